What follows belongs to an exercise in optimizing a design on an open flow for a short achievable clock period and few clock cycles per item; a production flow would make more cautious choices.
At most, simulation tests tie the RTL to the original design; equivalence was not proved.
Order is by start time. A run may have started before the one above it ended, and the first run may already hold edits.
The series may have gaps, and a smaller design here may also do less where the tests do not look.
No functional check of the RTL was part of runs 2 and 4 to 6.
Power is estimated from default activity; no workload was simulated.

==> flow/design.v <==
package mhbs_pkg;
  localparam int unsigned HASH_W        = 32;
  localparam int unsigned CNT_W         = 5;
  localparam int unsigned IDX_W         = 4;
  localparam int unsigned KLEN_W        = 8;
  localparam logic [HASH_W-1:0] MIX_MUL    = 32'h5bd1_e995;
  localparam int unsigned       MIX_SHIFT  = 24;
  localparam int unsigned       FIN_SHIFT1 = 13;
  localparam int unsigned       FIN_SHIFT2 = 15;
  localparam logic [HASH_W-1:0] RESET_SEED    = 32'h1234_abcd;
  localparam logic [CNT_W-1:0]  RESET_SERVERS = 5'd2;
  localparam logic [CNT_W-1:0]  MAX_SERVERS   = 5'd16;
  localparam logic CFG_IDX_SEED    = 1'b0;
  localparam logic CFG_IDX_SERVERS = 1'b1;
  localparam int unsigned MOD_BITS   = 4;
  localparam int unsigned MOD_STAGES = HASH_W / MOD_BITS;
  function automatic logic [HASH_W-1:0] mul_m(logic [HASH_W-1:0] x);
    mul_m = x + (x << 2) + (x << 4) - (x << 7) + (x << 9) + (x << 11)
          - (x << 13) + (x << 17) + (x << 20) - (x << 22) - (x << 26)
          - (x << 29) + (x << 31);
  endfunction
  function automatic logic [IDX_W-1:0] mod_step(logic [IDX_W-1:0] rem,
                                                 logic bit_in,
                                                 logic [CNT_W-1:0] div);
    logic [CNT_W-1:0] t;
    t = {rem, bit_in};
    if (t >= div) begin
      t = t - div;
    end
    mod_step = t[IDX_W-1:0];
  endfunction
endpackage
module murmur2_hash_bucket_select (
  input  logic        clk,
  input  logic        rst_n,
  input  logic        in_valid,
  output logic        in_stall,
  input  logic [31:0] in_data_word,
  input  logic [2:0]  in_valid_bytes,
  input  logic        in_last_word,
  input  logic [7:0]  in_key_length,
  output logic        out_valid,
  input  logic        out_stall,
  output logic [3:0]  out_bucket,
  output logic [31:0] out_hash_value,
  input  logic        cfg_valid,
  output logic        cfg_ready,
  input  logic        cfg_index,
  input  logic [31:0] cfg_data
);
  localparam int W  = mhbs_pkg::HASH_W;
  localparam int NS = mhbs_pkg::MOD_STAGES;
  localparam int MB = mhbs_pkg::MOD_BITS;
  localparam int FD      = 32;
  localparam int FA_W    = 5;
  localparam int INFLIGHT = 6 + NS + 2;
  logic [W-1:0]                 seed_r;
  logic [mhbs_pkg::CNT_W-1:0]   servers_r;
  logic [mhbs_pkg::CNT_W-1:0]   div_r;
  always_ff @(posedge clk) begin
    if (!rst_n) begin
      seed_r    <= mhbs_pkg::RESET_SEED;
      servers_r <= mhbs_pkg::RESET_SERVERS;
    end else if (cfg_valid) begin
      if (cfg_index == mhbs_pkg::CFG_IDX_SEED) seed_r <= cfg_data;
      else                                     servers_r <= cfg_data[mhbs_pkg::CNT_W-1:0];
    end
  end
  always_ff @(posedge clk) begin
    if (servers_r == '0)                        div_r <= mhbs_pkg::CNT_W'(1);
    else if (servers_r > mhbs_pkg::MAX_SERVERS) div_r <= mhbs_pkg::MAX_SERVERS;
    else                                        div_r <= servers_r;
  end
  assign cfg_ready = 1'b1;
  logic        in_stall_r;
  logic        in_key_r;
  logic        in_acc;
  assign in_stall = in_stall_r;
  assign in_acc   = in_valid && !in_stall_r;
  logic         v0;
  logic [W-1:0] w0;
  logic [2:0]   nb0;
  logic         last0, first0;
  logic [W-1:0] init0;
  always_ff @(posedge clk) begin
    if (!rst_n) begin
      v0       <= 1'b0;
      in_key_r <= 1'b0;
    end else begin
      v0 <= in_acc;
      if (in_acc) in_key_r <= !in_last_word;
    end
  end
  always_ff @(posedge clk) begin
    w0     <= in_data_word;
    nb0    <= in_valid_bytes;
    last0  <= in_last_word;
    first0 <= !in_key_r;
    init0  <= seed_r ^ W'(in_key_length);
  end
  logic         v1, blk1, tl1, last1, first1;
  logic [W-1:0] k1, x1, init1;
  logic [W-1:0] tmask0;
  always_comb begin
    unique case (nb0[1:0])
      2'd1:    tmask0 = 32'h0000_00ff;
      2'd2:    tmask0 = 32'h0000_ffff;
      default: tmask0 = 32'h00ff_ffff;
    endcase
  end
  always_ff @(posedge clk) begin
    if (!rst_n) v1 <= 1'b0;
    else        v1 <= v0;
  end
  always_ff @(posedge clk) begin
    k1     <= mhbs_pkg::mul_m(w0);
    blk1   <= nb0[2];
    tl1    <= !nb0[2] && (nb0[1:0] != 2'd0);
    x1     <= (!nb0[2] && (nb0[1:0] != 2'd0)) ? (w0 & tmask0) : '0;
    last1  <= last0;
    first1 <= first0;
    init1  <= init0;
  end
  logic         v2, blk2, tl2, last2, first2;
  logic [W-1:0] k2, x2, init2;
  always_ff @(posedge clk) begin
    if (!rst_n) v2 <= 1'b0;
    else        v2 <= v1;
  end
  always_ff @(posedge clk) begin
    k2     <= mhbs_pkg::mul_m(k1 ^ (k1 >> mhbs_pkg::MIX_SHIFT));
    blk2   <= blk1;
    tl2    <= tl1;
    x2     <= x1;
    last2  <= last1;
    first2 <= first1;
    init2  <= init1;
  end
  logic         v3, mix3, last3, first3;
  logic [W-1:0] x3, y3, r3;
  always_ff @(posedge clk) begin
    if (!rst_n) v3 <= 1'b0;
    else        v3 <= v2;
  end
  always_ff @(posedge clk) begin
    mix3   <= blk2 || tl2;
    x3     <= x2;
    y3     <= blk2 ? k2 : '0;
    last3  <= last2;
    first3 <= first2;
    if (blk2 || tl2) r3 <= mhbs_pkg::mul_m(init2 ^ x2) ^ (blk2 ? k2 : '0);
    else             r3 <= init2;
  end
  logic [W-1:0] h_r, h_new;
  always_comb begin
    if (first3)    h_new = r3;
    else if (mix3) h_new = mhbs_pkg::mul_m(h_r ^ x3) ^ y3;
    else           h_new = h_r;
  end
  always_ff @(posedge clk) begin
    if (v3) h_r <= h_new;
  end
  logic         fv1, fv2;
  logic [W-1:0] fh0, fb1, fz2;
  logic         fv0;
  always_ff @(posedge clk) begin
    if (!rst_n) begin
      fv0 <= 1'b0;
      fv1 <= 1'b0;
      fv2 <= 1'b0;
    end else begin
      fv0 <= v3 && last3;
      fv1 <= fv0;
      fv2 <= fv1;
    end
  end
  always_ff @(posedge clk) begin
    fh0 <= h_new;
    fb1 <= mhbs_pkg::mul_m(fh0 ^ (fh0 >> mhbs_pkg::FIN_SHIFT1));
    fz2 <= fb1 ^ (fb1 >> mhbs_pkg::FIN_SHIFT2);
  end
  logic                       rv  [NS+1];
  logic [W-1:0]               rh  [NS+1];
  logic [mhbs_pkg::IDX_W-1:0] rr  [NS+1];
  assign rv[0] = fv2;
  assign rh[0] = fz2;
  assign rr[0] = '0;
  for (genvar s = 0; s < NS; s++) begin : g_mod
    logic [mhbs_pkg::IDX_W-1:0] chain;
    always_comb begin
      chain = rr[s];
      for (int i = 0; i < MB; i++) begin
        chain = mhbs_pkg::mod_step(chain, rh[s][W-1-s*MB-i], div_r);
      end
    end
    always_ff @(posedge clk) begin
      if (!rst_n) rv[s+1] <= 1'b0;
      else        rv[s+1] <= rv[s];
    end
    always_ff @(posedge clk) begin
      rh[s+1] <= rh[s];
      rr[s+1] <= chain;
    end
  end
  logic                       res_v;
  logic [W+mhbs_pkg::IDX_W-1:0] res_d;
  assign res_v = rv[NS];
  assign res_d = {rr[NS], rh[NS]};
  logic [W+mhbs_pkg::IDX_W-1:0] fifo_mem [FD];
  logic [FA_W-1:0]              wr_ptr, rd_ptr;
  logic [FA_W:0]                f_cnt, f_cnt_nxt;
  logic                         out_valid_r;
  logic [mhbs_pkg::IDX_W-1:0]   out_idx_r;
  logic [W-1:0]                 out_hash_r;
  logic                         load, from_fifo, push, pop_f;
  assign load      = !out_valid_r || !out_stall;
  assign from_fifo = (f_cnt != '0);
  assign pop_f     = load && from_fifo;
  assign push      = res_v && !(load && !from_fifo);
  assign f_cnt_nxt = f_cnt + (push ? 1'b1 : 1'b0) - (pop_f ? 1'b1 : 1'b0);
  always_ff @(posedge clk) begin
    if (!rst_n) begin
      out_valid_r <= 1'b0;
      wr_ptr      <= '0;
      rd_ptr      <= '0;
      f_cnt       <= '0;
      in_stall_r  <= 1'b0;
    end else begin
      if (load) out_valid_r <= from_fifo || res_v;
      if (push)  wr_ptr <= wr_ptr + 1'b1;
      if (pop_f) rd_ptr <= rd_ptr + 1'b1;
      f_cnt      <= f_cnt_nxt;
      in_stall_r <= (f_cnt_nxt >= (FA_W+1)'(FD - INFLIGHT - 2));
    end
  end
  always_ff @(posedge clk) begin
    if (push) fifo_mem[wr_ptr] <= res_d;
    if (load) begin
      if (from_fifo) {out_idx_r, out_hash_r} <= fifo_mem[rd_ptr];
      else           {out_idx_r, out_hash_r} <= res_d;
    end
  end
  assign out_valid      = out_valid_r;
  assign out_bucket     = out_idx_r;
  assign out_hash_value = out_hash_r;
endmodule
==> flow/run.sh <==
#!/bin/bash
# synth_recipe.tcl (not shown) runs the flow's synth.tcl, then flattens the netlist and writes it again
# the make line also repeats each setting of config.mk as NAME=value (left out here)
make -C /OpenROAD-flow-scripts/flow DESIGN_CONFIG=/design/flow/config.mk WORK_HOME=/design/flow/orfs CLKGATE_MAP_FILE= SYNTH_SCRIPT=/design/flow/synth_recipe.tcl finish
==> flow/config.mk <==
export PLATFORM = sky130hd
export DESIGN_NAME = murmur2_hash_bucket_select
export DESIGN_NICKNAME = murmur2_hash_bucket_select
export VERILOG_FILES = /design/flow/design.v
export SDC_FILE = /design/flow/constraint.sdc
export NUM_CORES = 4
export LEC_CHECK = 0
export CAP_MARGIN = 20
export CORE_MARGIN = 2
export CORE_UTILIZATION = 40
export SLEW_MARGIN = 20
==> flow/constraint.sdc <==
create_clock -name core_clock -period 9.0 [get_ports {clk}]
set_input_delay 1.8000 -clock core_clock [delete_from_list [all_inputs] [get_ports {clk}]]
set_output_delay 1.8000 -clock core_clock [all_outputs]
set_load 0.01 [all_outputs]
==> impl_metrics.csv, run 1 <==
group,metric,value,unit
outcome,outcome,"finished clean",
setup_path,critPathMaxFanout,17,
route,vias,55800,
clocking,cts_tree,"done",
yosys,synth_cells,7164,
timing,tightest_slew,1.16,ns
setup_path,cpMostUsedCell,"a21o_1",
timing,finalSetupViolCount,0,
route,dr.pass1.iters,5,
placed_design,port-buffer-count,119,
clocking,root_buffer,"clkbuf_16",
grt,grt_start_max_net_pins,128,
floorplan,fp.dieW,514,um
timing,max_freq,128,MHz
floorplan,start_util,40.1,%
worst_hold_path,whs_path_depth,0,
floorplan,core.rowCount,187,
placed_design,place.gp.congestion,0.868,
yosys,synthArstFlopShare,0,%
layout,ff_latch_area,0.0529,mm^2
placed_design,hpwl,178,mm
worst_hold_path,holdPathEnd,"rh[5][27]$_DFF_P_",
layout,regMostFlops,"fifo_mem",
setup_path,slowest_stage,"inv_2",
timing,period_minus_slack,7.79,ns
yosys,netlist-cell-type-count,87,
grt,grt_pass1_vias,59700,
yosys,synth_edf_count,1220,
setup_path,start_kind,"flip-flop",
timing,skew,0.139,ns
clocking,cts.repair.resized,0,
grt,grt_first_pass_wirelength,384,mm
timing,maxSlewViolCount,0,
yosys,ys_ff_latch,2029,
yosys,muxShareOfSynthArea,9.20,%
clocking,htreeDepth,4,
timing,fin_crit_sh,86.6,%
layout,area_growth,12.8,%
setup_path,cp.buffers_inverters,4,
route,topRoutingLayerUsed,"met5",
setup_path,r2r-start,"div_r[1]$_SDFF_PP0_",
worst_hold_path,hold_path_class,"flip-flop to flip-flop",
yosys,synth_comb_area_leader,"adder cells",
setup_path,required,9.69,ns
worst_hold_path,min_from,"rh[4][27]$_DFF_P_",
setup_path,r2r_setup_slack,1.21,ns
setup_path,r2r-end,"rr[2][3]$_DFF_P_",
timing,rsz0062_at_grt,"no",
yosys,synth-simple-area-share,3.20,%
grt,globalRouteOverflowTotal,0,
floorplan,pin_count,121,
route,met1_length,107,mm
yosys,syn_area,0.104,mm^2
layout,multi_input_comb_area,0.0464,mm^2
yosys,avgSynthCellArea,14.5,um^2
layout,largest_reg_flops,1152,
clocking,cts_setup_buffers,0,
floorplan,die_area,0.264,mm^2
setup_path,critPathTopFamily,"compound AO/OA/AOI/OAI gates",
yosys,synthXorXnorAreaFrac,4.02,%
floorplan,fp.coreArea,0.259,mm^2
yosys,synth_warnings,4,
route,drcViolationCount,0,
clocking,cts_buffers,209,
setup_path,worstRegToRegCells,33,
yosys,ys.flop_type,"edfxtp_1",
clocking,clockBufferDepth,3,
route,drtIter0Drc,4108,
setup_path,crit_arrival,8.48,ns
clocking,path_clk_slew,0.06,ns
route,wl_met3,11.8,mm
layout,layout-drive-gt1-share,12.9,%
route,viasPerCell,5.05,
yosys,synth_compound_area_share,4.22,%
yosys,ys_seq_area_share,50.9,%
timing,finalHoldViolCount,0,
clocking,hold_buffers,0,
layout,fillers,22700,
yosys,synth-adder-area-share,23.8,%
flow_run,drv_cap,0,
grt,antenna_found_initial,8,
timing,max_slew_margin,22.5,%
grt,grt.total_usage,19.6,%
setup_path,critPathKind,"flip-flop to flip-flop",
setup_path,endpoint_kind,"flip-flop",
layout,nets,9063,
route,totalWireLength,257,mm
yosys,synth_nets,8761,
route,dr_wl_met2,131,mm
timing,fin_setup_tns,0,ns
route,wl_per_cell,23.2,um
floorplan,fp.dieH,514,um
clocking,clk_latency,0.94,ns
route,postRouteAntennaNets,0,
setup_path,cp_slowest_stage_delay,0.41,ns
clocking,cts_num_sinks,2029,
worst max path at each step:
stage                                   start          endpoint  slack (ns)  cells after the start
final                     div_r[1]$_SDFF_PP0_  rr[2][3]$_DFF_P_        1.21                     33
after global routing      div_r[1]$_SDFF_PP0_  rr[2][1]$_DFF_P_        0.69                     33
after CTS                 div_r[1]$_SDFF_PP0_  rr[2][1]$_DFF_P_        1.17                     33
after detailed placement  div_r[1]$_SDFF_PP0_  rr[2][1]$_DFF_P_        1.22                     33
after global placement    div_r[1]$_SDFF_PP0_  rr[2][3]$_DFF_P_        1.32                     33
after floorplan           div_r[1]$_SDFF_PP0_  rr[4][1]$_DFF_P_        0.83                     31
worst register-to-register path, delay by kind of cell (launching register included):
family	cells	cell delay, ns
AND/OR/NAND/NOR	4	0.48
multiplexers	4	1.23
adder cells (fa/ha/maj)	4	1.16
buffers and inverters	4	1.08
flip-flops	1	0.30
AO/OA/AOI/OAI	17	3.44
stage by stage:
step / instances / utilization, % / instance area (um^2) / hold WS, ns / worst slack [ns]
global placement: 10700 / 42.4 / 110000 / 0.310 / 1.32
global route: 11100 / 45.2 / 117000 / 0.291 / 0.685
floorplan: 7164 / - / 104000 / 0.310 / 0.826
CTS: 11000 / 45.2 / 117000 / 0.286 / 1.17
detailed placement: 10700 / 42.4 / 110000 / 0.312 / 1.22
finish: 11100 / 45.2 / 117000 / 0.288 / 1.21
layer usage:
metal  track usage, %  vias up
met5                0        -
met1             25.2    28900
met3             2.64      300
met2             34.7     1280
met4             5.51        2
li1                 -    25300
cell families after synthesis:
| logic type | after synthesis |
|---|---|
| compound gates | 657 |
| xor+xnor | 473 |
| fa+ha+maj | 1515 |
| buf+inv | 1290 |
| flops | 2029 |
| mux | 496 |
| other cells | 1 |
| simple gates | 703 |
synthesized netlist by cell type (7+ instances only):
library cell     n  area [um^2]
edfxtp_1      1220        36600
buf_1           11         41.3
a21oi_1        174          871
clkbuf_1       106          398
o21ai_0        132          661
nor3b_1          7         52.6
mux4_2         360         8110
mux2i_1         69          691
and3_1          14         87.6
nand3_1         54          270
o211ai_1         9         67.6
a21boi_0        27          203
a31oi_1         15         93.8
nand2_1        227          852
a211o_1         10         87.6
dfxtp_1        809        16200
a22oi_1          7         52.6
inv_1         1144         4290
nand2b_1        30          188
nor2b_1         31          194
nor3_1          43          215
o21ai_1          9         45.0
a21o_1         136         1020
nor2_1         173          649
a211oi_1        23          173
fa_1           767        15400
mux2_2          62          698
ha_1           748         9360
o21a_1          27          203
and2_1          82          513
o21bai_1        11         82.6
xor2_1         164         1440
xnor2_1        307         2690
nand3b_1         9         67.6
buf_2           25          125
a31o_2          23          201
area by class of cell:
type / count / area share, %
antenna: 2 / 0.00427
clock buffer: 272 / 4.89
clock inverter: 120 / 1.28
inverter: 1146 / 3.67
multi-input combinational: 3845 / 39.6
sequential: 2029 / 45.1
tap: 3402 / 3.63
timing repair buffer: 235 / 1.80
placed cells by master, fill, tap and decap left out, drive strengths merged, types with 30 or more instances in the layout:
cell type / n
a21o: 136
a21oi: 179
and2: 82
buf: 117
clkbuf: 272
clkdlybuf4s50: 118
clkinv: 78
dfxtp: 809
edfxtp: 1220
fa: 767
ha: 748
inv: 1157
mux2: 67
mux2i: 69
mux4: 360
nand2: 227
nand2b: 30
nand3: 54
nor2: 173
nor2b: 31
nor3: 43
o21ai: 143
xnor2: 307
xor2: 164
Testbench counts, summed over its fixed seeds: cycles 19,860, keys 3,000.
Power of run 1 is left out: the tool's default activity adds up to more than one toggle a clock period on the data nets, which glitch-free logic cannot reach.
==> run 2: changes to the inputs <==
--- a/flow/design.v
+++ b/flow/design.v
@@ -55,3 +55,3 @@
   localparam int FA_W    = 5;
-  localparam int INFLIGHT = 6 + NS + 2;
+  localparam int INFLIGHT = 7 + NS + 3;
   logic [W-1:0]                 seed_r;
@@ -181,2 +181,6 @@
   end
+  logic [7:0] dmul_r [1:15];
+  always_ff @(posedge clk) begin
+    for (int q = 1; q < 16; q++) dmul_r[q] <= 8'(q) * 8'(div_r);
+  end
   logic                       rv  [NS+1];
@@ -188,7 +192,12 @@
   for (genvar s = 0; s < NS; s++) begin : g_mod
-    logic [mhbs_pkg::IDX_W-1:0] chain;
+    logic [7:0]  t;
+    logic [15:0] ge;
+    logic [3:0]  nrem;
     always_comb begin
-      chain = rr[s];
-      for (int i = 0; i < MB; i++) begin
-        chain = mhbs_pkg::mod_step(chain, rh[s][W-1-s*MB-i], div_r);
+      t = {rr[s], rh[s][W-1-s*MB -: MB]};
+      ge[0] = 1'b1;
+      for (int q = 1; q < 16; q++) ge[q] = (t >= dmul_r[q]);
+      nrem = ge[1] ? '0 : t[3:0];
+      for (int q = 1; q < 16; q++) begin
+        if (ge[q] && (q == 15 || !ge[(q+1) % 16])) nrem = nrem | (t[3:0] - dmul_r[q][3:0]);
       end
@@ -201,3 +210,3 @@
       rh[s+1] <= rh[s];
-      rr[s+1] <= chain;
+      rr[s+1] <= nrem;
     end
@@ -232,3 +241,3 @@
       f_cnt      <= f_cnt_nxt;
-      in_stall_r <= (f_cnt_nxt >= (FA_W+1)'(FD - INFLIGHT - 2));
+      in_stall_r <= (f_cnt >= (FA_W+1)'(FD - INFLIGHT));
     end
--- a/flow/config.mk
+++ b/flow/config.mk
@@ -10,2 +10,3 @@
 export CORE_UTILIZATION = 40
+export SETUP_SLACK_MARGIN = 5
 export SLEW_MARGIN = 20
==> run 2 against run 1 <==
  * Global-route usage is 2.7 points higher
  * Critical path type unchanged
  * Synthesized area is 12% higher
  * Via count is 27% higher
  * Wire length is 29% higher
  * Non-clock buffer count is 442 higher
  * Hold slack worse by 0.059 ns
  * Critical path depth is 12 lower
  * Register-to-register slack better by 2.1 ns
  * Count of clock-buffer cells in the layout is 34 higher
  * Sequential share of layout area is 6.5 points lower
  * Critical endpoint is now h_r[29]$_DFFE_PP_
  * Clock skew is 0.0093 ns higher
==> impl_metrics.csv, run 2 <==
group,metric,value,unit
yosys,synthMostInstantiatedCell,"edfxtp_1",
yosys,synthArstFlopShare,0,%
clocking,clockBufferDepth,4,
yosys,yosys-top-cells-area,"edfxtp_1 31%, dfxtp_1 15%, fa_1 14%",
clocking,cts_tree,"done",
floorplan,die_area,0.295,mm^2
timing,maxSlewViolCount,0,
timing,finalHoldViolCount,0,
setup_path,path_cells,"xor2_4, buf_12, fa_1, inv_2, ha_4, fa_1, inv_1, fa_1, fa_1, ha_4, a21o_4, o21a_1, a211oi_4, buf_12, nand3_4, a221o_2, a31o_4, a31oi_4, xnor2_1, mux2i_1, o21ai_1",
worst_hold_path,hold_path_class,"flip-flop to flip-flop",
setup_path,critPathKind,"flip-flop to flip-flop",
timing,max_slew_margin,26.5,%
setup_path,crit_start,"h_r[4]$_DFFE_PP_",
yosys,syn_area,0.116,mm^2
yosys,netlist-cell-type-count,91,
setup_path,crit_end,"h_r[29]$_DFFE_PP_",
outcome,outcome,"finished clean",
timing,period_minus_slack,5.66,ns
setup_path,r2r-end,"h_r[29]$_DFFE_PP_",
yosys,synthTopCellsByCount,"1220 x edfxtp_1, 1210 x inv_1, 1208 x ha_1",
grt,grt_start_max_net_pins,123,
timing,rsz0062_at_grt,"yes",
floorplan,fp.dieW,543,um
clocking,clk_latency,0.96,ns
grt,antenna_found_initial,14,
yosys,synth_nets,10700,
layout,layout-drive-gt1-share,22.4,%
floorplan,fp.coreArea,0.290,mm^2
yosys,synth_warnings,5,
setup_path,endpoint_kind,"flip-flop",
clocking,path_clk_slew,0.06,ns
setup_path,start_kind,"flip-flop",
setup_path,r2r-start,"h_r[4]$_DFFE_PP_",
floorplan,start_util,40.1,%
placed_design,hpwl,223,mm
route,dr.pass1.iters,5,
timing,fin_setup_tns,0,ns
setup_path,slowest_stage,"fa_1",
clocking,cts_buffers,217,
layout,mostFrequentLayoutCell,"edfxtp_1",
route,wl_met3,15.2,mm
timing,finalSetupViolCount,0,
floorplan,pin_count,121,
placed_design,port-buffer-count,119,
setup_path,cp.buffers_inverters,4,
yosys,netlist.area_leader.share,31.5,%
yosys,yosysTopAreaCell,"edfxtp_1",
route,totalWireLength,330,mm
route,postRouteAntennaNets,0,
timing,max_freq,177,MHz
clocking,htreeDepth,4,
layout,final_cell_mix,"1220 x edfxtp_1, 1107 x inv_1, 1035 x ha_1",
setup_path,critPathTopFamily,"adder cells",
route,topRoutingLayerUsed,"met5",
route,wl_per_cell,24.5,um
timing,tightest_slew,1.10,ns
clocking,cts_num_sinks,2072,
clocking,root_buffer,"clkbuf_16",
timing,fin_crit_sh,62.9,%
yosys,ys.flop_type,"edfxtp_1",
yosys,avgSynthCellArea,13.4,um^2
setup_path,critPathMaxFanout,4,
setup_path,path_depth,21,
route,drcViolationCount,0,
grt,globalRouteOverflowTotal,0,
setup_path,required,9.58,ns
layout,ff_latch_area,0.0541,mm^2
floorplan,fp.dieH,543,um
layout,multi_input_comb_area,0.0630,mm^2
yosys,ys_ff_latch,2072,
floorplan,core.rowCount,198,
layout,largest_reg_flops,1152,
flow_run,drv_cap,0,
setup_path,cp_slowest_stage_delay,0.56,ns
layout,nets,11500,
setup_path,crit_arrival,6.24,ns
setup_path,r2r_setup_slack,3.34,ns
setup_path,cpMostUsedCell,"fa_1",
route,vias,70800,
grt,grt.total_usage,22.4,%
grt,grt_pass1_vias,74800,
route,drtIter0Drc,4821,
layout,fillers,24800,
layout,area_growth,20.6,%
placed_design,place.gp.congestion,0.920,
setup_path,worstRegToRegCells,21,
route,met1_length,139,mm
route,dr_wl_met2,163,mm
route,viasPerCell,5.24,
yosys,synth_cells,8652,
yosys,synth_edf_count,1220,
yosys,ys_seq_area_share,46.1,%
layout,regMostFlops,"fifo_mem",
timing,skew,0.148,ns
grt,grt_first_pass_wirelength,490,mm
[run 2: changes by cell type after synthesis, sizes merged, moves of 28 or more]
cell	before	now
xor2	164	192
a21o	136	179
nor3	43	75
inv	1145	1210
a21oi	179	326
o21ai	143	286
nor2	173	205
mux2	67	2
fa	767	801
xnor2	307	353
o21a	27	113
nand2	227	333
dfxtp	809	852
ha	748	1208
[run 2: final cells by class]
type	count	area share (%)
repair buffers	677	4.52
diodes	9	0.0161
inverters	1210	3.36
multi-input cells	5231	44.9
clock buffers	306	4.45
clock inverters	98	0.708
flip-flops and latches	2072	38.6
well taps	3900	3.48
[run 2: worst min path at each step]
stage	from	end	slack, ns	depth (start not counted)
CTS	rh[7][20]$_DFF_P_	rh[8][20]$_DFF_P_	0.22	0
finish	rh[7][20]$_DFF_P_	rh[8][20]$_DFF_P_	0.23	0
global placement	rh[2][2]$_DFF_P_	rh[3][2]$_DFF_P_	0.31	0
floorplan	init1[10]$_DFF_P_	init2[10]$_DFF_P_	0.31	0
global route	rh[7][20]$_DFF_P_	rh[8][20]$_DFF_P_	0.21	0
detailed placement	fz2[24]$_DFF_P_	rh[1][24]$_DFF_P_	0.31	0
[run 2: cells by family (layout without fill, tap and decap cells)]
kind of cell | count (synthesis) | after routing | synth area share [%]
flops | 2072 | 2072 | 46.1
other cells | 1 | 10 | 0.00322
buf+inv | 1349 | 2291 | 4.39
xor+xnor | 545 | 545 | 4.10
mux | 404 | 404 | 7.35
simple gates | 996 | 996 | 4.11
fa+ha+maj | 2009 | 2009 | 26.8
compound gates | 1276 | 1276 | 7.14
[run 2: per-stage QoR]
step	instances	hold WS (ns)	setup WS [ns]	area (um^2)	util (%)
global route	13500	0.213	3.17	140000	48.3
CTS	13400	0.215	3.36	138000	47.7
detailed placement	12600	0.312	2.87	126000	43.4
floorplan	8652	0.309	3.59	120000	-
finish	13500	0.229	3.34	140000	48.4
global placement	12600	0.310	2.87	126000	43.4
[run 2: what timing repair did]
item / CTS / global route
setup buffers: 350 / 106
hold buffers: 0 / 0
endpoints found under the hold margin: 0 / 0
setup endpoints to repair: 864 / 151
pin swaps: 302 / 258
gates resized for setup: 457 / 213
[run 2: routing by layer]
layer | GRT usage, % | vias to the layer above
li1 | - | 32000
met1 | 29.1 | 36300
met2 | 38.8 | 1832
met3 | 2.59 | 574
met4 | 7.18 | 8
met5 | 0 | -
Power of run 2 is left out for the same reason.
==> run 3: changes to the inputs <==
--- a/flow/design.v
+++ b/flow/design.v
@@ -53,5 +53,5 @@
   localparam int MB = mhbs_pkg::MOD_BITS;
-  localparam int FD      = 32;
-  localparam int FA_W    = 5;
-  localparam int INFLIGHT = 7 + NS + 3;
+  localparam int FD       = 32;
+  localparam int FA_W     = 5;
+  localparam int INFLIGHT = 11 + NS + 3;
   logic [W-1:0]                 seed_r;
@@ -74,12 +74,15 @@
   assign cfg_ready = 1'b1;
-  logic        in_stall_r;
+  logic        in_stall_r, fifo_stall;
   logic        in_key_r;
   logic        in_acc;
+  logic        mid_tail;
+  logic        pend_r;
   assign in_stall = in_stall_r;
   assign in_acc   = in_valid && !in_stall_r;
-  logic         v0;
+  assign mid_tail = in_key_r && !in_last_word && !in_valid_bytes[2] &&
+                    (in_valid_bytes[1:0] != 2'd0);
+  logic         v0, blk0, tl0, mo0, last0, first0;
   logic [W-1:0] w0;
-  logic [2:0]   nb0;
-  logic         last0, first0;
-  logic [W-1:0] init0;
+  logic [1:0]   nb0;
+  logic [7:0]   klen0;
   always_ff @(posedge clk) begin
@@ -88,4 +91,6 @@
       in_key_r <= 1'b0;
+      pend_r   <= 1'b0;
     end else begin
-      v0 <= in_acc;
+      v0     <= in_acc || pend_r;
+      pend_r <= in_acc && mid_tail;
       if (in_acc) in_key_r <= !in_last_word;
@@ -95,12 +100,22 @@
     w0     <= in_data_word;
-    nb0    <= in_valid_bytes;
+    nb0    <= in_valid_bytes[1:0];
+    klen0  <= in_key_length;
     last0  <= in_last_word;
     first0 <= !in_key_r;
-    init0  <= seed_r ^ W'(in_key_length);
+    blk0   <= in_valid_bytes[2];
+    tl0    <= !in_valid_bytes[2] && (in_valid_bytes[1:0] != 2'd0);
+    mo0    <= pend_r;
+    if (pend_r) begin
+      last0  <= 1'b0;
+      first0 <= 1'b0;
+      blk0   <= 1'b0;
+      tl0    <= 1'b0;
+    end
   end
-  logic         v1, blk1, tl1, last1, first1;
-  logic [W-1:0] k1, x1, init1;
+  logic         v1, blk1, tl1, mo1, last1, first1;
+  logic [W-1:0] x1, ks1, kc1;
+  logic [7:0]   klen1;
   logic [W-1:0] tmask0;
   always_comb begin
-    unique case (nb0[1:0])
+    unique case (nb0)
       2'd1:    tmask0 = 32'h0000_00ff;
@@ -110,2 +125,4 @@
   end
+  logic [W-1:0] t1s, t1c;
+  mhbs_mul_tree u_t1 (.x(w0), .s(t1s), .c(t1c));
   always_ff @(posedge clk) begin
@@ -115,11 +132,13 @@
   always_ff @(posedge clk) begin
-    k1     <= mhbs_pkg::mul_m(w0);
-    blk1   <= nb0[2];
-    tl1    <= !nb0[2] && (nb0[1:0] != 2'd0);
-    x1     <= (!nb0[2] && (nb0[1:0] != 2'd0)) ? (w0 & tmask0) : '0;
+    ks1    <= t1s;
+    kc1    <= t1c;
+    x1     <= tl0 ? (w0 & tmask0) : '0;
+    blk1   <= blk0;
+    tl1    <= tl0;
+    mo1    <= mo0;
     last1  <= last0;
     first1 <= first0;
-    init1  <= init0;
+    klen1  <= klen0;
   end
-  logic         v2, blk2, tl2, last2, first2;
+  logic         v2, blk2, tl2, mo2, last2, first2;
   logic [W-1:0] k2, x2, init2;
@@ -130,12 +149,16 @@
   always_ff @(posedge clk) begin
-    k2     <= mhbs_pkg::mul_m(k1 ^ (k1 >> mhbs_pkg::MIX_SHIFT));
+    k2     <= ks1 + kc1;
+    x2     <= x1;
+    init2  <= seed_r ^ W'(klen1) ^ x1;
     blk2   <= blk1;
     tl2    <= tl1;
-    x2     <= x1;
+    mo2    <= mo1;
     last2  <= last1;
     first2 <= first1;
-    init2  <= init1;
   end
-  logic         v3, mix3, last3, first3;
-  logic [W-1:0] x3, y3, r3;
+  logic         v3, blk3, tl3, mo3, last3, first3;
+  logic [W-1:0] x3, init3, ks3, kc3, is3, ic3;
+  logic [W-1:0] t3s, t3c, t4s, t4c;
+  mhbs_mul_tree u_t3 (.x(k2 ^ (k2 >> mhbs_pkg::MIX_SHIFT)), .s(t3s), .c(t3c));
+  mhbs_mul_tree u_t4 (.x(init2), .s(t4s), .c(t4c));
   always_ff @(posedge clk) begin
@@ -145,31 +168,44 @@
   always_ff @(posedge clk) begin
-    mix3   <= blk2 || tl2;
+    ks3    <= t3s;
+    kc3    <= t3c;
+    is3    <= t4s;
+    ic3    <= t4c;
     x3     <= x2;
-    y3     <= blk2 ? k2 : '0;
+    init3  <= init2;
+    blk3   <= blk2;
+    tl3    <= tl2;
+    mo3    <= mo2;
     last3  <= last2;
     first3 <= first2;
-    if (blk2 || tl2) r3 <= mhbs_pkg::mul_m(init2 ^ x2) ^ (blk2 ? k2 : '0);
-    else             r3 <= init2;
   end
-  logic [W-1:0] h_r, h_new;
-  always_comb begin
-    if (first3)    h_new = r3;
-    else if (mix3) h_new = mhbs_pkg::mul_m(h_r ^ x3) ^ y3;
-    else           h_new = h_r;
+  logic         v4, blk4, tl4, mo4, last4, first4;
+  logic [W-1:0] x4, init4, k4, p4;
+  always_ff @(posedge clk) begin
+    if (!rst_n) v4 <= 1'b0;
+    else        v4 <= v3;
   end
   always_ff @(posedge clk) begin
-    if (v3) h_r <= h_new;
+    k4     <= ks3 + kc3;
+    p4     <= is3 + ic3;
+    x4     <= x3;
+    init4  <= init3;
+    blk4   <= blk3;
+    tl4    <= tl3;
+    mo4    <= mo3;
+    last4  <= last3;
+    first4 <= first3;
   end
-  logic         fv1, fv2;
-  logic [W-1:0] fh0, fb1, fz2;
-  logic         fv0;
+  logic         v5, first5, mul5, last5, tmul5;
+  logic [W-1:0] y5, r5;
   always_ff @(posedge clk) begin
     if (!rst_n) begin
-      fv0 <= 1'b0;
-      fv1 <= 1'b0;
-      fv2 <= 1'b0;
+      v5     <= 1'b0;
+      first5 <= 1'b0;
+      mul5   <= 1'b0;
+      last5  <= 1'b0;
     end else begin
-      fv0 <= v3 && last3;
-      fv1 <= fv0;
-      fv2 <= fv1;
+      v5     <= v4;
+      first5 <= v4 && first4;
+      mul5   <= v4 && (blk4 || mo4);
+      last5  <= v4 && last4;
     end
@@ -177,5 +213,52 @@
   always_ff @(posedge clk) begin
-    fh0 <= h_new;
-    fb1 <= mhbs_pkg::mul_m(fh0 ^ (fh0 >> mhbs_pkg::FIN_SHIFT1));
-    fz2 <= fb1 ^ (fb1 >> mhbs_pkg::FIN_SHIFT2);
+    tmul5 <= tl4 && last4;
+    y5    <= !v4 ? '0 : blk4 ? k4 : x4;
+    if (blk4)               r5 <= p4 ^ k4;
+    else if (tl4 && !last4) r5 <= p4;
+    else                    r5 <= init4;
+  end
+  logic [W-1:0] h_r, h_new, hs, hc, hm;
+  mhbs_mul_tree u_th (.x(h_r), .s(hs), .c(hc));
+  assign hm = hs + hc;
+  always_comb begin
+    if (first5)    h_new = r5;
+    else if (mul5) h_new = hm ^ y5;
+    else           h_new = h_r ^ y5;
+  end
+  always_ff @(posedge clk) begin
+    h_r <= h_new;
+  end
+  logic         pv0, pv1, pv2, pv3, pv4;
+  logic         pm0, pm1;
+  logic [W-1:0] ph0, ph1, ps1, pc1, ph2, ps3, pc3, pz4;
+  logic [W-1:0] tps, tpc, tfs, tfc, pb3;
+  always_ff @(posedge clk) begin
+    if (!rst_n) begin
+      pv0 <= 1'b0;
+      pv1 <= 1'b0;
+      pv2 <= 1'b0;
+      pv3 <= 1'b0;
+      pv4 <= 1'b0;
+    end else begin
+      pv0 <= last5;
+      pv1 <= pv0;
+      pv2 <= pv1;
+      pv3 <= pv2;
+      pv4 <= pv3;
+    end
+  end
+  mhbs_mul_tree u_tp (.x(ph0), .s(tps), .c(tpc));
+  mhbs_mul_tree u_tf (.x(ph2 ^ (ph2 >> mhbs_pkg::FIN_SHIFT1)), .s(tfs), .c(tfc));
+  assign pb3 = ps3 + pc3;
+  always_ff @(posedge clk) begin
+    ph0 <= h_new;
+    pm0 <= tmul5;
+    ph1 <= ph0;
+    pm1 <= pm0;
+    ps1 <= tps;
+    pc1 <= tpc;
+    ph2 <= pm1 ? (ps1 + pc1) : ph1;
+    ps3 <= tfs;
+    pc3 <= tfc;
+    pz4 <= pb3 ^ (pb3 >> mhbs_pkg::FIN_SHIFT2);
   end
@@ -188,4 +271,4 @@
   logic [mhbs_pkg::IDX_W-1:0] rr  [NS+1];
-  assign rv[0] = fv2;
-  assign rh[0] = fz2;
+  assign rv[0] = pv4;
+  assign rh[0] = pz4;
   assign rr[0] = '0;
@@ -213,3 +296,3 @@
   end
-  logic                       res_v;
+  logic                         res_v;
   logic [W+mhbs_pkg::IDX_W-1:0] res_d;
@@ -219,3 +302,3 @@
   logic [FA_W-1:0]              wr_ptr, rd_ptr;
-  logic [FA_W:0]                f_cnt, f_cnt_nxt;
+  logic [FA_W:0]                f_cnt;
   logic                         out_valid_r;
@@ -228,3 +311,3 @@
   assign push      = res_v && !(load && !from_fifo);
-  assign f_cnt_nxt = f_cnt + (push ? 1'b1 : 1'b0) - (pop_f ? 1'b1 : 1'b0);
+  assign fifo_stall = (f_cnt >= (FA_W+1)'(FD - INFLIGHT));
   always_ff @(posedge clk) begin
@@ -240,4 +323,4 @@
       if (pop_f) rd_ptr <= rd_ptr + 1'b1;
-      f_cnt      <= f_cnt_nxt;
-      in_stall_r <= (f_cnt >= (FA_W+1)'(FD - INFLIGHT));
+      f_cnt      <= f_cnt + (push ? 1'b1 : 1'b0) - (pop_f ? 1'b1 : 1'b0);
+      in_stall_r <= fifo_stall || (in_acc && mid_tail);
     end
@@ -255 +338,731 @@
 endmodule
+module mhbs_mul_tree (
+  input  logic [31:0] x,
+  output logic [31:0] s,
+  output logic [31:0] c
+);
+  logic t1;
+  logic t2;
+  logic t3;
+  logic t4;
+  logic t5;
+  logic t6;
+  logic t7;
+  logic t8;
+  logic t9;
+  logic t10;
+  logic t11;
+  logic t12;
+  logic t13;
+  logic t14;
+  logic t15;
+  logic t16;
+  logic t17;
+  logic t18;
+  logic t19;
+  logic t20;
+  logic t21;
+  logic t22;
+  logic t23;
+  logic t24;
+  logic t25;
+  logic t26;
+  logic t27;
+  logic t28;
+  logic t29;
+  logic t30;
+  logic t31;
+  logic t32;
+  logic t33;
+  logic t34;
+  logic t35;
+  logic t36;
+  logic t37;
+  logic t38;
+  logic t39;
+  logic t40;
+  logic t41;
+  logic t42;
+  logic t43;
+  logic t44;
+  logic t45;
+  logic t46;
+  logic t47;
+  logic t48;
+  logic t49;
+  logic t50;
+  logic t51;
+  logic t52;
+  logic t53;
+  logic t54;
+  logic t55;
+  logic t56;
+  logic t57;
+  logic t58;
+  logic t59;
+  logic t60;
+  logic t61;
+  logic t62;
+  logic t63;
+  logic t64;
+  logic t65;
+  logic t66;
+  logic t67;
+  logic t68;
+  logic t69;
+  logic t70;
+  logic t71;
+  logic t72;
+  logic t73;
+  logic t74;
+  logic t75;
+  logic t76;
+  logic t77;
+  logic t78;
+  logic t79;
+  logic t80;
+  logic t81;
+  logic t82;
+  logic t83;
+  logic t84;
+  logic t85;
+  logic t86;
+  logic t87;
+  logic t88;
+  logic t89;
+  logic t90;
+  logic t91;
+  logic t92;
+  logic t93;
+  logic t94;
+  logic t95;
+  logic t96;
+  logic t97;
+  logic t98;
+  logic t99;
+  logic t100;
+  logic t101;
+  logic t102;
+  logic t103;
+  logic t104;
+  logic t105;
+  logic t106;
+  logic t107;
+  logic t108;
+  logic t109;
+  logic t110;
+  logic t111;
+  logic t112;
+  logic t113;
+  logic t114;
+  logic t115;
+  logic t116;
+  logic t117;
+  logic t118;
+  logic t119;
+  logic t120;
+  logic t121;
+  logic t122;
+  logic t123;
+  logic t124;
+  logic t125;
+  logic t126;
+  logic t127;
+  logic t128;
+  logic t129;
+  logic t130;
+  logic t131;
+  logic t132;
+  logic t133;
+  logic t134;
+  logic t135;
+  logic t136;
+  logic t137;
+  logic t138;
+  logic t139;
+  logic t140;
+  logic t141;
+  logic t142;
+  logic t143;
+  logic t144;
+  logic t145;
+  logic t146;
+  logic t147;
+  logic t148;
+  logic t149;
+  logic t150;
+  logic t151;
+  logic t152;
+  logic t153;
+  logic t154;
+  logic t155;
+  logic t156;
+  logic t157;
+  logic t158;
+  logic t159;
+  logic t160;
+  logic t161;
+  logic t162;
+  logic t163;
+  logic t164;
+  logic t165;
+  logic t166;
+  logic t167;
+  logic t168;
+  logic t169;
+  logic t170;
+  logic t171;
+  logic t172;
+  logic t173;
+  logic t174;
+  logic t175;
+  logic t176;
+  logic t177;
+  logic t178;
+  logic t179;
+  logic t180;
+  logic t181;
+  logic t182;
+  logic t183;
+  logic t184;
+  logic t185;
+  logic t186;
+  logic t187;
+  logic t188;
+  logic t189;
+  logic t190;
+  logic t191;
+  logic t192;
+  logic t193;
+  logic t194;
+  logic t195;
+  logic t196;
+  logic t197;
+  logic t198;
+  logic t199;
+  logic t200;
+  logic t201;
+  logic t202;
+  logic t203;
+  logic t204;
+  logic t205;
+  logic t206;
+  logic t207;
+  logic t208;
+  logic t209;
+  logic t210;
+  logic t211;
+  logic t212;
+  logic t213;
+  logic t214;
+  logic t215;
+  logic t216;
+  logic t217;
+  logic t218;
+  logic t219;
+  logic t220;
+  logic t221;
+  logic t222;
+  logic t223;
+  logic t224;
+  logic t225;
+  logic t226;
+  logic t227;
+  logic t228;
+  logic t229;
+  logic t230;
+  logic t231;
+  logic t232;
+  logic t233;
+  logic t234;
+  logic t235;
+  logic t236;
+  logic t237;
+  logic t238;
+  logic t239;
+  logic t240;
+  logic t241;
+  logic t242;
+  logic t243;
+  logic t244;
+  logic t245;
+  logic t246;
+  logic t247;
+  logic t248;
+  logic t249;
+  logic t250;
+  logic t251;
+  logic t252;
+  logic t253;
+  logic t254;
+  logic t255;
+  logic t256;
+  logic t257;
+  logic t258;
+  logic t259;
+  logic t260;
+  logic t261;
+  logic t262;
+  logic t263;
+  logic t264;
+  logic t265;
+  logic t266;
+  logic t267;
+  logic t268;
+  logic t269;
+  logic t270;
+  logic t271;
+  logic t272;
+  logic t273;
+  logic t274;
+  logic t275;
+  logic t276;
+  logic t277;
+  logic t278;
+  logic t279;
+  logic t280;
+  logic t281;
+  logic t282;
+  logic t283;
+  logic t284;
+  logic t285;
+  logic t286;
+  logic t287;
+  logic t288;
+  logic t289;
+  logic t290;
+  logic t291;
+  logic t292;
+  logic t293;
+  logic t294;
+  logic t295;
+  logic t296;
+  logic t297;
+  logic t298;
+  logic t299;
+  logic t300;
+  logic t301;
+  logic t302;
+  logic t303;
+  logic t304;
+  logic t305;
+  logic t306;
+  logic t307;
+  logic t308;
+  logic t309;
+  logic t310;
+  logic t311;
+  logic t312;
+  logic t313;
+  logic t314;
+  logic t315;
+  logic t316;
+  logic t317;
+  logic t318;
+  logic t319;
+  logic t320;
+  logic t321;
+  logic t322;
+  logic t323;
+  logic t324;
+  logic t325;
+  logic t326;
+  logic t327;
+  logic t328;
+  logic t329;
+  logic t330;
+  assign t1 = x[22] ^ x[20] ^ x[18];
+  assign t2 = (x[22] & x[20]) | (x[22] & x[18]) | (x[20] & x[18]);
+  assign t3 = x[23] ^ x[21] ^ x[19];
+  assign t4 = (x[23] & x[21]) | (x[23] & x[19]) | (x[21] & x[19]);
+  assign t5 = x[24] ^ x[22] ^ x[20];
+  assign t6 = (x[24] & x[22]) | (x[24] & x[20]) | (x[22] & x[20]);
+  assign t7 = x[25] ^ x[23] ^ x[21];
+  assign t8 = (x[25] & x[23]) | (x[25] & x[21]) | (x[23] & x[21]);
+  assign t9 = x[26] ^ x[24] ^ x[22];
+  assign t10 = (x[26] & x[24]) | (x[26] & x[22]) | (x[24] & x[22]);
+  assign t11 = ~x[19] ^ x[17] ^ x[15];
+  assign t12 = (~x[19] & x[17]) | (~x[19] & x[15]) | (x[17] & x[15]);
+  assign t13 = x[27] ^ x[25] ^ x[23];
+  assign t14 = (x[27] & x[25]) | (x[27] & x[23]) | (x[25] & x[23]);
+  assign t15 = ~x[20] ^ x[18] ^ x[16];
+  assign t16 = (~x[20] & x[18]) | (~x[20] & x[16]) | (x[18] & x[16]);
+  assign t17 = x[28] ^ x[26] ^ x[24];
+  assign t18 = (x[28] & x[26]) | (x[28] & x[24]) | (x[26] & x[24]);
+  assign t19 = ~x[21] ^ x[19] ^ x[17];
+  assign t20 = (~x[21] & x[19]) | (~x[21] & x[17]) | (x[19] & x[17]);
+  assign t21 = x[29] ^ x[27] ^ x[25];
+  assign t22 = (x[29] & x[27]) | (x[29] & x[25]) | (x[27] & x[25]);
+  assign t23 = ~x[22] ^ x[20] ^ x[18];
+  assign t24 = (~x[22] & x[20]) | (~x[22] & x[18]) | (x[20] & x[18]);
+  assign t25 = ~x[16] ^ x[12] ^ x[9];
+  assign t26 = (~x[16] & x[12]) | (~x[16] & x[9]) | (x[12] & x[9]);
+  assign t27 = x[30] ^ x[28] ^ x[26];
+  assign t28 = (x[30] & x[28]) | (x[30] & x[26]) | (x[28] & x[26]);
+  assign t29 = ~x[23] ^ x[21] ^ x[19];
+  assign t30 = (~x[23] & x[21]) | (~x[23] & x[19]) | (x[21] & x[19]);
+  assign t31 = ~x[17] ^ x[13] ^ x[10];
+  assign t32 = (~x[17] & x[13]) | (~x[17] & x[10]) | (x[13] & x[10]);
+  assign t33 = x[31] ^ x[29] ^ x[27];
+  assign t34 = (x[31] & x[29]) | (x[31] & x[27]) | (x[29] & x[27]);
+  assign t35 = ~x[24] ^ x[22] ^ x[20];
+  assign t36 = (~x[24] & x[22]) | (~x[24] & x[20]) | (x[22] & x[20]);
+  assign t37 = ~x[18] ^ x[14] ^ x[11];
+  assign t38 = (~x[18] & x[14]) | (~x[18] & x[11]) | (x[14] & x[11]);
+  assign t39 = ~x[9] ^ ~x[5];
+  assign t40 = ~x[9] & ~x[5];
+  assign t41 = x[13] ^ x[11] ^ x[9];
+  assign t42 = (x[13] & x[11]) | (x[13] & x[9]) | (x[11] & x[9]);
+  assign t43 = x[14] ^ x[12] ^ x[10];
+  assign t44 = (x[14] & x[12]) | (x[14] & x[10]) | (x[12] & x[10]);
+  assign t45 = x[15] ^ x[13] ^ x[11];
+  assign t46 = (x[15] & x[13]) | (x[15] & x[11]) | (x[13] & x[11]);
+  assign t47 = x[16] ^ x[14] ^ x[12];
+  assign t48 = (x[16] & x[14]) | (x[16] & x[12]) | (x[14] & x[12]);
+  assign t49 = x[17] ^ x[15] ^ x[13];
+  assign t50 = (x[17] & x[15]) | (x[17] & x[13]) | (x[15] & x[13]);
+  assign t51 = ~x[10] ^ x[8];
+  assign t52 = ~x[10] & x[8];
+  assign t53 = x[18] ^ x[16] ^ x[14];
+  assign t54 = (x[18] & x[16]) | (x[18] & x[14]) | (x[16] & x[14]);
+  assign t55 = ~x[11] ^ x[9] ^ x[7];
+  assign t56 = (~x[11] & x[9]) | (~x[11] & x[7]) | (x[9] & x[7]);
+  assign t57 = x[19] ^ x[17] ^ x[15];
+  assign t58 = (x[19] & x[17]) | (x[19] & x[15]) | (x[17] & x[15]);
+  assign t59 = ~x[12] ^ x[10] ^ x[8];
+  assign t60 = (~x[12] & x[10]) | (~x[12] & x[8]) | (x[10] & x[8]);
+  assign t61 = x[20] ^ x[18] ^ x[16];
+  assign t62 = (x[20] & x[18]) | (x[20] & x[16]) | (x[18] & x[16]);
+  assign t63 = ~x[13] ^ x[11] ^ x[9];
+  assign t64 = (~x[13] & x[11]) | (~x[13] & x[9]) | (x[11] & x[9]);
+  assign t65 = ~x[7] ^ x[3];
+  assign t66 = ~x[7] & x[3];
+  assign t67 = x[21] ^ x[19] ^ x[17];
+  assign t68 = (x[21] & x[19]) | (x[21] & x[17]) | (x[19] & x[17]);
+  assign t69 = ~x[14] ^ x[12] ^ x[10];
+  assign t70 = (~x[14] & x[12]) | (~x[14] & x[10]) | (x[12] & x[10]);
+  assign t71 = ~x[8] ^ x[4] ^ x[1];
+  assign t72 = (~x[8] & x[4]) | (~x[8] & x[1]) | (x[4] & x[1]);
+  assign t73 = t1 ^ ~x[15] ^ x[13];
+  assign t74 = (t1 & ~x[15]) | (t1 & x[13]) | (~x[15] & x[13]);
+  assign t75 = x[11] ^ ~x[9] ^ x[5];
+  assign t76 = (x[11] & ~x[9]) | (x[11] & x[5]) | (~x[9] & x[5]);
+  assign t77 = x[2] ^ ~x[0] ^ 1'b1;
+  assign t78 = (x[2] & ~x[0]) | (x[2] & 1'b1) | (~x[0] & 1'b1);
+  assign t79 = t3 ^ ~x[16] ^ x[14];
+  assign t80 = (t3 & ~x[16]) | (t3 & x[14]) | (~x[16] & x[14]);
+  assign t81 = x[12] ^ ~x[10] ^ x[6];
+  assign t82 = (x[12] & ~x[10]) | (x[12] & x[6]) | (~x[10] & x[6]);
+  assign t83 = x[3] ^ ~x[1] ^ t2;
+  assign t84 = (x[3] & ~x[1]) | (x[3] & t2) | (~x[1] & t2);
+  assign t85 = t5 ^ ~x[17] ^ x[15];
+  assign t86 = (t5 & ~x[17]) | (t5 & x[15]) | (~x[17] & x[15]);
+  assign t87 = x[13] ^ ~x[11] ^ x[7];
+  assign t88 = (x[13] & ~x[11]) | (x[13] & x[7]) | (~x[11] & x[7]);
+  assign t89 = x[4] ^ ~x[2] ^ t4;
+  assign t90 = (x[4] & ~x[2]) | (x[4] & t4) | (~x[2] & t4);
+  assign t91 = t7 ^ ~x[18] ^ x[16];
+  assign t92 = (t7 & ~x[18]) | (t7 & x[16]) | (~x[18] & x[16]);
+  assign t93 = x[14] ^ ~x[12] ^ x[8];
+  assign t94 = (x[14] & ~x[12]) | (x[14] & x[8]) | (~x[12] & x[8]);
+  assign t95 = x[5] ^ ~x[3] ^ t6;
+  assign t96 = (x[5] & ~x[3]) | (x[5] & t6) | (~x[3] & t6);
+  assign t97 = t9 ^ t11 ^ ~x[13];
+  assign t98 = (t9 & t11) | (t9 & ~x[13]) | (t11 & ~x[13]);
+  assign t99 = x[9] ^ x[6] ^ ~x[4];
+  assign t100 = (x[9] & x[6]) | (x[9] & ~x[4]) | (x[6] & ~x[4]);
+  assign t101 = ~x[0] ^ 1'b1 ^ t8;
+  assign t102 = (~x[0] & 1'b1) | (~x[0] & t8) | (1'b1 & t8);
+  assign t103 = t13 ^ t15 ^ ~x[14];
+  assign t104 = (t13 & t15) | (t13 & ~x[14]) | (t15 & ~x[14]);
+  assign t105 = x[10] ^ x[7] ^ ~x[5];
+  assign t106 = (x[10] & x[7]) | (x[10] & ~x[5]) | (x[7] & ~x[5]);
+  assign t107 = ~x[1] ^ t10 ^ t12;
+  assign t108 = (~x[1] & t10) | (~x[1] & t12) | (t10 & t12);
+  assign t109 = t17 ^ t19 ^ ~x[15];
+  assign t110 = (t17 & t19) | (t17 & ~x[15]) | (t19 & ~x[15]);
+  assign t111 = x[11] ^ x[8] ^ ~x[6];
+  assign t112 = (x[11] & x[8]) | (x[11] & ~x[6]) | (x[8] & ~x[6]);
+  assign t113 = ~x[2] ^ t14 ^ t16;
+  assign t114 = (~x[2] & t14) | (~x[2] & t16) | (t14 & t16);
+  assign t115 = t21 ^ t23 ^ t25;
+  assign t116 = (t21 & t23) | (t21 & t25) | (t23 & t25);
+  assign t117 = ~x[7] ^ ~x[3] ^ ~x[0];
+  assign t118 = (~x[7] & ~x[3]) | (~x[7] & ~x[0]) | (~x[3] & ~x[0]);
+  assign t119 = 1'b1 ^ t18 ^ t20;
+  assign t120 = (1'b1 & t18) | (1'b1 & t20) | (t18 & t20);
+  assign t121 = t27 ^ t29 ^ t31;
+  assign t122 = (t27 & t29) | (t27 & t31) | (t29 & t31);
+  assign t123 = ~x[8] ^ ~x[4] ^ ~x[1];
+  assign t124 = (~x[8] & ~x[4]) | (~x[8] & ~x[1]) | (~x[4] & ~x[1]);
+  assign t125 = t22 ^ t24 ^ t26;
+  assign t126 = (t22 & t24) | (t22 & t26) | (t24 & t26);
+  assign t127 = t33 ^ t35 ^ t37;
+  assign t128 = (t33 & t35) | (t33 & t37) | (t35 & t37);
+  assign t129 = t39 ^ ~x[2] ^ x[0];
+  assign t130 = (t39 & ~x[2]) | (t39 & x[0]) | (~x[2] & x[0]);
+  assign t131 = t28 ^ t30 ^ t32;
+  assign t132 = (t28 & t30) | (t28 & t32) | (t30 & t32);
+  assign t133 = x[7] ^ x[5];
+  assign t134 = x[7] & x[5];
+  assign t135 = x[8] ^ x[6];
+  assign t136 = x[8] & x[6];
+  assign t137 = x[9] ^ x[7] ^ x[5];
+  assign t138 = (x[9] & x[7]) | (x[9] & x[5]) | (x[7] & x[5]);
+  assign t139 = x[10] ^ x[8] ^ x[6];
+  assign t140 = (x[10] & x[8]) | (x[10] & x[6]) | (x[8] & x[6]);
+  assign t141 = x[11] ^ x[9] ^ x[7];
+  assign t142 = (x[11] & x[9]) | (x[11] & x[7]) | (x[9] & x[7]);
+  assign t143 = ~x[4] ^ x[2];
+  assign t144 = ~x[4] & x[2];
+  assign t145 = x[12] ^ x[10] ^ x[8];
+  assign t146 = (x[12] & x[10]) | (x[12] & x[8]) | (x[10] & x[8]);
+  assign t147 = ~x[5] ^ x[3] ^ x[1];
+  assign t148 = (~x[5] & x[3]) | (~x[5] & x[1]) | (x[3] & x[1]);
+  assign t149 = t41 ^ ~x[6] ^ x[4];
+  assign t150 = (t41 & ~x[6]) | (t41 & x[4]) | (~x[6] & x[4]);
+  assign t151 = x[2] ^ ~x[0] ^ 1'b1;
+  assign t152 = (x[2] & ~x[0]) | (x[2] & 1'b1) | (~x[0] & 1'b1);
+  assign t153 = t43 ^ ~x[7] ^ x[5];
+  assign t154 = (t43 & ~x[7]) | (t43 & x[5]) | (~x[7] & x[5]);
+  assign t155 = x[3] ^ ~x[1] ^ t42;
+  assign t156 = (x[3] & ~x[1]) | (x[3] & t42) | (~x[1] & t42);
+  assign t157 = t45 ^ ~x[8] ^ x[6];
+  assign t158 = (t45 & ~x[8]) | (t45 & x[6]) | (~x[8] & x[6]);
+  assign t159 = x[4] ^ ~x[2] ^ t44;
+  assign t160 = (x[4] & ~x[2]) | (x[4] & t44) | (~x[2] & t44);
+  assign t161 = t47 ^ ~x[9] ^ x[7];
+  assign t162 = (t47 & ~x[9]) | (t47 & x[7]) | (~x[9] & x[7]);
+  assign t163 = x[5] ^ ~x[3] ^ t46;
+  assign t164 = (x[5] & ~x[3]) | (x[5] & t46) | (~x[3] & t46);
+  assign t165 = t49 ^ t51 ^ x[6];
+  assign t166 = (t49 & t51) | (t49 & x[6]) | (t51 & x[6]);
+  assign t167 = ~x[4] ^ x[0] ^ t48;
+  assign t168 = (~x[4] & x[0]) | (~x[4] & t48) | (x[0] & t48);
+  assign t169 = t53 ^ t55 ^ ~x[5];
+  assign t170 = (t53 & t55) | (t53 & ~x[5]) | (t55 & ~x[5]);
+  assign t171 = x[1] ^ t50 ^ t52;
+  assign t172 = (x[1] & t50) | (x[1] & t52) | (t50 & t52);
+  assign t173 = t57 ^ t59 ^ ~x[6];
+  assign t174 = (t57 & t59) | (t57 & ~x[6]) | (t59 & ~x[6]);
+  assign t175 = x[2] ^ t54 ^ t56;
+  assign t176 = (x[2] & t54) | (x[2] & t56) | (t54 & t56);
+  assign t177 = t61 ^ t63 ^ t65;
+  assign t178 = (t61 & t63) | (t61 & t65) | (t63 & t65);
+  assign t179 = x[0] ^ t58 ^ t60;
+  assign t180 = (x[0] & t58) | (x[0] & t60) | (t58 & t60);
+  assign t181 = t67 ^ t69 ^ t71;
+  assign t182 = (t67 & t69) | (t67 & t71) | (t69 & t71);
+  assign t183 = t62 ^ t64 ^ t66;
+  assign t184 = (t62 & t64) | (t62 & t66) | (t64 & t66);
+  assign t185 = t73 ^ t75 ^ t77;
+  assign t186 = (t73 & t75) | (t73 & t77) | (t75 & t77);
+  assign t187 = t68 ^ t70 ^ t72;
+  assign t188 = (t68 & t70) | (t68 & t72) | (t70 & t72);
+  assign t189 = t79 ^ t81 ^ t83;
+  assign t190 = (t79 & t81) | (t79 & t83) | (t81 & t83);
+  assign t191 = t74 ^ t76 ^ t78;
+  assign t192 = (t74 & t76) | (t74 & t78) | (t76 & t78);
+  assign t193 = t85 ^ t87 ^ t89;
+  assign t194 = (t85 & t87) | (t85 & t89) | (t87 & t89);
+  assign t195 = t80 ^ t82 ^ t84;
+  assign t196 = (t80 & t82) | (t80 & t84) | (t82 & t84);
+  assign t197 = t91 ^ t93 ^ t95;
+  assign t198 = (t91 & t93) | (t91 & t95) | (t93 & t95);
+  assign t199 = t86 ^ t88 ^ t90;
+  assign t200 = (t86 & t88) | (t86 & t90) | (t88 & t90);
+  assign t201 = t97 ^ t99 ^ t101;
+  assign t202 = (t97 & t99) | (t97 & t101) | (t99 & t101);
+  assign t203 = t92 ^ t94 ^ t96;
+  assign t204 = (t92 & t94) | (t92 & t96) | (t94 & t96);
+  assign t205 = t103 ^ t105 ^ t107;
+  assign t206 = (t103 & t105) | (t103 & t107) | (t105 & t107);
+  assign t207 = t98 ^ t100 ^ t102;
+  assign t208 = (t98 & t100) | (t98 & t102) | (t100 & t102);
+  assign t209 = t109 ^ t111 ^ t113;
+  assign t210 = (t109 & t111) | (t109 & t113) | (t111 & t113);
+  assign t211 = t104 ^ t106 ^ t108;
+  assign t212 = (t104 & t106) | (t104 & t108) | (t106 & t108);
+  assign t213 = t115 ^ t117 ^ t119;
+  assign t214 = (t115 & t117) | (t115 & t119) | (t117 & t119);
+  assign t215 = t110 ^ t112 ^ t114;
+  assign t216 = (t110 & t112) | (t110 & t114) | (t112 & t114);
+  assign t217 = t121 ^ t123 ^ t125;
+  assign t218 = (t121 & t123) | (t121 & t125) | (t123 & t125);
+  assign t219 = t116 ^ t118 ^ t120;
+  assign t220 = (t116 & t118) | (t116 & t120) | (t118 & t120);
+  assign t221 = t127 ^ t129 ^ t131;
+  assign t222 = (t127 & t129) | (t127 & t131) | (t129 & t131);
+  assign t223 = t122 ^ t124 ^ t126;
+  assign t224 = (t122 & t124) | (t122 & t126) | (t124 & t126);
+  assign t225 = t133 ^ x[3];
+  assign t226 = t133 & x[3];
+  assign t227 = t135 ^ x[4] ^ ~x[1];
+  assign t228 = (t135 & x[4]) | (t135 & ~x[1]) | (x[4] & ~x[1]);
+  assign t229 = t137 ^ ~x[2] ^ x[0];
+  assign t230 = (t137 & ~x[2]) | (t137 & x[0]) | (~x[2] & x[0]);
+  assign t231 = t139 ^ ~x[3] ^ x[1];
+  assign t232 = (t139 & ~x[3]) | (t139 & x[1]) | (~x[3] & x[1]);
+  assign t233 = t141 ^ t143 ^ x[0];
+  assign t234 = (t141 & t143) | (t141 & x[0]) | (t143 & x[0]);
+  assign t235 = t145 ^ t147 ^ t142;
+  assign t236 = (t145 & t147) | (t145 & t142) | (t147 & t142);
+  assign t237 = t149 ^ t151 ^ t146;
+  assign t238 = (t149 & t151) | (t149 & t146) | (t151 & t146);
+  assign t239 = t153 ^ t155 ^ t150;
+  assign t240 = (t153 & t155) | (t153 & t150) | (t155 & t150);
+  assign t241 = t157 ^ t159 ^ t154;
+  assign t242 = (t157 & t159) | (t157 & t154) | (t159 & t154);
+  assign t243 = t161 ^ t163 ^ t158;
+  assign t244 = (t161 & t163) | (t161 & t158) | (t163 & t158);
+  assign t245 = t165 ^ t167 ^ t162;
+  assign t246 = (t165 & t167) | (t165 & t162) | (t167 & t162);
+  assign t247 = t169 ^ t171 ^ t166;
+  assign t248 = (t169 & t171) | (t169 & t166) | (t171 & t166);
+  assign t249 = t173 ^ t175 ^ t170;
+  assign t250 = (t173 & t175) | (t173 & t170) | (t175 & t170);
+  assign t251 = t177 ^ t179 ^ t174;
+  assign t252 = (t177 & t179) | (t177 & t174) | (t179 & t174);
+  assign t253 = t181 ^ t183 ^ t178;
+  assign t254 = (t181 & t183) | (t181 & t178) | (t183 & t178);
+  assign t255 = t185 ^ t187 ^ t182;
+  assign t256 = (t185 & t187) | (t185 & t182) | (t187 & t182);
+  assign t257 = t189 ^ t191 ^ t186;
+  assign t258 = (t189 & t191) | (t189 & t186) | (t191 & t186);
+  assign t259 = t193 ^ t195 ^ t190;
+  assign t260 = (t193 & t195) | (t193 & t190) | (t195 & t190);
+  assign t261 = t197 ^ t199 ^ t194;
+  assign t262 = (t197 & t199) | (t197 & t194) | (t199 & t194);
+  assign t263 = t201 ^ t203 ^ t198;
+  assign t264 = (t201 & t203) | (t201 & t198) | (t203 & t198);
+  assign t265 = t205 ^ t207 ^ t202;
+  assign t266 = (t205 & t207) | (t205 & t202) | (t207 & t202);
+  assign t267 = t209 ^ t211 ^ t206;
+  assign t268 = (t209 & t211) | (t209 & t206) | (t211 & t206);
+  assign t269 = t213 ^ t215 ^ t210;
+  assign t270 = (t213 & t215) | (t213 & t210) | (t215 & t210);
+  assign t271 = t217 ^ t219 ^ t214;
+  assign t272 = (t217 & t219) | (t217 & t214) | (t219 & t214);
+  assign t273 = t221 ^ t223 ^ t218;
+  assign t274 = (t221 & t223) | (t221 & t218) | (t223 & t218);
+  assign t275 = x[4] ^ x[2];
+  assign t276 = x[4] & x[2];
+  assign t277 = x[5] ^ x[3] ^ x[1];
+  assign t278 = (x[5] & x[3]) | (x[5] & x[1]) | (x[3] & x[1]);
+  assign t279 = x[6] ^ x[4] ^ x[2];
+  assign t280 = (x[6] & x[4]) | (x[6] & x[2]) | (x[4] & x[2]);
+  assign t281 = t225 ^ ~x[0] ^ 1'b1;
+  assign t282 = (t225 & ~x[0]) | (t225 & 1'b1) | (~x[0] & 1'b1);
+  assign t283 = t227 ^ t134 ^ t226;
+  assign t284 = (t227 & t134) | (t227 & t226) | (t134 & t226);
+  assign t285 = t229 ^ t136 ^ t228;
+  assign t286 = (t229 & t136) | (t229 & t228) | (t136 & t228);
+  assign t287 = t231 ^ t138 ^ t230;
+  assign t288 = (t231 & t138) | (t231 & t230) | (t138 & t230);
+  assign t289 = t233 ^ t140 ^ t232;
+  assign t290 = (t233 & t140) | (t233 & t232) | (t140 & t232);
+  assign t291 = t235 ^ t144 ^ t234;
+  assign t292 = (t235 & t144) | (t235 & t234) | (t144 & t234);
+  assign t293 = t237 ^ t148 ^ t236;
+  assign t294 = (t237 & t148) | (t237 & t236) | (t148 & t236);
+  assign t295 = t239 ^ t152 ^ t238;
+  assign t296 = (t239 & t152) | (t239 & t238) | (t152 & t238);
+  assign t297 = t241 ^ t156 ^ t240;
+  assign t298 = (t241 & t156) | (t241 & t240) | (t156 & t240);
+  assign t299 = t243 ^ t160 ^ t242;
+  assign t300 = (t243 & t160) | (t243 & t242) | (t160 & t242);
+  assign t301 = t245 ^ t164 ^ t244;
+  assign t302 = (t245 & t164) | (t245 & t244) | (t164 & t244);
+  assign t303 = t247 ^ t168 ^ t246;
+  assign t304 = (t247 & t168) | (t247 & t246) | (t168 & t246);
+  assign t305 = t249 ^ t172 ^ t248;
+  assign t306 = (t249 & t172) | (t249 & t248) | (t172 & t248);
+  assign t307 = t251 ^ t176 ^ t250;
+  assign t308 = (t251 & t176) | (t251 & t250) | (t176 & t250);
+  assign t309 = t253 ^ t180 ^ t252;
+  assign t310 = (t253 & t180) | (t253 & t252) | (t180 & t252);
+  assign t311 = t255 ^ t184 ^ t254;
+  assign t312 = (t255 & t184) | (t255 & t254) | (t184 & t254);
+  assign t313 = t257 ^ t188 ^ t256;
+  assign t314 = (t257 & t188) | (t257 & t256) | (t188 & t256);
+  assign t315 = t259 ^ t192 ^ t258;
+  assign t316 = (t259 & t192) | (t259 & t258) | (t192 & t258);
+  assign t317 = t261 ^ t196 ^ t260;
+  assign t318 = (t261 & t196) | (t261 & t260) | (t196 & t260);
+  assign t319 = t263 ^ t200 ^ t262;
+  assign t320 = (t263 & t200) | (t263 & t262) | (t200 & t262);
+  assign t321 = t265 ^ t204 ^ t264;
+  assign t322 = (t265 & t204) | (t265 & t264) | (t204 & t264);
+  assign t323 = t267 ^ t208 ^ t266;
+  assign t324 = (t267 & t208) | (t267 & t266) | (t208 & t266);
+  assign t325 = t269 ^ t212 ^ t268;
+  assign t326 = (t269 & t212) | (t269 & t268) | (t212 & t268);
+  assign t327 = t271 ^ t216 ^ t270;
+  assign t328 = (t271 & t216) | (t271 & t270) | (t216 & t270);
+  assign t329 = t273 ^ t220 ^ t272;
+  assign t330 = (t273 & t220) | (t273 & t272) | (t220 & t272);
+  assign s[0] = x[0];
+  assign c[0] = 1'b0;
+  assign s[1] = x[1];
+  assign c[1] = 1'b0;
+  assign s[2] = x[2];
+  assign c[2] = x[0];
+  assign s[3] = x[3];
+  assign c[3] = x[1];
+  assign s[4] = t275;
+  assign c[4] = x[0];
+  assign s[5] = t277;
+  assign c[5] = t276;
+  assign s[6] = t279;
+  assign c[6] = t278;
+  assign s[7] = t281;
+  assign c[7] = t280;
+  assign s[8] = t283;
+  assign c[8] = t282;
+  assign s[9] = t285;
+  assign c[9] = t284;
+  assign s[10] = t287;
+  assign c[10] = t286;
+  assign s[11] = t289;
+  assign c[11] = t288;
+  assign s[12] = t291;
+  assign c[12] = t290;
+  assign s[13] = t293;
+  assign c[13] = t292;
+  assign s[14] = t295;
+  assign c[14] = t294;
+  assign s[15] = t297;
+  assign c[15] = t296;
+  assign s[16] = t299;
+  assign c[16] = t298;
+  assign s[17] = t301;
+  assign c[17] = t300;
+  assign s[18] = t303;
+  assign c[18] = t302;
+  assign s[19] = t305;
+  assign c[19] = t304;
+  assign s[20] = t307;
+  assign c[20] = t306;
+  assign s[21] = t309;
+  assign c[21] = t308;
+  assign s[22] = t311;
+  assign c[22] = t310;
+  assign s[23] = t313;
+  assign c[23] = t312;
+  assign s[24] = t315;
+  assign c[24] = t314;
+  assign s[25] = t317;
+  assign c[25] = t316;
+  assign s[26] = t319;
+  assign c[26] = t318;
+  assign s[27] = t321;
+  assign c[27] = t320;
+  assign s[28] = t323;
+  assign c[28] = t322;
+  assign s[29] = t325;
+  assign c[29] = t324;
+  assign s[30] = t327;
+  assign c[30] = t326;
+  assign s[31] = t329;
+  assign c[31] = t328;
+endmodule
==> run 3 against run 2 <==
  * Core utilization down 2.2 points
  * Synthesized cell count is 0.53% lower
  * Clock skew shrank 0.078 ns
  * Wire length decreased by 1.7%
  * Register-to-register slack better by 0.69 ns
  * Worst setup slack better by 0.69 ns
  * Sequential cell count rose by 378
  * Die area increased by 2.7%
==> impl_metrics.csv, run 3 <==
group,metric,value,unit
grt,grt_pass1_vias,73100,
route,wl_per_cell,24.5,um
timing,tightest_slew,1.17,ns
yosys,avgSynthCellArea,13.9,um^2
yosys,syn_area,0.120,mm^2
yosys,ys_ff_latch,2450,
yosys,synth-adder-area-share,22.4,%
clocking,clk_latency,0.88,ns
setup_path,r2r_setup_slack,4.02,ns
grt,grt.total_usage,21.4,%
route,drcViolationCount,0,
timing,max_freq,201,MHz
floorplan,fp.dieH,551,um
yosys,ys_seq_area_share,51.0,%
yosys,synth_comb_area_leader,"adder cells",
layout,area_growth,14.7,%
grt,globalRouteOverflowTotal,0,
floorplan,pin_count,121,
grt,antenna_found_initial,21,
layout,fin_area,0.137,mm^2
setup_path,start_kind,"flip-flop",
setup_path,endpoint_kind,"flip-flop",
yosys,muxShareOfSynthArea,7.57,%
clocking,path_clk_slew,0.06,ns
timing,period_minus_slack,4.98,ns
timing,skew,0.0700,ns
layout,largest_reg_flops,1152,
timing,finalHoldViolCount,0,
yosys,yosys-top-cells-area,"edfxtp_1 30%, dfxtp_1 21%, fa_1 13%",
timing,fin_crit_sh,55.3,%
timing,fin_setup_tns,0,ns
layout,mostFrequentLayoutCell,"dfxtp_1",
placed_design,placed_area,0.127,mm^2
grt,grt_first_pass_wirelength,482,mm
route,totalWireLength,325,mm
setup_path,critPathKind,"flip-flop to flip-flop",
route,viasPerCell,5.24,
worst_hold_path,hold_path_class,"flip-flop to flip-flop",
clocking,cts_num_sinks,2450,
outcome,outcome,"finished clean",
timing,maxSlewViolCount,0,
yosys,netlist-cell-type-count,92,
yosys,synth_compound_area_share,7.62,%
layout,layout-drive-gt1-share,14.1,%
route,vias,69400,
yosys,synthArstFlopShare,0,%
setup_path,required,9.72,ns
yosys,synth-simple-area-share,4.37,%
yosys,ys.flop_type,"dfxtp_1",
clocking,htreeDepth,5,
timing,finalSetupViolCount,0,
floorplan,core.rowCount,200,
clocking,clockBufferDepth,4,
clocking,root_buffer,"clkbuf_16",
setup_path,critPathMaxFanout,4,
timing,rsz0062_at_grt,"yes",
floorplan,fp.dieW,551,um
yosys,synthXorXnorAreaFrac,3.79,%
route,drtIter0Drc,5909,
placed_design,hpwl,227,mm
yosys,synthTopCellsByCount,"1262 x dfxtp_1, 1188 x edfxtp_1, 891 x ha_1",
yosys,yosysTopAreaCell,"edfxtp_1",
yosys,synth_edf_count,1188,
grt,grt_start_max_net_pins,145,
clocking,cts_buffers,266,
layout,nets,10800,
layout,final_cell_mix,"1190 x dfxtp_1, 1188 x edfxtp_1, 875 x ha_1",
yosys,netlist.area_leader.share,29.8,%
yosys,synth_warnings,5,
route,postRouteAntennaNets,0,
yosys,synth_cells,8606,
placed_design,place.gp.congestion,0.912,
clocking,cts_tree,"done",
layout,regMostFlops,"fifo_mem",
floorplan,fp.coreArea,0.297,mm^2
flow_run,drv_cap,0,
floorplan,start_util,40.3,%
yosys,synth_nets,10400,
setup_path,crit_arrival,5.69,ns
timing,max_slew_margin,21.4,%
placed_design,port-buffer-count,119,
floorplan,die_area,0.303,mm^2
yosys,synthMostInstantiatedCell,"dfxtp_1",
route,dr.pass1.iters,6,
## run 3: cell count changes in the layout (fill, tap and decap cells not counted), moves of 44 or more
| cell | before | now |
|---|---|---|
| dfxtp_1 | 708 | 1190 |
| inv_1 | 1107 | 836 |
| buf_4 | 414 | 219 |
| ha_1 | 1035 | 875 |
| ha_4 | 158 | 16 |
| a21oi_1 | 248 | 357 |
| a21o_1 | 178 | 274 |
| buf_6 | 95 | 12 |
| clkbuf_16 | 225 | 279 |
| dfxtp_4 | 88 | 34 |
| a21oi_2 | 65 | 14 |
| xor2_4 | 49 | 5 |
## run 3: layout make-up
type                       instances  area, um^2
clock inverter                   123        1280
multi-input combinational       5123       55800
clock buffer                     349        7470
timing repair buffer             359        3150
sequential                      2450       61100
antenna                           22        55.1
fill                           26000      160000
tap                             3939        4930
inverter                         879        3360
## run 3: kinds of logic after synthesis
kind of cell / after synthesis
buf+inv: 1034
mux: 452
simple gates: 1076
fa+ha+maj: 1674
other cells: 1
flops: 2450
compound gates: 1404
xor+xnor: 515
## run 3: worst max-delay path: stages, from the launching register on
cell	delay, ns
dfxtp_4	0.38
clkinvlp_4	0.16
fa_2	0.59
inv_2	0.04
fa_1	0.47
inv_1	0.05
fa_2	0.34
fa_1	0.56
inv_2	0.06
ha_4	0.21
and3_4	0.15
a221o_1	0.32
a21o_1	0.18
and2_4	0.16
a21oi_4	0.23
o211ai_1	0.19
a21oi_2	0.19
xnor2_1	0.09
mux2i_1	0.21
xor2_1	0.17
o21ai_1	0.07
## run 3: final timing paths
check                   start               end  cells after the start
max           ph0[11]$_DFF_P_   ph0[28]$_DFF_P_                     20
min          rh[4][7]$_DFF_P_  rh[5][7]$_DFF_P_                      0
max reg2reg   ph0[11]$_DFF_P_   ph0[28]$_DFF_P_                     20
min reg2reg  rh[4][7]$_DFF_P_  rh[5][7]$_DFF_P_                      0
## run 3: layer usage
layer	track usage (%)	up-vias	wire length (um)
li1	-	31400	-
met1	28.6	35400	138000
met2	36.3	2132	159000
met3	2.65	486	18000
met4	6.35	0	10000
met5	0	-	0
## run 3: timing repair
action | in CTS | in global routing
endpoints found under the setup margin | 276 | 53
hold buffers | 0 | 0
setup buffers | 75 | 24
cloned | 0 | 1
pin swaps | 59 | 45
gates resized for setup | 114 | 74
## run 3: stage by stage
| step | instances | setup slack (ns) | utilization [%] | hold WS, ns |
|---|---|---|---|---|
| 2_1_floorplan | 8606 | 4.32 | - | 0.310 |
| 3_3_place_gp | 12600 | 3.49 | 42.7 | 0.310 |
| 3_5_place_dp | 12600 | 3.54 | 42.7 | 0.312 |
| 4_1_cts | 13200 | 3.99 | 46.0 | 0.288 |
| 5_1_grt | 13200 | 3.84 | 46.2 | 0.300 |
| 6_report | 13200 | 4.02 | 46.2 | 0.284 |
Testbench counts for the RTL of run 3, summed over its fixed seeds: cycles 19,900, keys 3,000.
Power of run 3 is left out for the same reason.
==> run 4: changes to the inputs <==
--- a/flow/design.v
+++ b/flow/design.v
@@ -53,5 +53,9 @@
   localparam int MB = mhbs_pkg::MOD_BITS;
-  localparam int FD       = 32;
-  localparam int FA_W     = 5;
-  localparam int INFLIGHT = 11 + NS + 3;
+  localparam int QD   = 32;           
+  localparam int QA   = 5;
+  localparam int RD   = 32;           
+  localparam int RA   = 5;
+  localparam int SQ_W = RA + 1;       
+  localparam int RW   = 115;          
+  localparam int QE_W = 32 + 3 + 1 + 1 + 8 + RA;
   logic [W-1:0]                 seed_r;
@@ -74,24 +78,58 @@
   assign cfg_ready = 1'b1;
-  logic        in_stall_r, fifo_stall;
-  logic        in_key_r;
-  logic        in_acc;
-  logic        mid_tail;
-  logic        pend_r;
+  logic              in_stall_r;
+  logic              in_acc;
+  logic              in_key_r, cur_lane_r, pick_r;
+  logic [SQ_W-1:0]   seq_r, head_r;
+  logic [RA-1:0]     cur_seq_r;
+  logic              lane_now;
+  logic [RA-1:0]     seq_now;
   assign in_stall = in_stall_r;
   assign in_acc   = in_valid && !in_stall_r;
-  assign mid_tail = in_key_r && !in_last_word && !in_valid_bytes[2] &&
-                    (in_valid_bytes[1:0] != 2'd0);
-  logic         v0, blk0, tl0, mo0, last0, first0;
-  logic [W-1:0] w0;
-  logic [1:0]   nb0;
-  logic [7:0]   klen0;
+  assign lane_now = in_key_r ? cur_lane_r : pick_r;
+  assign seq_now  = in_key_r ? cur_seq_r : seq_r[RA-1:0];
+  logic              i0_v, i0_lane;
+  logic [QE_W-1:0]   i0_d;
   always_ff @(posedge clk) begin
     if (!rst_n) begin
-      v0       <= 1'b0;
+      i0_v     <= 1'b0;
       in_key_r <= 1'b0;
-      pend_r   <= 1'b0;
+      seq_r    <= '0;
     end else begin
-      v0     <= in_acc || pend_r;
-      pend_r <= in_acc && mid_tail;
-      if (in_acc) in_key_r <= !in_last_word;
+      i0_v <= in_acc;
+      if (in_acc) begin
+        in_key_r <= !in_last_word;
+        if (!in_key_r) seq_r <= seq_r + 1'b1;
+      end
+    end
+  end
+  always_ff @(posedge clk) begin
+    if (in_acc) begin
+      cur_lane_r <= lane_now;
+      cur_seq_r  <= seq_now;
+    end
+    i0_lane <= lane_now;
+    i0_d    <= {seq_now, in_key_length, !in_key_r, in_last_word,
+                in_valid_bytes, in_data_word};
+  end
+  logic [QE_W-1:0] q_mem0 [QD];
+  logic [QE_W-1:0] q_mem1 [QD];
+  logic [QA-1:0]   q_wp [2];
+  logic [QA-1:0]   q_rp [2];
+  logic [QA:0]     q_cnt [2];
+  logic            ph_r;              
+  logic            q_push [2];
+  logic            q_pop  [2];
+  for (genvar l = 0; l < 2; l++) begin : g_q
+    assign q_push[l] = i0_v && (i0_lane == l);
+    assign q_pop[l]  = (ph_r == l) && (q_cnt[l] != '0);
+    always_ff @(posedge clk) begin
+      if (!rst_n) begin
+        q_wp[l]  <= '0;
+        q_rp[l]  <= '0;
+        q_cnt[l] <= '0;
+      end else begin
+        if (q_push[l]) q_wp[l] <= q_wp[l] + 1'b1;
+        if (q_pop[l])  q_rp[l] <= q_rp[l] + 1'b1;
+        q_cnt[l] <= q_cnt[l] + (q_push[l] ? 1'b1 : 1'b0) - (q_pop[l] ? 1'b1 : 1'b0);
+      end
     end
@@ -99,113 +137,173 @@
   always_ff @(posedge clk) begin
-    w0     <= in_data_word;
-    nb0    <= in_valid_bytes[1:0];
-    klen0  <= in_key_length;
-    last0  <= in_last_word;
-    first0 <= !in_key_r;
-    blk0   <= in_valid_bytes[2];
-    tl0    <= !in_valid_bytes[2] && (in_valid_bytes[1:0] != 2'd0);
-    mo0    <= pend_r;
-    if (pend_r) begin
-      last0  <= 1'b0;
-      first0 <= 1'b0;
-      blk0   <= 1'b0;
-      tl0    <= 1'b0;
-    end
-  end
-  logic         v1, blk1, tl1, mo1, last1, first1;
-  logic [W-1:0] x1, ks1, kc1;
-  logic [7:0]   klen1;
-  logic [W-1:0] tmask0;
+    if (q_push[0]) q_mem0[q_wp[0]] <= i0_d;
+    if (q_push[1]) q_mem1[q_wp[1]] <= i0_d;
+  end
+  always_ff @(posedge clk) begin
+    if (!rst_n) ph_r <= 1'b0;
+    else        ph_r <= !ph_r;
+  end
+  logic [QA:0] occ0, occ1;
+  logic        in_key_nxt, lane_nxt;
+  assign occ0 = q_cnt[0] + ((i0_v && !i0_lane) ? 1'b1 : 1'b0);
+  assign occ1 = q_cnt[1] + ((i0_v &&  i0_lane) ? 1'b1 : 1'b0);
+  assign in_key_nxt = in_acc ? !in_last_word : in_key_r;
+  assign lane_nxt   = in_acc ? lane_now : cur_lane_r;
+  logic full0, full1, rob_full;
+  assign full0    = (occ0 >= (QA+1)'(QD - 3));
+  assign full1    = (occ1 >= (QA+1)'(QD - 3));
+  assign rob_full = ((seq_r - head_r) >= SQ_W'(RD - 3));
+  always_ff @(posedge clk) begin
+    if (!rst_n) begin
+      in_stall_r <= 1'b0;
+      pick_r     <= 1'b0;
+    end else begin
+      if (in_key_nxt) in_stall_r <= lane_nxt ? full1 : full0;
+      else            in_stall_r <= (full0 && full1) || rob_full;
+      if (occ0 < occ1)      pick_r <= 1'b0;
+      else if (occ1 < occ0) pick_r <= 1'b1;
+      else                  pick_r <= !pick_r;
+    end
+  end
+  logic            d0_v;
+  logic [QE_W-1:0] d0_d;
+  always_ff @(posedge clk) begin
+    if (!rst_n) d0_v <= 1'b0;
+    else        d0_v <= q_pop[0] || q_pop[1];
+  end
+  always_ff @(posedge clk) begin
+    d0_d <= ph_r ? q_mem1[q_rp[1]] : q_mem0[q_rp[0]];
+  end
+  logic [W-1:0]  d0_w;
+  logic [2:0]    d0_nb;
+  logic          d0_last, d0_first;
+  logic [7:0]    d0_klen;
+  logic [RA-1:0] d0_seq;
+  assign {d0_seq, d0_klen, d0_first, d0_last, d0_nb, d0_w} = d0_d;
+  logic         e1_v, e1_blk, e1_tl, e1_last, e1_first;
+  logic [W-1:0] e1_x;
+  logic [RW-1:0] e1_kr, t1r;
+  logic [7:0]   e1_klen;
+  logic [RA-1:0] e1_seq;
+  logic [W-1:0] tmask, t1s, t1c;
   always_comb begin
-    unique case (nb0)
-      2'd1:    tmask0 = 32'h0000_00ff;
-      2'd2:    tmask0 = 32'h0000_ffff;
-      default: tmask0 = 32'h00ff_ffff;
+    unique case (d0_nb[1:0])
+      2'd1:    tmask = 32'h0000_00ff;
+      2'd2:    tmask = 32'h0000_ffff;
+      default: tmask = 32'h00ff_ffff;
     endcase
   end
-  logic [W-1:0] t1s, t1c;
-  mhbs_mul_tree u_t1 (.x(w0), .s(t1s), .c(t1c));
+  mhbs_mul_lo u_t1 (.x(d0_w), .r(t1r));
   always_ff @(posedge clk) begin
-    if (!rst_n) v1 <= 1'b0;
-    else        v1 <= v0;
+    if (!rst_n) e1_v <= 1'b0;
+    else        e1_v <= d0_v;
   end
   always_ff @(posedge clk) begin
-    ks1    <= t1s;
-    kc1    <= t1c;
-    x1     <= tl0 ? (w0 & tmask0) : '0;
-    blk1   <= blk0;
-    tl1    <= tl0;
-    mo1    <= mo0;
-    last1  <= last0;
-    first1 <= first0;
-    klen1  <= klen0;
-  end
-  logic         v2, blk2, tl2, mo2, last2, first2;
-  logic [W-1:0] k2, x2, init2;
-  always_ff @(posedge clk) begin
-    if (!rst_n) v2 <= 1'b0;
-    else        v2 <= v1;
-  end
-  always_ff @(posedge clk) begin
-    k2     <= ks1 + kc1;
-    x2     <= x1;
-    init2  <= seed_r ^ W'(klen1) ^ x1;
-    blk2   <= blk1;
-    tl2    <= tl1;
-    mo2    <= mo1;
-    last2  <= last1;
-    first2 <= first1;
+    e1_kr    <= t1r;
+    e1_blk   <= d0_nb[2];
+    e1_tl    <= !d0_nb[2] && (d0_nb[1:0] != 2'd0);
+    e1_x     <= (!d0_nb[2] && (d0_nb[1:0] != 2'd0)) ? (d0_w & tmask) : '0;
+    e1_last  <= d0_last;
+    e1_first <= d0_first;
+    e1_klen  <= d0_klen;
+    e1_seq   <= d0_seq;
+  end
+  logic         e2_v, e2_blk, e2_tl, e2_last, e2_first;
+  logic [W-1:0] e2_x, e2_k, e2_init;
+  logic [RA-1:0] e2_seq;
+  always_ff @(posedge clk) begin
+    if (!rst_n) e2_v <= 1'b0;
+    else        e2_v <= e1_v;
   end
-  logic         v3, blk3, tl3, mo3, last3, first3;
-  logic [W-1:0] x3, init3, ks3, kc3, is3, ic3;
+  mhbs_mul_hi u_t2 (.r(e1_kr), .s(t1s), .c(t1c));
+  always_ff @(posedge clk) begin
+    e2_k     <= t1s + t1c;
+    e2_init  <= seed_r ^ W'(e1_klen);
+    e2_x     <= e1_x;
+    e2_blk   <= e1_blk;
+    e2_tl    <= e1_tl;
+    e2_last  <= e1_last;
+    e2_first <= e1_first;
+    e2_seq   <= e1_seq;
+  end
+  logic         e3_v, e3_blk, e3_tl, e3_last, e3_first;
+  logic [W-1:0] e3_x, e3_init;
+  logic [RW-1:0] e3_kr, e3_ir, t3r, t4r;
+  logic [RA-1:0] e3_seq;
   logic [W-1:0] t3s, t3c, t4s, t4c;
-  mhbs_mul_tree u_t3 (.x(k2 ^ (k2 >> mhbs_pkg::MIX_SHIFT)), .s(t3s), .c(t3c));
-  mhbs_mul_tree u_t4 (.x(init2), .s(t4s), .c(t4c));
+  mhbs_mul_lo u_t3 (.x(e2_k ^ (e2_k >> mhbs_pkg::MIX_SHIFT)), .r(t3r));
+  mhbs_mul_lo u_t4 (.x(e2_init ^ e2_x), .r(t4r));
+  always_ff @(posedge clk) begin
+    if (!rst_n) e3_v <= 1'b0;
+    else        e3_v <= e2_v;
+  end
+  always_ff @(posedge clk) begin
+    e3_kr    <= t3r;
+    e3_ir    <= t4r;
+    e3_x     <= e2_x;
+    e3_init  <= e2_init;
+    e3_blk   <= e2_blk;
+    e3_tl    <= e2_tl;
+    e3_last  <= e2_last;
+    e3_first <= e2_first;
+    e3_seq   <= e2_seq;
+  end
+  logic         e4_v, e4_blk, e4_tl, e4_last, e4_first;
+  logic [W-1:0] e4_x, e4_init, e4_k, e4_p;
+  logic [RA-1:0] e4_seq;
   always_ff @(posedge clk) begin
-    if (!rst_n) v3 <= 1'b0;
-    else        v3 <= v2;
+    if (!rst_n) e4_v <= 1'b0;
+    else        e4_v <= e3_v;
   end
+  mhbs_mul_hi u_t3h (.r(e3_kr), .s(t3s), .c(t3c));
+  mhbs_mul_hi u_t4h (.r(e3_ir), .s(t4s), .c(t4c));
   always_ff @(posedge clk) begin
-    ks3    <= t3s;
-    kc3    <= t3c;
-    is3    <= t4s;
-    ic3    <= t4c;
-    x3     <= x2;
-    init3  <= init2;
-    blk3   <= blk2;
-    tl3    <= tl2;
-    mo3    <= mo2;
-    last3  <= last2;
-    first3 <= first2;
-  end
-  logic         v4, blk4, tl4, mo4, last4, first4;
-  logic [W-1:0] x4, init4, k4, p4;
-  always_ff @(posedge clk) begin
-    if (!rst_n) v4 <= 1'b0;
-    else        v4 <= v3;
-  end
-  always_ff @(posedge clk) begin
-    k4     <= ks3 + kc3;
-    p4     <= is3 + ic3;
-    x4     <= x3;
-    init4  <= init3;
-    blk4   <= blk3;
-    tl4    <= tl3;
-    mo4    <= mo3;
-    last4  <= last3;
-    first4 <= first3;
+    e4_k     <= t3s + t3c;
+    e4_p     <= t4s + t4c;
+    e4_x     <= e3_x;
+    e4_init  <= e3_init;
+    e4_blk   <= e3_blk;
+    e4_tl    <= e3_tl;
+    e4_last  <= e3_last;
+    e4_first <= e3_first;
+    e4_seq   <= e3_seq;
+  end
+  logic         e5_v, e5_first, e5_mul, e5_last;
+  logic [W-1:0] e5_x, e5_y, e5_r;
+  logic [RA-1:0] e5_seq;
+  always_ff @(posedge clk) begin
+    if (!rst_n) begin
+      e5_v     <= 1'b0;
+      e5_first <= 1'b0;
+      e5_mul   <= 1'b0;
+      e5_last  <= 1'b0;
+    end else begin
+      e5_v     <= e4_v;
+      e5_first <= e4_v && e4_first;
+      e5_mul   <= e4_v && (e4_blk || e4_tl);
+      e5_last  <= e4_v && e4_last;
+    end
   end
-  logic         v5, first5, mul5, last5, tmul5;
-  logic [W-1:0] y5, r5;
+  always_ff @(posedge clk) begin
+    e5_x   <= e4_v ? e4_x : '0;
+    e5_y   <= (e4_v && e4_blk) ? e4_k : '0;
+    e5_seq <= e4_seq;
+    if (e4_blk)     e5_r <= e4_p ^ e4_k;
+    else if (e4_tl) e5_r <= e4_p;
+    else            e5_r <= e4_init;
+  end
+  logic [W-1:0]  hb_r;                
+  logic [RW-1:0] ra_rows, ra_rows_r;
+  logic [W-1:0]  ra_hy, ra_y, ra_r;
+  logic          ra_first, ra_mul, ra_last;
+  logic [RA-1:0] ra_seq;
+  mhbs_mul_lo u_lo (.x(hb_r ^ e5_x), .r(ra_rows));
   always_ff @(posedge clk) begin
     if (!rst_n) begin
-      v5     <= 1'b0;
-      first5 <= 1'b0;
-      mul5   <= 1'b0;
-      last5  <= 1'b0;
+      ra_first <= 1'b0;
+      ra_mul   <= 1'b0;
+      ra_last  <= 1'b0;
     end else begin
-      v5     <= v4;
-      first5 <= v4 && first4;
-      mul5   <= v4 && (blk4 || mo4);
-      last5  <= v4 && last4;
+      ra_first <= e5_first;
+      ra_mul   <= e5_mul;
+      ra_last  <= e5_last;
     end
@@ -213,52 +311,48 @@
   always_ff @(posedge clk) begin
-    tmul5 <= tl4 && last4;
-    y5    <= !v4 ? '0 : blk4 ? k4 : x4;
-    if (blk4)               r5 <= p4 ^ k4;
-    else if (tl4 && !last4) r5 <= p4;
-    else                    r5 <= init4;
-  end
-  logic [W-1:0] h_r, h_new, hs, hc, hm;
-  mhbs_mul_tree u_th (.x(h_r), .s(hs), .c(hc));
-  assign hm = hs + hc;
+    ra_rows_r <= ra_rows;
+    ra_hy     <= hb_r ^ e5_y;
+    ra_y      <= e5_y;
+    ra_r      <= e5_r;
+    ra_seq    <= e5_seq;
+  end
+  logic [W-1:0] rb_s, rb_c, rb_p, hb_new;
+  mhbs_mul_hi u_hi (.r(ra_rows_r), .s(rb_s), .c(rb_c));
+  assign rb_p = rb_s + rb_c;
   always_comb begin
-    if (first5)    h_new = r5;
-    else if (mul5) h_new = hm ^ y5;
-    else           h_new = h_r ^ y5;
+    if (ra_first)    hb_new = ra_r;
+    else if (ra_mul) hb_new = rb_p ^ ra_y;
+    else             hb_new = ra_hy;
   end
   always_ff @(posedge clk) begin
-    h_r <= h_new;
+    hb_r <= hb_new;
   end
-  logic         pv0, pv1, pv2, pv3, pv4;
-  logic         pm0, pm1;
-  logic [W-1:0] ph0, ph1, ps1, pc1, ph2, ps3, pc3, pz4;
-  logic [W-1:0] tps, tpc, tfs, tfc, pb3;
+  logic          fv0, fv1, fv2, fv3;
+  logic [W-1:0]  fh0, fz3, fb2;
+  logic [RW-1:0] fr1, tfr;
+  logic [RA-1:0] fq0, fq1, fq2, fq3;
+  logic [W-1:0]  tfs, tfc;
   always_ff @(posedge clk) begin
     if (!rst_n) begin
-      pv0 <= 1'b0;
-      pv1 <= 1'b0;
-      pv2 <= 1'b0;
-      pv3 <= 1'b0;
-      pv4 <= 1'b0;
+      fv0 <= 1'b0;
+      fv1 <= 1'b0;
+      fv2 <= 1'b0;
+      fv3 <= 1'b0;
     end else begin
-      pv0 <= last5;
-      pv1 <= pv0;
-      pv2 <= pv1;
-      pv3 <= pv2;
-      pv4 <= pv3;
-    end
-  end
-  mhbs_mul_tree u_tp (.x(ph0), .s(tps), .c(tpc));
-  mhbs_mul_tree u_tf (.x(ph2 ^ (ph2 >> mhbs_pkg::FIN_SHIFT1)), .s(tfs), .c(tfc));
-  assign pb3 = ps3 + pc3;
-  always_ff @(posedge clk) begin
-    ph0 <= h_new;
-    pm0 <= tmul5;
-    ph1 <= ph0;
-    pm1 <= pm0;
-    ps1 <= tps;
-    pc1 <= tpc;
-    ph2 <= pm1 ? (ps1 + pc1) : ph1;
-    ps3 <= tfs;
-    pc3 <= tfc;
-    pz4 <= pb3 ^ (pb3 >> mhbs_pkg::FIN_SHIFT2);
+      fv0 <= ra_last;
+      fv1 <= fv0;
+      fv2 <= fv1;
+      fv3 <= fv2;
+    end
+  end
+  mhbs_mul_lo u_tf  (.x(fh0 ^ (fh0 >> mhbs_pkg::FIN_SHIFT1)), .r(tfr));
+  mhbs_mul_hi u_tfh (.r(fr1), .s(tfs), .c(tfc));
+  always_ff @(posedge clk) begin
+    fh0 <= hb_new;
+    fq0 <= ra_seq;
+    fr1 <= tfr;
+    fq1 <= fq0;
+    fb2 <= tfs + tfc;
+    fq2 <= fq1;
+    fz3 <= fb2 ^ (fb2 >> mhbs_pkg::FIN_SHIFT2);
+    fq3 <= fq2;
   end
@@ -271,5 +365,7 @@
   logic [mhbs_pkg::IDX_W-1:0] rr  [NS+1];
-  assign rv[0] = pv4;
-  assign rh[0] = pz4;
+  logic [RA-1:0]              rq  [NS+1];
+  assign rv[0] = fv3;
+  assign rh[0] = fz3;
   assign rr[0] = '0;
+  assign rq[0] = fq3;
   for (genvar s = 0; s < NS; s++) begin : g_mod
@@ -294,11 +390,7 @@
       rr[s+1] <= nrem;
+      rq[s+1] <= rq[s];
     end
   end
-  logic                         res_v;
-  logic [W+mhbs_pkg::IDX_W-1:0] res_d;
-  assign res_v = rv[NS];
-  assign res_d = {rr[NS], rh[NS]};
-  logic [W+mhbs_pkg::IDX_W-1:0] fifo_mem [FD];
-  logic [FA_W-1:0]              wr_ptr, rd_ptr;
-  logic [FA_W:0]                f_cnt;
+  logic [W+mhbs_pkg::IDX_W-1:0] rob_mem [RD];
+  logic [RD-1:0]                rob_v;
   logic                         out_valid_r;
@@ -306,21 +398,17 @@
   logic [W-1:0]                 out_hash_r;
-  logic                         load, from_fifo, push, pop_f;
-  assign load      = !out_valid_r || !out_stall;
-  assign from_fifo = (f_cnt != '0);
-  assign pop_f     = load && from_fifo;
-  assign push      = res_v && !(load && !from_fifo);
-  assign fifo_stall = (f_cnt >= (FA_W+1)'(FD - INFLIGHT));
+  logic                         load, take;
+  assign load = !out_valid_r || !out_stall;
+  assign take = load && rob_v[head_r[RA-1:0]];
   always_ff @(posedge clk) begin
     if (!rst_n) begin
+      rob_v       <= '0;
+      head_r      <= '0;
       out_valid_r <= 1'b0;
-      wr_ptr      <= '0;
-      rd_ptr      <= '0;
-      f_cnt       <= '0;
-      in_stall_r  <= 1'b0;
     end else begin
-      if (load) out_valid_r <= from_fifo || res_v;
-      if (push)  wr_ptr <= wr_ptr + 1'b1;
-      if (pop_f) rd_ptr <= rd_ptr + 1'b1;
-      f_cnt      <= f_cnt + (push ? 1'b1 : 1'b0) - (pop_f ? 1'b1 : 1'b0);
-      in_stall_r <= fifo_stall || (in_acc && mid_tail);
+      for (int i = 0; i < RD; i++) begin
+        if (rv[NS] && (rq[NS] == RA'(i)))             rob_v[i] <= 1'b1;
+        else if (take && (head_r[RA-1:0] == RA'(i)))  rob_v[i] <= 1'b0;
+      end
+      if (take) head_r <= head_r + 1'b1;
+      if (load) out_valid_r <= rob_v[head_r[RA-1:0]];
     end
@@ -328,7 +416,4 @@
   always_ff @(posedge clk) begin
-    if (push) fifo_mem[wr_ptr] <= res_d;
-    if (load) begin
-      if (from_fifo) {out_idx_r, out_hash_r} <= fifo_mem[rd_ptr];
-      else           {out_idx_r, out_hash_r} <= res_d;
-    end
+    if (rv[NS]) rob_mem[rq[NS]] <= {rr[NS], rh[NS]};
+    if (take)   {out_idx_r, out_hash_r} <= rob_mem[head_r[RA-1:0]];
   end
@@ -338,6 +423,5 @@
 endmodule
-module mhbs_mul_tree (
+module mhbs_mul_lo (
   input  logic [31:0] x,
-  output logic [31:0] s,
-  output logic [31:0] c
+  output logic [114:0] r
 );
@@ -567,108 +651,2 @@
   logic t224;
-  logic t225;
-  logic t226;
-  logic t227;
-  logic t228;
-  logic t229;
-  logic t230;
-  logic t231;
-  logic t232;
-  logic t233;
-  logic t234;
-  logic t235;
-  logic t236;
-  logic t237;
-  logic t238;
-  logic t239;
-  logic t240;
-  logic t241;
-  logic t242;
-  logic t243;
-  logic t244;
-  logic t245;
-  logic t246;
-  logic t247;
-  logic t248;
-  logic t249;
-  logic t250;
-  logic t251;
-  logic t252;
-  logic t253;
-  logic t254;
-  logic t255;
-  logic t256;
-  logic t257;
-  logic t258;
-  logic t259;
-  logic t260;
-  logic t261;
-  logic t262;
-  logic t263;
-  logic t264;
-  logic t265;
-  logic t266;
-  logic t267;
-  logic t268;
-  logic t269;
-  logic t270;
-  logic t271;
-  logic t272;
-  logic t273;
-  logic t274;
-  logic t275;
-  logic t276;
-  logic t277;
-  logic t278;
-  logic t279;
-  logic t280;
-  logic t281;
-  logic t282;
-  logic t283;
-  logic t284;
-  logic t285;
-  logic t286;
-  logic t287;
-  logic t288;
-  logic t289;
-  logic t290;
-  logic t291;
-  logic t292;
-  logic t293;
-  logic t294;
-  logic t295;
-  logic t296;
-  logic t297;
-  logic t298;
-  logic t299;
-  logic t300;
-  logic t301;
-  logic t302;
-  logic t303;
-  logic t304;
-  logic t305;
-  logic t306;
-  logic t307;
-  logic t308;
-  logic t309;
-  logic t310;
-  logic t311;
-  logic t312;
-  logic t313;
-  logic t314;
-  logic t315;
-  logic t316;
-  logic t317;
-  logic t318;
-  logic t319;
-  logic t320;
-  logic t321;
-  logic t322;
-  logic t323;
-  logic t324;
-  logic t325;
-  logic t326;
-  logic t327;
-  logic t328;
-  logic t329;
-  logic t330;
   assign t1 = x[22] ^ x[20] ^ x[18];
@@ -897,172 +875,399 @@
   assign t224 = (t122 & t124) | (t122 & t126) | (t124 & t126);
-  assign t225 = t133 ^ x[3];
-  assign t226 = t133 & x[3];
-  assign t227 = t135 ^ x[4] ^ ~x[1];
-  assign t228 = (t135 & x[4]) | (t135 & ~x[1]) | (x[4] & ~x[1]);
-  assign t229 = t137 ^ ~x[2] ^ x[0];
-  assign t230 = (t137 & ~x[2]) | (t137 & x[0]) | (~x[2] & x[0]);
-  assign t231 = t139 ^ ~x[3] ^ x[1];
-  assign t232 = (t139 & ~x[3]) | (t139 & x[1]) | (~x[3] & x[1]);
-  assign t233 = t141 ^ t143 ^ x[0];
-  assign t234 = (t141 & t143) | (t141 & x[0]) | (t143 & x[0]);
-  assign t235 = t145 ^ t147 ^ t142;
-  assign t236 = (t145 & t147) | (t145 & t142) | (t147 & t142);
-  assign t237 = t149 ^ t151 ^ t146;
-  assign t238 = (t149 & t151) | (t149 & t146) | (t151 & t146);
-  assign t239 = t153 ^ t155 ^ t150;
-  assign t240 = (t153 & t155) | (t153 & t150) | (t155 & t150);
-  assign t241 = t157 ^ t159 ^ t154;
-  assign t242 = (t157 & t159) | (t157 & t154) | (t159 & t154);
-  assign t243 = t161 ^ t163 ^ t158;
-  assign t244 = (t161 & t163) | (t161 & t158) | (t163 & t158);
-  assign t245 = t165 ^ t167 ^ t162;
-  assign t246 = (t165 & t167) | (t165 & t162) | (t167 & t162);
-  assign t247 = t169 ^ t171 ^ t166;
-  assign t248 = (t169 & t171) | (t169 & t166) | (t171 & t166);
-  assign t249 = t173 ^ t175 ^ t170;
-  assign t250 = (t173 & t175) | (t173 & t170) | (t175 & t170);
-  assign t251 = t177 ^ t179 ^ t174;
-  assign t252 = (t177 & t179) | (t177 & t174) | (t179 & t174);
-  assign t253 = t181 ^ t183 ^ t178;
-  assign t254 = (t181 & t183) | (t181 & t178) | (t183 & t178);
-  assign t255 = t185 ^ t187 ^ t182;
-  assign t256 = (t185 & t187) | (t185 & t182) | (t187 & t182);
-  assign t257 = t189 ^ t191 ^ t186;
-  assign t258 = (t189 & t191) | (t189 & t186) | (t191 & t186);
-  assign t259 = t193 ^ t195 ^ t190;
-  assign t260 = (t193 & t195) | (t193 & t190) | (t195 & t190);
-  assign t261 = t197 ^ t199 ^ t194;
-  assign t262 = (t197 & t199) | (t197 & t194) | (t199 & t194);
-  assign t263 = t201 ^ t203 ^ t198;
-  assign t264 = (t201 & t203) | (t201 & t198) | (t203 & t198);
-  assign t265 = t205 ^ t207 ^ t202;
-  assign t266 = (t205 & t207) | (t205 & t202) | (t207 & t202);
-  assign t267 = t209 ^ t211 ^ t206;
-  assign t268 = (t209 & t211) | (t209 & t206) | (t211 & t206);
-  assign t269 = t213 ^ t215 ^ t210;
-  assign t270 = (t213 & t215) | (t213 & t210) | (t215 & t210);
-  assign t271 = t217 ^ t219 ^ t214;
-  assign t272 = (t217 & t219) | (t217 & t214) | (t219 & t214);
-  assign t273 = t221 ^ t223 ^ t218;
-  assign t274 = (t221 & t223) | (t221 & t218) | (t223 & t218);
-  assign t275 = x[4] ^ x[2];
-  assign t276 = x[4] & x[2];
-  assign t277 = x[5] ^ x[3] ^ x[1];
-  assign t278 = (x[5] & x[3]) | (x[5] & x[1]) | (x[3] & x[1]);
-  assign t279 = x[6] ^ x[4] ^ x[2];
-  assign t280 = (x[6] & x[4]) | (x[6] & x[2]) | (x[4] & x[2]);
-  assign t281 = t225 ^ ~x[0] ^ 1'b1;
-  assign t282 = (t225 & ~x[0]) | (t225 & 1'b1) | (~x[0] & 1'b1);
-  assign t283 = t227 ^ t134 ^ t226;
-  assign t284 = (t227 & t134) | (t227 & t226) | (t134 & t226);
-  assign t285 = t229 ^ t136 ^ t228;
-  assign t286 = (t229 & t136) | (t229 & t228) | (t136 & t228);
-  assign t287 = t231 ^ t138 ^ t230;
-  assign t288 = (t231 & t138) | (t231 & t230) | (t138 & t230);
-  assign t289 = t233 ^ t140 ^ t232;
-  assign t290 = (t233 & t140) | (t233 & t232) | (t140 & t232);
-  assign t291 = t235 ^ t144 ^ t234;
-  assign t292 = (t235 & t144) | (t235 & t234) | (t144 & t234);
-  assign t293 = t237 ^ t148 ^ t236;
-  assign t294 = (t237 & t148) | (t237 & t236) | (t148 & t236);
-  assign t295 = t239 ^ t152 ^ t238;
-  assign t296 = (t239 & t152) | (t239 & t238) | (t152 & t238);
-  assign t297 = t241 ^ t156 ^ t240;
-  assign t298 = (t241 & t156) | (t241 & t240) | (t156 & t240);
-  assign t299 = t243 ^ t160 ^ t242;
-  assign t300 = (t243 & t160) | (t243 & t242) | (t160 & t242);
-  assign t301 = t245 ^ t164 ^ t244;
-  assign t302 = (t245 & t164) | (t245 & t244) | (t164 & t244);
-  assign t303 = t247 ^ t168 ^ t246;
-  assign t304 = (t247 & t168) | (t247 & t246) | (t168 & t246);
-  assign t305 = t249 ^ t172 ^ t248;
-  assign t306 = (t249 & t172) | (t249 & t248) | (t172 & t248);
-  assign t307 = t251 ^ t176 ^ t250;
-  assign t308 = (t251 & t176) | (t251 & t250) | (t176 & t250);
-  assign t309 = t253 ^ t180 ^ t252;
-  assign t310 = (t253 & t180) | (t253 & t252) | (t180 & t252);
-  assign t311 = t255 ^ t184 ^ t254;
-  assign t312 = (t255 & t184) | (t255 & t254) | (t184 & t254);
-  assign t313 = t257 ^ t188 ^ t256;
-  assign t314 = (t257 & t188) | (t257 & t256) | (t188 & t256);
-  assign t315 = t259 ^ t192 ^ t258;
-  assign t316 = (t259 & t192) | (t259 & t258) | (t192 & t258);
-  assign t317 = t261 ^ t196 ^ t260;
-  assign t318 = (t261 & t196) | (t261 & t260) | (t196 & t260);
-  assign t319 = t263 ^ t200 ^ t262;
-  assign t320 = (t263 & t200) | (t263 & t262) | (t200 & t262);
-  assign t321 = t265 ^ t204 ^ t264;
-  assign t322 = (t265 & t204) | (t265 & t264) | (t204 & t264);
-  assign t323 = t267 ^ t208 ^ t266;
-  assign t324 = (t267 & t208) | (t267 & t266) | (t208 & t266);
-  assign t325 = t269 ^ t212 ^ t268;
-  assign t326 = (t269 & t212) | (t269 & t268) | (t212 & t268);
-  assign t327 = t271 ^ t216 ^ t270;
-  assign t328 = (t271 & t216) | (t271 & t270) | (t216 & t270);
-  assign t329 = t273 ^ t220 ^ t272;
-  assign t330 = (t273 & t220) | (t273 & t272) | (t220 & t272);
-  assign s[0] = x[0];
+  assign r[0] = x[0];
+  assign r[1] = x[1];
+  assign r[2] = x[2];
+  assign r[3] = x[0];
+  assign r[4] = x[3];
+  assign r[5] = x[1];
+  assign r[6] = x[4];
+  assign r[7] = x[2];
+  assign r[8] = x[0];
+  assign r[9] = x[5];
+  assign r[10] = x[3];
+  assign r[11] = x[1];
+  assign r[12] = x[6];
+  assign r[13] = x[4];
+  assign r[14] = x[2];
+  assign r[15] = t133;
+  assign r[16] = x[3];
+  assign r[17] = ~x[0];
+  assign r[18] = 1'b1;
+  assign r[19] = t135;
+  assign r[20] = x[4];
+  assign r[21] = ~x[1];
+  assign r[22] = t134;
+  assign r[23] = t137;
+  assign r[24] = ~x[2];
+  assign r[25] = x[0];
+  assign r[26] = t136;
+  assign r[27] = t139;
+  assign r[28] = ~x[3];
+  assign r[29] = x[1];
+  assign r[30] = t138;
+  assign r[31] = t141;
+  assign r[32] = t143;
+  assign r[33] = x[0];
+  assign r[34] = t140;
+  assign r[35] = t145;
+  assign r[36] = t147;
+  assign r[37] = t142;
+  assign r[38] = t144;
+  assign r[39] = t149;
+  assign r[40] = t151;
+  assign r[41] = t146;
+  assign r[42] = t148;
+  assign r[43] = t153;
+  assign r[44] = t155;
+  assign r[45] = t150;
+  assign r[46] = t152;
+  assign r[47] = t157;
+  assign r[48] = t159;
+  assign r[49] = t154;
+  assign r[50] = t156;
+  assign r[51] = t161;
+  assign r[52] = t163;
+  assign r[53] = t158;
+  assign r[54] = t160;
+  assign r[55] = t165;
+  assign r[56] = t167;
+  assign r[57] = t162;
+  assign r[58] = t164;
+  assign r[59] = t169;
+  assign r[60] = t171;
+  assign r[61] = t166;
+  assign r[62] = t168;
+  assign r[63] = t173;
+  assign r[64] = t175;
+  assign r[65] = t170;
+  assign r[66] = t172;
+  assign r[67] = t177;
+  assign r[68] = t179;
+  assign r[69] = t174;
+  assign r[70] = t176;
+  assign r[71] = t181;
+  assign r[72] = t183;
+  assign r[73] = t178;
+  assign r[74] = t180;
+  assign r[75] = t185;
+  assign r[76] = t187;
+  assign r[77] = t182;
+  assign r[78] = t184;
+  assign r[79] = t189;
+  assign r[80] = t191;
+  assign r[81] = t186;
+  assign r[82] = t188;
+  assign r[83] = t193;
+  assign r[84] = t195;
+  assign r[85] = t190;
+  assign r[86] = t192;
+  assign r[87] = t197;
+  assign r[88] = t199;
+  assign r[89] = t194;
+  assign r[90] = t196;
+  assign r[91] = t201;
+  assign r[92] = t203;
+  assign r[93] = t198;
+  assign r[94] = t200;
+  assign r[95] = t205;
+  assign r[96] = t207;
+  assign r[97] = t202;
+  assign r[98] = t204;
+  assign r[99] = t209;
+  assign r[100] = t211;
+  assign r[101] = t206;
+  assign r[102] = t208;
+  assign r[103] = t213;
+  assign r[104] = t215;
+  assign r[105] = t210;
+  assign r[106] = t212;
+  assign r[107] = t217;
+  assign r[108] = t219;
+  assign r[109] = t214;
+  assign r[110] = t216;
+  assign r[111] = t221;
+  assign r[112] = t223;
+  assign r[113] = t218;
+  assign r[114] = t220;
+endmodule
+module mhbs_mul_hi (
+  input  logic [114:0] r,
+  output logic [31:0] s,
+  output logic [31:0] c
+);
+  logic t1;
+  logic t2;
+  logic t3;
+  logic t4;
+  logic t5;
+  logic t6;
+  logic t7;
+  logic t8;
+  logic t9;
+  logic t10;
+  logic t11;
+  logic t12;
+  logic t13;
+  logic t14;
+  logic t15;
+  logic t16;
+  logic t17;
+  logic t18;
+  logic t19;
+  logic t20;
+  logic t21;
+  logic t22;
+  logic t23;
+  logic t24;
+  logic t25;
+  logic t26;
+  logic t27;
+  logic t28;
+  logic t29;
+  logic t30;
+  logic t31;
+  logic t32;
+  logic t33;
+  logic t34;
+  logic t35;
+  logic t36;
+  logic t37;
+  logic t38;
+  logic t39;
+  logic t40;
+  logic t41;
+  logic t42;
+  logic t43;
+  logic t44;
+  logic t45;
+  logic t46;
+  logic t47;
+  logic t48;
+  logic t49;
+  logic t50;
+  logic t51;
+  logic t52;
+  logic t53;
+  logic t54;
+  logic t55;
+  logic t56;
+  logic t57;
+  logic t58;
+  logic t59;
+  logic t60;
+  logic t61;
+  logic t62;
+  logic t63;
+  logic t64;
+  logic t65;
+  logic t66;
+  logic t67;
+  logic t68;
+  logic t69;
+  logic t70;
+  logic t71;
+  logic t72;
+  logic t73;
+  logic t74;
+  logic t75;
+  logic t76;
+  logic t77;
+  logic t78;
+  logic t79;
+  logic t80;
+  logic t81;
+  logic t82;
+  logic t83;
+  logic t84;
+  logic t85;
+  logic t86;
+  logic t87;
+  logic t88;
+  logic t89;
+  logic t90;
+  logic t91;
+  logic t92;
+  logic t93;
+  logic t94;
+  logic t95;
+  logic t96;
+  logic t97;
+  logic t98;
+  logic t99;
+  logic t100;
+  logic t101;
+  logic t102;
+  logic t103;
+  logic t104;
+  logic t105;
+  logic t106;
+  assign t1 = r[15] ^ r[16];
+  assign t2 = r[15] & r[16];
+  assign t3 = r[19] ^ r[20] ^ r[21];
+  assign t4 = (r[19] & r[20]) | (r[19] & r[21]) | (r[20] & r[21]);
+  assign t5 = r[23] ^ r[24] ^ r[25];
+  assign t6 = (r[23] & r[24]) | (r[23] & r[25]) | (r[24] & r[25]);
+  assign t7 = r[27] ^ r[28] ^ r[29];
+  assign t8 = (r[27] & r[28]) | (r[27] & r[29]) | (r[28] & r[29]);
+  assign t9 = r[31] ^ r[32] ^ r[33];
+  assign t10 = (r[31] & r[32]) | (r[31] & r[33]) | (r[32] & r[33]);
+  assign t11 = r[35] ^ r[36] ^ r[37];
+  assign t12 = (r[35] & r[36]) | (r[35] & r[37]) | (r[36] & r[37]);
+  assign t13 = r[39] ^ r[40] ^ r[41];
+  assign t14 = (r[39] & r[40]) | (r[39] & r[41]) | (r[40] & r[41]);
+  assign t15 = r[43] ^ r[44] ^ r[45];
+  assign t16 = (r[43] & r[44]) | (r[43] & r[45]) | (r[44] & r[45]);
+  assign t17 = r[47] ^ r[48] ^ r[49];
+  assign t18 = (r[47] & r[48]) | (r[47] & r[49]) | (r[48] & r[49]);
+  assign t19 = r[51] ^ r[52] ^ r[53];
+  assign t20 = (r[51] & r[52]) | (r[51] & r[53]) | (r[52] & r[53]);
+  assign t21 = r[55] ^ r[56] ^ r[57];
+  assign t22 = (r[55] & r[56]) | (r[55] & r[57]) | (r[56] & r[57]);
+  assign t23 = r[59] ^ r[60] ^ r[61];
+  assign t24 = (r[59] & r[60]) | (r[59] & r[61]) | (r[60] & r[61]);
+  assign t25 = r[63] ^ r[64] ^ r[65];
+  assign t26 = (r[63] & r[64]) | (r[63] & r[65]) | (r[64] & r[65]);
+  assign t27 = r[67] ^ r[68] ^ r[69];
+  assign t28 = (r[67] & r[68]) | (r[67] & r[69]) | (r[68] & r[69]);
+  assign t29 = r[71] ^ r[72] ^ r[73];
+  assign t30 = (r[71] & r[72]) | (r[71] & r[73]) | (r[72] & r[73]);
+  assign t31 = r[75] ^ r[76] ^ r[77];
+  assign t32 = (r[75] & r[76]) | (r[75] & r[77]) | (r[76] & r[77]);
+  assign t33 = r[79] ^ r[80] ^ r[81];
+  assign t34 = (r[79] & r[80]) | (r[79] & r[81]) | (r[80] & r[81]);
+  assign t35 = r[83] ^ r[84] ^ r[85];
+  assign t36 = (r[83] & r[84]) | (r[83] & r[85]) | (r[84] & r[85]);
+  assign t37 = r[87] ^ r[88] ^ r[89];
+  assign t38 = (r[87] & r[88]) | (r[87] & r[89]) | (r[88] & r[89]);
+  assign t39 = r[91] ^ r[92] ^ r[93];
+  assign t40 = (r[91] & r[92]) | (r[91] & r[93]) | (r[92] & r[93]);
+  assign t41 = r[95] ^ r[96] ^ r[97];
+  assign t42 = (r[95] & r[96]) | (r[95] & r[97]) | (r[96] & r[97]);
+  assign t43 = r[99] ^ r[100] ^ r[101];
+  assign t44 = (r[99] & r[100]) | (r[99] & r[101]) | (r[100] & r[101]);
+  assign t45 = r[103] ^ r[104] ^ r[105];
+  assign t46 = (r[103] & r[104]) | (r[103] & r[105]) | (r[104] & r[105]);
+  assign t47 = r[107] ^ r[108] ^ r[109];
+  assign t48 = (r[107] & r[108]) | (r[107] & r[109]) | (r[108] & r[109]);
+  assign t49 = r[111] ^ r[112] ^ r[113];
+  assign t50 = (r[111] & r[112]) | (r[111] & r[113]) | (r[112] & r[113]);
+  assign t51 = r[6] ^ r[7];
+  assign t52 = r[6] & r[7];
+  assign t53 = r[9] ^ r[10] ^ r[11];
+  assign t54 = (r[9] & r[10]) | (r[9] & r[11]) | (r[10] & r[11]);
+  assign t55 = r[12] ^ r[13] ^ r[14];
+  assign t56 = (r[12] & r[13]) | (r[12] & r[14]) | (r[13] & r[14]);
+  assign t57 = t1 ^ r[17] ^ r[18];
+  assign t58 = (t1 & r[17]) | (t1 & r[18]) | (r[17] & r[18]);
+  assign t59 = t3 ^ r[22] ^ t2;
+  assign t60 = (t3 & r[22]) | (t3 & t2) | (r[22] & t2);
+  assign t61 = t5 ^ r[26] ^ t4;
+  assign t62 = (t5 & r[26]) | (t5 & t4) | (r[26] & t4);
+  assign t63 = t7 ^ r[30] ^ t6;
+  assign t64 = (t7 & r[30]) | (t7 & t6) | (r[30] & t6);
+  assign t65 = t9 ^ r[34] ^ t8;
+  assign t66 = (t9 & r[34]) | (t9 & t8) | (r[34] & t8);
+  assign t67 = t11 ^ r[38] ^ t10;
+  assign t68 = (t11 & r[38]) | (t11 & t10) | (r[38] & t10);
+  assign t69 = t13 ^ r[42] ^ t12;
+  assign t70 = (t13 & r[42]) | (t13 & t12) | (r[42] & t12);
+  assign t71 = t15 ^ r[46] ^ t14;
+  assign t72 = (t15 & r[46]) | (t15 & t14) | (r[46] & t14);
+  assign t73 = t17 ^ r[50] ^ t16;
+  assign t74 = (t17 & r[50]) | (t17 & t16) | (r[50] & t16);
+  assign t75 = t19 ^ r[54] ^ t18;
+  assign t76 = (t19 & r[54]) | (t19 & t18) | (r[54] & t18);
+  assign t77 = t21 ^ r[58] ^ t20;
+  assign t78 = (t21 & r[58]) | (t21 & t20) | (r[58] & t20);
+  assign t79 = t23 ^ r[62] ^ t22;
+  assign t80 = (t23 & r[62]) | (t23 & t22) | (r[62] & t22);
+  assign t81 = t25 ^ r[66] ^ t24;
+  assign t82 = (t25 & r[66]) | (t25 & t24) | (r[66] & t24);
+  assign t83 = t27 ^ r[70] ^ t26;
+  assign t84 = (t27 & r[70]) | (t27 & t26) | (r[70] & t26);
+  assign t85 = t29 ^ r[74] ^ t28;
+  assign t86 = (t29 & r[74]) | (t29 & t28) | (r[74] & t28);
+  assign t87 = t31 ^ r[78] ^ t30;
+  assign t88 = (t31 & r[78]) | (t31 & t30) | (r[78] & t30);
+  assign t89 = t33 ^ r[82] ^ t32;
+  assign t90 = (t33 & r[82]) | (t33 & t32) | (r[82] & t32);
+  assign t91 = t35 ^ r[86] ^ t34;
+  assign t92 = (t35 & r[86]) | (t35 & t34) | (r[86] & t34);
+  assign t93 = t37 ^ r[90] ^ t36;
+  assign t94 = (t37 & r[90]) | (t37 & t36) | (r[90] & t36);
+  assign t95 = t39 ^ r[94] ^ t38;
+  assign t96 = (t39 & r[94]) | (t39 & t38) | (r[94] & t38);
+  assign t97 = t41 ^ r[98] ^ t40;
+  assign t98 = (t41 & r[98]) | (t41 & t40) | (r[98] & t40);
+  assign t99 = t43 ^ r[102] ^ t42;
+  assign t100 = (t43 & r[102]) | (t43 & t42) | (r[102] & t42);
+  assign t101 = t45 ^ r[106] ^ t44;
+  assign t102 = (t45 & r[106]) | (t45 & t44) | (r[106] & t44);
+  assign t103 = t47 ^ r[110] ^ t46;
+  assign t104 = (t47 & r[110]) | (t47 & t46) | (r[110] & t46);
+  assign t105 = t49 ^ r[114] ^ t48;
+  assign t106 = (t49 & r[114]) | (t49 & t48) | (r[114] & t48);
+  assign s[0] = r[0];
   assign c[0] = 1'b0;
-  assign s[1] = x[1];
+  assign s[1] = r[1];
   assign c[1] = 1'b0;
-  assign s[2] = x[2];
-  assign c[2] = x[0];
-  assign s[3] = x[3];
-  assign c[3] = x[1];
-  assign s[4] = t275;
-  assign c[4] = x[0];
-  assign s[5] = t277;
-  assign c[5] = t276;
-  assign s[6] = t279;
-  assign c[6] = t278;
-  assign s[7] = t281;
-  assign c[7] = t280;
-  assign s[8] = t283;
-  assign c[8] = t282;
-  assign s[9] = t285;
-  assign c[9] = t284;
-  assign s[10] = t287;
-  assign c[10] = t286;
-  assign s[11] = t289;
-  assign c[11] = t288;
-  assign s[12] = t291;
-  assign c[12] = t290;
-  assign s[13] = t293;
-  assign c[13] = t292;
-  assign s[14] = t295;
-  assign c[14] = t294;
-  assign s[15] = t297;
-  assign c[15] = t296;
-  assign s[16] = t299;
-  assign c[16] = t298;
-  assign s[17] = t301;
-  assign c[17] = t300;
-  assign s[18] = t303;
-  assign c[18] = t302;
-  assign s[19] = t305;
-  assign c[19] = t304;
-  assign s[20] = t307;
-  assign c[20] = t306;
-  assign s[21] = t309;
-  assign c[21] = t308;
-  assign s[22] = t311;
-  assign c[22] = t310;
-  assign s[23] = t313;
-  assign c[23] = t312;
-  assign s[24] = t315;
-  assign c[24] = t314;
-  assign s[25] = t317;
-  assign c[25] = t316;
-  assign s[26] = t319;
-  assign c[26] = t318;
-  assign s[27] = t321;
-  assign c[27] = t320;
-  assign s[28] = t323;
-  assign c[28] = t322;
-  assign s[29] = t325;
-  assign c[29] = t324;
-  assign s[30] = t327;
-  assign c[30] = t326;
-  assign s[31] = t329;
-  assign c[31] = t328;
+  assign s[2] = r[2];
+  assign c[2] = r[3];
+  assign s[3] = r[4];
+  assign c[3] = r[5];
+  assign s[4] = t51;
+  assign c[4] = r[8];
+  assign s[5] = t53;
+  assign c[5] = t52;
+  assign s[6] = t55;
+  assign c[6] = t54;
+  assign s[7] = t57;
+  assign c[7] = t56;
+  assign s[8] = t59;
+  assign c[8] = t58;
+  assign s[9] = t61;
+  assign c[9] = t60;
+  assign s[10] = t63;
+  assign c[10] = t62;
+  assign s[11] = t65;
+  assign c[11] = t64;
+  assign s[12] = t67;
+  assign c[12] = t66;
+  assign s[13] = t69;
+  assign c[13] = t68;
+  assign s[14] = t71;
+  assign c[14] = t70;
+  assign s[15] = t73;
+  assign c[15] = t72;
+  assign s[16] = t75;
+  assign c[16] = t74;
+  assign s[17] = t77;
+  assign c[17] = t76;
+  assign s[18] = t79;
+  assign c[18] = t78;
+  assign s[19] = t81;
+  assign c[19] = t80;
+  assign s[20] = t83;
+  assign c[20] = t82;
+  assign s[21] = t85;
+  assign c[21] = t84;
+  assign s[22] = t87;
+  assign c[22] = t86;
+  assign s[23] = t89;
+  assign c[23] = t88;
+  assign s[24] = t91;
+  assign c[24] = t90;
+  assign s[25] = t93;
+  assign c[25] = t92;
+  assign s[26] = t95;
+  assign c[26] = t94;
+  assign s[27] = t97;
+  assign c[27] = t96;
+  assign s[28] = t99;
+  assign c[28] = t98;
+  assign s[29] = t101;
+  assign c[29] = t100;
+  assign s[30] = t103;
+  assign c[30] = t102;
+  assign s[31] = t105;
+  assign c[31] = t104;
 endmodule
==> run 4 against run 3 <==
  * Still clean on timing, DRC and antenna
  * Hold slack improved by 0.0053 ns
  * Critical path type is now flip-flop to primary output
  * Core utilization decreased by 0.58 points
  * Sequential share of layout area grew 14 points
  * Design area rose by 110%
  * Die area grew 110%
==> impl_metrics.csv, run 4 <==
group,metric,value,unit
yosys,synth-adder-area-share,10.6,%
placed_design,hpwl,394,mm
yosys,ys.flop_type,"edfxtp_1",
flow_run,drv_cap,0,
setup_path,cp_slowest_stage_delay,0.58,ns
floorplan,die_area,0.636,mm^2
timing,skew,0.0929,ns
clocking,cts_num_sinks,6170,
layout,layout-drive-gt1-share,19.3,%
yosys,synthTopCellsByCount,"4393 x edfxtp_1, 1777 x dfxtp_1, 1370 x mux4_2",
yosys,muxShareOfSynthArea,12.7,%
yosys,synth_nets,15700,
setup_path,critPathMaxFanout,1,
yosys,syn_area,0.252,mm^2
floorplan,fp.dieH,797,um
placed_design,place.gp.congestion,0.866,
route,dr.pass1.iters,6,
setup_path,critPathTopFamily,"buffers and inverters",
placed_design,dp.cells,22300,
layout,area_growth,13.7,%
clocking,root_buffer,"clkbuf_16",
setup_path,required,7.20,ns
route,vias,128000,
route,drcViolationCount,0,
floorplan,core.rowCount,291,
setup_path,slowest_stage,"clkdlybuf4s50_1",
yosys,synth_cells,13900,
setup_path,start_kind,"flip-flop",
route,viasPerCell,5.46,
yosys,synth_edf_count,4393,
floorplan,start_util,40.1,%
timing,fin_crit_sh,43.6,%
timing,rsz0062_at_grt,"yes",
route,wl_per_cell,28.4,um
yosys,synthMostInstantiatedCell,"edfxtp_1",
floorplan,fp.dieW,797,um
setup_path,crit_arrival,2.12,ns
timing,max_slew_margin,24.9,%
yosys,synth-simple-area-share,2.56,%
timing,period_minus_slack,3.92,ns
timing,tightest_slew,1.12,ns
clocking,hold_buffers,0,
yosys,avgSynthCellArea,18.1,um^2
layout,final_cell_mix,"4393 x edfxtp_1, 1700 x dfxtp_1, 1370 x mux4_2",
yosys,yosysTopAreaCell,"edfxtp_1",
clocking,clockBufferDepth,4,
setup_path,path_cells,"clkdlybuf4s50_1",
yosys,netlist.area_leader.share,52.4,%
grt,grt.total_usage,20.6,%
clocking,cts_buffers,625,
route,totalWireLength,667,mm
outcome,outcome,"finished clean",
yosys,ys_ff_latch,6170,
yosys,yosys-top-cells-area,"edfxtp_1 52%, dfxtp_1 14%, mux4_2 12%",
layout,nets,16300,
timing,maxSlewViolCount,0,
timing,max_freq,255,MHz
yosys,synthXorXnorAreaFrac,2.00,%
setup_path,cp.buffers_inverters,1,
timing,fin_setup_tns,0,ns
clocking,cts_tree,"done",
timing,finalSetupViolCount,0,
floorplan,pin_count,121,
route,drtIter0Drc,14500,
route,postRouteAntennaNets,0,
worst_hold_path,hold_path_class,"flip-flop to flip-flop",
floorplan,fp.coreArea,0.628,mm^2
grt,grt_start_max_net_pins,151,
yosys,ys_seq_area_share,66.5,%
timing,finalHoldViolCount,0,
clocking,htreeDepth,6,
grt,grt_pass1_vias,130000,
clocking,path_clk_slew,0.06,ns
yosys,synth_comb_area_leader,"multiplexers",
yosys,synth_warnings,11,
layout,stdcell_count,23500,
setup_path,endpoint_kind,"primary output",
clocking,clk_latency,1.12,ns
yosys,synthArstFlopShare,0,%
grt,antenna_found_initial,34,
placed_design,port-buffer-count,119,
yosys,synth_compound_area_share,3.69,%
setup_path,critPathKind,"flip-flop to primary output",
grt,grt_first_pass_wirelength,951,mm
grt,globalRouteOverflowTotal,0,
yosys,netlist-cell-type-count,89,
layout,mostFrequentLayoutCell,"edfxtp_1",
[run 4: cell types whose count changed in the layout (fill, tap and decap cells not counted), sizes merged, moves of 61 or more]
cell,change
edfxtp,+3205
mux4,+1010
clkbuf,+529
dfxtp,+515
clkinv,+119
nand2,+117
nor2,+117
buf,+77
a21o,-76
o21ai,+69
xor2,+61
[run 4: cell type report]
type,count,area [um^2]
Clock buffer,877,17500
Timing Repair Buffer,438,3880
Clock inverter,282,3280
Tap cell,8350,10400
Fill cell,53500,342000
Multi-Input combinational cell,6554,80300
Inverter,806,3040
Antenna cell,23,57.6
Sequential cell,6170,168000
[run 4: cells by family after synthesis]
logic type | count (synthesis)
simple gates | 1371
mux | 1487
compound gates | 1454
buf+inv | 1222
fa+ha+maj | 1665
flops | 6170
xor+xnor | 576
other cells | 1
[run 4: metal layers]
| layer | vias to the layer above | wire length (um) | part of all wire (%) | GRT usage (%) |
|---|---|---|---|---|
| met3 | 894 | 47200 | 7.1 | 2.98 |
| met4 | 6 | 16400 | 2.5 | 5.00 |
| met2 | 4711 | 314000 | 47 | 33.1 |
| met5 | - | 38 | 0.0057 | 0 |
| li1 | 54600 | - | - | - |
| met1 | 68100 | 288000 | 43 | 29.8 |
[run 4: worst paths after layout]
path	startpoint	to	slack, ns	cells after the start
setup / recovery	out_hash_r[4]$_DFFE_PP_	out_hash_value[4]	5.08	1
hold / removal	e3_init[22]$_DFF_P_	e4_init[22]$_DFF_P_	0.29	0
setup reg to reg	e3_kr[33]$_DFF_P_	e4_k[31]$_DFF_P_	5.08	14
hold reg to reg	e3_init[22]$_DFF_P_	e4_init[22]$_DFF_P_	0.29	0
[run 4: per-stage QoR]
| stage | hold WS (ns) | cell area (um^2) | setup slack (ns) | util, % |
|---|---|---|---|---|
| finish | 0.290 | 286000 | 5.08 | 45.6 |
| global route | 0.287 | 286000 | 4.82 | 45.6 |
| CTS | 0.278 | 286000 | 4.87 | 45.5 |
| detailed placement | 0.312 | 265000 | 4.83 | 42.2 |
| global placement | 0.310 | 265000 | 4.77 | 42.2 |
| floorplan | 0.310 | 252000 | 5.10 | - |
[run 4: what timing repair did]
| item | 4_1_cts | 5_1_grt |
|---|---|---|
| gates resized for setup | 31 | 35 |
| gates cloned | 0 | 1 |
| pin swaps | 0 | 4 |
| setup buffers | 2 | 3 |
| setup endpoints to repair | 57 | 78 |
Power of run 4 is not shown: the default activity estimate is doubtful for this run.
==> run 5: changes to the inputs <==
--- a/flow/design.v
+++ b/flow/design.v
@@ -395,2 +395,4 @@
   logic [RD-1:0]                rob_v;
+  logic                         pf_v;
+  logic [W+mhbs_pkg::IDX_W-1:0] pf_d;
   logic                         out_valid_r;
@@ -398,5 +400,7 @@
   logic [W-1:0]                 out_hash_r;
-  logic                         load, take;
-  assign load = !out_valid_r || !out_stall;
-  assign take = load && rob_v[head_r[RA-1:0]];
+  logic                         load, pf_free, head_v, take;
+  assign load    = !out_valid_r || !out_stall;
+  assign pf_free = !pf_v || load;
+  assign head_v  = rob_v[head_r[RA-1:0]];
+  assign take    = pf_free && head_v;
   always_ff @(posedge clk) begin
@@ -405,2 +409,3 @@
       head_r      <= '0;
+      pf_v        <= 1'b0;
       out_valid_r <= 1'b0;
@@ -411,4 +416,5 @@
       end
-      if (take) head_r <= head_r + 1'b1;
-      if (load) out_valid_r <= rob_v[head_r[RA-1:0]];
+      if (take)    head_r <= head_r + 1'b1;
+      if (pf_free) pf_v <= head_v;
+      if (load)    out_valid_r <= pf_v;
     end
@@ -416,4 +422,5 @@
   always_ff @(posedge clk) begin
-    if (rv[NS]) rob_mem[rq[NS]] <= {rr[NS], rh[NS]};
-    if (take)   {out_idx_r, out_hash_r} <= rob_mem[head_r[RA-1:0]];
+    if (rv[NS])  rob_mem[rq[NS]] <= {rr[NS], rh[NS]};
+    if (pf_free) pf_d <= rob_mem[head_r[RA-1:0]];
+    if (load)    {out_idx_r, out_hash_r} <= pf_d;
   end
==> flow/flow/run.sh (new file) <==
#!/bin/bash
set -euo pipefail
bash standard.sh SETUP_SLACK_MARGIN=5.7 finish > standard_make.log 2>&1
==> flow/standard.sh (new file) <==
#!/bin/bash
# synth_recipe.tcl (not shown) runs the flow's synth.tcl, then flattens the netlist and writes it again
# the make line also repeats each setting of config.mk as NAME=value (left out here)
make -C /OpenROAD-flow-scripts/flow DESIGN_CONFIG=/design/flow/config.mk WORK_HOME=/design/flow/orfs CLKGATE_MAP_FILE= SYNTH_SCRIPT=/design/flow/synth_recipe.tcl "${@:-finish}"
--- a/flow/config.mk
+++ b/flow/config.mk
@@ -9,3 +9,3 @@
 export CORE_MARGIN = 2
-export CORE_UTILIZATION = 40
+export CORE_UTILIZATION = 55
 export SETUP_SLACK_MARGIN = 5
removed: flow/run.sh
==> run 5 against run 4 <==
  * Still clean on timing, DRC and antenna
  * Clock skew shrank 0.019 ns
  * Die area shrank 27%
  * Non-clock buffer count grew 134
  * Critical path type is now flip-flop to flip-flop
==> impl_metrics.csv, run 5 <==
group,metric,value,unit
setup_path,r2r_setup_slack,5.29,ns
clocking,path_clk_slew,0.06,ns
clocking,clk_latency,1.08,ns
route,vias,131000,
layout,ff_latch_area,0.169,mm^2
yosys,synthXorXnorAreaFrac,2.01,%
clocking,cts_tree,"done",
timing,max_slew_margin,25.2,%
setup_path,crit_end,"fh0[31]$_DFF_P_",
timing,fin_setup_tns,0,ns
grt,globalRouteOverflowTotal,0,
yosys,netlist-cell-type-count,87,
timing,finalSetupViolCount,0,
yosys,synth_nets,15700,
clocking,htreeDepth,6,
clocking,root_buffer,"clkbuf_16",
yosys,netlist.area_leader.share,52.6,%
timing,maxSlewViolCount,0,
timing,rsz0062_at_grt,"yes",
floorplan,start_util,55.1,%
yosys,ys_ff_latch,6207,
route,viasPerCell,6.09,
setup_path,critPathMaxFanout,6,
route,totalWireLength,694,mm
setup_path,r2r-start,"ra_rows_r[36]$_DFF_P_",
timing,tightest_slew,1.12,ns
layout,fillers,32100,
clocking,clockBufferDepth,4,
route,drtIter0Drc,13200,
yosys,yosys-top-cells-area,"edfxtp_1 53%, dfxtp_1 14%, mux4_2 12%",
worst_hold_path,hold_path_class,"flip-flop to flip-flop",
timing,period_minus_slack,3.71,ns
timing,max_freq,269,MHz
yosys,synth-simple-area-share,2.64,%
yosys,muxShareOfSynthArea,12.7,%
yosys,synth_warnings,11,
grt,antenna_found_initial,32,
setup_path,required,9.92,ns
grt,grt_start_max_net_pins,75,
layout,multi_input_comb_area,0.0825,mm^2
floorplan,fp.dieH,682,um
layout,final_cell_mix,"4429 x edfxtp_1, 1640 x dfxtp_1, 1370 x mux4_2",
layout,layout-drive-gt1-share,22.5,%
yosys,avgSynthCellArea,18.1,um^2
yosys,synth_edf_count,4429,
flow_run,drv_cap,0,
placed_design,hpwl,409,mm
setup_path,cp_slowest_stage_delay,0.61,ns
yosys,synthMostInstantiatedCell,"edfxtp_1",
outcome,outcome,"finished clean",
setup_path,critPathKind,"flip-flop to flip-flop",
route,drcViolationCount,0,
setup_path,crit_arrival,4.64,ns
setup_path,crit_start,"ra_rows_r[36]$_DFF_P_",
yosys,synthTopCellsByCount,"4429 x edfxtp_1, 1778 x dfxtp_1, 1370 x mux4_2",
yosys,ys_seq_area_share,66.6,%
yosys,synth_comb_area_leader,"multiplexers",
yosys,synthArstFlopShare,0,%
yosys,synth_compound_area_share,3.64,%
setup_path,r2r-end,"fh0[31]$_DFF_P_",
yosys,ys.flop_type,"edfxtp_1",
grt,grt.total_usage,29.8,%
yosys,synth-adder-area-share,10.6,%
route,dr.pass1.iters,9,
clocking,cts_buffers,631,
floorplan,die_area,0.466,mm^2
yosys,synth_cells,14000,
setup_path,worstRegToRegCells,14,
yosys,yosysTopAreaCell,"edfxtp_1",
floorplan,fp.dieW,682,um
yosys,syn_area,0.253,mm^2
layout,nets,16500,
grt,grt_pass1_vias,135000,
layout,mostFrequentLayoutCell,"edfxtp_1",
setup_path,endpoint_kind,"flip-flop",
timing,skew,0.0740,ns
setup_path,path_cells,"fa_1, fa_1, ha_4, nand4_1, a211oi_2, nor2_2, a21oi_2, nor2_2, o211ai_1, buf_4, a21oi_2, o31ai_2, xnor2_1, o21ai_1",
floorplan,core.rowCount,249,
placed_design,place.gp.congestion,0.880,
floorplan,pin_count,121,
clocking,cts_num_sinks,6207,
setup_path,slowest_stage,"fa_1",
layout,area_growth,13.9,%
floorplan,fp.coreArea,0.459,mm^2
route,postRouteAntennaNets,0,
route,wl_per_cell,32.3,um
setup_path,start_kind,"flip-flop",
timing,finalHoldViolCount,0,
grt,grt_first_pass_wirelength,985,mm
timing,fin_crit_sh,41.2,%
placed_design,port-buffer-count,119,
[run 5: area by class of cell]
class / count / share of cell area (%)
multi-input cells: 6560 / 28.6
clock inverters: 257 / 0.923
well taps: 6149 / 2.67
inverters: 784 / 1.03
diodes: 41 / 0.0356
flip-flops and latches: 6207 / 58.6
clock buffers: 892 / 6.17
repair buffers: 572 / 1.95
[run 5: what timing repair did]
| action | in CTS | in global routing |
|---|---|---|
| resized for setup | 552 | 234 |
| setup buffers | 100 | 63 |
| pin swaps | 163 | 128 |
| hold buffers | 0 | 0 |
| endpoints found under the hold margin | 0 | 0 |
| cloned | 9 | 4 |
| setup endpoints to repair | 1427 | 627 |
[run 5: routing by layer]
metal  wire length (um)  track usage, %  vias up
li1                   -               -    55000
met1             284000            41.6    69600
met2             343000            49.6     4919
met3              44200            3.85     1038
met4              23400            9.04        8
met5                 58               0        -
[run 5: critical path: cells and delay by family (launching register included)]
family,cells,cell delay (ns)
flip-flops,1,0.32
adder cells (fa/ha/maj),3,1.44
XOR/XNOR,1,0.15
AND/OR/NAND/NOR,3,0.38
AO/OA/AOI/OAI,6,1.10
buffers and inverters,1,0.17
[run 5: through the flow]
step	std cells	hold WS (ns)	instance area, um^2	worst slack [ns]	util [%]
after floorplan	14000	0.310	253000	5.32	-
after global placement	20100	0.311	264000	4.55	57.4
after detailed placement	20100	0.312	264000	4.61	57.4
after CTS	21400	0.311	287000	5.34	62.5
after global routing	21400	0.303	288000	5.19	62.8
final	21500	0.308	288000	5.29	62.8
[run 5: worst min-delay path by stage]
| stage | start | to | slack, ns | depth (start not counted) |
|---|---|---|---|---|
| 4_1_cts | ra_seq[1]$_DFF_P_ | fq0[1]$_DFF_P_ | 0.31 | 0 |
| 2_1_floorplan | d0_d[36]$_DFF_P_ | e1_first$_DFF_P_ | 0.31 | 0 |
| 3_5_place_dp | fz3[0]$_DFF_P_ | rh[1][0]$_DFF_P_ | 0.31 | 0 |
| 5_1_grt | rq[5][4]$_DFF_P_ | rq[6][4]$_DFF_P_ | 0.30 | 0 |
| 3_3_place_gp | fq2[2]$_DFF_P_ | fq3[2]$_DFF_P_ | 0.31 | 0 |
| 6_report | fz3[9]$_DFF_P_ | rh[1][9]$_DFF_P_ | 0.31 | 0 |
[run 5: cells by family after synthesis]
kind of cell	Yosys count
buffers and inverters	1205
XOR/XNOR	582
AND/OR/NAND/NOR	1390
adder cells (fa/ha/maj)	1666
multiplexers	1491
other	1
flip-flops	6207
AO/OA/AOI/OAI	1429
Power of run 5 is not shown: the default activity estimate is doubtful for this run.
==> run 6: changes to the inputs <==
--- a/flow/design.v
+++ b/flow/design.v
@@ -53,4 +53,4 @@
   localparam int MB = mhbs_pkg::MOD_BITS;
-  localparam int QD   = 32;           
-  localparam int QA   = 5;
+  localparam int QD   = 48;           
+  localparam int QA   = 6;
   localparam int RD   = 32;           
@@ -130,4 +130,4 @@
       end else begin
-        if (q_push[l]) q_wp[l] <= q_wp[l] + 1'b1;
-        if (q_pop[l])  q_rp[l] <= q_rp[l] + 1'b1;
+        if (q_push[l]) q_wp[l] <= (q_wp[l] == QA'(QD - 1)) ? '0 : q_wp[l] + 1'b1;
+        if (q_pop[l])  q_rp[l] <= (q_rp[l] == QA'(QD - 1)) ? '0 : q_rp[l] + 1'b1;
         q_cnt[l] <= q_cnt[l] + (q_push[l] ? 1'b1 : 1'b0) - (q_pop[l] ? 1'b1 : 1'b0);
==> run 6 against run 5 <==
  * Hold slack got worse by 0.024 ns
  * Core utilization increased by 0.54 points
  * Synthesized area up 24%
  * Clock skew grew 0.041 ns
  * Highest routed layer unchanged
  * Count of clock-buffer cells in the layout up 170
  * Sequential share of layout area rose by 1.6 points
  * First-iteration DRC count up 40%
  * Synthesized cell count grew 18%
  * Critical path type unchanged
  * Worst setup slack lost 0.20 ns
  * Maximum frequency shrank 5.1%
==> impl_metrics.csv, run 6 <==
group,metric,value,unit
grt,grt_start_max_net_pins,98,
yosys,ys.flop_type,"edfxtp_1",
grt,grt.total_usage,30.2,%
yosys,ys_seq_area_share,69.0,%
layout,layout-drive-gt1-share,24.4,%
yosys,yosysTopAreaCell,"edfxtp_1",
yosys,synth_nets,18300,
power_and_ir_drop,peakVddDrop,0.631,mV
timing,fin_setup_tns,0,ns
clocking,hold_buffers,0,
yosys,ys_ff_latch,7815,
yosys,synthTopCellsByCount,"6029 x edfxtp_1, 1867 x mux4_2, 1786 x dfxtp_1",
clocking,clk_latency,1.13,ns
layout,fillers,39700,
setup_path,cpMostUsedCell,"a41o_1",
placed_design,place.gp.congestion,0.882,
yosys,yosys-top-cells-area,"edfxtp_1 58%, mux4_2 13%, dfxtp_1 11%",
floorplan,die_area,0.577,mm^2
floorplan,pin_count,121,
route,postRouteAntennaNets,0,
timing,finalSetupViolCount,0,
setup_path,slowest_stage,"fa_1",
floorplan,fp.dieH,760,um
power_and_ir_drop,powerDensity,389,mW/mm^2
power_and_ir_drop,p_leak,122,nW
timing,maxSlewViolCount,0,
clocking,path_clk_slew,0.06,ns
layout,multi_input_comb_area,0.0960,mm^2
layout,mostFrequentLayoutCell,"edfxtp_1",
placed_design,port-buffer-count,119,
grt,antenna_found_initial,46,
yosys,synth_warnings,11,
clocking,cts_buffers,776,
floorplan,fp.dieW,760,um
setup_path,critPathKind,"flip-flop to flip-flop",
grt,grt_first_pass_wirelength,1230,mm
setup_path,cp.buffers_inverters,0,
route,wl_per_cell,34.0,um
yosys,synthArstFlopShare,0,%
route,drcViolationCount,0,
layout,ff_latch_area,0.217,mm^2
grt,grtUsageMet3,3.70,%
yosys,synth_edf_count,6029,
timing,skew,0.115,ns
setup_path,path_cells,"fa_1, fa_2, ha_4, a21o_1, a211o_1, o31a_1, a22o_4, a41o_1, or4_4, a41o_1, a21oi_2, xnor2_1",
layout,post-route-util,63.4,%
grt,globalRouteOverflowTotal,0,
floorplan,start_util,55.2,%
route,viasPerCell,6.23,
yosys,synth_cells,16500,
setup_path,start_kind,"flip-flop",
worst_hold_path,hold_path_class,"flip-flop to flip-flop",
flow_run,drv_cap,0,
clocking,cts_num_sinks,7815,
yosys,netlist.area_leader.share,57.6,%
timing,finalHoldViolCount,0,
timing,fin_crit_sh,43.4,%
setup_path,critPathTopFamily,"compound AO/OA/AOI/OAI gates",
grt,grt_use_met1,43.8,%
floorplan,core.rowCount,277,
layout,area_growth,14.8,%
clocking,cts_tree,"done",
timing,setup_slack,5.09,ns
setup_path,crit_arrival,4.87,ns
placed_design,hpwl,497,mm
yosys,avgSynthCellArea,19.0,um^2
yosys,synthMostInstantiatedCell,"edfxtp_1",
grt,met2_usage,49.3,%
setup_path,required,9.96,ns
yosys,netlist-cell-type-count,85,
timing,max_freq,256,MHz
floorplan,fp.coreArea,0.569,mm^2
grt,top_usage_layer,"met2",
layout,final_cell_mix,"6029 x edfxtp_1, 1867 x mux4_2, 1650 x dfxtp_1",
yosys,syn_area,0.314,mm^2
route,dr.pass1.iters,6,
timing,period_minus_slack,3.91,ns
clocking,root_buffer,"clkbuf_16",
route,totalWireLength,877,mm
placed_design,pre_cts_slack,3.44,ns
layout,nets,19300,
route,vias,161000,
setup_path,critPathMaxFanout,2,
setup_path,cp_slowest_stage_delay,0.56,ns
clocking,htreeDepth,6,
clocking,clockBufferDepth,4,
outcome,outcome,"finished clean",
timing,max_slew_margin,20.6,%
setup_path,endpoint_kind,"flip-flop",
route,drtIter0Drc,18500,
timing,rsz0062_at_grt,"yes",
timing,tightest_slew,1.19,ns
grt,grt_pass1_vias,160000,
run 6: cell types whose count changed after synthesis, moves of 41 or more:
cell and change:
edfxtp_1 +1600, o21ai_0 +43, buf_1 +99, clkbuf_1 +76
nor2_1 +117, nand2_1 +87, mux4_2 +497, a21oi_1 +113
buf_2 -41, mux2_2 -50, mux2i_1 +49
run 6: per-layer routing:
| metal | part of all wire (%) | wire [um] |
|---|---|---|
| met4 | 3.2 | 28400 |
| met5 | 0.0063 | 55 |
| met3 | 7.3 | 63700 |
| met1 | 41 | 361000 |
| met2 | 48 | 425000 |
run 6: kinds of logic (layout without fill, tap and decap cells):
group | count (synthesis) | after routing | synth area share (%)
adder cells (fa/ha/maj) | 1662 | 1662 | 8.49
buffers and inverters | 1336 | 3046 | 1.62
other | 1 | 60 | 0.00119
XOR/XNOR | 570 | 570 | 1.59
multiplexers | 1987 | 1987 | 13.8
AO/OA/AOI/OAI | 1588 | 1588 | 3.19
flip-flops | 7815 | 7815 | 69.0
AND/OR/NAND/NOR | 1571 | 1579 | 2.32
run 6: timing repair:
item                                    4_1_cts  5_1_grt
setup buffers                               169       67
pin swaps                                   214      140
gates cloned                                 41        8
resized for setup                           736      300
endpoints found under the setup margin     2719     1011
run 6: per-stage QoR:
step	cell area [um^2]	power (mW)	std cells	hold slack, ns
after global placement	327000	98.8	24000	0.310
after CTS	358000	138	25700	0.271
after floorplan	315000	82.4	16500	0.310
after global routing	361000	148	25800	0.287
after detailed placement	327000	99.0	24000	0.312
final	361000	140	25800	0.284
run 6: layout make-up:
type | instances | share of cell area (%)
antenna | 59 | 0.0409
clock buffer | 1062 | 5.93
sequential | 7815 | 60.2
timing repair buffer | 816 | 2.52
clock inverter | 387 | 1.24
tap | 7533 | 2.61
multi-input combinational | 7387 | 26.6
inverter | 781 | 0.820
run 6: path summary, 6_finish.rpt:
kind | start | to | cells past startpoint | slack [ns]
max | fr1[52]$_DFF_P_ | fb2[31]$_DFF_P_ | 12 | 5.09
min | rh[6][26]$_DFF_P_ | rh[7][26]$_DFF_P_ | 0 | 0.28
max reg2reg | fr1[52]$_DFF_P_ | fb2[31]$_DFF_P_ | 12 | 5.09
min reg2reg | rh[6][26]$_DFF_P_ | rh[7][26]$_DFF_P_ | 0 | 0.28
run 6: worst reg2reg max path: stages, from the launching register on:
cell and delay, ns:
dfxtp_2 0.32, fa_1 0.56, fa_2 0.47, ha_4 0.26, a21o_1 0.15, a211o_1 0.27, o31a_1 0.35, a22o_4 0.26
a41o_1 0.27, or4_4 0.42, a41o_1 0.25, a21oi_2 0.15, xnor2_1 0.07
run 6: where the power goes:
| group | internal (mW) | switching [mW] |
|---|---|---|
| Sequential | 43.8 | 3.72 |
| Clock | 18.9 | 13.8 |
| Combinational | 27.6 | 32.5 |
| Total | 90.3 | 50.0 |
==> run 7: changes to the inputs <==
--- a/flow/design.v
+++ b/flow/design.v
@@ -58,3 +58,3 @@
   localparam int SQ_W = RA + 1;       
-  localparam int RW   = 115;          
+  localparam int RW   = 90;           
   localparam int QE_W = 32 + 3 + 1 + 1 + 8 + RA;
@@ -181,8 +181,7 @@
   assign {d0_seq, d0_klen, d0_first, d0_last, d0_nb, d0_w} = d0_d;
-  logic         e1_v, e1_blk, e1_tl, e1_last, e1_first;
-  logic [W-1:0] e1_x;
-  logic [RW-1:0] e1_kr, t1r;
-  logic [7:0]   e1_klen;
-  logic [RA-1:0] e1_seq;
-  logic [W-1:0] tmask, t1s, t1c;
+  logic          d1_v, d1_blk, d1_tl, d1_last, d1_first;
+  logic [W-1:0]  d1_w, d1_x;
+  logic [7:0]    d1_klen;
+  logic [RA-1:0] d1_seq;
+  logic [W-1:0]  tmask;
   always_comb begin
@@ -194,91 +193,29 @@
   end
-  mhbs_mul_lo u_t1 (.x(d0_w), .r(t1r));
   always_ff @(posedge clk) begin
-    if (!rst_n) e1_v <= 1'b0;
-    else        e1_v <= d0_v;
+    if (!rst_n) d1_v <= 1'b0;
+    else        d1_v <= d0_v;
   end
   always_ff @(posedge clk) begin
-    e1_kr    <= t1r;
-    e1_blk   <= d0_nb[2];
-    e1_tl    <= !d0_nb[2] && (d0_nb[1:0] != 2'd0);
-    e1_x     <= (!d0_nb[2] && (d0_nb[1:0] != 2'd0)) ? (d0_w & tmask) : '0;
-    e1_last  <= d0_last;
-    e1_first <= d0_first;
-    e1_klen  <= d0_klen;
-    e1_seq   <= d0_seq;
-  end
-  logic         e2_v, e2_blk, e2_tl, e2_last, e2_first;
-  logic [W-1:0] e2_x, e2_k, e2_init;
-  logic [RA-1:0] e2_seq;
-  always_ff @(posedge clk) begin
-    if (!rst_n) e2_v <= 1'b0;
-    else        e2_v <= e1_v;
-  end
-  mhbs_mul_hi u_t2 (.r(e1_kr), .s(t1s), .c(t1c));
-  always_ff @(posedge clk) begin
-    e2_k     <= t1s + t1c;
-    e2_init  <= seed_r ^ W'(e1_klen);
-    e2_x     <= e1_x;
-    e2_blk   <= e1_blk;
-    e2_tl    <= e1_tl;
-    e2_last  <= e1_last;
-    e2_first <= e1_first;
-    e2_seq   <= e1_seq;
-  end
-  logic         e3_v, e3_blk, e3_tl, e3_last, e3_first;
-  logic [W-1:0] e3_x, e3_init;
-  logic [RW-1:0] e3_kr, e3_ir, t3r, t4r;
-  logic [RA-1:0] e3_seq;
-  logic [W-1:0] t3s, t3c, t4s, t4c;
-  mhbs_mul_lo u_t3 (.x(e2_k ^ (e2_k >> mhbs_pkg::MIX_SHIFT)), .r(t3r));
-  mhbs_mul_lo u_t4 (.x(e2_init ^ e2_x), .r(t4r));
-  always_ff @(posedge clk) begin
-    if (!rst_n) e3_v <= 1'b0;
-    else        e3_v <= e2_v;
-  end
-  always_ff @(posedge clk) begin
-    e3_kr    <= t3r;
-    e3_ir    <= t4r;
-    e3_x     <= e2_x;
-    e3_init  <= e2_init;
-    e3_blk   <= e2_blk;
-    e3_tl    <= e2_tl;
-    e3_last  <= e2_last;
-    e3_first <= e2_first;
-    e3_seq   <= e2_seq;
-  end
-  logic         e4_v, e4_blk, e4_tl, e4_last, e4_first;
-  logic [W-1:0] e4_x, e4_init, e4_k, e4_p;
-  logic [RA-1:0] e4_seq;
-  always_ff @(posedge clk) begin
-    if (!rst_n) e4_v <= 1'b0;
-    else        e4_v <= e3_v;
-  end
-  mhbs_mul_hi u_t3h (.r(e3_kr), .s(t3s), .c(t3c));
-  mhbs_mul_hi u_t4h (.r(e3_ir), .s(t4s), .c(t4c));
-  always_ff @(posedge clk) begin
-    e4_k     <= t3s + t3c;
-    e4_p     <= t4s + t4c;
-    e4_x     <= e3_x;
-    e4_init  <= e3_init;
-    e4_blk   <= e3_blk;
-    e4_tl    <= e3_tl;
-    e4_last  <= e3_last;
-    e4_first <= e3_first;
-    e4_seq   <= e3_seq;
-  end
-  logic         e5_v, e5_first, e5_mul, e5_last;
-  logic [W-1:0] e5_x, e5_y, e5_r;
-  logic [RA-1:0] e5_seq;
+    d1_w     <= d0_w;
+    d1_blk   <= d0_nb[2];
+    d1_tl    <= !d0_nb[2] && (d0_nb[1:0] != 2'd0);
+    d1_x     <= (!d0_nb[2] && (d0_nb[1:0] != 2'd0)) ? (d0_w & tmask) : '0;
+    d1_last  <= d0_last;
+    d1_first <= d0_first;
+    d1_klen  <= d0_klen;
+    d1_seq   <= d0_seq;
+  end
+  logic          e_v   [1:5];
+  logic          e_blk [1:5];
+  logic          e_tl  [1:5];
+  logic          e_last[1:5];
+  logic          e_first[1:5];
+  logic [W-1:0]  e_x   [1:5];
+  logic [RA-1:0] e_seq [1:5];
   always_ff @(posedge clk) begin
     if (!rst_n) begin
-      e5_v     <= 1'b0;
-      e5_first <= 1'b0;
-      e5_mul   <= 1'b0;
-      e5_last  <= 1'b0;
+      for (int i = 1; i <= 5; i++) e_v[i] <= 1'b0;
     end else begin
-      e5_v     <= e4_v;
-      e5_first <= e4_v && e4_first;
-      e5_mul   <= e4_v && (e4_blk || e4_tl);
-      e5_last  <= e4_v && e4_last;
+      e_v[1] <= d1_v;
+      for (int i = 2; i <= 5; i++) e_v[i] <= e_v[i-1];
     end
@@ -286,10 +223,64 @@
   always_ff @(posedge clk) begin
-    e5_x   <= e4_v ? e4_x : '0;
-    e5_y   <= (e4_v && e4_blk) ? e4_k : '0;
-    e5_seq <= e4_seq;
-    if (e4_blk)     e5_r <= e4_p ^ e4_k;
-    else if (e4_tl) e5_r <= e4_p;
-    else            e5_r <= e4_init;
+    e_blk[1]   <= d1_blk;
+    e_tl[1]    <= d1_tl;
+    e_last[1]  <= d1_last;
+    e_first[1] <= d1_first;
+    e_x[1]     <= d1_x;
+    e_seq[1]   <= d1_seq;
+    for (int i = 2; i <= 5; i++) begin
+      e_blk[i]   <= e_blk[i-1];
+      e_tl[i]    <= e_tl[i-1];
+      e_last[i]  <= e_last[i-1];
+      e_first[i] <= e_first[i-1];
+      e_x[i]     <= e_x[i-1];
+      e_seq[i]   <= e_seq[i-1];
+    end
+  end
+  logic [RW-1:0] e1_kr, e4_kr, e4_ir, t1r, t4r, t5r;
+  logic [W-1:0]  e2_k, e2_init, e3_t, e3_ix, e3_init, e4_init, e5_k, e5_p, e5_init;
+  logic [7:0]    e1_klen;
+  logic [W-1:0]  t2s, t2c, t5ks, t5kc, t5is, t5ic;
+  mhbs_mul_lo u_e1 (.x(d1_w), .r(t1r));
+  mhbs_mul_hi u_e2 (.r(e1_kr), .s(t2s), .c(t2c));
+  mhbs_mul_lo u_e4k (.x(e3_t),  .r(t4r));
+  mhbs_mul_lo u_e4i (.x(e3_ix), .r(t5r));
+  mhbs_mul_hi u_e5k (.r(e4_kr), .s(t5ks), .c(t5kc));
+  mhbs_mul_hi u_e5i (.r(e4_ir), .s(t5is), .c(t5ic));
+  always_ff @(posedge clk) begin
+    e1_kr   <= t1r;
+    e1_klen <= d1_klen;
+    e2_k    <= t2s + t2c;
+    e2_init <= seed_r ^ W'(e1_klen);
+    e3_t    <= e2_k ^ (e2_k >> mhbs_pkg::MIX_SHIFT);
+    e3_ix   <= e2_init ^ e_x[2];
+    e3_init <= e2_init;
+    e4_kr   <= t4r;
+    e4_ir   <= t5r;
+    e4_init <= e3_init;
+    e5_k    <= t5ks + t5kc;
+    e5_p    <= t5is + t5ic;
+    e5_init <= e4_init;
+  end
+  logic         e6_first, e6_mul, e6_last;
+  logic [W-1:0] e6_y, e6_r;
+  logic [RA-1:0] e6_seq;
+  always_ff @(posedge clk) begin
+    if (!rst_n) begin
+      e6_first <= 1'b0;
+      e6_mul   <= 1'b0;
+      e6_last  <= 1'b0;
+    end else begin
+      e6_first <= e_v[5] && e_first[5];
+      e6_mul   <= e_v[5] && (e_blk[5] || e_tl[5]);
+      e6_last  <= e_v[5] && e_last[5];
+    end
+  end
+  always_ff @(posedge clk) begin
+    e6_y   <= (e_v[5] && e_blk[5]) ? e5_k : '0;
+    e6_seq <= e_seq[5];
+    if (e_blk[5])     e6_r <= e5_p ^ e5_k;
+    else if (e_tl[5]) e6_r <= e5_p;
+    else              e6_r <= e5_init;
   end
-  logic [W-1:0]  hb_r;                
+  logic [W-1:0]  hb_r;
   logic [RW-1:0] ra_rows, ra_rows_r;
@@ -298,3 +289,3 @@
   logic [RA-1:0] ra_seq;
-  mhbs_mul_lo u_lo (.x(hb_r ^ e5_x), .r(ra_rows));
+  mhbs_mul_lo u_lo (.x(hb_r), .r(ra_rows));
   always_ff @(posedge clk) begin
@@ -305,5 +296,5 @@
     end else begin
-      ra_first <= e5_first;
-      ra_mul   <= e5_mul;
-      ra_last  <= e5_last;
+      ra_first <= e6_first;
+      ra_mul   <= e6_mul;
+      ra_last  <= e6_last;
     end
@@ -312,8 +303,9 @@
     ra_rows_r <= ra_rows;
-    ra_hy     <= hb_r ^ e5_y;
-    ra_y      <= e5_y;
-    ra_r      <= e5_r;
-    ra_seq    <= e5_seq;
+    ra_hy     <= hb_r ^ e6_y;
+    ra_y      <= e6_y;
+    ra_r      <= e6_r;
+    ra_seq    <= e6_seq;
   end
-  logic [W-1:0] rb_s, rb_c, rb_p, hb_new;
+  logic [W-1:0] rb_s, rb_c, rb_p, hb_out, hb_nxt, xn;
+  assign xn = e_v[5] ? e_x[5] : '0;
   mhbs_mul_hi u_hi (.r(ra_rows_r), .s(rb_s), .c(rb_c));
@@ -321,13 +313,18 @@
   always_comb begin
-    if (ra_first)    hb_new = ra_r;
-    else if (ra_mul) hb_new = rb_p ^ ra_y;
-    else             hb_new = ra_hy;
+    if (ra_first)    hb_out = ra_r;
+    else if (ra_mul) hb_out = rb_p ^ ra_y;
+    else             hb_out = ra_hy;
+  end
+  always_comb begin
+    if (ra_first)    hb_nxt = ra_r ^ xn;
+    else if (ra_mul) hb_nxt = rb_p ^ (ra_y ^ xn);
+    else             hb_nxt = ra_hy ^ xn;
   end
   always_ff @(posedge clk) begin
-    hb_r <= hb_new;
+    hb_r <= hb_nxt;
   end
-  logic          fv0, fv1, fv2, fv3;
-  logic [W-1:0]  fh0, fz3, fb2;
-  logic [RW-1:0] fr1, tfr;
-  logic [RA-1:0] fq0, fq1, fq2, fq3;
+  logic          fv [0:4];
+  logic [RA-1:0] fq [0:4];
+  logic [W-1:0]  fh0, ft1, fb3, fz4;
+  logic [RW-1:0] fr2, tfr;
   logic [W-1:0]  tfs, tfc;
@@ -335,24 +332,18 @@
     if (!rst_n) begin
-      fv0 <= 1'b0;
-      fv1 <= 1'b0;
-      fv2 <= 1'b0;
-      fv3 <= 1'b0;
+      for (int i = 0; i <= 4; i++) fv[i] <= 1'b0;
     end else begin
-      fv0 <= ra_last;
-      fv1 <= fv0;
-      fv2 <= fv1;
-      fv3 <= fv2;
+      fv[0] <= ra_last;
+      for (int i = 1; i <= 4; i++) fv[i] <= fv[i-1];
     end
   end
-  mhbs_mul_lo u_tf  (.x(fh0 ^ (fh0 >> mhbs_pkg::FIN_SHIFT1)), .r(tfr));
-  mhbs_mul_hi u_tfh (.r(fr1), .s(tfs), .c(tfc));
+  mhbs_mul_lo u_f2 (.x(ft1), .r(tfr));
+  mhbs_mul_hi u_f3 (.r(fr2), .s(tfs), .c(tfc));
   always_ff @(posedge clk) begin
-    fh0 <= hb_new;
-    fq0 <= ra_seq;
-    fr1 <= tfr;
-    fq1 <= fq0;
-    fb2 <= tfs + tfc;
-    fq2 <= fq1;
-    fz3 <= fb2 ^ (fb2 >> mhbs_pkg::FIN_SHIFT2);
-    fq3 <= fq2;
+    fq[0] <= ra_seq;
+    for (int i = 1; i <= 4; i++) fq[i] <= fq[i-1];
+    fh0 <= hb_out;
+    ft1 <= fh0 ^ (fh0 >> mhbs_pkg::FIN_SHIFT1);
+    fr2 <= tfr;
+    fb3 <= tfs + tfc;
+    fz4 <= fb3 ^ (fb3 >> mhbs_pkg::FIN_SHIFT2);
   end
@@ -366,6 +357,6 @@
   logic [RA-1:0]              rq  [NS+1];
-  assign rv[0] = fv3;
-  assign rh[0] = fz3;
+  assign rv[0] = fv[4];
+  assign rh[0] = fz4;
   assign rr[0] = '0;
-  assign rq[0] = fq3;
+  assign rq[0] = fq[4];
   for (genvar s = 0; s < NS; s++) begin : g_mod
@@ -432,3 +423,3 @@
   input  logic [31:0] x,
-  output logic [114:0] r
+  output logic [89:0] r
 );
@@ -658,2 +649,52 @@
   logic t224;
+  logic t225;
+  logic t226;
+  logic t227;
+  logic t228;
+  logic t229;
+  logic t230;
+  logic t231;
+  logic t232;
+  logic t233;
+  logic t234;
+  logic t235;
+  logic t236;
+  logic t237;
+  logic t238;
+  logic t239;
+  logic t240;
+  logic t241;
+  logic t242;
+  logic t243;
+  logic t244;
+  logic t245;
+  logic t246;
+  logic t247;
+  logic t248;
+  logic t249;
+  logic t250;
+  logic t251;
+  logic t252;
+  logic t253;
+  logic t254;
+  logic t255;
+  logic t256;
+  logic t257;
+  logic t258;
+  logic t259;
+  logic t260;
+  logic t261;
+  logic t262;
+  logic t263;
+  logic t264;
+  logic t265;
+  logic t266;
+  logic t267;
+  logic t268;
+  logic t269;
+  logic t270;
+  logic t271;
+  logic t272;
+  logic t273;
+  logic t274;
   assign t1 = x[22] ^ x[20] ^ x[18];
@@ -882,2 +923,52 @@
   assign t224 = (t122 & t124) | (t122 & t126) | (t124 & t126);
+  assign t225 = t133 ^ x[3];
+  assign t226 = t133 & x[3];
+  assign t227 = t135 ^ x[4] ^ ~x[1];
+  assign t228 = (t135 & x[4]) | (t135 & ~x[1]) | (x[4] & ~x[1]);
+  assign t229 = t137 ^ ~x[2] ^ x[0];
+  assign t230 = (t137 & ~x[2]) | (t137 & x[0]) | (~x[2] & x[0]);
+  assign t231 = t139 ^ ~x[3] ^ x[1];
+  assign t232 = (t139 & ~x[3]) | (t139 & x[1]) | (~x[3] & x[1]);
+  assign t233 = t141 ^ t143 ^ x[0];
+  assign t234 = (t141 & t143) | (t141 & x[0]) | (t143 & x[0]);
+  assign t235 = t145 ^ t147 ^ t142;
+  assign t236 = (t145 & t147) | (t145 & t142) | (t147 & t142);
+  assign t237 = t149 ^ t151 ^ t146;
+  assign t238 = (t149 & t151) | (t149 & t146) | (t151 & t146);
+  assign t239 = t153 ^ t155 ^ t150;
+  assign t240 = (t153 & t155) | (t153 & t150) | (t155 & t150);
+  assign t241 = t157 ^ t159 ^ t154;
+  assign t242 = (t157 & t159) | (t157 & t154) | (t159 & t154);
+  assign t243 = t161 ^ t163 ^ t158;
+  assign t244 = (t161 & t163) | (t161 & t158) | (t163 & t158);
+  assign t245 = t165 ^ t167 ^ t162;
+  assign t246 = (t165 & t167) | (t165 & t162) | (t167 & t162);
+  assign t247 = t169 ^ t171 ^ t166;
+  assign t248 = (t169 & t171) | (t169 & t166) | (t171 & t166);
+  assign t249 = t173 ^ t175 ^ t170;
+  assign t250 = (t173 & t175) | (t173 & t170) | (t175 & t170);
+  assign t251 = t177 ^ t179 ^ t174;
+  assign t252 = (t177 & t179) | (t177 & t174) | (t179 & t174);
+  assign t253 = t181 ^ t183 ^ t178;
+  assign t254 = (t181 & t183) | (t181 & t178) | (t183 & t178);
+  assign t255 = t185 ^ t187 ^ t182;
+  assign t256 = (t185 & t187) | (t185 & t182) | (t187 & t182);
+  assign t257 = t189 ^ t191 ^ t186;
+  assign t258 = (t189 & t191) | (t189 & t186) | (t191 & t186);
+  assign t259 = t193 ^ t195 ^ t190;
+  assign t260 = (t193 & t195) | (t193 & t190) | (t195 & t190);
+  assign t261 = t197 ^ t199 ^ t194;
+  assign t262 = (t197 & t199) | (t197 & t194) | (t199 & t194);
+  assign t263 = t201 ^ t203 ^ t198;
+  assign t264 = (t201 & t203) | (t201 & t198) | (t203 & t198);
+  assign t265 = t205 ^ t207 ^ t202;
+  assign t266 = (t205 & t207) | (t205 & t202) | (t207 & t202);
+  assign t267 = t209 ^ t211 ^ t206;
+  assign t268 = (t209 & t211) | (t209 & t206) | (t211 & t206);
+  assign t269 = t213 ^ t215 ^ t210;
+  assign t270 = (t213 & t215) | (t213 & t210) | (t215 & t210);
+  assign t271 = t217 ^ t219 ^ t214;
+  assign t272 = (t217 & t219) | (t217 & t214) | (t219 & t214);
+  assign t273 = t221 ^ t223 ^ t218;
+  assign t274 = (t221 & t223) | (t221 & t218) | (t223 & t218);
   assign r[0] = x[0];
@@ -897,105 +988,80 @@
   assign r[14] = x[2];
-  assign r[15] = t133;
-  assign r[16] = x[3];
-  assign r[17] = ~x[0];
-  assign r[18] = 1'b1;
-  assign r[19] = t135;
-  assign r[20] = x[4];
-  assign r[21] = ~x[1];
-  assign r[22] = t134;
-  assign r[23] = t137;
-  assign r[24] = ~x[2];
-  assign r[25] = x[0];
-  assign r[26] = t136;
-  assign r[27] = t139;
-  assign r[28] = ~x[3];
-  assign r[29] = x[1];
-  assign r[30] = t138;
-  assign r[31] = t141;
-  assign r[32] = t143;
-  assign r[33] = x[0];
-  assign r[34] = t140;
-  assign r[35] = t145;
-  assign r[36] = t147;
-  assign r[37] = t142;
-  assign r[38] = t144;
-  assign r[39] = t149;
-  assign r[40] = t151;
-  assign r[41] = t146;
-  assign r[42] = t148;
-  assign r[43] = t153;
-  assign r[44] = t155;
-  assign r[45] = t150;
-  assign r[46] = t152;
-  assign r[47] = t157;
-  assign r[48] = t159;
-  assign r[49] = t154;
-  assign r[50] = t156;
-  assign r[51] = t161;
-  assign r[52] = t163;
-  assign r[53] = t158;
-  assign r[54] = t160;
-  assign r[55] = t165;
-  assign r[56] = t167;
-  assign r[57] = t162;
-  assign r[58] = t164;
-  assign r[59] = t169;
-  assign r[60] = t171;
-  assign r[61] = t166;
-  assign r[62] = t168;
-  assign r[63] = t173;
-  assign r[64] = t175;
-  assign r[65] = t170;
-  assign r[66] = t172;
-  assign r[67] = t177;
-  assign r[68] = t179;
-  assign r[69] = t174;
-  assign r[70] = t176;
-  assign r[71] = t181;
-  assign r[72] = t183;
-  assign r[73] = t178;
-  assign r[74] = t180;
-  assign r[75] = t185;
-  assign r[76] = t187;
-  assign r[77] = t182;
-  assign r[78] = t184;
-  assign r[79] = t189;
-  assign r[80] = t191;
-  assign r[81] = t186;
-  assign r[82] = t188;
-  assign r[83] = t193;
-  assign r[84] = t195;
-  assign r[85] = t190;
-  assign r[86] = t192;
-  assign r[87] = t197;
-  assign r[88] = t199;
-  assign r[89] = t194;
-  assign r[90] = t196;
-  assign r[91] = t201;
-  assign r[92] = t203;
-  assign r[93] = t198;
-  assign r[94] = t200;
-  assign r[95] = t205;
-  assign r[96] = t207;
-  assign r[97] = t202;
-  assign r[98] = t204;
-  assign r[99] = t209;
-  assign r[100] = t211;
-  assign r[101] = t206;
-  assign r[102] = t208;
-  assign r[103] = t213;
-  assign r[104] = t215;
-  assign r[105] = t210;
-  assign r[106] = t212;
-  assign r[107] = t217;
-  assign r[108] = t219;
-  assign r[109] = t214;
-  assign r[110] = t216;
-  assign r[111] = t221;
-  assign r[112] = t223;
-  assign r[113] = t218;
-  assign r[114] = t220;
+  assign r[15] = t225;
+  assign r[16] = ~x[0];
+  assign r[17] = 1'b1;
+  assign r[18] = t227;
+  assign r[19] = t134;
+  assign r[20] = t226;
+  assign r[21] = t229;
+  assign r[22] = t136;
+  assign r[23] = t228;
+  assign r[24] = t231;
+  assign r[25] = t138;
+  assign r[26] = t230;
+  assign r[27] = t233;
+  assign r[28] = t140;
+  assign r[29] = t232;
+  assign r[30] = t235;
+  assign r[31] = t144;
+  assign r[32] = t234;
+  assign r[33] = t237;
+  assign r[34] = t148;
+  assign r[35] = t236;
+  assign r[36] = t239;
+  assign r[37] = t152;
+  assign r[38] = t238;
+  assign r[39] = t241;
+  assign r[40] = t156;
+  assign r[41] = t240;
+  assign r[42] = t243;
+  assign r[43] = t160;
+  assign r[44] = t242;
+  assign r[45] = t245;
+  assign r[46] = t164;
+  assign r[47] = t244;
+  assign r[48] = t247;
+  assign r[49] = t168;
+  assign r[50] = t246;
+  assign r[51] = t249;
+  assign r[52] = t172;
+  assign r[53] = t248;
+  assign r[54] = t251;
+  assign r[55] = t176;
+  assign r[56] = t250;
+  assign r[57] = t253;
+  assign r[58] = t180;
+  assign r[59] = t252;
+  assign r[60] = t255;
+  assign r[61] = t184;
+  assign r[62] = t254;
+  assign r[63] = t257;
+  assign r[64] = t188;
+  assign r[65] = t256;
+  assign r[66] = t259;
+  assign r[67] = t192;
+  assign r[68] = t258;
+  assign r[69] = t261;
+  assign r[70] = t196;
+  assign r[71] = t260;
+  assign r[72] = t263;
+  assign r[73] = t200;
+  assign r[74] = t262;
+  assign r[75] = t265;
+  assign r[76] = t204;
+  assign r[77] = t264;
+  assign r[78] = t267;
+  assign r[79] = t208;
+  assign r[80] = t266;
+  assign r[81] = t269;
+  assign r[82] = t212;
+  assign r[83] = t268;
+  assign r[84] = t271;
+  assign r[85] = t216;
+  assign r[86] = t270;
+  assign r[87] = t273;
+  assign r[88] = t220;
+  assign r[89] = t272;
 endmodule
 module mhbs_mul_hi (
-  input  logic [114:0] r,
+  input  logic [89:0] r,
   output logic [31:0] s,
@@ -1059,158 +1125,58 @@
   logic t56;
-  logic t57;
-  logic t58;
-  logic t59;
-  logic t60;
-  logic t61;
-  logic t62;
-  logic t63;
-  logic t64;
-  logic t65;
-  logic t66;
-  logic t67;
-  logic t68;
-  logic t69;
-  logic t70;
-  logic t71;
-  logic t72;
-  logic t73;
-  logic t74;
-  logic t75;
-  logic t76;
-  logic t77;
-  logic t78;
-  logic t79;
-  logic t80;
-  logic t81;
-  logic t82;
-  logic t83;
-  logic t84;
-  logic t85;
-  logic t86;
-  logic t87;
-  logic t88;
-  logic t89;
-  logic t90;
-  logic t91;
-  logic t92;
-  logic t93;
-  logic t94;
-  logic t95;
-  logic t96;
-  logic t97;
-  logic t98;
-  logic t99;
-  logic t100;
-  logic t101;
-  logic t102;
-  logic t103;
-  logic t104;
-  logic t105;
-  logic t106;
-  assign t1 = r[15] ^ r[16];
-  assign t2 = r[15] & r[16];
-  assign t3 = r[19] ^ r[20] ^ r[21];
-  assign t4 = (r[19] & r[20]) | (r[19] & r[21]) | (r[20] & r[21]);
-  assign t5 = r[23] ^ r[24] ^ r[25];
-  assign t6 = (r[23] & r[24]) | (r[23] & r[25]) | (r[24] & r[25]);
-  assign t7 = r[27] ^ r[28] ^ r[29];
-  assign t8 = (r[27] & r[28]) | (r[27] & r[29]) | (r[28] & r[29]);
-  assign t9 = r[31] ^ r[32] ^ r[33];
-  assign t10 = (r[31] & r[32]) | (r[31] & r[33]) | (r[32] & r[33]);
-  assign t11 = r[35] ^ r[36] ^ r[37];
-  assign t12 = (r[35] & r[36]) | (r[35] & r[37]) | (r[36] & r[37]);
-  assign t13 = r[39] ^ r[40] ^ r[41];
-  assign t14 = (r[39] & r[40]) | (r[39] & r[41]) | (r[40] & r[41]);
-  assign t15 = r[43] ^ r[44] ^ r[45];
-  assign t16 = (r[43] & r[44]) | (r[43] & r[45]) | (r[44] & r[45]);
-  assign t17 = r[47] ^ r[48] ^ r[49];
-  assign t18 = (r[47] & r[48]) | (r[47] & r[49]) | (r[48] & r[49]);
-  assign t19 = r[51] ^ r[52] ^ r[53];
-  assign t20 = (r[51] & r[52]) | (r[51] & r[53]) | (r[52] & r[53]);
-  assign t21 = r[55] ^ r[56] ^ r[57];
-  assign t22 = (r[55] & r[56]) | (r[55] & r[57]) | (r[56] & r[57]);
-  assign t23 = r[59] ^ r[60] ^ r[61];
-  assign t24 = (r[59] & r[60]) | (r[59] & r[61]) | (r[60] & r[61]);
-  assign t25 = r[63] ^ r[64] ^ r[65];
-  assign t26 = (r[63] & r[64]) | (r[63] & r[65]) | (r[64] & r[65]);
-  assign t27 = r[67] ^ r[68] ^ r[69];
-  assign t28 = (r[67] & r[68]) | (r[67] & r[69]) | (r[68] & r[69]);
-  assign t29 = r[71] ^ r[72] ^ r[73];
-  assign t30 = (r[71] & r[72]) | (r[71] & r[73]) | (r[72] & r[73]);
-  assign t31 = r[75] ^ r[76] ^ r[77];
-  assign t32 = (r[75] & r[76]) | (r[75] & r[77]) | (r[76] & r[77]);
-  assign t33 = r[79] ^ r[80] ^ r[81];
-  assign t34 = (r[79] & r[80]) | (r[79] & r[81]) | (r[80] & r[81]);
-  assign t35 = r[83] ^ r[84] ^ r[85];
-  assign t36 = (r[83] & r[84]) | (r[83] & r[85]) | (r[84] & r[85]);
-  assign t37 = r[87] ^ r[88] ^ r[89];
-  assign t38 = (r[87] & r[88]) | (r[87] & r[89]) | (r[88] & r[89]);
-  assign t39 = r[91] ^ r[92] ^ r[93];
-  assign t40 = (r[91] & r[92]) | (r[91] & r[93]) | (r[92] & r[93]);
-  assign t41 = r[95] ^ r[96] ^ r[97];
-  assign t42 = (r[95] & r[96]) | (r[95] & r[97]) | (r[96] & r[97]);
-  assign t43 = r[99] ^ r[100] ^ r[101];
-  assign t44 = (r[99] & r[100]) | (r[99] & r[101]) | (r[100] & r[101]);
-  assign t45 = r[103] ^ r[104] ^ r[105];
-  assign t46 = (r[103] & r[104]) | (r[103] & r[105]) | (r[104] & r[105]);
-  assign t47 = r[107] ^ r[108] ^ r[109];
-  assign t48 = (r[107] & r[108]) | (r[107] & r[109]) | (r[108] & r[109]);
-  assign t49 = r[111] ^ r[112] ^ r[113];
-  assign t50 = (r[111] & r[112]) | (r[111] & r[113]) | (r[112] & r[113]);
-  assign t51 = r[6] ^ r[7];
-  assign t52 = r[6] & r[7];
-  assign t53 = r[9] ^ r[10] ^ r[11];
-  assign t54 = (r[9] & r[10]) | (r[9] & r[11]) | (r[10] & r[11]);
-  assign t55 = r[12] ^ r[13] ^ r[14];
-  assign t56 = (r[12] & r[13]) | (r[12] & r[14]) | (r[13] & r[14]);
-  assign t57 = t1 ^ r[17] ^ r[18];
-  assign t58 = (t1 & r[17]) | (t1 & r[18]) | (r[17] & r[18]);
-  assign t59 = t3 ^ r[22] ^ t2;
-  assign t60 = (t3 & r[22]) | (t3 & t2) | (r[22] & t2);
-  assign t61 = t5 ^ r[26] ^ t4;
-  assign t62 = (t5 & r[26]) | (t5 & t4) | (r[26] & t4);
-  assign t63 = t7 ^ r[30] ^ t6;
-  assign t64 = (t7 & r[30]) | (t7 & t6) | (r[30] & t6);
-  assign t65 = t9 ^ r[34] ^ t8;
-  assign t66 = (t9 & r[34]) | (t9 & t8) | (r[34] & t8);
-  assign t67 = t11 ^ r[38] ^ t10;
-  assign t68 = (t11 & r[38]) | (t11 & t10) | (r[38] & t10);
-  assign t69 = t13 ^ r[42] ^ t12;
-  assign t70 = (t13 & r[42]) | (t13 & t12) | (r[42] & t12);
-  assign t71 = t15 ^ r[46] ^ t14;
-  assign t72 = (t15 & r[46]) | (t15 & t14) | (r[46] & t14);
-  assign t73 = t17 ^ r[50] ^ t16;
-  assign t74 = (t17 & r[50]) | (t17 & t16) | (r[50] & t16);
-  assign t75 = t19 ^ r[54] ^ t18;
-  assign t76 = (t19 & r[54]) | (t19 & t18) | (r[54] & t18);
-  assign t77 = t21 ^ r[58] ^ t20;
-  assign t78 = (t21 & r[58]) | (t21 & t20) | (r[58] & t20);
-  assign t79 = t23 ^ r[62] ^ t22;
-  assign t80 = (t23 & r[62]) | (t23 & t22) | (r[62] & t22);
-  assign t81 = t25 ^ r[66] ^ t24;
-  assign t82 = (t25 & r[66]) | (t25 & t24) | (r[66] & t24);
-  assign t83 = t27 ^ r[70] ^ t26;
-  assign t84 = (t27 & r[70]) | (t27 & t26) | (r[70] & t26);
-  assign t85 = t29 ^ r[74] ^ t28;
-  assign t86 = (t29 & r[74]) | (t29 & t28) | (r[74] & t28);
-  assign t87 = t31 ^ r[78] ^ t30;
-  assign t88 = (t31 & r[78]) | (t31 & t30) | (r[78] & t30);
-  assign t89 = t33 ^ r[82] ^ t32;
-  assign t90 = (t33 & r[82]) | (t33 & t32) | (r[82] & t32);
-  assign t91 = t35 ^ r[86] ^ t34;
-  assign t92 = (t35 & r[86]) | (t35 & t34) | (r[86] & t34);
-  assign t93 = t37 ^ r[90] ^ t36;
-  assign t94 = (t37 & r[90]) | (t37 & t36) | (r[90] & t36);
-  assign t95 = t39 ^ r[94] ^ t38;
-  assign t96 = (t39 & r[94]) | (t39 & t38) | (r[94] & t38);
-  assign t97 = t41 ^ r[98] ^ t40;
-  assign t98 = (t41 & r[98]) | (t41 & t40) | (r[98] & t40);
-  assign t99 = t43 ^ r[102] ^ t42;
-  assign t100 = (t43 & r[102]) | (t43 & t42) | (r[102] & t42);
-  assign t101 = t45 ^ r[106] ^ t44;
-  assign t102 = (t45 & r[106]) | (t45 & t44) | (r[106] & t44);
-  assign t103 = t47 ^ r[110] ^ t46;
-  assign t104 = (t47 & r[110]) | (t47 & t46) | (r[110] & t46);
-  assign t105 = t49 ^ r[114] ^ t48;
-  assign t106 = (t49 & r[114]) | (t49 & t48) | (r[114] & t48);
+  assign t1 = r[6] ^ r[7];
+  assign t2 = r[6] & r[7];
+  assign t3 = r[9] ^ r[10] ^ r[11];
+  assign t4 = (r[9] & r[10]) | (r[9] & r[11]) | (r[10] & r[11]);
+  assign t5 = r[12] ^ r[13] ^ r[14];
+  assign t6 = (r[12] & r[13]) | (r[12] & r[14]) | (r[13] & r[14]);
+  assign t7 = r[15] ^ r[16] ^ r[17];
+  assign t8 = (r[15] & r[16]) | (r[15] & r[17]) | (r[16] & r[17]);
+  assign t9 = r[18] ^ r[19] ^ r[20];
+  assign t10 = (r[18] & r[19]) | (r[18] & r[20]) | (r[19] & r[20]);
+  assign t11 = r[21] ^ r[22] ^ r[23];
+  assign t12 = (r[21] & r[22]) | (r[21] & r[23]) | (r[22] & r[23]);
+  assign t13 = r[24] ^ r[25] ^ r[26];
+  assign t14 = (r[24] & r[25]) | (r[24] & r[26]) | (r[25] & r[26]);
+  assign t15 = r[27] ^ r[28] ^ r[29];
+  assign t16 = (r[27] & r[28]) | (r[27] & r[29]) | (r[28] & r[29]);
+  assign t17 = r[30] ^ r[31] ^ r[32];
+  assign t18 = (r[30] & r[31]) | (r[30] & r[32]) | (r[31] & r[32]);
+  assign t19 = r[33] ^ r[34] ^ r[35];
+  assign t20 = (r[33] & r[34]) | (r[33] & r[35]) | (r[34] & r[35]);
+  assign t21 = r[36] ^ r[37] ^ r[38];
+  assign t22 = (r[36] & r[37]) | (r[36] & r[38]) | (r[37] & r[38]);
+  assign t23 = r[39] ^ r[40] ^ r[41];
+  assign t24 = (r[39] & r[40]) | (r[39] & r[41]) | (r[40] & r[41]);
+  assign t25 = r[42] ^ r[43] ^ r[44];
+  assign t26 = (r[42] & r[43]) | (r[42] & r[44]) | (r[43] & r[44]);
+  assign t27 = r[45] ^ r[46] ^ r[47];
+  assign t28 = (r[45] & r[46]) | (r[45] & r[47]) | (r[46] & r[47]);
+  assign t29 = r[48] ^ r[49] ^ r[50];
+  assign t30 = (r[48] & r[49]) | (r[48] & r[50]) | (r[49] & r[50]);
+  assign t31 = r[51] ^ r[52] ^ r[53];
+  assign t32 = (r[51] & r[52]) | (r[51] & r[53]) | (r[52] & r[53]);
+  assign t33 = r[54] ^ r[55] ^ r[56];
+  assign t34 = (r[54] & r[55]) | (r[54] & r[56]) | (r[55] & r[56]);
+  assign t35 = r[57] ^ r[58] ^ r[59];
+  assign t36 = (r[57] & r[58]) | (r[57] & r[59]) | (r[58] & r[59]);
+  assign t37 = r[60] ^ r[61] ^ r[62];
+  assign t38 = (r[60] & r[61]) | (r[60] & r[62]) | (r[61] & r[62]);
+  assign t39 = r[63] ^ r[64] ^ r[65];
+  assign t40 = (r[63] & r[64]) | (r[63] & r[65]) | (r[64] & r[65]);
+  assign t41 = r[66] ^ r[67] ^ r[68];
+  assign t42 = (r[66] & r[67]) | (r[66] & r[68]) | (r[67] & r[68]);
+  assign t43 = r[69] ^ r[70] ^ r[71];
+  assign t44 = (r[69] & r[70]) | (r[69] & r[71]) | (r[70] & r[71]);
+  assign t45 = r[72] ^ r[73] ^ r[74];
+  assign t46 = (r[72] & r[73]) | (r[72] & r[74]) | (r[73] & r[74]);
+  assign t47 = r[75] ^ r[76] ^ r[77];
+  assign t48 = (r[75] & r[76]) | (r[75] & r[77]) | (r[76] & r[77]);
+  assign t49 = r[78] ^ r[79] ^ r[80];
+  assign t50 = (r[78] & r[79]) | (r[78] & r[80]) | (r[79] & r[80]);
+  assign t51 = r[81] ^ r[82] ^ r[83];
+  assign t52 = (r[81] & r[82]) | (r[81] & r[83]) | (r[82] & r[83]);
+  assign t53 = r[84] ^ r[85] ^ r[86];
+  assign t54 = (r[84] & r[85]) | (r[84] & r[86]) | (r[85] & r[86]);
+  assign t55 = r[87] ^ r[88] ^ r[89];
+  assign t56 = (r[87] & r[88]) | (r[87] & r[89]) | (r[88] & r[89]);
   assign s[0] = r[0];
@@ -1223,58 +1189,58 @@
   assign c[3] = r[5];
-  assign s[4] = t51;
+  assign s[4] = t1;
   assign c[4] = r[8];
-  assign s[5] = t53;
-  assign c[5] = t52;
-  assign s[6] = t55;
-  assign c[6] = t54;
-  assign s[7] = t57;
-  assign c[7] = t56;
-  assign s[8] = t59;
-  assign c[8] = t58;
-  assign s[9] = t61;
-  assign c[9] = t60;
-  assign s[10] = t63;
-  assign c[10] = t62;
-  assign s[11] = t65;
-  assign c[11] = t64;
-  assign s[12] = t67;
-  assign c[12] = t66;
-  assign s[13] = t69;
-  assign c[13] = t68;
-  assign s[14] = t71;
-  assign c[14] = t70;
-  assign s[15] = t73;
-  assign c[15] = t72;
-  assign s[16] = t75;
-  assign c[16] = t74;
-  assign s[17] = t77;
-  assign c[17] = t76;
-  assign s[18] = t79;
-  assign c[18] = t78;
-  assign s[19] = t81;
-  assign c[19] = t80;
-  assign s[20] = t83;
-  assign c[20] = t82;
-  assign s[21] = t85;
-  assign c[21] = t84;
-  assign s[22] = t87;
-  assign c[22] = t86;
-  assign s[23] = t89;
-  assign c[23] = t88;
-  assign s[24] = t91;
-  assign c[24] = t90;
-  assign s[25] = t93;
-  assign c[25] = t92;
-  assign s[26] = t95;
-  assign c[26] = t94;
-  assign s[27] = t97;
-  assign c[27] = t96;
-  assign s[28] = t99;
-  assign c[28] = t98;
-  assign s[29] = t101;
-  assign c[29] = t100;
-  assign s[30] = t103;
-  assign c[30] = t102;
-  assign s[31] = t105;
-  assign c[31] = t104;
+  assign s[5] = t3;
+  assign c[5] = t2;
+  assign s[6] = t5;
+  assign c[6] = t4;
+  assign s[7] = t7;
+  assign c[7] = t6;
+  assign s[8] = t9;
+  assign c[8] = t8;
+  assign s[9] = t11;
+  assign c[9] = t10;
+  assign s[10] = t13;
+  assign c[10] = t12;
+  assign s[11] = t15;
+  assign c[11] = t14;
+  assign s[12] = t17;
+  assign c[12] = t16;
+  assign s[13] = t19;
+  assign c[13] = t18;
+  assign s[14] = t21;
+  assign c[14] = t20;
+  assign s[15] = t23;
+  assign c[15] = t22;
+  assign s[16] = t25;
+  assign c[16] = t24;
+  assign s[17] = t27;
+  assign c[17] = t26;
+  assign s[18] = t29;
+  assign c[18] = t28;
+  assign s[19] = t31;
+  assign c[19] = t30;
+  assign s[20] = t33;
+  assign c[20] = t32;
+  assign s[21] = t35;
+  assign c[21] = t34;
+  assign s[22] = t37;
+  assign c[22] = t36;
+  assign s[23] = t39;
+  assign c[23] = t38;
+  assign s[24] = t41;
+  assign c[24] = t40;
+  assign s[25] = t43;
+  assign c[25] = t42;
+  assign s[26] = t45;
+  assign c[26] = t44;
+  assign s[27] = t47;
+  assign c[27] = t46;
+  assign s[28] = t49;
+  assign c[28] = t48;
+  assign s[29] = t51;
+  assign c[29] = t50;
+  assign s[30] = t53;
+  assign c[30] = t52;
+  assign s[31] = t55;
+  assign c[31] = t54;
 endmodule
==> run 7 against run 6 <==
  * Still clean
  * Synthesized cell count grew 1.8%
  * Maximum frequency grew 9.4%
  * Worst setup slack gained 0.34 ns
  * Register-to-register slack gained 0.38 ns
  * Sequential power grew 2%
  * Sequential cell count grew 134
  * Synthesized area grew 1.1%
  * Critical path type is now flip-flop to primary output
  * Highest routed layer unchanged
==> impl_metrics.csv, run 7 <==
group,metric,value,unit
timing,finalHoldViolCount,0,
yosys,synthTopCellsByCount,"6029 x edfxtp_1, 1920 x dfxtp_1, 1869 x mux4_2",
grt,grt_pass1_vias,161000,
timing,period_minus_slack,3.57,ns
setup_path,start_kind,"flip-flop",
yosys,netlist-cell-type-count,92,
setup_path,critPathMaxFanout,1,
setup_path,critPathKind,"flip-flop to primary output",
outcome,outcome,"finished clean",
grt,grt_start_max_net_pins,143,
clocking,cts_num_sinks,7949,
floorplan,start_util,55.1,%
clocking,clk_latency,1.12,ns
setup_path,critPathTopFamily,"flip-flops",
floorplan,die_area,0.584,mm^2
floorplan,fp.coreArea,0.576,mm^2
clocking,clockBufferDepth,4,
setup_path,slowest_stage,"edfxtp_1",
setup_path,r2r-end,"d0_d[37]$_DFF_P_",
yosys,ys_seq_area_share,69.1,%
clocking,cts_tree,"done",
worst_hold_path,holdPathEnd,"rh[1][21]$_DFF_P_",
clocking,hold_buffers,0,
route,drtIter0Drc,18800,
setup_path,worstRegToRegCells,9,
timing,whs,0.276,ns
route,dr_wl_met2,417,mm
power_and_ir_drop,fin_total_pwr,125,mW
timing,max_slew_margin,19.0,%
setup_path,required,7.20,ns
placed_design,hpwl,485,mm
worst_hold_path,whs_path_depth,0,
power_and_ir_drop,powerDensity,344,mW/mm^2
timing,finalSetupViolCount,0,
clocking,path_clk_slew,0.06,ns
layout,final_cell_mix,"6029 x edfxtp_1, 1869 x mux4_2, 1785 x dfxtp_1",
timing,skew,0.0902,ns
grt,grt_first_pass_wirelength,1210,mm
route,totalWireLength,869,mm
timing,rsz0062_at_grt,"yes",
worst_hold_path,min_from,"fz4[21]$_DFF_P_",
route,dr.pass1.iters,6,
yosys,ys_ff_latch,7949,
setup_path,cp_slowest_stage_delay,0.49,ns
grt,globalRouteOverflowTotal,0,
route,postRouteAntennaNets,0,
timing,maxSlewViolCount,0,
route,met1_length,357,mm
grt,grt.total_usage,29.5,%
route,topRoutingLayerUsed,"met5",
layout,stdcell_count,26200,
floorplan,pin_count,121,
route,drcViolationCount,0,
yosys,yosysTopAreaCell,"edfxtp_1",
placed_design,port-buffer-count,119,
timing,fin_setup_tns,0,ns
route,wl_met3,66.8,mm
yosys,synthArstFlopShare,0,%
yosys,avgSynthCellArea,18.9,um^2
placed_design,dp.cells,24500,
placed_design,place.gp.congestion,0.864,
floorplan,fp.dieH,764,um
yosys,synth_edf_count,6029,
layout,layout-drive-gt1-share,23.0,%
clocking,cts_buffers,787,
yosys,netlist.area_leader.share,57.0,%
power_and_ir_drop,p_leak,123,nW
setup_path,crit_arrival,1.77,ns
floorplan,fp.dieW,764,um
setup_path,endpoint_kind,"primary output",
layout,mostFrequentLayoutCell,"edfxtp_1",
yosys,synth_nets,18600,
yosys,yosys-top-cells-area,"edfxtp_1 57%, mux4_2 13%, dfxtp_1 12%",
route,viasPerCell,6.15,
timing,fin_crit_sh,39.7,%
layout,fin_area,0.362,mm^2
grt,antenna_found_initial,47,
timing,max_freq,280,MHz
layout,nets,19500,
flow_run,drv_cap,0,
yosys,synthMostInstantiatedCell,"edfxtp_1",
yosys,synth_warnings,20,
floorplan,core.rowCount,279,
yosys,syn_area,0.318,mm^2
layout,area_growth,13.9,%
yosys,ys.flop_type,"edfxtp_1",
power_and_ir_drop,peakVddDrop,0.332,mV
yosys,synth_cells,16800,
setup_path,r2r_setup_slack,5.47,ns
placed_design,placed_area,0.331,mm^2
clocking,htreeDepth,6,
setup_path,cp.buffers_inverters,1,
route,wl_per_cell,33.1,um
route,vias,161000,
clocking,root_buffer,"clkbuf_16",
setup_path,path_cells,"buf_2",
timing,tightest_slew,1.21,ns
worst_hold_path,hold_path_class,"flip-flop to flip-flop",
## run 7: cell count changes after synthesis, moves of 16 or more
| cell | change |
|---|---|
| xnor2_1 | +27 |
| dfxtp_1 | +134 |
| nor2b_1 | -16 |
| o21ai_0 | -101 |
| o21a_1 | -34 |
| nor2_1 | -25 |
| nand2_1 | +28 |
| inv_1 | +164 |
| buf_1 | -86 |
| buf_2 | +78 |
| o21ai_1 | +114 |
## run 7: where the power goes
part / switching [mW] / internal, mW / total (mW)
logic: 23.6 / 19.8 / 43.5
clock network: 14.2 / 18.6 / 32.8
registers: 4.01 / 44.4 / 48.4
total: 41.8 / 82.8 / 125
## run 7: timing repair
item,in CTS,in global routing
endpoints found under the hold margin,0,0
setup endpoints to repair,1846,881
pin swaps,73,91
cloned,35,12
resized for setup,530,230
setup buffers,84,68
## run 7: layout make-up
cell class / instances / area, um^2
Timing Repair inverter: 1 / 7.51
Inverter: 946 / 3590
Tap cell: 7727 / 9670
Sequential cell: 7949 / 220000
Fill cell: 40300 / 214000
Clock inverter: 386 / 4090
Clock buffer: 1086 / 22000
Multi-Input combinational cell: 7387 / 94800
Timing Repair Buffer: 697 / 7720
Antenna cell: 64 / 160
## run 7: kinds of logic after synthesis
group,share of synthesized area [%]
flip-flops,69.1
multiplexers,13.6
adder cells (fa/ha/maj),8.46
AO/OA/AOI/OAI,3.13
AND/OR/NAND/NOR,2.24
buffers and inverters,1.82
XOR/XNOR,1.62
other,0.00118
## run 7: per-stage QoR
stage          utilization, %  setup WS (ns)
6_report                 62.8           5.43
5_1_grt                  62.8           5.36
4_1_cts                  62.4           5.29
3_5_place_dp             57.4           3.93
3_3_place_gp             57.3           3.93
2_1_floorplan               -           5.15
## run 7: how the worst max path moves through the flow
stage,start,end,slack [ns],cells past startpoint
finish,out_hash_r[1]$_DFFE_PP_,out_hash_value[1],5.43,1
global route,out_hash_r[1]$_DFFE_PP_,out_hash_value[1],5.36,1
CTS,flip-flop,d0_d[37]$_DFF_P_,5.29,9
detailed placement,flip-flop,d0_d[37]$_DFF_P_,3.93,8
global placement,flip-flop,d0_d[37]$_DFF_P_,3.93,8
floorplan,i0_v$_SDFF_PN0_,q_mem0[15][0]$_DFFE_PP_,5.15,6
## run 7: per-layer routing
metal	vias up	track usage, %
li1	67200	-
met1	86000	42.9
met2	6874	47.6
met3	1212	4.10
met4	8	8.05
met5	-	0
Testbench counts for the RTL of run 7, summed over its fixed seeds: cycles 20,755, keys 3,000.
==> run 8: changes to the inputs <==
--- a/flow/design.v
+++ b/flow/design.v
@@ -388,2 +388,4 @@
   logic [W+mhbs_pkg::IDX_W-1:0] pf_d;
+  logic                         cur_v;
+  logic [W+mhbs_pkg::IDX_W-1:0] cur_d;
   logic                         out_valid_r;
@@ -392,3 +394,3 @@
   logic                         load, pf_free, head_v, take;
-  assign load    = !out_valid_r || !out_stall;
+  assign load    = !cur_v || !out_stall;
   assign pf_free = !pf_v || load;
@@ -401,2 +403,3 @@
       pf_v        <= 1'b0;
+      cur_v       <= 1'b0;
       out_valid_r <= 1'b0;
@@ -409,3 +412,4 @@
       if (pf_free) pf_v <= head_v;
-      if (load)    out_valid_r <= pf_v;
+      cur_v       <= load ? pf_v : out_valid_r;
+      out_valid_r <= load ? pf_v : cur_v;
     end
@@ -415,3 +419,4 @@
     if (pf_free) pf_d <= rob_mem[head_r[RA-1:0]];
-    if (load)    {out_idx_r, out_hash_r} <= pf_d;
+    cur_d                   <= load ? pf_d : {out_idx_r, out_hash_r};
+    {out_idx_r, out_hash_r} <= load ? pf_d : cur_d;
   end
==> run 8 against run 7 <==
  * Non-clock buffer count grew 58
  * Via count rose by 1.2%
  * Combinational power about the same
  * Hold slack improved by 0.016 ns
  * Critical path depth did not move
  * Core utilization up 0.33 points
  * Critical path type unchanged
==> impl_metrics.csv, run 8 <==
group,metric,value,unit
outcome,outcome,"finished clean",
route,dr.pass1.iters,8,
yosys,ys_seq_area_share,69.0,%
placed_design,placed_area,0.332,mm^2
timing,rsz0062_at_grt,"yes",
setup_path,endpoint_kind,"primary output",
floorplan,core.rowCount,279,
power_and_ir_drop,power.share.switching,33.5,%
timing,whs,0.292,ns
setup_path,slowest_stage,"dfxtp_4",
placed_design,hpwl,493,mm
power_and_ir_drop,powerDensity,343,mW/mm^2
layout,area_growth,14.4,%
timing,max_freq,287,MHz
timing,tightest_slew,1.18,ns
grt,antenna_found_initial,60,
power_and_ir_drop,power_frac_comb,34.8,%
layout,final_cell_mix,"5993 x edfxtp_1, 1869 x mux4_2, 1812 x dfxtp_1",
timing,period_minus_slack,3.48,ns
yosys,synth_nets,18800,
power_and_ir_drop,seq_power_share,38.7,%
timing,maxSlewViolCount,0,
setup_path,cp.buffers_inverters,1,
setup_path,path_cells,"buf_6",
route,vias,163000,
timing,skew,0.0830,ns
setup_path,critPathTopFamily,"flip-flops",
setup_path,required,7.20,ns
route,wl_met3,68.7,mm
clocking,cts_tree,"done",
grt,globalRouteOverflowTotal,0,
grt,grt.total_usage,29.7,%
route,drcViolationCount,0,
yosys,yosysTopAreaCell,"edfxtp_1",
clocking,clk_latency,1.14,ns
yosys,ys_ff_latch,7986,
power_and_ir_drop,pwr-share-clk,26.5,%
yosys,netlist.area_leader.share,56.5,%
route,met1_length,366,mm
clocking,path_clk_slew,0.06,ns
setup_path,critPathMaxFanout,2,
setup_path,r2r_setup_slack,5.70,ns
yosys,synthMostInstantiatedCell,"edfxtp_1",
grt,grt_pass1_vias,163000,
worst_hold_path,hold_path_class,"flip-flop to flip-flop",
power_and_ir_drop,p_sw,41.9,mW
placed_design,place.gp.congestion,0.889,
yosys,synthTopCellsByCount,"5993 x edfxtp_1, 1993 x dfxtp_1, 1869 x mux4_2",
yosys,syn_area,0.319,mm^2
layout,nets,19800,
setup_path,cp_slowest_stage_delay,0.45,ns
yosys,netlist-cell-type-count,95,
placed_design,port-buffer-count,119,
timing,finalHoldViolCount,0,
layout,fin_area,0.364,mm^2
yosys,synth_cells,17100,
route,viasPerCell,6.14,
layout,mostFrequentLayoutCell,"edfxtp_1",
clocking,root_buffer,"clkbuf_16",
route,dr_wl_met2,416,mm
power_and_ir_drop,peakVddDrop,0.357,mV
grt,grt_first_pass_wirelength,1230,mm
timing,fin_setup_tns,0,ns
yosys,ys.flop_type,"edfxtp_1",
floorplan,fp.dieW,765,um
clocking,cts_buffers,793,
grt,grt_start_max_net_pins,110,
route,drtIter0Drc,18700,
setup_path,start_kind,"flip-flop",
yosys,synth_edf_count,5993,
setup_path,crit_arrival,1.68,ns
timing,max_slew_margin,21.4,%
yosys,synthArstFlopShare,0,%
clocking,clockBufferDepth,4,
route,wl_per_cell,33.0,um
route,topRoutingLayerUsed,"met5",
floorplan,start_util,55.2,%
floorplan,die_area,0.586,mm^2
power_and_ir_drop,p_leak,124,nW
power_and_ir_drop,p_int,83.2,mW
floorplan,pin_count,121,
floorplan,fp.coreArea,0.577,mm^2
layout,layout-drive-gt1-share,23.2,%
yosys,yosys-top-cells-area,"edfxtp_1 56%, mux4_2 13%, dfxtp_1 13%",
flow_run,drv_cap,0,
setup_path,critPathKind,"flip-flop to primary output",
timing,finalSetupViolCount,0,
route,postRouteAntennaNets,0,
yosys,avgSynthCellArea,18.7,um^2
clocking,htreeDepth,6,
clocking,cts_num_sinks,7986,
floorplan,fp.dieH,765,um
yosys,synth_warnings,20,
timing,fin_crit_sh,38.7,%
clocking,hold_buffers,0,
route,totalWireLength,877,mm
-- run 8: cell types whose count changed after synthesis, moves of 16 or more --
cell	before	now
xor2_1	230	207
nand2_1	570	764
a21o_1	190	171
o21a_1	122	138
buf_1	63	95
dfxtp_1	1920	1993
edfxtp_1	6029	5993
o21ai_0	282	375
nor2_1	392	455
o21ai_1	129	8
xnor2_1	359	376
inv_1	944	928
buf_2	122	102
-- run 8: repair_timing --
item,4_1_cts,5_1_grt
setup buffers,127,81
endpoints found under the hold margin,0,0
cloned,40,19
gates resized for setup,606,211
pin swaps,104,54
setup endpoints to repair,2191,1075
-- run 8: through the flow --
stage | util [%] | total power [mW] | std cells | setup WS, ns
after floorplan | - | 76.1 | 17100 | 5.16
after global placement | 57.4 | 89.3 | 24700 | 4.04
after detailed placement | 57.5 | 89.5 | 24700 | 4.05
final | 63.1 | 125 | 26600 | 5.52
after global routing | 63.1 | 133 | 26600 | 5.47
after CTS | 62.7 | 125 | 26400 | 5.37
-- run 8: power groups by stage --
stage / clock (mW) / combinational [mW] / sequential [mW]
after floorplan: 0 / 28.7 / 47.4
after global placement: 0 / 40.0 / 49.3
after detailed placement: 0 / 40.2 / 49.4
after CTS: 33.6 / 42.5 / 48.6
after global routing: 35.0 / 48.6 / 48.9
final: 33.1 / 43.6 / 48.5
-- run 8: layout make-up --
type	count	area [um^2]
diodes	103	258
clock buffers	1077	22100
clock inverters	397	4180
fillers	40700	213000
inverters	930	3550
multi-input cells	7605	95700
flip-flops and latches	7986	220000
well taps	7727	9670
repair buffers	755	8750
repair inverters	1	7.51
-- run 8: worst paths after layout --
| kind | from | to | cells after the start |
|---|---|---|---|
| setup reg to reg | fr2[9]$_DFF_P_ | fb3[28]$_DFF_P_ | 13 |
| setup / recovery | in_stall_r$_SDFF_PN0_ | in_stall | 1 |
| hold / removal | e6_r[19]$_DFF_P_ | ra_r[19]$_DFF_P_ | 0 |
| hold reg to reg | e6_r[19]$_DFF_P_ | ra_r[19]$_DFF_P_ | 0 |
-- run 8: cell families (layout without fill, tap and decap cells) --
| kind of cell | after synthesis | in the layout | share of synthesized area (%) |
|---|---|---|---|
| DFF | 7986 | 7986 | 69.0 |
| AOI/OAI and AO/OA | 1555 | 1555 | 3.08 |
| and+or+nand+nor | 1788 | 1797 | 2.51 |
| muxes | 1991 | 1991 | 13.6 |
| xor gates and xnor gates | 583 | 583 | 1.60 |
| buffers and inverters | 1494 | 3160 | 1.80 |
| other | 1 | 104 | 0.00118 |
| adders and majority gates | 1678 | 1678 | 8.43 |
-- run 8: routing by layer --
metal	vias to the layer above	GRT usage [%]
met3	1146	4.14
met1	87200	43.8
met2	6824	47.3
li1	68000	-
met4	10	8.04
met5	-	0
Testbench counts for the RTL of run 8, summed over its fixed seeds: cycles 20,755, keys 3,000.
==> run 9: changes to the inputs <==
--- a/flow/design.v
+++ b/flow/design.v
@@ -85,4 +85,5 @@
   logic [RA-1:0]     seq_now;
+  logic              in_rdy_r;
   assign in_stall = in_stall_r;
-  assign in_acc   = in_valid && !in_stall_r;
+  assign in_acc   = in_valid && in_rdy_r;
   assign lane_now = in_key_r ? cur_lane_r : pick_r;
@@ -157,6 +158,12 @@
       in_stall_r <= 1'b0;
+      in_rdy_r   <= 1'b1;
       pick_r     <= 1'b0;
     end else begin
-      if (in_key_nxt) in_stall_r <= lane_nxt ? full1 : full0;
-      else            in_stall_r <= (full0 && full1) || rob_full;
+      if (in_key_nxt) begin
+        in_stall_r <=   lane_nxt ? full1 : full0;
+        in_rdy_r   <= !(lane_nxt ? full1 : full0);
+      end else begin
+        in_stall_r <=   (full0 && full1) || rob_full;
+        in_rdy_r   <= !((full0 && full1) || rob_full);
+      end
       if (occ0 < occ1)      pick_r <= 1'b0;
@@ -167,2 +174,4 @@
   logic            d0_v;
+  logic [QE_W-1:0] d0_g [QD/8];
+  logic [2:0]      d0_grp;
   logic [QE_W-1:0] d0_d;
@@ -173,4 +182,8 @@
   always_ff @(posedge clk) begin
-    d0_d <= ph_r ? q_mem1[q_rp[1]] : q_mem0[q_rp[0]];
+    for (int g = 0; g < QD/8; g++) begin
+      d0_g[g] <= ph_r ? q_mem1[{3'(g), q_rp[1][2:0]}] : q_mem0[{3'(g), q_rp[0][2:0]}];
+    end
+    d0_grp <= ph_r ? q_rp[1][5:3] : q_rp[0][5:3];
   end
+  assign d0_d = d0_g[d0_grp];
   logic [W-1:0]  d0_w;
==> run 9 against run 8 <==
  * Clock skew increased by 0.025 ns
  * Total power grew 2.5%
  * Global-route usage shrank 0.16 points
  * Synthesized cell count up 7.3%
  * Still clean
  * Critical path type is now flip-flop to flip-flop
  * Largest power group unchanged
  * Critical endpoint is now e5_p[30]$_DFF_P_
==> impl_metrics.csv, run 9 <==
group,metric,value,unit
yosys,ys.flop_type,"edfxtp_1",
power_and_ir_drop,power_frac_comb,33.6,%
timing,max_slew_margin,13.7,%
grt,grt.total_usage,29.5,%
route,vias,169000,
setup_path,start_kind,"flip-flop",
layout,mostFrequentLayoutCell,"edfxtp_1",
placed_design,place.gp.congestion,0.900,
route,drcViolationCount,0,
power_and_ir_drop,pwr-share-clk,26.6,%
floorplan,fp.coreArea,0.590,mm^2
clocking,clk_latency,1.14,ns
grt,grt_first_pass_wirelength,1260,mm
grt,grt_start_max_net_pins,120,
timing,maxSlewViolCount,0,
layout,post-route-util,62.8,%
placed_design,port-buffer-count,119,
worst_hold_path,hold_path_class,"flip-flop to flip-flop",
power_and_ir_drop,seq_power_share,39.8,%
route,wl_per_cell,32.3,um
clocking,path_clk_slew,0.06,ns
yosys,avgSynthCellArea,17.8,um^2
power_and_ir_drop,powerDensity,346,mW/mm^2
yosys,yosys-top-cells-area,"edfxtp_1 55%, dfxtp_1 14%, mux4_2 11%",
grt,grt_pass1_vias,169000,
clocking,clockBufferDepth,4,
floorplan,pin_count,121,
timing,whs,0.262,ns
timing,period_minus_slack,3.61,ns
route,drtIter0Drc,17000,
yosys,synth_nets,20100,
route,dr.pass1.iters,6,
route,viasPerCell,6.09,
layout,final_cell_mix,"5993 x edfxtp_1, 2071 x dfxtp_1, 1570 x mux4_2",
setup_path,critPathMaxFanout,4,
timing,max_freq,277,MHz
power_and_ir_drop,p_sw,43.3,mW
clocking,htreeDepth,6,
power_and_ir_drop,p_int,84.9,mW
route,postRouteAntennaNets,0,
yosys,ys_ff_latch,8234,
yosys,synthMostInstantiatedCell,"edfxtp_1",
layout,area_growth,13.6,%
yosys,netlist-cell-type-count,88,
floorplan,start_util,55.2,%
timing,rsz0062_at_grt,"yes",
floorplan,core.rowCount,282,
clocking,root_buffer,"clkbuf_16",
flow_run,drv_cap,0,
yosys,yosysTopAreaCell,"edfxtp_1",
yosys,synth_cells,18300,
floorplan,fp.dieW,774,um
yosys,ys_seq_area_share,69.0,%
timing,setup_slack,5.39,ns
yosys,syn_area,0.326,mm^2
timing,tightest_slew,1.29,ns
layout,nets,21000,
setup_path,crit_arrival,4.63,ns
yosys,netlist.area_leader.share,55.2,%
floorplan,die_area,0.599,mm^2
placed_design,pre_cts_slack,4.27,ns
setup_path,endpoint_kind,"flip-flop",
grt,globalRouteOverflowTotal,0,
timing,fin_setup_tns,0,ns
clocking,cts_buffers,818,
yosys,synthTopCellsByCount,"5993 x edfxtp_1, 2241 x dfxtp_1, 1570 x mux4_2",
setup_path,critPathKind,"flip-flop to flip-flop",
yosys,synth_edf_count,5993,
timing,finalSetupViolCount,0,
yosys,synthArstFlopShare,0,%
power_and_ir_drop,power.share.switching,33.8,%
clocking,cts_tree,"done",
yosys,synth_warnings,21,
power_and_ir_drop,peakVddDrop,0.374,mV
power_and_ir_drop,p_leak,127,nW
layout,layout-drive-gt1-share,20.2,%
layout,fillers,42100,
timing,fin_crit_sh,40.1,%
grt,antenna_found_initial,54,
floorplan,fp.dieH,774,um
timing,finalHoldViolCount,0,
setup_path,required,10.01,ns
clocking,cts_num_sinks,8234,
timing,skew,0.108,ns
placed_design,hpwl,535,mm
outcome,outcome,"finished clean",
route,totalWireLength,896,mm
run 9: through the flow:
step                cells  total power, mW  cell area [um^2]
CTS                 27600              128            369000
detailed placement  26000             92.8            339000
finish              27800              128            370000
global route        27700              136            370000
floorplan           18300             78.5            327000
global placement    26000             92.7            339000
run 9: critical path, cell delays in order, from the launching register on:
cell and delay [ns]:
dfxtp_2 0.34, fa_1 0.59, ha_4 0.23, o21a_1 0.19, o31a_1 0.15, o211a_1 0.25, o31a_1 0.27, a31o_1 0.21
o41a_1 0.36, a41o_1 0.22, o22a_2 0.21, buf_4 0.14, a311oi_2 0.26, xnor2_1 0.15
run 9: what timing repair did:
action	4_1_cts	5_1_grt
gates cloned	12	7
endpoints found under the setup margin	2491	847
hold buffers	0	0
setup buffers	117	94
hold endpoints to repair	0	0
pin swaps	72	80
gates resized for setup	405	232
run 9: worst paths after layout:
kind | from | to | slack, ns | cells after the start
max | e4_ir[10]$_DFF_P_ | e5_p[30]$_DFF_P_ | 5.39 | 13
min | fz4[3]$_DFF_P_ | rh[1][3]$_DFF_P_ | 0.26 | 0
max reg2reg | e4_ir[10]$_DFF_P_ | e5_p[30]$_DFF_P_ | 5.39 | 13
min reg2reg | fz4[3]$_DFF_P_ | rh[1][3]$_DFF_P_ | 0.26 | 0
run 9: power by group through the flow:
stage	combinational [mW]	sequential [mW]	clock, mW
3_5_place_dp	40.9	51.9	0
5_1_grt	48.3	51.4	36.1
6_report	43.1	51.0	34.1
3_3_place_gp	40.8	51.8	0
2_1_floorplan	29.3	49.2	0
4_1_cts	42.3	51.1	34.7
run 9: cells by family after synthesis:
family / count (synthesis) / share of synthesized area [%]
fa+ha+maj: 1678 / 8.24
mux: 1913 / 11.9
simple gates: 2010 / 2.98
flops: 8234 / 69.0
buf+inv: 1622 / 1.87
compound gates: 2279 / 4.46
other cells: 1 / 0.00115
xor+xnor: 592 / 1.59
run 9: final cells by class:
type	count	area [um^2]	area share, %
flip-flops and latches	8234	225000	60.8
multi-input cells	8482	97600	26.4
clock buffers	1177	23500	6.34
well taps	7810	9770	2.64
repair buffers	707	6770	1.83
clock inverters	373	3810	1.03
inverters	953	3650	0.984
diodes	38	95.1	0.0257
repair inverters	1	7.51	0.00203
run 9: layer usage:
layer	vias up	global-route usage, %	share of wire, %	routed length (um)
met5	-	0	0.0099	89
met4	12	8.95	3.5	31700
met3	1260	3.90	6.9	61500
met2	6437	47.8	48	427000
met1	89600	42.5	42	375000
li1	72000	-	-	-
Testbench counts for the RTL of run 9, summed over its fixed seeds: cycles 20,755, keys 3,000.

==> port drivers added, routing unchanged <==
In the flow no input, the clock included, has a driving cell. The finished layouts below were timed again as built, in two steps.
Step 1: set_driving_cell puts a clkbuf_16 on clk and a buf_2 on each other input, an assumption about the parent block.
Step 2 times the ports against the registers' clock, not the clock port: input delays grow and output delays shrink by t, the midpoint of the rising clock arrivals with the driver on.
Slacks: ideal ports / drivers / drivers and shift; pairs: ideal ports / drivers.
run	shift t [ns]	setup slack, ns	worst setup path after step 2	worst register clock-pin slew, ns	cell pins on the clock port's net
run 1	0.956	1.206 / 1.206 / 1.206	register to register	0.07 / 0.07	1
run 2	0.974	3.338 / 3.338 / 3.338	register to register	0.08 / 0.08	1
run 3	0.932	4.023 / 4.023 / 4.023	register to register	0.07 / 0.07	1
run 4	1.196	5.080 / 4.953 / 4.852	input to register	0.07 / 0.07	1
run 5	1.167	5.289 / 5.289 / 4.719	input to register	0.07 / 0.07	1
run 6	1.201	5.091 / 5.091 / 4.724	input to register	0.07 / 0.07	1
run 7	1.212	5.428 / 5.300 / 4.669	input to register	0.07 / 0.07	1
run 8	1.240	5.521 / 5.376 / 4.791	input to register	0.07 / 0.07	1
run 9	1.239	5.387 / 5.387 / 4.828	input to register	0.07 / 0.07	1
After both steps every run listed still meets setup and hold. The setup slack of run 7, which loses most, moves by -0.128 ns with the drivers and by -0.759 ns with both steps.
